Source: an optimization exercise on an open RTL-to-GDS flow (aim: small area). Production flows keep margins and buffers that such runs may drop. RTL that was checked went through simulation tests only; none was proved equivalent to the original. Order is by start time. A run may have started before the one above it ended, and the first run may already hold edits. The series may have gaps, and a smaller design here may also do less where the tests do not look. Only the layout flow was run in runs 7 and 10; the RTL was not checked for function there. The flow treats the clock pin as an ideal source, which a real chip does not have.

$ cat flow/run.sh
#!/bin/bash
# synth_recipe.tcl (not shown) runs the flow's synth.tcl, then flattens the netlist and writes it again
# the make line also repeats each setting of config.mk as NAME=value (left out here)
make -C /OpenROAD-flow-scripts/flow DESIGN_CONFIG=/design/flow/config.mk WORK_HOME=/design/flow/orfs CLKGATE_MAP_FILE= SYNTH_SCRIPT=/design/flow/synth_recipe.tcl finish
$ cat flow/config.mk
export PLATFORM = sky130hd
export DESIGN_NAME = rms_normalizer_top
export DESIGN_NICKNAME = rms_normalizer_top
export VERILOG_FILES = /design/flow/design.v
export SDC_FILE = /design/flow/constraint.sdc
export NUM_CORES = 4
export LEC_CHECK = 0
export CAP_MARGIN = 20
export CORE_MARGIN = 2
export CORE_UTILIZATION = 40
export SLEW_MARGIN = 20
$ cat flow/constraint.sdc
create_clock -name core_clock -period 10.0 [get_ports {clk}]
set_input_delay 2.0000 -clock core_clock [delete_from_list [all_inputs] [get_ports {clk}]]
set_output_delay 2.0000 -clock core_clock [all_outputs]
set_load 0.01 [all_outputs]
$ cat flow/design.v
package rmsn_pkg;
    localparam int MAX_LEN_DEF = 64;
    localparam int VAL_W       = 16;
    localparam int SUM_W       = 37;
    localparam int SQ_W        = 32;
    localparam int EPS_W       = 24;
    localparam logic [EPS_W-1:0] EPS_RESET = 24'd168;
    localparam int UNIT_W      = 62;
    localparam int OPND_W      = 61;
    localparam int DVSR_W      = 31;
    localparam int SCALE_W     = 31;
    localparam int STEP_W      = 6;
    localparam logic [STEP_W-1:0] MEAN_STEPS  = 6'd37;
    localparam logic [STEP_W-1:0] RECIP_STEPS = 6'd61;
    localparam logic [STEP_W-1:0] SQRT_STEPS  = 6'd31;
    localparam logic [SCALE_W-1:0] SCALE_MAX = 31'h4000_0000;
    localparam logic [2:0] ADDR_EPSILON = 3'd0;
    typedef struct packed {
        logic              start;
        logic              is_sqrt;
        logic [STEP_W-1:0] steps;
    } unit_ctrl_t;
    typedef struct packed {
        logic busy;
        logic done;
    } unit_stat_t;
endpackage
module rmsn_mem #(
    parameter int DEPTH = rmsn_pkg::MAX_LEN_DEF,
    parameter int AW    = $clog2(DEPTH)
) (
    input  logic                        clk,
    input  logic                        wr_en,
    input  logic [AW-1:0]               wr_addr,
    input  logic [2*rmsn_pkg::VAL_W-1:0] wr_data,
    input  logic [AW-1:0]               rd_addr,
    output logic [2*rmsn_pkg::VAL_W-1:0] rd_data
);
    logic [2*rmsn_pkg::VAL_W-1:0] mem [DEPTH];
    logic [2*rmsn_pkg::VAL_W-1:0] rd_data_reg;
    always_ff @(posedge clk)
    begin
        if (wr_en)
        begin
            mem[wr_addr] <= wr_data;
        end
        rd_data_reg <= mem[rd_addr];
    end
    assign rd_data = rd_data_reg;
endmodule
module rmsn_unit (
    input  logic                          clk,
    input  logic                          rst_n,
    input  rmsn_pkg::unit_ctrl_t          ctrl,
    input  logic [rmsn_pkg::OPND_W-1:0]   operand,
    input  logic [rmsn_pkg::DVSR_W-1:0]   divisor,
    output rmsn_pkg::unit_stat_t          stat,
    output logic [rmsn_pkg::OPND_W-1:0]   result
);
    localparam int W = rmsn_pkg::UNIT_W;
    logic [W-1:0]                    a_reg, a_next;
    logic [W-1:0]                    b_reg, b_next;
    logic [W-1:0]                    bit_reg, bit_next;
    logic [rmsn_pkg::DVSR_W-1:0]     d_reg;
    logic                            sqrt_reg;
    logic [rmsn_pkg::STEP_W-1:0]     cnt_reg;
    logic                            busy_reg;
    logic                            done_reg;
    logic [W-1:0] r_sh;
    logic [W-1:0] lhs;
    logic [W-1:0] rhs;
    logic [W:0]   diff;
    logic         ge;
    always_comb
    begin
        r_sh = {a_reg[W-2:0], b_reg[rmsn_pkg::OPND_W-1]};
        lhs  = sqrt_reg ? a_reg : r_sh;
        rhs  = sqrt_reg ? (b_reg + bit_reg) : W'(d_reg);
        diff = {1'b0, lhs} - {1'b0, rhs};
        ge   = ~diff[W];
        if (sqrt_reg)
        begin
            a_next   = ge ? diff[W-1:0] : a_reg;
            b_next   = ge ? ((b_reg >> 1) + bit_reg) : (b_reg >> 1);
            bit_next = bit_reg >> 2;
        end
        else
        begin
            a_next   = ge ? diff[W-1:0] : r_sh;
            b_next   = {1'b0, b_reg[rmsn_pkg::OPND_W-2:0], ge};
            bit_next = bit_reg;
        end
    end
    always_ff @(posedge clk or negedge rst_n)
    begin
        if (!rst_n)
        begin
            busy_reg <= 1'b0;
            done_reg <= 1'b0;
            cnt_reg  <= '0;
            sqrt_reg <= 1'b0;
        end
        else
        begin
            done_reg <= 1'b0;
            if (ctrl.start)
            begin
                busy_reg <= 1'b1;
                cnt_reg  <= ctrl.steps;
                sqrt_reg <= ctrl.is_sqrt;
            end
            else if (busy_reg)
            begin
                cnt_reg <= cnt_reg - 1'b1;
                if (cnt_reg == 6'd1)
                begin
                    busy_reg <= 1'b0;
                    done_reg <= 1'b1;
                end
            end
        end
    end
    always_ff @(posedge clk)
    begin
        if (ctrl.start)
        begin
            a_reg   <= ctrl.is_sqrt ? W'(operand) : '0;
            b_reg   <= ctrl.is_sqrt ? '0 : W'(operand);
            bit_reg <= W'(1) << (2 * (rmsn_pkg::SQRT_STEPS - 1));
            d_reg   <= divisor;
        end
        else if (busy_reg)
        begin
            a_reg   <= a_next;
            b_reg   <= b_next;
            bit_reg <= bit_next;
        end
    end
    assign stat.busy = busy_reg;
    assign stat.done = done_reg;
    assign result    = b_reg[rmsn_pkg::OPND_W-1:0];
endmodule
module rms_normalizer_top #(
    parameter int MAX_LEN = rmsn_pkg::MAX_LEN_DEF
) (
    input  logic        clk,
    input  logic        rst_n,
    input  logic        psel,
    input  logic        penable,
    input  logic        pwrite,
    input  logic [2:0]  paddr,
    input  logic [31:0] pwdata,
    output logic [31:0] prdata,
    output logic        pready,
    input  logic        in_valid,
    output logic        in_stall,
    input  logic signed [15:0] element_value,
    input  logic signed [15:0] gain_weight,
    input  logic        end_of_vector,
    output logic        out_valid,
    input  logic        out_stall,
    output logic signed [15:0] normalized_value,
    output logic        final_output,
    output logic        length_overflow
);
    localparam int CW = $clog2(MAX_LEN + 1);
    localparam int AW = (MAX_LEN > 1) ? $clog2(MAX_LEN) : 1;
    localparam int VW = rmsn_pkg::VAL_W;
    localparam logic ADDR_EPSILON_BIT = rmsn_pkg::ADDR_EPSILON[2];
    typedef enum logic [12:0] {
        S_IDLE   = 13'b0000000000001,
        S_ACC    = 13'b0000000000010,
        S_MEAN   = 13'b0000000000100,
        S_MEANW  = 13'b0000000001000,
        S_RECIP  = 13'b0000000010000,
        S_RECIPW = 13'b0000000100000,
        S_SQRT   = 13'b0000001000000,
        S_SQRTW  = 13'b0000010000000,
        S_RD     = 13'b0000100000000,
        S_MUL1   = 13'b0001000000000,
        S_MUL2   = 13'b0010000000000,
        S_RND    = 13'b0100000000000,
        S_OUT    = 13'b1000000000000
    } state_t;
    state_t                          state_reg, state_next;
    logic [rmsn_pkg::EPS_W-1:0]      eps_reg;
    logic [CW-1:0]                   count_reg, count_next;
    logic [rmsn_pkg::SUM_W-1:0]      sum_reg, sum_next;
    logic                            ovf_reg, ovf_next;
    logic                            last_reg;
    logic [rmsn_pkg::SQ_W-1:0]       sq_reg;
    logic [CW-1:0]                   k_reg, k_next;
    logic [rmsn_pkg::DVSR_W-1:0]     v_reg;
    logic [rmsn_pkg::SCALE_W-1:0]    scale_reg;
    logic                            neg_reg;
    logic [31:0]                     p1_reg;
    logic [61:0]                     p2_reg;
    logic [VW-1:0]                   res_reg;
    logic                            fin_reg;
    logic                            rovf_reg;
    logic                            in_acc;
    logic                            store_ok;
    logic                            cfg_wr;
    rmsn_pkg::unit_ctrl_t            u_ctrl;
    rmsn_pkg::unit_stat_t            u_stat;
    logic [rmsn_pkg::OPND_W-1:0]     u_opnd;
    logic [rmsn_pkg::DVSR_W-1:0]     u_dvsr;
    logic [rmsn_pkg::OPND_W-1:0]     u_res;
    logic [rmsn_pkg::DVSR_W-1:0]     v_calc;
    logic [2*VW-1:0]                 rd_data;
    logic [VW-1:0]                   mx;
    logic [VW-1:0]                   mw;
    logic [61:0]                     rsum;
    logic [31:0]                     mag;
    logic [VW-1:0]                   res_calc;
    assign pready   = 1'b1;
    assign cfg_wr   = psel && penable && pwrite;
    assign prdata   = (paddr[2] == ADDR_EPSILON_BIT) ? 32'(eps_reg) : 32'd0;
    assign in_stall = (state_reg != S_IDLE);
    assign in_acc   = in_valid && !in_stall;
    assign store_ok = (count_reg < CW'(MAX_LEN));
    assign v_calc = u_res[rmsn_pkg::DVSR_W-1:0] + rmsn_pkg::DVSR_W'(eps_reg);
    rmsn_mem #(
        .DEPTH (MAX_LEN),
        .AW    (AW)
    ) u_mem (
        .clk     (clk),
        .wr_en   (in_acc && store_ok),
        .wr_addr (count_reg[AW-1:0]),
        .wr_data ({element_value, gain_weight}),
        .rd_addr (k_reg[AW-1:0]),
        .rd_data (rd_data)
    );
    rmsn_unit u_unit (
        .clk     (clk),
        .rst_n   (rst_n),
        .ctrl    (u_ctrl),
        .operand (u_opnd),
        .divisor (u_dvsr),
        .stat    (u_stat),
        .result  (u_res)
    );
    always_comb
    begin
        u_ctrl.start   = 1'b0;
        u_ctrl.is_sqrt = 1'b0;
        u_ctrl.steps   = rmsn_pkg::MEAN_STEPS;
        u_opnd         = {sum_reg, {(rmsn_pkg::OPND_W - rmsn_pkg::SUM_W){1'b0}}};
        u_dvsr         = rmsn_pkg::DVSR_W'(count_reg);
        case (state_reg)
            S_MEAN:
            begin
                u_ctrl.start = 1'b1;
            end
            S_RECIP:
            begin
                u_ctrl.start = 1'b1;
                u_ctrl.steps = rmsn_pkg::RECIP_STEPS;
                u_opnd       = rmsn_pkg::OPND_W'(1) << (rmsn_pkg::OPND_W - 1);
                u_dvsr       = v_reg;
            end
            S_SQRT:
            begin
                u_ctrl.start   = 1'b1;
                u_ctrl.is_sqrt = 1'b1;
                u_ctrl.steps   = rmsn_pkg::SQRT_STEPS;
                u_opnd         = u_res;
            end
            default:
            begin
            end
        endcase
    end
    always_comb
    begin
        mx   = rd_data[2*VW-1] ? (VW'(0) - rd_data[2*VW-1:VW]) : rd_data[2*VW-1:VW];
        mw   = rd_data[VW-1] ? (VW'(0) - rd_data[VW-1:0]) : rd_data[VW-1:0];
        rsum = p2_reg + (62'd1 << 29);
        mag  = rsum[61:30];
        if (neg_reg)
        begin
            res_calc = (mag >= 32'd32768) ? 16'h8000 : (VW'(0) - mag[VW-1:0]);
        end
        else
        begin
            res_calc = (mag > 32'd32767) ? 16'h7FFF : mag[VW-1:0];
        end
    end
    always_comb
    begin
        state_next = state_reg;
        count_next = count_reg;
        sum_next   = sum_reg;
        ovf_next   = ovf_reg;
        k_next     = k_reg;
        case (state_reg)
            S_IDLE:
            begin
                if (in_acc)
                begin
                    state_next = S_ACC;
                    if (store_ok)
                    begin
                        count_next = count_reg + 1'b1;
                    end
                    else
                    begin
                        ovf_next = 1'b1;
                    end
                end
            end
            S_ACC:
            begin
                sum_next   = sum_reg + rmsn_pkg::SUM_W'(sq_reg);
                state_next = last_reg ? S_MEAN : S_IDLE;
            end
            S_MEAN:
            begin
                state_next = S_MEANW;
            end
            S_MEANW:
            begin
                if (u_stat.done)
                begin
                    k_next     = '0;
                    state_next = (v_calc == '0) ? S_RD : S_RECIP;
                end
            end
            S_RECIP:
            begin
                state_next = S_RECIPW;
            end
            S_RECIPW:
            begin
                if (u_stat.done)
                begin
                    state_next = S_SQRT;
                end
            end
            S_SQRT:
            begin
                state_next = S_SQRTW;
            end
            S_SQRTW:
            begin
                if (u_stat.done)
                begin
                    k_next     = '0;
                    state_next = S_RD;
                end
            end
            S_RD:
            begin
                state_next = S_MUL1;
            end
            S_MUL1:
            begin
                state_next = S_MUL2;
            end
            S_MUL2:
            begin
                state_next = S_RND;
            end
            S_RND:
            begin
                state_next = S_OUT;
            end
            S_OUT:
            begin
                if (!out_stall)
                begin
                    if (fin_reg)
                    begin
                        count_next = '0;
                        sum_next   = '0;
                        ovf_next   = 1'b0;
                        state_next = S_IDLE;
                    end
                    else
                    begin
                        k_next     = k_reg + 1'b1;
                        state_next = S_RD;
                    end
                end
            end
            default:
            begin
                state_next = S_IDLE;
            end
        endcase
    end
    always_ff @(posedge clk or negedge rst_n)
    begin
        if (!rst_n)
        begin
            state_reg <= S_IDLE;
            eps_reg   <= rmsn_pkg::EPS_RESET;
            count_reg <= '0;
            sum_reg   <= '0;
            ovf_reg   <= 1'b0;
            k_reg     <= '0;
        end
        else
        begin
            state_reg <= state_next;
            count_reg <= count_next;
            sum_reg   <= sum_next;
            ovf_reg   <= ovf_next;
            k_reg     <= k_next;
            if (cfg_wr && (paddr[2] == ADDR_EPSILON_BIT))
            begin
                eps_reg <= pwdata[rmsn_pkg::EPS_W-1:0];
            end
        end
    end
    always_ff @(posedge clk)
    begin
        if (in_acc)
        begin
            last_reg <= end_of_vector;
            sq_reg   <= store_ok ? rmsn_pkg::SQ_W'(element_value * element_value) : '0;
        end
        if ((state_reg == S_MEANW) && u_stat.done)
        begin
            v_reg     <= v_calc;
            scale_reg <= rmsn_pkg::SCALE_MAX;
        end
        if ((state_reg == S_SQRTW) && u_stat.done)
        begin
            scale_reg <= u_res[rmsn_pkg::SCALE_W-1:0];
        end
        if (state_reg == S_MUL1)
        begin
            p1_reg  <= 32'(mx) * 32'(mw);
            neg_reg <= rd_data[2*VW-1] ^ rd_data[VW-1];
        end
        if (state_reg == S_MUL2)
        begin
            p2_reg <= 62'(p1_reg[30:0]) * 62'(scale_reg);
        end
        if (state_reg == S_RND)
        begin
            res_reg  <= res_calc;
            fin_reg  <= (CW'(k_reg + 1'b1) == count_reg);
            rovf_reg <= ovf_reg;
        end
    end
    assign out_valid        = (state_reg == S_OUT);
    assign normalized_value = res_reg;
    assign final_output     = fin_reg;
    assign length_overflow  = rovf_reg;
endmodule
==> metrics.md, run 1 <==
| Metric | Value |
|---|---|
| Status | finished clean |
| Fill cell count | 35100 |
| Crit-path max cell delay | roughly 1200 ps |
| Number of cells on the critical path | 24 |
| Syn Area/Cell | 13.5 um^2 |
| H-tree Lvls | 5 |
| Global route overflow | 0 |
| CP Buf/Inv Count | 2 |
| Dominant cell type by area after synthesis | edfxtp_1 |
| Pins Over Slew Limit | 0 |
| CP max-delay cell | edfxtp_1 |
| DRT Wirelength | 410 mm |
| I/O pins | 128 |
| Largest net degree at the start of global routing | between 100 and 150 |
| Hold_buf cts | 0 |
| Global Route Usage Sum | 0.205 |
| Post-Place Cell Area | 165000 um^2 |
| Vias in the first global route | 99800 |
| Post-CTS repair timing setup buffer count | 0 |
| Worst setup path endpoint | p2_reg[60]$_DFFE_PP_ |
| Critical path class | reg2reg |
| Max Clock Freq | 0.109 GHz |
| Global-route wire length before repair | just over 600 mm |
| Hold path start | ovf_reg$_DFFE_PN0P_ |
| Sequential element share of the synthesized area | 0.478 |
| Worst reg-to-reg setup slack | 820 ps |
| DRC | 0 |
| Post-DRT Antenna Nets | 0 |
| Cell family with most CP delay | adder cells |
| WP data arrival | 9830 ps |
| First-pass DRT Iterations | 5 |
| Area of the mapped netlist | 157000 um^2 |
| Initial antenna violation count | 35 |
| Worst-Margin Slew | 1190 ps |
| DP HPWL | 279 mm |
| Post-route cell area | 174000 um^2 |
| Required @ worst endpoint | ~11000 ps |
| Library cells used by synthesis | 94 |
| Max reg flops | 2048 |
| Die area | between 300000 and 400000 um^2 |
| CTS Buf Count | 275 |
| Worst reg2reg endpoint | p2_reg[60]$_DFFE_PP_ |
| Final GP Congestion | 0.925 |
| Period utilisation layout | 0.918 |
| CP startpoint | p1_reg[17]$_DFFE_PP_ |
| Area growth from synthesis to layout | 10.6% |
| Setup TNS | 0 ps |
| CP endpoint kind | flip-flop |
| Synth top cells by count | edfxtp_1 (2380), inv_1 (1376), fa_1 (1271) |
| Initial Util | 0.401 |
| Initial DRC count | about 8600 |
| Cts repair resizes | 0 |
| Setup violators final | 0 |
| RSZ-0062 raised after global routing | false |
| Vias per std cell | 5.51 |
| Root Driver | clkbuf_16 |
| Count leader, synth | edfxtp_1 |
| # clock sinks | 2541 |
| Clock tree buffer depth | 4 |
| Register bit count reported by yosys | 2541 |
| Largest fanout on the critical path | 22 |
| Largest cells by area after synthesis | edfxtp_1 (45%), fa_1 (16%), mux4_2 (9.6%) |
| Chip height | 631 um |
| Share of layout cells above drive strength 1 | 0.134 |
| CTS tree | done |
| HP Class | reg2reg |
| Reg clk slew, reported paths | 60 ps |
| Row count | 230 |
| Most frequent CP cell | fa_1 |
| Vias | ~95000 |
| Mapped Cells | 11600 |
| Clock Latency Late Sink | 920 ps |
| Routed wire per std cell | about 24 um |
| R2r startpoint | p1_reg[17]$_DFFE_PP_ |
| Number of synthesized flops with an enable pin | 2380 |
| Post-synth top area share | 0.454 |
| Synth warn | 3 |
| Crit start category | flip-flop |
| Most used DFF post-synth | edfxtp_1 |
| Max-slew headroom | 0.194 |
| Tmin final | 9180 ps |
| Port buffer count | 108 |
| Crit-path cells | and2_1 -> fa_1 -> fa_1 -> inv_1 -> fa_1 -> fa_1 -> inv_1 -> fa_1 -> fa_1 -> fa_1 -> fa_1 -> ha_1 -> a21o_1 -> a21oi_1 -> o21ai_0 -> a21o_1 -> a221oi_1 -> nand2_1 -> a21oi_1 -> a21oi_1 -> a211oi_1 -> o21ai_0 -> a211oi_1 -> nor2_1 |
| Final net count | 13700 |
| Max-cap violation count | 0 |
| Clock Skew | 86.8 ps |
| Die width | 631 um |
| FF-to-FF path depth | 24 |
| Endpoints failing hold | 0 |
| CORE AREA | 392000 um^2 |
| Synth async-reset ratio | 0.0386 |
## worst min-delay path by stage
stage                              end  slack [ps]  depth (start not counted)
CTS                 rovf_reg$_DFFE_PP_         450                          0
floorplan           rovf_reg$_DFFE_PP_         430                          0
global placement    rovf_reg$_DFFE_PP_         430                          0
detailed placement  rovf_reg$_DFFE_PP_         440                          0
finish              rovf_reg$_DFFE_PP_         450                          0
global route        rovf_reg$_DFFE_PP_         460                          0
## metal layers
layer  track usage  share of wire  vias up
met1         0.283           0.42    49600
met4        0.0562          0.027       12
met2         0.340           0.48     3246
li1              -              -    41000
met3        0.0300          0.066      661
met5             0        0.00017        -
## cell type report
type,count,area [um^2],area share
clock inverter,141,1330,0.00762
clock buffer,346,7350,0.0422
antenna,14,35.0,0.000201
inverter,1379,5180,0.0298
multi-input combinational,7144,75400,0.433
tap,5220,6530,0.0375
sequential,2541,75200,0.432
timing repair buffer,378,3050,0.0175
## cells in the final DEF, fill, tap and decap left out, types with 140 or more instances in the layout
cell / n
edfxtp_1: 2380
inv_1: 1375
fa_1: 1271
nand2_1: 1093
mux4_2: 672
ha_1: 628
and2_1: 622
nor2_1: 407
o21ai_0: 336
a21oi_1: 315
clkbuf_16: 281
buf_4: 277
xnor2_1: 230
xor2_1: 175
a21o_1: 140
## per-stage QoR
step	util	instances	hold WS, ps	setup WS, ps
floorplan	-	11700	425	1540
global placement	0.422	16700	434	893
detailed placement	0.422	16700	441	841
CTS	0.444	17100	454	795
global route	0.444	17200	462	392
finish	0.444	17200	454	816
## cells by family (layout without fill, tap and decap cells)
kind of cell | Yosys count | in the layout | share of synthesized area
simple gates | 2771 | 2771 | 0.0848
fa+ha+maj | 1899 | 1899 | 0.212
other cells | 2 | 23 | 0.0000477
xor+xnor | 410 | 410 | 0.0228
buf+inv | 1970 | 2244 | 0.0473
flops | 2541 | 2541 | 0.478
mux | 806 | 806 | 0.105
compound gates | 1249 | 1249 | 0.0499
Power of run 1 is not shown: the default activity estimate is doubtful for this run.
==> run 2: changes to the inputs <==
==> flow/design.v (replaced) <==
package rmsn_pkg;
    localparam int MAX_LEN_DEF = 64;
    localparam int VAL_W       = 16;
    localparam int EPS_W       = 24;
    localparam logic [EPS_W-1:0] EPS_RESET = 24'd168;
    localparam int RING_W      = 37;
endpackage
module rmsn_mem #(
    parameter int DEPTH = rmsn_pkg::MAX_LEN_DEF,
    parameter int W     = 2 * rmsn_pkg::VAL_W
) (
    input  logic         clk,
    input  logic         wr_en,
    input  logic [W-1:0] wr_data,
    output logic [DEPTH-1:0][W-1:0] q
);
    logic [DEPTH-1:0][W-1:0] ring;
    always_ff @(posedge clk)
    begin
        ring[0] <= wr_en ? wr_data : ring[DEPTH-1];
        for (int i = 1; i < DEPTH; i++)
        begin
            ring[i] <= ring[i-1];
        end
    end
    assign q = ring;
endmodule
module rmsn_unit (
    input  logic a,
    input  logic b,
    input  logic ci,
    output logic s,
    output logic co
);
    assign s  = a ^ b ^ ci;
    assign co = (a & b) | (a & ci) | (b & ci);
endmodule
module rms_normalizer_top #(
    parameter int MAX_LEN = rmsn_pkg::MAX_LEN_DEF
) (
    input  logic        clk,
    input  logic        rst_n,
    input  logic        psel,
    input  logic        penable,
    input  logic        pwrite,
    input  logic [2:0]  paddr,
    input  logic [31:0] pwdata,
    output logic [31:0] prdata,
    output logic        pready,
    input  logic        in_valid,
    output logic        in_stall,
    input  logic signed [15:0] element_value,
    input  logic signed [15:0] gain_weight,
    input  logic        end_of_vector,
    output logic        out_valid,
    input  logic        out_stall,
    output logic signed [15:0] normalized_value,
    output logic        final_output,
    output logic        length_overflow
);
    localparam int RW = rmsn_pkg::RING_W;
    typedef enum logic [2:0] {
        S_COL = 3'd0,    
        S_MD  = 3'd1,    
        S_EPS = 3'd2,    
        S_RS  = 3'd3,    
        S_OW  = 3'd4,    
        S_OC  = 3'd5,    
        S_OV  = 3'd6     
    } state_t;
    state_t                     state;
    logic [5:0]                 ph;
    logic [6:0]                 cnt;
    logic                       ovf;
    logic [5:0]                 k;
    logic [5:0]                 c;
    logic [5:0]                 u;
    logic                       sqbusy;
    logic                       lastf;
    logic                       xfirst;
    logic [rmsn_pkg::EPS_W-1:0] eps;
    logic                       take;
    logic                       wr;
    logic [63:0][31:0]          ring;
    assign pready = 1'b1;
    assign prdata = paddr[2] ? 32'd0 : {8'd0, eps};
    assign in_stall = !((state == S_COL) && !sqbusy && !lastf && (cnt[6] || (ph == cnt[5:0])));
    assign take     = in_valid && !in_stall;
    assign wr       = take && !cnt[6];
    rmsn_mem #(
        .DEPTH (MAX_LEN),
        .W     (32)
    ) u_mem (
        .clk     (clk),
        .wr_en   (wr),
        .wr_data ({element_value, gain_weight}),
        .q       (ring)
    );
    logic signed [15:0] a1;
    logic signed [15:0] acc1;
    logic               neg;
    logic [15:0]        xd;
    logic [15:0]        wd;
    logic [3:0]         bi;
    logic               in_mul;
    logic               sbit;
    logic               last_mul;
    logic signed [16:0] add1;
    logic signed [16:0] sum1;
    logic               pbit;
    for (genvar gi = 0; gi < 16; gi++)
    begin : g_diag
        assign xd[gi] = ring[gi+1][16+gi];
        assign wd[gi] = ring[gi+1][gi];
    end
    always_comb
    begin
        bi       = 4'(c - 6'd1);
        in_mul   = (c >= 6'd1) && (c <= 6'd16);
        sbit     = in_mul && ((state == S_COL) ? xd[bi] : wd[bi]);
        last_mul = (c == 6'd16);
        add1     = sbit ? (last_mul ? -{a1[15], a1} : {a1[15], a1}) : 17'sd0;
        sum1     = {acc1[15], acc1} + add1;
        pbit     = sum1[0];
    end
    always_ff @(posedge clk)
    begin
        acc1 <= (c == 6'd0) ? 16'sd0 : sum1[16:1];
        if (c == 6'd0)
        begin
            a1  <= ring[0][31:16];
            neg <= ring[0][31] ^ ring[0][15];
        end
    end
    logic [RW-1:0] xr;       
    logic [RW-1:0] rr;       
    logic [RW-1:0] r2;       
    logic [RW-1:0] qr;       
    logic          cx, cr, cr2;
    logic          rd, r2d1, r2d2, qd1, qd2, qd3;
    logic          bflop, qa, qb, pend, pos2, vz;
    logic x_a, x_b, x_ci, x_s, x_co, x_in, x_en;
    logic epsbit;
    always_comb
    begin
        epsbit = (c < 6'd24) ? eps[c[4:0]] : 1'b0;
        x_a    = xr[0] & !((state == S_COL) && xfirst);
        x_b    = (state == S_EPS) ? epsbit : pbit;
        x_ci   = (((state == S_COL) && (c == 6'd1)) || ((state == S_EPS) && (c == 6'd0))) ? 1'b0 : cx;
        x_s    = x_a ^ x_b ^ x_ci;
        x_co   = (x_a & x_b) | (x_a & x_ci) | (x_b & x_ci);
        if ((state == S_COL) || (state == S_EPS))
            x_in = x_s;
        else if ((state == S_MD) && (u >= 6'd2) && (c == 6'd38 - u))
            x_in = qb;
        else
            x_in = xr[0];
        x_en = (state != S_COL) || (sqbusy && (c != 6'd0));
    end
    logic r_first, r_a, r_sub, r_d, r_b, r_ci, r_s, r_co, nbit, r_step;
    always_comb
    begin
        nbit    = (c < 6'd7) ? cnt[c[2:0]] : 1'b0;
        r_first = (state == S_MD) ? (u == 6'd1) : (u == 6'd0);
        r_step  = ((state == S_MD) && (u >= 6'd1) && (u <= 6'd37)) || ((state == S_RS) && (u <= 6'd60));
        r_a     = (c == 6'd0) ? ((state == S_MD) ? bflop : (u == 6'd0)) : (rd && !r_first);
        r_sub   = r_first || qb;
        r_d     = (state == S_MD) ? nbit : (xr[0] || ((c == 6'd0) && vz));
        r_b     = r_d ^ r_sub;
        r_ci    = (c == 6'd0) ? r_sub : cr;
        r_s     = r_a ^ r_b ^ r_ci;
        r_co    = (r_a & r_b) | (r_a & r_ci) | (r_b & r_ci);
    end
    logic sq_act, sq_first, pos2e, a2, o2, b2, ci2, s2, co2, q_en, q_in;
    always_comb
    begin
        sq_act   = (state == S_RS) && u[0];
        sq_first = (u == 6'd1);
        pos2e    = sq_first || pos2;
        if (c == 6'd0)
        begin
            a2 = qb;
            o2 = 1'b1;
        end
        else if (c == 6'd1)
        begin
            a2 = qa;
            o2 = !pos2e;
        end
        else if (c == 6'd2)
        begin
            a2 = r2d2 && !sq_first;
            o2 = pend && !sq_first;
        end
        else
        begin
            a2 = r2d2 && !sq_first;
            o2 = qd3 && !sq_first;
        end
        b2   = o2 ^ pos2e;
        ci2  = (c == 6'd0) ? pos2e : cr2;
        s2   = a2 ^ b2 ^ ci2;
        co2  = (a2 & b2) | (a2 & ci2) | (b2 & ci2);
        q_en = (state == S_RS) && (u[0] || (u == 6'd62));
        q_in = ((c == 6'd0) ? pend : qd1) && !sq_first;
    end
    always_ff @(posedge clk)
    begin
        if (x_en)
            xr <= {x_in, xr[RW-1:1]};
        cx   <= x_co;
        rr   <= {r_s, rr[RW-1:1]};
        cr   <= r_co;
        rd   <= rr[0];
        r2   <= {sq_act ? s2 : r2[0], r2[RW-1:1]};
        cr2  <= co2;
        r2d1 <= r2[0];
        r2d2 <= r2d1;
        if (q_en)
            qr <= {q_in, qr[RW-1:1]};
        qd1  <= qr[0];
        qd2  <= qd1;
        qd3  <= qd2;
        if (state == S_EPS)
            vz <= ((c == 6'd0) ? 1'b1 : vz) && !x_s;
        if ((state == S_MD) && (u <= 6'd36) && (c == 6'd36 - u))
            bflop <= xr[0];
        if (state == S_EPS)
            qb <= 1'b0;
        else if (r_step && (c == 6'd36))
        begin
            qa <= qb;
            qb <= !r_s;
        end
        if (sq_act && (c == 6'd36))
        begin
            pend <= !s2;
            pos2 <= !s2;
        end
    end
    logic [33:0]        acc2;
    logic               st2;
    logic               sub2;
    logic               ci_2;
    logic signed [32:0] top;
    logic signed [32:0] op2;
    logic signed [32:0] sum2;
    logic               inrange;
    always_comb
    begin
        st2  = (state == S_OC) && (c >= 6'd1) && (c <= 6'd32);
        sub2 = (c == 6'd32);
        ci_2 = (pbit && sub2) || (neg ? (c <= 6'd29) : (c == 6'd30));
        top  = (c == 6'd1) ? 33'sd0 : {acc2[33], acc2[33:2]};
        op2  = pbit ? ({2'b00, qr[30:0]} ^ {33{sub2}}) : 33'sd0;
        sum2 = top + op2 + 33'(ci_2);
        inrange = (acc2[33:15] == {19{1'b0}}) || (acc2[33:15] == {19{1'b1}});
    end
    always_ff @(posedge clk)
    begin
        if (st2)
            acc2 <= {sum2[32:1], sum2[0], acc2[1]};
    end
    assign out_valid        = (state == S_OV);
    assign normalized_value = inrange ? acc2[15:0] : (acc2[33] ? 16'h8000 : 16'h7fff);
    assign final_output     = (7'(k) + 7'd1 == cnt);
    assign length_overflow  = ovf;
    always_ff @(posedge clk or negedge rst_n)
    begin
        if (!rst_n)
        begin
            state  <= S_COL;
            ph     <= '0;
            cnt    <= '0;
            ovf    <= 1'b0;
            k      <= '0;
            c      <= '0;
            u      <= '0;
            sqbusy <= 1'b0;
            lastf  <= 1'b0;
            xfirst <= 1'b0;
            eps    <= rmsn_pkg::EPS_RESET;
        end
        else
        begin
            ph <= ph + 6'd1;
            if (psel && penable && pwrite && !paddr[2])
                eps <= pwdata[rmsn_pkg::EPS_W-1:0];
            case (state)
                S_COL:
                begin
                    if (take)
                    begin
                        if (cnt[6])
                        begin
                            ovf <= 1'b1;
                            if (end_of_vector)
                            begin
                                state <= S_MD;
                                c     <= '0;
                                u     <= '0;
                            end
                        end
                        else
                        begin
                            cnt    <= cnt + 7'd1;
                            xfirst <= (cnt == 7'd0);
                            sqbusy <= 1'b1;
                            lastf  <= end_of_vector;
                            c      <= '0;
                        end
                    end
                    else if (sqbusy)
                    begin
                        c <= c + 6'd1;
                        if (c == 6'd37)
                        begin
                            sqbusy <= 1'b0;
                            if (lastf)
                            begin
                                lastf <= 1'b0;
                                state <= S_MD;
                                c     <= '0;
                                u     <= '0;
                            end
                        end
                    end
                end
                S_MD, S_EPS, S_RS:
                begin
                    c <= (c == 6'd36) ? 6'd0 : c + 6'd1;
                    if (c == 6'd36)
                    begin
                        u <= u + 6'd1;
                        if ((state == S_MD) && (u == 6'd38))
                            state <= S_EPS;
                        if (state == S_EPS)
                        begin
                            state <= S_RS;
                            u     <= '0;
                        end
                        if ((state == S_RS) && (u == 6'd62))
                        begin
                            state <= S_OW;
                            k     <= '0;
                        end
                    end
                end
                S_OW:
                begin
                    if (ph == k)
                    begin
                        state <= S_OC;
                        c     <= '0;
                    end
                end
                S_OC:
                begin
                    c <= c + 6'd1;
                    if (c == 6'd32)
                        state <= S_OV;
                end
                S_OV:
                begin
                    if (!out_stall)
                    begin
                        if (7'(k) + 7'd1 == cnt)
                        begin
                            state <= S_COL;
                            cnt   <= '0;
                            ovf   <= 1'b0;
                        end
                        else
                        begin
                            k     <= k + 6'd1;
                            state <= S_OW;
                        end
                    end
                end
                default:
                begin
                    state <= S_COL;
                end
            endcase
        end
    end
endmodule
==> run 2 against run 1 <==
  * Critical path depth fell by 3
  * Highest routed layer unchanged
  * First-iteration DRC count fell by 85%
  * Still clean on timing, DRC and antenna
  * Sequential share of layout area rose by 30 points
  * Area after synthesis fell by 64%
  * Final cell count fell by 66%
  * Wire length fell by 81%
  * Via count fell by 75%
  * Critical endpoint is now acc2[33]$_DFFE_PP_
  * Utilization rose by 3.4 points
  * Setup slack improved by 2400 ps
  * Synthesized cell count fell by 70%
==> metrics.md, run 2 <==
| Metric | Value |
|---|---|
| HP Class | reg2reg |
| Routed wire per std cell | 13.4 um (-44%) |
| Mapped Cells | 3500 (-70%) |
| Tmin final | 6820 ps (-2370 ps) |
| Die area | 143000 um^2 (-64%) |
| H-tree Lvls | 4 (-1) |
| Sequential element share of the synthesized area | 0.866 (+0.388) |
| Initial antenna violation count | 6 (-83%) |
| Setup TNS | 0 ps (unchanged) |
| Global-route wire length before repair | 126 mm (-80%) |
| Max-slew headroom | 0.413 (+0.219) |
| Hold path start | u_mem.ring[802]$_DFF_P_ |
| Final net count | 3908 (-71%) |
| CTS Buf Count | 206 (-25%) |
| Vias | 23900 (-75%) |
| Area growth from synthesis to layout | 19.1% |
| DP HPWL | 44.8 mm (-84%) |
| Worst-Margin Slew | 877 ps (-316 ps) |
| Most frequent cells in the layout | dfxtp_1 (2148), clkbuf_16 (217), nand2_1 (178), edfxtp_1 (129), clkdlybuf4s50_1 (107) |
| First-pass DRT Iterations | 7 (+2) |
| Endpoints failing hold | 0 (unchanged) |
| I/O pins | 128 (unchanged) |
| Hold_buf cts | 0 (unchanged) |
| Critical path class | reg2reg |
| Final hold slack | 299 ps (-155 ps) |
| Library cells used by synthesis | 71 (-24%) |
| Vias in the first global route | 23500 (-76%) |
| Clock tree buffer depth | 3 (-1) |
| CP endpoint kind | flip-flop |
| # clock sinks | 2339 (-7.9%) |
| CTS tree | done |
| Root Driver | clkbuf_16 |
| Pins Over Slew Limit | 0 (unchanged) |
| Largest fanout on the critical path | 33 (+50%) |
| Die width | 378 um (-40%) |
| Row count | 137 (-40%) |
| Register bit count reported by yosys | 2339 (-7.9%) |
| Max Clock Freq | 0.147 GHz (+35%) |
| Status | finished clean |
| Setup violators final | 0 (unchanged) |
| Post-route cell area | 66600 um^2 (-62%) |
| Max-cap violation count | 0 (unchanged) |
| Post-CTS repair timing setup buffer count | 0 (unchanged) |
| Global route overflow | 0 (unchanged) |
| Port buffer count | 108 (unchanged) |
| # diodes | 0 (-14) |
| Syn Area/Cell | 16.0 um^2 (+18%) |
| CP startpoint | state[1]$_DFFE_PN0P_ |
| Synth warn | 2 (-1) |
| Largest cells by area after synthesis | dfxtp_1 (77%), edfxtp_1 (6.9%), dfrtp_1 (2.6%) |
| Clock Skew | 42.0 ps (-44.8 ps) |
| Post-synth top area share | 0.769 (+0.315) |
| Max reg flops | 2048 (unchanged) |
| Crit start category | flip-flop |
| Initial Util | 0.402 (+0.000449) |
| Vias per std cell | 4.10 (-26%) |
| Clock Latency Late Sink | 810 ps (-110 ps) |
| Share of layout cells above drive strength 1 | 0.107 (-0.0266) |
| Top reg by flops | u_mem.ring |
| Post-DRT Antenna Nets | 0 (unchanged) |
| Synth async-reset ratio | 0.0265 (-0.0121) |
| Cts repair resizes | 0 (unchanged) |
| Dominant cell type by area after synthesis | dfxtp_1 |
| Largest net degree at the start of global routing | 63 (-56%) |
| Chip height | 378 um (-40%) |
| R2r startpoint | state[1]$_DFFE_PN0P_ |
| Area of the mapped netlist | 55900 um^2 (-64%) |
| CORE AREA | 139000 um^2 (-64%) |
| Initial DRC count | 1289 (-85%) |
| Final GP Congestion | 0.788 (-15%) |
| Global Route Usage Sum | 0.111 (-0.0943) |
| Period utilisation layout | 0.682 (-0.237) |
| Synth top cells by count | dfxtp_1 (2148), nand2_1 (178), edfxtp_1 (129) |
| Most used DFF post-synth | dfxtp_1 |
| Number of synthesized flops with an enable pin | 129 (-95%) |
| Min setup slack post-route | 3180 ps (+2370 ps) |
| Reg clk slew, reported paths | 70 ps (about the same) |
| WP data arrival | 7460 ps (-2370 ps) |
| Count leader, synth | dfxtp_1 |
| DP Worst Slack | 3120 ps (+2280 ps) |
| RSZ-0062 raised after global routing | false |
| DRC | 0 (unchanged) |
| Commonest non-fill, non-tap cell in the layout | dfxtp_1 |
| DRT Wirelength | 77.8 mm (-81%) |
| Post-Place Cell Area | 59200 um^2 (-64%) |
| Required @ worst endpoint | 10640 ps (about the same) |
-- run 2: cell types whose count changed after synthesis, moves of 252 or more --
cell / previous run / this run
a21oi_1: 316 / 64
and2_1: 622 / 70
clkbuf_1: 519 / 58
dfxtp_1: 63 / 2148
edfxtp_1: 2380 / 129
fa_1: 1271 / 6
ha_1: 628 / 61
inv_1: 1376 / 46
mux4_2: 672 / 16
nand2_1: 1094 / 178
nor2_1: 477 / 99
o21ai_0: 336 / 63
-- run 2: path summary, 6_finish.rpt --
check	endpoint	slack [ps]	cells after the start
min reg2reg	u_mem.ring[834]$_DFF_P_	300	0
max reg2reg	acc2[33]$_DFFE_PP_	3180	21
max	acc2[33]$_DFFE_PP_	3180	21
min in group asynchronous	eps[17]$_DFFE_PN0P_	1410	2
max in group asynchronous	c[4]$_DFFE_PN0P_	8030	2
min	u_mem.ring[834]$_DFF_P_	300	0
-- run 2: stage by stage --
step | instances | util
floorplan | 3507 | -
global placement | 5434 | 0.426
detailed placement | 5434 | 0.426
CTS | 5818 | 0.478
global route | 5818 | 0.478
finish | 5818 | 0.478
-- run 2: metal layers --
| metal | vias to the layer above | GRT usage | wire length [um] |
|---|---|---|---|
| li1 | 12000 | - | - |
| met1 | 11300 | 0.161 | 40500 |
| met2 | 430 | 0.155 | 31500 |
| met3 | 154 | 0.0307 | 3860 |
| met4 | 4 | 0.0450 | 1990 |
| met5 | - | 0 | 22 |
-- run 2: area by class of cell --
type                    instances  area [um^2]
clock inverters                83         1160
fillers                     11800        72600
flip-flops and latches       2339        48400
well taps                    1876         2350
multi-input cells            1047         7080
inverters                      48          180
clock buffers                 301         6200
repair buffers                124         1200
-- run 2: kinds of logic after synthesis --
logic type,after synthesis,synth area share
flops,2339,0.866
simple gates,540,0.0469
compound gates,264,0.0306
buf+inv,121,0.00879
xor+xnor,117,0.0188
fa+ha+maj,67,0.0158
mux,50,0.0131
other cells,2,0.000134
-- run 2: critical path: stages, from the launching register on --
cell	delay [ps]
dfrtp_1	730
or3_1	740
mux4_2	630
a22oi_1	190
a21oi_1	100
o21ai_2	590
nor2_1	90
ha_1	290
buf_4	250
and2_1	210
nor2_1	200
fa_1	230
inv_1	60
fa_1	400
a21oi_1	270
nor2_1	130
o2111ai_1	200
o211ai_1	270
a211oi_1	450
o31ai_1	130
a21oi_1	270
a2bb2oi_1	210
Power of run 2 is not shown: the default activity estimate is doubtful for this run.
==> run 3: changes to the inputs <==
--- a/flow/config.mk
+++ b/flow/config.mk
@@ -8,4 +8,7 @@
 export CAP_MARGIN = 20
 export CORE_MARGIN = 2
 export CORE_UTILIZATION = 40
+export CTS_BUF_LIST = sky130_fd_sc_hd__clkbuf_16
+export CTS_CLUSTER_DIAMETER = 60
+export CTS_CLUSTER_SIZE = 35
 export SLEW_MARGIN = 20
==> run 3 against run 2 <==
  * Hold slack worse by 8.5 ps
  * Wire length is 3.9% lower
  * Die area stayed put
  * Clock-buffer cell count is 193 lower
  * Non-clock buffer count stayed put
  * Via count is 3.3% lower
  * Clock skew hardly changed
  * Critical path depth stayed put
  * First-iteration DRC count is 2.7% higher
  * Register-to-register slack hardly changed
  * Final area is 4.8% lower
  * Synthesized cell count stayed put
  * Critical endpoint unchanged
==> metrics.md, run 3 <==
| Metric | Value |
|---|---|
| Post-DRT Antenna Nets | 0 (unchanged) |
| Chip height | 378 um (unchanged) |
| Endpoints failing hold | 0 (unchanged) |
| Vias per std cell | 4.10 (about the same) |
| DP HPWL | 44.8 mm (unchanged) |
| Reg clk slew, reported paths | 110 ps (+40 ps) |
| Row count | 137 (unchanged) |
| Final net count | 3810 (-2.5%) |
| CP endpoint kind | flip-flop |
| Die width | 378 um (unchanged) |
| Pins Over Slew Limit | 0 (unchanged) |
| Clock Skew | 42.2 ps (+0.142 ps) |
| Initial DRC count | 1324 (+2.7%) |
| FF-to-FF path depth | 21 (unchanged) |
| CORE AREA | 139000 um^2 (unchanged) |
| CP max-delay cell | dfrtp_1 |
| CP Buf/Inv Count | 2 (unchanged) |
| Hold_buf cts | 0 (unchanged) |
| # clock sinks | 2339 (unchanged) |
| Routed wire per std cell | 13.3 um (-0.68%) |
| Register bit count reported by yosys | 2339 (unchanged) |
| Port buffer count | 108 (unchanged) |
| HP Class | reg2reg |
| Max Clock Freq | 0.147 GHz (about the same) |
| Syn Area/Cell | 16.0 um^2 (unchanged) |
| Max-cap violation count | 0 (unchanged) |
| Dominant cell type by area after synthesis | dfxtp_1 |
| Crit start category | flip-flop |
| Commonest non-fill, non-tap cell in the layout | dfxtp_1 |
| Crit-path max cell delay | 740 ps (about the same) |
| Fill cell count | 12100 (+2.4%) |
| Worst setup path endpoint | acc2[33]$_DFFE_PP_ |
| Cell family with most CP delay | compound AO/OA/AOI/OAI gates |
| I/O pins | 128 (unchanged) |
| Clock tree buffer depth | 3 (unchanged) |
| Synth async-reset ratio | 0.0265 (unchanged) |
| Clock Latency Late Sink | 760 ps (-50 ps) |
| Area of the mapped netlist | 55900 um^2 (unchanged) |
| Status | finished clean |
| Root Driver | clkbuf_16 |
| Max reg flops | 2048 (unchanged) |
| Tmin final | 6810 ps (-5.67 ps) |
| WHS Path Cells | 0 (unchanged) |
| Count leader, synth | dfxtp_1 |
| Hold path start | u_mem.ring[1260]$_DFF_P_ |
| Post-CTS repair timing setup buffer count | 0 (unchanged) |
| WP data arrival | 7390 ps (-70 ps) |
| DP Worst Slack | 3120 ps (unchanged) |
| Global-route wire length before repair | 120 mm (-4.5%) |
| Reg area | 48400 um^2 (unchanged) |
| Post-synth top area share | 0.769 (unchanged) |
| Final hold slack | 290 ps (-8.48 ps) |
| Setup violators final | 0 (unchanged) |
| Vias in the first global route | 22300 (-5.1%) |
| Min setup slack post-route | 3190 ps (+5.67 ps) |
| CP startpoint | state[1]$_DFFE_PN0P_ |
| CTS tree | done |
| Period utilisation layout | 0.681 (about the same) |
| Number of synthesized flops with an enable pin | 129 (unchanged) |
| Number of cells on the critical path | 21 (unchanged) |
| RSZ-0062 raised after global routing | false |
| Share of layout cells above drive strength 1 | 0.0720 (-0.0353) |
| DRT Wirelength | 74.8 mm (-3.9%) |
| Setup TNS | 0 ps (unchanged) |
| Most frequent cells in the layout | dfxtp_1 (2148), nand2_1 (178), edfxtp_1 (129), clkbuf_16 (108), clkdlybuf4s50_1 (107) |
| Final GP Congestion | 0.788 (unchanged) |
| Worst reg-to-reg setup slack | 3190 ps (about the same) |
| Initial antenna violation count | 6 (unchanged) |
| H-tree Lvls | 3 (-1) |
| Initial Util | 0.402 (unchanged) |
| # diodes | 0 (unchanged) |
| DRC | 0 (unchanged) |
| R2r startpoint | state[1]$_DFFE_PN0P_ |
| Mapped Cells | 3500 (unchanged) |
| CTS Buf Count | 108 (-48%) |
| Global route overflow | 0 (unchanged) |
| Cts repair resizes | 0 (unchanged) |
| Sequential element share of the synthesized area | 0.866 (unchanged) |
| Top reg by flops | u_mem.ring |
| Worst reg2reg endpoint | acc2[33]$_DFFE_PP_ |
| Most used DFF post-synth | dfxtp_1 |
| Synth warn | 2 (unchanged) |
| Largest cells by area after synthesis | dfxtp_1 (77%), edfxtp_1 (6.9%), dfrtp_1 (2.6%) |
| Multi-input logic area | 7080 um^2 (unchanged) |
| Global Route Usage Sum | 0.106 (-0.00530) |
| Die area | 143000 um^2 (unchanged) |
| Worst-Margin Slew | 878 ps (+0.584 ps) |
| Vias | 23100 (-3.3%) |
| Largest net degree at the start of global routing | 63 (unchanged) |
| Crit-path cells | or3_1 -> mux4_2 -> a22oi_1 -> a21oi_1 -> o21ai_2 -> nor2_1 -> ha_1 -> buf_4 -> and2_1 -> nor2_1 -> fa_1 -> inv_1 -> fa_1 -> a21oi_1 -> nor2_1 -> o2111ai_1 -> o211ai_1 -> a211oi_1 -> o31ai_1 -> a21oi_1 -> a2bb2oi_1 |
| Max-slew headroom | 0.412 (about the same) |
| Synth top cells by count | dfxtp_1 (2148), nand2_1 (178), edfxtp_1 (129) |
| Required @ worst endpoint | 10580 ps (-60 ps) |
| First-pass DRT Iterations | 5 (-2) |
| Area growth from synthesis to layout | 13.4% |
| Library cells used by synthesis | 71 (unchanged) |
| Largest fanout on the critical path | 33 (unchanged) |
| Critical path class | reg2reg |
==> run 3: worst min-delay path by stage <==
stage                               endpoint
finish              u_mem.ring[1292]$_DFF_P_
global placement     u_mem.ring[897]$_DFF_P_
CTS                 u_mem.ring[1292]$_DFF_P_
global route        u_mem.ring[1292]$_DFF_P_
detailed placement            rr[35]$_DFF_P_
floorplan                        qd3$_DFF_P_
==> run 3: cell type report <==
cell class / instances / share of cell area
flip-flops and latches: 2339 / 0.764
multi-input cells: 1047 / 0.112
clock buffers: 108 / 0.0426
well taps: 1876 / 0.0370
clock inverters: 86 / 0.0231
repair buffers: 124 / 0.0189
inverters: 48 / 0.00284
==> run 3: worst reg2reg max path: stages (launching register included) <==
cell	delay [ps]
dfrtp_1	740
or3_1	730
mux4_2	650
a22oi_1	190
a21oi_1	100
o21ai_2	590
nor2_1	100
ha_1	290
buf_4	240
and2_1	230
nor2_1	200
fa_1	230
inv_1	60
fa_1	400
a21oi_1	270
nor2_1	130
o2111ai_1	200
o211ai_1	260
a211oi_1	440
o31ai_1	130
a21oi_1	280
a2bb2oi_1	210
==> run 3: cell families (layout without fill, tap and decap cells) <==
| logic type | Yosys count | after routing | synth area share |
|---|---|---|---|
| flip-flops | 2339 | 2339 | 0.866 |
| buffers and inverters | 121 | 366 | 0.00879 |
| AO/OA/AOI/OAI | 264 | 264 | 0.0306 |
| AND/OR/NAND/NOR | 540 | 540 | 0.0469 |
| adder cells (fa/ha/maj) | 67 | 67 | 0.0158 |
| other | 2 | 9 | 0.000134 |
| XOR/XNOR | 117 | 117 | 0.0188 |
| multiplexers | 50 | 50 | 0.0131 |
==> run 3: per-layer routing <==
layer	part of all wire	GRT usage	vias up
li1	-	-	11700
met1	0.53	0.158	10900
met2	0.40	0.150	299
met3	0.039	0.0227	133
met4	0.027	0.0368	4
met5	0.00025	0	-
==> run 3: through the flow <==
step,utilization,instances,area (um^2)
CTS,0.456,5628,63400
detailed placement,0.426,5434,59200
finish,0.456,5628,63400
global placement,0.426,5434,59200
global route,0.456,5628,63400
floorplan,-,3507,56000
Power of run 3 is not shown: the default activity estimate is doubtful for this run.
==> run 4: changes to the inputs <==
--- a/flow/design.v
+++ b/flow/design.v
@@ -59,14 +59,16 @@
     output logic        length_overflow
 );
     localparam int RW = rmsn_pkg::RING_W;
-    typedef enum logic [2:0] {
-        S_COL = 3'd0,    
-        S_MD  = 3'd1,    
-        S_EPS = 3'd2,    
-        S_RS  = 3'd3,    
-        S_OW  = 3'd4,    
-        S_OC  = 3'd5,    
-        S_OV  = 3'd6     
+    typedef enum logic [3:0] {
+        S_COL = 4'd0,    
+        S_MD  = 4'd1,    
+        S_EPS = 4'd2,    
+        S_RS  = 4'd3,    
+        S_TS  = 4'd4,    
+        S_OW  = 4'd5,    
+        S_OC  = 4'd6,    
+        S_OP  = 4'd7,    
+        S_OV  = 4'd8     
     } state_t;
     state_t                     state;
     logic [5:0]                 ph;
@@ -96,6 +98,7 @@
         .wr_data ({element_value, gain_weight}),
         .q       (ring)
     );
+    logic               ld;
     logic signed [15:0] a1;
     logic signed [15:0] acc1;
     logic               neg;
@@ -115,6 +118,7 @@
     end
     always_comb
     begin
+        ld       = ((state == S_COL) || (state == S_OC)) && (c == 6'd0);
         bi       = 4'(c - 6'd1);
         in_mul   = (c >= 6'd1) && (c <= 6'd16);
         sbit     = in_mul && ((state == S_COL) ? xd[bi] : wd[bi]);
@@ -126,7 +130,7 @@
     always_ff @(posedge clk)
     begin
         acc1 <= (c == 6'd0) ? 16'sd0 : sum1[16:1];
-        if (c == 6'd0)
+        if (ld)
         begin
             a1  <= ring[0][31:16];
             neg <= ring[0][31] ^ ring[0][15];
@@ -139,25 +143,35 @@
     logic          cx, cr, cr2;
     logic          rd, r2d1, r2d2, qd1, qd2, qd3;
     logic          bflop, qa, qb, pend, pos2, vz;
+    logic [1:0]    pp;       
     logic x_a, x_b, x_ci, x_s, x_co, x_in, x_en;
     logic epsbit;
     always_comb
     begin
         epsbit = (c < 6'd24) ? eps[c[4:0]] : 1'b0;
-        x_a    = xr[0] & !((state == S_COL) && xfirst);
-        x_b    = (state == S_EPS) ? epsbit : pbit;
-        x_ci   = (((state == S_COL) && (c == 6'd1)) || ((state == S_EPS) && (c == 6'd0))) ? 1'b0 : cx;
+        if (state == S_TS)
+            x_a = qd1 && (c != 6'd0);
+        else
+            x_a = xr[0] && !((state == S_COL) && xfirst);
+        if (state == S_COL)
+            x_b = pbit;
+        else if (state == S_EPS)
+            x_b = epsbit;
+        else
+            x_b = qr[0];
+        x_ci   = (((state == S_COL) && (c == 6'd1)) || (((state == S_EPS) || (state == S_TS)) && (c == 6'd0))) ? 1'b0 : cx;
         x_s    = x_a ^ x_b ^ x_ci;
         x_co   = (x_a & x_b) | (x_a & x_ci) | (x_b & x_ci);
-        if ((state == S_COL) || (state == S_EPS))
+        if ((state == S_COL) || (state == S_EPS) || (state == S_TS))
             x_in = x_s;
         else if ((state == S_MD) && (u >= 6'd2) && (c == 6'd38 - u))
             x_in = qb;
         else
             x_in = xr[0];
-        x_en = (state != S_COL) || (sqbusy && (c != 6'd0));
+        x_en = ((state == S_COL) && sqbusy && (c != 6'd0)) || (state == S_MD) || (state == S_EPS)
+            || (state == S_RS) || (state == S_TS) || (state == S_OP);
     end
-    logic r_first, r_a, r_sub, r_d, r_b, r_ci, r_s, r_co, nbit, r_step;
+    logic r_first, r_a, r_sub, r_d, r_b, r_ci, r_s, r_co, nbit, r_step, r_in;
     always_comb
     begin
         nbit    = (c < 6'd7) ? cnt[c[2:0]] : 1'b0;
@@ -170,49 +184,81 @@
         r_ci    = (c == 6'd0) ? r_sub : cr;
         r_s     = r_a ^ r_b ^ r_ci;
         r_co    = (r_a & r_b) | (r_a & r_ci) | (r_b & r_ci);
+        if (state == S_OC)
+            r_in = pbit;
+        else if (state == S_OP)
+            r_in = (c <= 6'd34) ? rr[2] : ((c == 6'd35) ? rr[1] : rr[0]);
+        else
+            r_in = r_s;
     end
-    logic sq_act, sq_first, pos2e, a2, o2, b2, ci2, s2, co2, q_en, q_in;
+    logic sq_act, sq_first, op_first, op_last, pos2e, a2, o2, b2, ci2, s2, co2, q_en, q_in, r2_en;
     always_comb
     begin
         sq_act   = (state == S_RS) && u[0];
         sq_first = (u == 6'd1);
+        op_first = (u == 6'd0);
+        op_last  = (u == 6'd15);
         pos2e    = sq_first || pos2;
-        if (c == 6'd0)
-        begin
-            a2 = qb;
-            o2 = 1'b1;
-        end
-        else if (c == 6'd1)
-        begin
-            a2 = qa;
-            o2 = !pos2e;
-        end
-        else if (c == 6'd2)
+        if (state == S_OP)
         begin
-            a2 = r2d2 && !sq_first;
-            o2 = pend && !sq_first;
+            if (op_first)
+                a2 = neg ? (c < 6'd29) : (c == 6'd29);
+            else if (c <= 6'd34)
+                a2 = r2[2];
+            else if (c == 6'd35)
+                a2 = r2[1];
+            else
+                a2 = r2[0];
+            case (pp)
+                2'd1:    o2 = qr[0];
+                2'd2:    o2 = qd1 && (c != 6'd0);
+                2'd3:    o2 = op_last ? qr[0] : xr[0];
+                default: o2 = 1'b0;
+            endcase
+            b2  = o2 ^ (op_last && pp[1]);
+            ci2 = (c == 6'd0) ? (op_last && pp[1]) : cr2;
         end
         else
         begin
-            a2 = r2d2 && !sq_first;
-            o2 = qd3 && !sq_first;
+            if (c == 6'd0)
+            begin
+                a2 = qb;
+                o2 = 1'b1;
+            end
+            else if (c == 6'd1)
+            begin
+                a2 = qa;
+                o2 = !pos2e;
+            end
+            else if (c == 6'd2)
+            begin
+                a2 = r2d2 && !sq_first;
+                o2 = pend && !sq_first;
+            end
+            else
+            begin
+                a2 = r2d2 && !sq_first;
+                o2 = qd3 && !sq_first;
+            end
+            b2  = o2 ^ pos2e;
+            ci2 = (c == 6'd0) ? pos2e : cr2;
         end
-        b2   = o2 ^ pos2e;
-        ci2  = (c == 6'd0) ? pos2e : cr2;
-        s2   = a2 ^ b2 ^ ci2;
-        co2  = (a2 & b2) | (a2 & ci2) | (b2 & ci2);
-        q_en = (state == S_RS) && (u[0] || (u == 6'd62));
-        q_in = ((c == 6'd0) ? pend : qd1) && !sq_first;
+        s2    = a2 ^ b2 ^ ci2;
+        co2   = (a2 & b2) | (a2 & ci2) | (b2 & ci2);
+        r2_en = sq_act || (state == S_OP);
+        q_en  = ((state == S_RS) && (u[0] || (u == 6'd62))) || (state == S_TS) || (state == S_OP);
+        q_in  = (state == S_RS) ? (((c == 6'd0) ? pend : qd1) && !sq_first) : qr[0];
     end
     always_ff @(posedge clk)
     begin
         if (x_en)
             xr <= {x_in, xr[RW-1:1]};
         cx   <= x_co;
-        rr   <= {r_s, rr[RW-1:1]};
+        rr   <= {r_in, rr[RW-1:1]};
         cr   <= r_co;
         rd   <= rr[0];
-        r2   <= {sq_act ? s2 : r2[0], r2[RW-1:1]};
+        if (r2_en)
+            r2 <= {s2, r2[RW-1:1]};
         cr2  <= co2;
         r2d1 <= r2[0];
         r2d2 <= r2d1;
@@ -237,32 +283,13 @@
             pend <= !s2;
             pos2 <= !s2;
         end
+        if (((state == S_OC) && (c == 6'd37)) || ((state == S_OP) && (c == 6'd36)))
+            pp <= rr[2:1];
     end
-    logic [33:0]        acc2;
-    logic               st2;
-    logic               sub2;
-    logic               ci_2;
-    logic signed [32:0] top;
-    logic signed [32:0] op2;
-    logic signed [32:0] sum2;
-    logic               inrange;
-    always_comb
-    begin
-        st2  = (state == S_OC) && (c >= 6'd1) && (c <= 6'd32);
-        sub2 = (c == 6'd32);
-        ci_2 = (pbit && sub2) || (neg ? (c <= 6'd29) : (c == 6'd30));
-        top  = (c == 6'd1) ? 33'sd0 : {acc2[33], acc2[33:2]};
-        op2  = pbit ? ({2'b00, qr[30:0]} ^ {33{sub2}}) : 33'sd0;
-        sum2 = top + op2 + 33'(ci_2);
-        inrange = (acc2[33:15] == {19{1'b0}}) || (acc2[33:15] == {19{1'b1}});
-    end
-    always_ff @(posedge clk)
-    begin
-        if (st2)
-            acc2 <= {sum2[32:1], sum2[0], acc2[1]};
-    end
+    logic inrange;
+    assign inrange          = (r2[RW-1:15] == '0) || (r2[RW-1:15] == '1);
     assign out_valid        = (state == S_OV);
-    assign normalized_value = inrange ? acc2[15:0] : (acc2[33] ? 16'h8000 : 16'h7fff);
+    assign normalized_value = inrange ? r2[15:0] : (r2[RW-1] ? 16'h8000 : 16'h7fff);
     assign final_output     = (7'(k) + 7'd1 == cnt);
     assign length_overflow  = ovf;
     always_ff @(posedge clk or negedge rst_n)
@@ -326,7 +353,7 @@
                         end
                     end
                 end
-                S_MD, S_EPS, S_RS:
+                S_MD, S_EPS, S_RS, S_TS, S_OP:
                 begin
                     c <= (c == 6'd36) ? 6'd0 : c + 6'd1;
                     if (c == 6'd36)
@@ -340,10 +367,14 @@
                             u     <= '0;
                         end
                         if ((state == S_RS) && (u == 6'd62))
+                            state <= S_TS;
+                        if (state == S_TS)
                         begin
                             state <= S_OW;
                             k     <= '0;
                         end
+                        if ((state == S_OP) && (u == 6'd15))
+                            state <= S_OV;
                     end
                 end
                 S_OW:
@@ -357,8 +388,12 @@
                 S_OC:
                 begin
                     c <= c + 6'd1;
-                    if (c == 6'd32)
-                        state <= S_OV;
+                    if (c == 6'd37)
+                    begin
+                        state <= S_OP;
+                        c     <= '0;
+                        u     <= '0;
+                    end
                 end
                 S_OV:
                 begin
==> run 4 against run 3 <==
  * Highest routed layer unchanged
  * Final cell count fell by 7.2%
  * Largest cell class unchanged
  * Wire length fell by 9.8%
  * Sequential share of layout area rose by 2.9 points
  * Clock skew rose by 15 ps
  * Flip-flop and latch count fell by 31
  * First-iteration DRC count rose by 1.1%
  * Hold slack got worse by 7.0 ps
  * Register-to-register slack improved by 1700 ps
  * Setup slack improved by 710 ps
  * Final area fell by 4.7%
  * Via count fell by 7.9%
  * Utilization fell by 0.19 points
==> metrics.md, run 4 <==
| Metric | Value |
|---|---|
| DP HPWL | 39.8 mm (-11%) |
| Status | finished clean |
| Mapped Cells | 3196 (-8.7%) |
| Register bit count reported by yosys | 2308 (-1.3%) |
| Share of layout cells above drive strength 1 | 0.0739 (+0.00193) |
| Max-slew headroom | 0.347 (-0.0659) |
| Largest fanout on the critical path | 16 (-52%) |
| Final core occ | 0.454 (-0.00186) |
| Synth warn | 2 (unchanged) |
| Max reg flops | 2048 (unchanged) |
| Clock tree buffer depth | 3 (unchanged) |
| Vias in the first global route | 20300 (-9.1%) |
| Root Driver | clkbuf_16 |
| # clock sinks | 2308 (-1.3%) |
| Number of synthesized flops with an enable pin | 134 (+3.9%) |
| Max-cap violation count | 0 (unchanged) |
| Combinational family with the most area after synthesis | simple AND/OR/NAND/NOR gates |
| Crit-path cells | or4_1 -> or4_1 -> o21ai_1 -> nor2_1 -> a21o_1 -> clkdlybuf4s50_1 |
| Setup TNS | 0 ps (unchanged) |
| Vias per std cell | 4.07 (-0.77%) |
| Endpoints failing hold | 0 (unchanged) |
| HP Class | reg2reg |
| Adder-Cell Fraction of Synth Area | 0.00852 (-0.00727) |
| Dominant cell type by area after synthesis | dfxtp_1 |
| Clock Skew | 56.7 ps (+14.5 ps) |
| Initial antenna violation count | 2 (-4) |
| Area of the mapped netlist | 53400 um^2 (-4.4%) |
| Tmin final | 6100 ps (-707 ps) |
| Routed wire per std cell | 12.9 um (-2.8%) |
| CORE AREA | 133000 um^2 (-4.4%) |
| Mux share of post-synthesis cell area | 0.0137 (+0.000632) |
| DRT Wirelength | 67.4 mm (-9.8%) |
| Syn Area/Cell | 16.7 um^2 (+4.6%) |
| Period utilisation layout | 0.610 (-0.0707) |
| Cell Count, Final, Fillers Out | 5221 (-7.2%) |
| Top reg by flops | u_mem.ring |
| Cts repair resizes | 0 (unchanged) |
| Crit start category | flip-flop |
| Setup violators final | 0 (unchanged) |
| Sequential element share of the synthesized area | 0.896 (+0.0297) |
| Commonest non-fill, non-tap cell in the layout | dfxtp_1 |
| Post-DRT Antenna Nets | 0 (unchanged) |
| I/O pins | 128 (unchanged) |
| Largest cells by area after synthesis | dfxtp_1 (79%), edfxtp_1 (7.5%), dfrtp_1 (2.8%) |
| CP endpoint kind | output pin |
| Final net count | 3471 (-8.9%) |
| Final GP Congestion | 0.796 (+0.94%) |
| Final hold slack | 283 ps (-7.00 ps) |
| Max Clock Freq | 0.164 GHz (+12%) |
| Compound-Gate Fraction of Synth Area | 0.0263 (-0.00424) |
| Required @ worst endpoint | 8000 ps (-2580 ps) |
| Pins Over Slew Limit | 0 (unchanged) |
| Die width | 370 um (-2.2%) |
| DRC | 0 (unchanged) |
| Post-synthesis simple-gate area fraction | 0.0367 (-0.0103) |
| Crit-path max cell delay | 770 ps (+30 ps) |
| Dpl cells | 5025 (-7.5%) |
| Global-route wire length before repair | 108 mm (-9.8%) |
| XOR/XNOR share of the synthesized area | 0.0111 (-0.00774) |
| Die area | 137000 um^2 (-4.4%) |
| Largest net degree at the start of global routing | 64 (+1.6%) |
| Chip height | 370 um (-2.2%) |
| WP data arrival | 4100 ps (-3290 ps) |
| Hold_buf cts | 0 (unchanged) |
| Global route overflow | 0 (unchanged) |
| CTS tree | done |
| Count leader, synth | dfxtp_1 |
| Synth top cells by count | dfxtp_1 (2111), nand2_1 (168), edfxtp_1 (134) |
| CP max-delay cell | o21ai_1 |
| CTS Buf Count | 103 (-4.6%) |
| Synth async-reset ratio | 0.0273 (+0.000789) |
| Initial DRC count | 1339 (+1.1%) |
| Vias | 21200 (-7.9%) |
| Post-CTS repair timing setup buffer count | 0 (unchanged) |
| Most frequent cells in the layout | dfxtp_1 (2111), nand2_1 (168), edfxtp_1 (134), clkbuf_16 (107), clkdlybuf4s50_1 (107) |
| Most frequent CP cell | or4_1 |
| Clock Latency Late Sink | 750 ps (about the same) |
| RSZ-0062 raised after global routing | false |
| Global Route Usage Sum | 0.0993 (-0.00627) |
| Initial Util | 0.401 (about the same) |
| Area growth from synthesis to layout | 13.0% |
| Reg clk slew, reported paths | 120 ps (about the same) |
| Library cells used by synthesis | 81 (+14%) |
| Worst-Margin Slew | 974 ps (+95.6 ps) |
| Most used DFF post-synth | dfxtp_1 |
| Post-synth top area share | 0.791 (+0.0219) |
| Port buffer count | 108 (unchanged) |
| Critical path class | reg2out |
| H-tree Lvls | 3 (unchanged) |
| First-pass DRT Iterations | 5 (unchanged) |
| Row count | 134 (-2.2%) |
## run 4: cell type report
class	instances	area, um^2
diodes	2	5.00
clock buffers	107	2680
clock inverters	87	1150
fillers	11500	72700
inverters	33	124
multi-input cells	797	5200
flip-flops and latches	2308	47900
well taps	1768	2210
repair buffers	119	1160
## run 4: kinds of logic after synthesis
family	after synthesis
AOI/OAI and AO/OA	221
xor gates and xnor gates	66
adders and majority gates	34
buffers and inverters	98
DFF	2308
muxes	52
other	2
and+or+nand+nor	415
## run 4: per-stage QoR
step / setup WS [ps] / instance area, um^2
finish: 3900 / 60400
global route: 3560 / 60400
CTS: 3760 / 60400
detailed placement: 4330 / 56600
global placement: 4410 / 56600
floorplan: 4760 / 53500
## run 4: metal layers
layer,vias to the layer above,share of wire,track usage
met5,-,0.00019,0
met4,2,0.027,0.0339
met3,137,0.049,0.0250
met2,330,0.39,0.138
met1,10100,0.53,0.149
li1,10700,-,-
## run 4: critical path, delay by kind of cell (launching register included)
family / cells / cell delay [ps]
DFF: 1 / 410
AOI/OAI and AO/OA: 2 / 1040
buffers and inverters: 1 / 490
and+or+nand+nor: 3 / 1430
## run 4: path summary, 6_finish.rpt
check / startpoint / slack, ps / endpoint / depth (start not counted)
max: r2[16]$_DFFE_PP_ / 3900 / normalized_value[1] / 6
min: rr[16]$_DFF_P_ / 280 / rr[15]$_DFF_P_ / 0
max reg2reg: state[0]$_DFFE_PN0P_ / 4890 / acc1[13]$_SDFF_PP0_ / 14
min reg2reg: rr[16]$_DFF_P_ / 280 / rr[15]$_DFF_P_ / 0
max in group asynchronous: rst_n / 7980 / k[5]$_DFFE_PN0P_ / 2
min in group asynchronous: rst_n / 1450 / eps[6]$_DFFE_PN0P_ / 2
Power of run 4 is not shown: the default activity estimate is doubtful for this run.
==> run 5: changes to the inputs <==
==> flow/flow/run.sh (new file) <==
#!/bin/bash
# Standard ORFS flow; only the clock tree (no dummy loads) and the port
# buffer cell are chosen here. Tool output goes to flow_make.log.
set -euo pipefail
export CTS_ARGS="-sink_clustering_enable -repair_clock_nets -dont_use_dummy_load -buf_list sky130_fd_sc_hd__clkbuf_16 -sink_clustering_size 35 -sink_clustering_max_diameter 60"
export BUFFER_PORTS_ARGS="-buffer_cell sky130_fd_sc_hd__buf_1"
bash standard.sh > flow_make.log 2>&1
==> flow/standard.sh (new file) <==
#!/bin/bash
# synth_recipe.tcl (not shown) runs the flow's synth.tcl, then flattens the netlist and writes it again
# the make line also repeats each setting of config.mk as NAME=value (left out here)
make -C /OpenROAD-flow-scripts/flow DESIGN_CONFIG=/design/flow/config.mk WORK_HOME=/design/flow/orfs CLKGATE_MAP_FILE= SYNTH_SCRIPT=/design/flow/synth_recipe.tcl "${@:-finish}"
removed: flow/run.sh
==> run 5 against run 4 <==
  * Synthesized cell count stayed put
  * Highest routed layer unchanged
  * Critical path type unchanged
  * Critical endpoint is now normalized_value[3]
  * Setup slack better by 480 ps
  * Still clean on timing, DRC and antenna
  * Register-to-register slack worse by 100 ps
  * Clock-buffer cell count is 5 lower
  * Clock skew is 22 ps higher
==> metrics.md, run 5 <==
| Metric | Value |
|---|---|
| Initial Util | 0.401 (unchanged) |
| Max-cap violation count | 0 (unchanged) |
| Initial DRC count | 1115 (-17%) |
| Synth async-reset ratio | 0.0273 (unchanged) |
| Final GP Congestion | 0.797 (+0.11%) |
| FF-to-FF path depth | 14 (unchanged) |
| Most used DFF post-synth | dfxtp_1 |
| Max Clock Freq | 0.178 GHz (+8.5%) |
| DP HPWL | 40.0 mm (+0.50%) |
| Multi-input logic area | 5200 um^2 (unchanged) |
| # clock sinks | 2308 (unchanged) |
| Post-synth top area share | 0.791 (unchanged) |
| Die width | 370 um (unchanged) |
| Worst reg2reg endpoint | acc1[14]$_SDFF_PP0_ |
| Sequential element share of the synthesized area | 0.896 (unchanged) |
| Post-CTS repair timing setup buffer count | 0 (unchanged) |
| Clock Skew | 78.3 ps (+21.6 ps) |
| Global route overflow | 0 (unchanged) |
| Post-DRT Antenna Nets | 0 (unchanged) |
| Worst-Margin Slew | 953 ps (-20.8 ps) |
| Final net count | 3470 (-0.029%) |
| Synth top cells by count | dfxtp_1 (2111), nand2_1 (168), edfxtp_1 (134) |
| CORE AREA | 133000 um^2 (unchanged) |
| WP data arrival | 3630 ps (-470 ps) |
| DRT Wirelength | 67.0 mm (-0.61%) |
| Area growth from synthesis to layout | 9.37% |
| Hold_buf cts | 0 (unchanged) |
| Dpl cells | 5025 (unchanged) |
| CTS tree | done |
| Chip height | 370 um (unchanged) |
| Endpoints failing hold | 0 (unchanged) |
| Commonest non-fill, non-tap cell in the layout | dfxtp_1 |
| Vias | 20900 (-1.5%) |
| R2r startpoint | state[0]$_DFFE_PN0P_ |
| Number of synthesized flops with an enable pin | 134 (unchanged) |
| Setup TNS | 0 ps (unchanged) |
| Max-slew headroom | 0.361 (+0.0140) |
| Required @ worst endpoint | 8000 ps (about the same) |
| Cell Count, Final, Fillers Out | 5128 (-1.8%) |
| Hold path start | u_mem.ring[1717]$_DFF_P_ |
| Status | finished clean |
| I/O pins | 128 (unchanged) |
| Cts repair resizes | 0 (unchanged) |
| Vias in the first global route | 20200 (-0.50%) |
| H-tree Lvls | 3 (unchanged) |
| Count leader, synth | dfxtp_1 |
| Reg area | 47900 um^2 (unchanged) |
| Die area | 137000 um^2 (unchanged) |
| Mapped Cells | 3196 (unchanged) |
| Pins Over Slew Limit | 0 (unchanged) |
| Row count | 134 (unchanged) |
| Setup violators final | 0 (unchanged) |
| Period utilisation layout | 0.563 (-0.0476) |
| Initial antenna violation count | 2 (unchanged) |
| Port buffer count | 108 (unchanged) |
| Worst reg-to-reg setup slack | 4790 ps (-100 ps) |
| Library cells used by synthesis | 81 (unchanged) |
| Largest net degree at the start of global routing | 64 (unchanged) |
| WHS Path Cells | 0 (unchanged) |
| CTS Buf Count | 102 (-0.97%) |
| RSZ-0062 raised after global routing | false |
| Clock tree buffer depth | 3 (unchanged) |
| Crit start category | flip-flop |
| Critical path class | reg2out |
| Synth warn | 2 (unchanged) |
| DRC | 0 (unchanged) |
| Fill cell count | 11700 (+1.3%) |
| Global-route wire length before repair | 108 mm (-0.27%) |
| Reg clk slew, reported paths | 110 ps (about the same) |
| CP endpoint kind | output pin |
| Routed wire per std cell | 13.1 um (+1.2%) |
| Most frequent cells in the layout | dfxtp_1 (2111), nand2_1 (168), edfxtp_1 (134), buf_1 (107), clkbuf_16 (102) |
| Vias per std cell | 4.08 (+0.29%) |
| Dominant cell type by area after synthesis | dfxtp_1 |
| Register bit count reported by yosys | 2308 (unchanged) |
| Largest fanout on the critical path | 16 (unchanged) |
| Root Driver | clkbuf_16 |
| Max reg flops | 2048 (unchanged) |
| Area of the mapped netlist | 53400 um^2 (unchanged) |
| Top reg by flops | u_mem.ring |
| Share of layout cells above drive strength 1 | 0.0518 (-0.0221) |
| Clock Latency Late Sink | 710 ps (-40 ps) |
| HP Class | reg2reg |
| Global Route Usage Sum | 0.0989 (-0.000411) |
| Tmin final | 5630 ps (-476 ps) |
| Final hold slack | 247 ps (-35.8 ps) |
| WHS Endpoint | u_mem.ring[1749]$_DFF_P_ |
| Largest cells by area after synthesis | dfxtp_1 (79%), edfxtp_1 (7.5%), dfrtp_1 (2.8%) |
| First-pass DRT Iterations | 5 (unchanged) |
| Syn Area/Cell | 16.7 um^2 (unchanged) |
==> run 5: cell counts after synthesis <==
No cell type changed its count.
==> run 5: worst max-delay path by stage <==
stage,depth (start not counted),to,start
2_1_floorplan,9,xr[0]$_DFFE_PP_,c[0]$_DFFE_PN0P_
3_3_place_gp,15,acc1[15]$_SDFF_PP0_,state[0]$_DFFE_PN0P_
3_5_place_dp,14,acc1[14]$_SDFF_PP0_,state[0]$_DFFE_PN0P_
4_1_cts,6,normalized_value[3],r2[17]$_DFFE_PP_
5_1_grt,6,normalized_value[13],r2[16]$_DFFE_PP_
6_report,6,normalized_value[3],r2[17]$_DFFE_PP_
==> run 5: final cells by class <==
class                   count  share of cell area
diodes                      1           0.0000428
clock buffers             102              0.0437
inverters                  33             0.00212
multi-input cells         797              0.0890
flip-flops and latches   2308               0.819
well taps                1768              0.0378
repair buffers            119             0.00850
==> run 5: metal layers <==
layer  part of all wire  up-vias  GRT usage
met1               0.53     9901      0.150
met5            0.00040        -          0
met2               0.40      307      0.138
li1                   -    10600          -
met3              0.045      123     0.0236
met4              0.026        4     0.0312
==> run 5: critical path: stages (launching register included) <==
cell and delay, ps:
edfxtp_1 420, or4_1 500, or4_1 470, o21ai_1 750, nor2_1 430, a21o_1 260
buf_1 120
==> run 5: per-stage QoR <==
stage	cell area (um^2)	setup slack (ps)	utilization
2_1_floorplan	53500	4760	-
5_1_grt	58500	4040	0.439
6_report	58500	4370	0.439
3_3_place_gp	55900	4880	0.420
3_5_place_dp	55900	4830	0.420
4_1_cts	58500	4290	0.439
==> run 5: cells by family after synthesis <==
logic type                 share of synthesized area
AOI/OAI and AO/OA                             0.0263
xor gates and xnor gates                      0.0111
adders and majority gates                    0.00852
buffers and inverters                        0.00801
DFF                                            0.896
muxes                                         0.0137
other                                       0.000141
and+or+nand+nor                               0.0367
Power of run 5 is not shown: the default activity estimate is doubtful for this run.
==> run 6: changes to the inputs <==
==> flow/design.v (replaced) <==
package rmsn_pkg;
    localparam int MAX_LEN_DEF = 64;
    localparam int VAL_W       = 16;
    localparam int EPS_W       = 24;
    localparam logic [EPS_W-1:0] EPS_RESET = 24'd168;
    localparam int RING_W      = 37;
endpackage
module rmsn_mem #(
    parameter int DEPTH = rmsn_pkg::MAX_LEN_DEF,
    parameter int W     = 2 * rmsn_pkg::VAL_W
) (
    input  logic         clk,
    input  logic         wr_en,
    input  logic [W-1:0] wr_data,
    output logic [DEPTH-1:0][W-1:0] q
);
    logic [DEPTH-1:0][W-1:0] ring;
    always_ff @(posedge clk)
    begin
        ring[0] <= wr_en ? wr_data : ring[DEPTH-1];
        for (int i = 1; i < DEPTH; i++)
        begin
            ring[i] <= ring[i-1];
        end
    end
    assign q = ring;
endmodule
module rmsn_unit (
    input  logic a,
    input  logic b,
    input  logic ci,
    output logic s,
    output logic co
);
    assign s  = a ^ b ^ ci;
    assign co = (a & b) | (a & ci) | (b & ci);
endmodule
module rms_normalizer_top #(
    parameter int MAX_LEN = rmsn_pkg::MAX_LEN_DEF
) (
    input  logic        clk,
    input  logic        rst_n,
    input  logic        psel,
    input  logic        penable,
    input  logic        pwrite,
    input  logic [2:0]  paddr,
    input  logic [31:0] pwdata,
    output logic [31:0] prdata,
    output logic        pready,
    input  logic        in_valid,
    output logic        in_stall,
    input  logic signed [15:0] element_value,
    input  logic signed [15:0] gain_weight,
    input  logic        end_of_vector,
    output logic        out_valid,
    input  logic        out_stall,
    output logic signed [15:0] normalized_value,
    output logic        final_output,
    output logic        length_overflow
);
    localparam int RW = rmsn_pkg::RING_W;
    typedef enum logic [3:0] {
        S_COL = 4'd0,    
        S_LD  = 4'd1,    
        S_M1  = 4'd2,    
        S_ADD = 4'd3,    
        S_MD  = 4'd4,    
        S_EPS = 4'd5,    
        S_RS  = 4'd6,    
        S_OW  = 4'd7,    
        S_M2  = 4'd8,    
        S_OV  = 4'd9     
    } state_t;
    state_t                     state;
    logic                       om;          
    logic [5:0]                 ph;
    logic [6:0]                 cnt;
    logic                       ovf;
    logic [5:0]                 k;
    logic [5:0]                 c;
    logic [5:0]                 u;
    logic                       lastf;
    logic                       xfirst;
    logic [rmsn_pkg::EPS_W-1:0] eps;
    logic                       take;
    logic                       wr;
    logic [63:0][31:0]          ring;
    assign pready = 1'b1;
    assign prdata = paddr[2] ? 32'd0 : {8'd0, eps};
    assign in_stall = !((state == S_COL) && (cnt[6] || (ph == cnt[5:0])));
    assign take     = in_valid && !in_stall;
    assign wr       = take && !cnt[6];
    rmsn_mem #(
        .DEPTH (MAX_LEN),
        .W     (32)
    ) u_mem (
        .clk     (clk),
        .wr_en   (wr),
        .wr_data ({element_value, gain_weight}),
        .q       (ring)
    );
    logic [15:0] xd;
    logic [15:0] wd;
    logic [3:0]  bi;
    logic        ld_bit;
    logic        xb;
    logic        wb;
    logic        xsgn;
    logic        neg;
    for (genvar gi = 0; gi < 16; gi++)
    begin : g_diag
        assign xd[gi] = ring[gi+1][16+gi];
        assign wd[gi] = ring[gi+1][gi];
    end
    always_comb
    begin
        bi     = 4'(c - 6'd1);
        ld_bit = (c >= 6'd1) && (c <= 6'd16);
        xb     = ld_bit ? xd[bi] : xsgn;
        wb     = ld_bit && wd[bi];
    end
    always_ff @(posedge clk)
    begin
        if ((state == S_LD) && (c == 6'd0))
        begin
            xsgn <= ring[0][31];
            neg  <= ring[0][31] ^ ring[0][15];
        end
    end
    logic [RW-1:0] xr;
    logic [RW-1:0] rr;
    logic [RW-1:0] r2;
    logic [RW-1:0] qr;
    logic          cx, cr, cr2;
    logic          rd, rd2, r2d1, r2d2, qd1, qd2, qd3, xd1, xd2;
    logic          bflop, qa, qb, pend, pos2, vz;
    logic [2:0]    bw;       
    logic [1:0]    pp;       
    logic          pprev;
    logic b1_one, b1_two, b1_neg, b2_one, b2_two, b2_neg;
    assign b1_one = bw[1] ^ bw[0];
    assign b1_two = (bw == 3'b100) || (bw == 3'b011);
    assign b1_neg = bw[2];
    assign b2_one = pp[0] ^ pprev;
    assign b2_two = ((pp == 2'b10) && !pprev) || ((pp == 2'b01) && pprev);
    assign b2_neg = pp[1];
    logic m16, m15, m14;
    assign m16 = om ? xr[16] : qr[16];
    assign m15 = om ? xr[15] : qr[15];
    assign m14 = om ? xr[14] : qr[14];
    logic x_a, x_b, x_ci, x_s, x_co, x_in, x_en;
    logic epsbit;
    always_comb
    begin
        epsbit = (c < 6'd24) ? eps[c[4:0]] : 1'b0;
        x_a    = xr[0] && !((state == S_ADD) && xfirst);
        x_b    = (state == S_EPS) ? epsbit : rr[0];
        x_ci   = (c == 6'd0) ? 1'b0 : cx;
        x_s    = x_a ^ x_b ^ x_ci;
        x_co   = (x_a & x_b) | (x_a & x_ci) | (x_b & x_ci);
        if ((state == S_ADD) || (state == S_EPS))
            x_in = x_s;
        else if ((state == S_MD) && (u >= 6'd2) && (c == 6'd38 - u))
            x_in = qb;
        else if (state == S_LD)
            x_in = wb;
        else if (state == S_M1)
            x_in = (c >= 6'd2) && xd2;
        else
            x_in = xr[0];
        x_en = (state == S_ADD) || (state == S_MD) || (state == S_EPS) || (state == S_RS)
            || (om && (((state == S_LD) && (c != 6'd0)) || (state == S_M1)));
    end
    logic r_first, r_a, r_sub, r_d, r_b, r_ci, r_s, r_co, nbit, r_step, r_in;
    always_comb
    begin
        nbit    = (c < 6'd7) ? cnt[c[2:0]] : 1'b0;
        r_first = (state == S_MD) ? (u == 6'd1) : (u == 6'd0);
        r_step  = ((state == S_MD) && (u >= 6'd1) && (u <= 6'd37)) || ((state == S_RS) && (u <= 6'd60));
        if (state == S_M1)
        begin
            r_a   = (c >= 6'd2) && rd2 && !r_first;
            r_sub = b1_neg;
            r_d   = b1_one ? r2[0] : (b1_two && r2d1 && (c != 6'd0));
        end
        else
        begin
            r_a   = (c == 6'd0) ? ((state == S_MD) ? bflop : (u == 6'd0)) : (rd && !r_first);
            r_sub = r_first || qb;
            r_d   = (state == S_MD) ? nbit : (xr[0] || ((c == 6'd0) && vz));
        end
        r_b     = r_d ^ r_sub;
        r_ci    = (c == 6'd0) ? r_sub : cr;
        r_s     = r_a ^ r_b ^ r_ci;
        r_co    = (r_a & r_b) | (r_a & r_ci) | (r_b & r_ci);
        if (state == S_M2)
            r_in = (c <= 6'd34) ? rr[2] : ((c == 6'd35) ? rr[1] : rr[0]);
        else
            r_in = r_s;
    end
    logic sq_act, sq_first, pos2e, a2, o2, b2, ci2, s2, co2, q_en, q_in, r2_en, r2_in;
    always_comb
    begin
        sq_act   = (state == S_RS) && u[0];
        sq_first = (u == 6'd1);
        pos2e    = sq_first || pos2;
        if (state == S_M2)
        begin
            if (u == 6'd0)
                a2 = neg ? (c < 6'd29) : (c == 6'd29);
            else if (c <= 6'd34)
                a2 = r2[2];
            else if (c == 6'd35)
                a2 = r2[1];
            else
                a2 = r2[0];
            o2  = b2_one ? qr[0] : (b2_two && qd1 && (c != 6'd0));
            b2  = o2 ^ b2_neg;
            ci2 = (c == 6'd0) ? b2_neg : cr2;
        end
        else
        begin
            if (c == 6'd0)
            begin
                a2 = qb;
                o2 = 1'b1;
            end
            else if (c == 6'd1)
            begin
                a2 = qa;
                o2 = !pos2e;
            end
            else if (c == 6'd2)
            begin
                a2 = r2d2 && !sq_first;
                o2 = pend && !sq_first;
            end
            else
            begin
                a2 = r2d2 && !sq_first;
                o2 = qd3 && !sq_first;
            end
            b2  = o2 ^ pos2e;
            ci2 = (c == 6'd0) ? pos2e : cr2;
        end
        s2    = a2 ^ b2 ^ ci2;
        co2   = (a2 & b2) | (a2 & ci2) | (b2 & ci2);
        if (state == S_LD)
            r2_in = xb;
        else if (state == S_M1)
            r2_in = r2[0];
        else
            r2_in = s2;
        r2_en = sq_act || (state == S_M2) || (state == S_M1) || ((state == S_LD) && (c != 6'd0));
        if (state == S_RS)
            q_in = ((c == 6'd0) ? pend : qd1) && !sq_first;
        else if (state == S_LD)
            q_in = xb;
        else if (state == S_M1)
            q_in = (c >= 6'd2) && qd2;
        else
            q_in = qr[0];
        q_en  = ((state == S_RS) && (u[0] || (u == 6'd62))) || (state == S_M2)
            || (!om && (((state == S_LD) && (c != 6'd0)) || (state == S_M1)));
    end
    always_ff @(posedge clk)
    begin
        if (x_en)
            xr <= {x_in, xr[RW-1:1]};
        cx   <= x_co;
        xd1  <= xr[0];
        xd2  <= xd1;
        rr   <= {r_in, rr[RW-1:1]};
        cr   <= r_co;
        rd   <= rr[0];
        rd2  <= rd;
        if (r2_en)
            r2 <= {r2_in, r2[RW-1:1]};
        cr2  <= co2;
        r2d1 <= r2[0];
        r2d2 <= r2d1;
        if (q_en)
            qr <= {q_in, qr[RW-1:1]};
        qd1  <= qr[0];
        qd2  <= qd1;
        qd3  <= qd2;
        if (state == S_EPS)
            vz <= ((c == 6'd0) ? 1'b1 : vz) && !x_s;
        if ((state == S_MD) && (u <= 6'd36) && (c == 6'd36 - u))
            bflop <= xr[0];
        if (state == S_EPS)
            qb <= 1'b0;
        else if (r_step && (c == 6'd36))
        begin
            qa <= qb;
            qb <= !r_s;
        end
        if (sq_act && (c == 6'd36))
        begin
            pend <= !s2;
            pos2 <= !s2;
        end
        if (((state == S_LD) && (c == 6'd37)) || ((state == S_M1) && (c == 6'd36)))
            bw <= {m16, m15, m14};
        if (((state == S_M1) || (state == S_M2)) && (c == 6'd36))
        begin
            pp    <= rr[2:1];
            pprev <= (state == S_M2) && pp[1];
        end
    end
    logic inrange;
    assign inrange          = (r2[RW-1:15] == '0) || (r2[RW-1:15] == '1);
    assign out_valid        = (state == S_OV);
    assign normalized_value = inrange ? r2[15:0] : (r2[RW-1] ? 16'h8000 : 16'h7fff);
    assign final_output     = (7'(k) + 7'd1 == cnt);
    assign length_overflow  = ovf;
    logic pass_end;
    assign pass_end = (c == 6'd36);
    always_ff @(posedge clk or negedge rst_n)
    begin
        if (!rst_n)
        begin
            state  <= S_COL;
            om     <= 1'b0;
            ph     <= '0;
            cnt    <= '0;
            ovf    <= 1'b0;
            k      <= '0;
            c      <= '0;
            u      <= '0;
            lastf  <= 1'b0;
            xfirst <= 1'b0;
            eps    <= rmsn_pkg::EPS_RESET;
        end
        else
        begin
            ph <= ph + 6'd1;
            if (psel && penable && pwrite && !paddr[2])
                eps <= pwdata[rmsn_pkg::EPS_W-1:0];
            c <= pass_end ? 6'd0 : c + 6'd1;
            if (pass_end)
                u <= u + 6'd1;
            case (state)
                S_COL:
                begin
                    if (take)
                    begin
                        c <= '0;
                        u <= '0;
                        if (cnt[6])
                        begin
                            ovf <= 1'b1;
                            if (end_of_vector)
                                state <= S_MD;
                        end
                        else
                        begin
                            cnt    <= cnt + 7'd1;
                            xfirst <= (cnt == 7'd0);
                            lastf  <= end_of_vector;
                            state  <= S_LD;
                        end
                    end
                end
                S_LD:
                begin
                    c <= c + 6'd1;
                    if (c == 6'd37)
                    begin
                        state <= S_M1;
                        c     <= '0;
                        u     <= '0;
                    end
                end
                S_M1:
                begin
                    if (pass_end && (u == 6'd7))
                    begin
                        state <= om ? S_M2 : S_ADD;
                        u     <= '0;
                    end
                end
                S_ADD:
                begin
                    if (pass_end)
                    begin
                        state <= lastf ? S_MD : S_COL;
                        u     <= '0;
                    end
                end
                S_MD:
                begin
                    if (pass_end && (u == 6'd38))
                        state <= S_EPS;
                end
                S_EPS:
                begin
                    if (pass_end)
                    begin
                        state <= S_RS;
                        u     <= '0;
                    end
                end
                S_RS:
                begin
                    if (pass_end && (u == 6'd62))
                    begin
                        state <= S_OW;
                        om    <= 1'b1;
                        k     <= '0;
                    end
                end
                S_OW:
                begin
                    if (ph == k)
                    begin
                        state <= S_LD;
                        c     <= '0;
                    end
                end
                S_M2:
                begin
                    if (pass_end && (u == 6'd15))
                        state <= S_OV;
                end
                S_OV:
                begin
                    if (!out_stall)
                    begin
                        if (7'(k) + 7'd1 == cnt)
                        begin
                            state <= S_COL;
                            om    <= 1'b0;
                            cnt   <= '0;
                            ovf   <= 1'b0;
                            lastf <= 1'b0;
                        end
                        else
                        begin
                            k     <= k + 6'd1;
                            state <= S_OW;
                        end
                    end
                end
                default:
                begin
                    state <= S_COL;
                end
            endcase
        end
    end
endmodule
==> run 6 against run 5 <==
  * Still clean
  * Setup slack gained 720 ps
  * Die area shrank 2.9%
  * Clock-buffer cell count grew 7
  * Utilization grew 0.29 points
  * Clock skew grew 56 ps
  * Critical path type unchanged
  * Critical endpoint is now normalized_value[10]
  * Highest routed layer is now met4
==> metrics.md, run 6 <==
| Metric | Value |
|---|---|
| DP HPWL | 36.6 mm (-8.5%) |
| Initial antenna violation count | 2 (unchanged) |
| Worst setup path endpoint | normalized_value[10] |
| Port buffer count | 108 (unchanged) |
| Critical path class | reg2out |
| Mapped Cells | 2933 (-8.2%) |
| Max-slew headroom | 0.350 (-0.0109) |
| Routed wire per std cell | 13.2 um (+0.70%) |
| Max reg flops | 2048 (unchanged) |
| Sequential element share of the synthesized area | 0.911 (+0.0157) |
| Largest fanout on the critical path | 16 (unchanged) |
| HP Class | reg2reg |
| Crit start category | flip-flop |
| Area growth from synthesis to layout | 10.0% |
| H-tree Lvls | 3 (unchanged) |
| Global Route Usage Sum | 0.0970 (-0.00181) |
| Largest cells by area after synthesis | dfxtp_1 (81%), edfxtp_1 (7.1%), dfrtp_1 (2.9%) |
| Final net count | 3209 (-7.5%) |
| Synth top cells by count | dfxtp_1 (2098), edfxtp_1 (123), nand2_1 (67) |
| Library cells used by synthesis | 74 (-8.6%) |
| Most frequent cells in the layout | dfxtp_1 (2098), edfxtp_1 (123), clkbuf_16 (109), buf_1 (107), nand2_1 (67) |
| Chip height | 364 um (-1.5%) |
| Share of layout cells above drive strength 1 | 0.0726 (+0.0208) |
| Setup TNS | 0 ps (unchanged) |
| Global-route wire length before repair | 102 mm (-5.5%) |
| RSZ-0062 raised after global routing | false |
| Die width | 364 um (-1.5%) |
| Commonest non-fill, non-tap cell in the layout | dfxtp_1 |
| Initial Util | 0.402 (about the same) |
| Vias | 19500 (-6.9%) |
| Global route overflow | 0 (unchanged) |
| WP data arrival | 2910 ps (-720 ps) |
| Hold_buf cts | 0 (unchanged) |
| R2r startpoint | c[0]$_DFF_PN0_ |
| I/O pins | 128 (unchanged) |
| Post-CTS repair timing setup buffer count | 0 (unchanged) |
| Number of synthesized flops with an enable pin | 123 (-8.2%) |
| Post-synth top area share | 0.810 (+0.0189) |
| Count leader, synth | dfxtp_1 |
| Dpl cells | 4745 (-5.6%) |
| Register bit count reported by yosys | 2284 (-1.0%) |
| Final hold slack | 260 ps (+12.9 ps) |
| Max-cap violation count | 0 (unchanged) |
| DRT Wirelength | 63.9 mm (-4.7%) |
| Area of the mapped netlist | 51900 um^2 (-2.9%) |
| # clock sinks | 2284 (-1.0%) |
| Period utilisation layout | 0.491 (-0.0716) |
| Vias per std cell | 4.01 (-1.6%) |
| CP endpoint kind | output pin |
| Max Clock Freq | 0.204 GHz (+15%) |
| Synth warn | 2 (unchanged) |
| First-pass DRT Iterations | 5 (unchanged) |
| CP startpoint | r2[30]$_DFFE_PP_ |
| Dominant cell type by area after synthesis | dfxtp_1 |
| Row count | 132 (-1.5%) |
| Worst-Margin Slew | 976 ps (+22.8 ps) |
| Worst reg2reg endpoint | r2[36]$_DFFE_PP_ |
| Endpoints failing hold | 0 (unchanged) |
| Setup violators final | 0 (unchanged) |
| Fill cell count | 11300 (-3.0%) |
| Tmin final | 4910 ps (-716 ps) |
| Largest net degree at the start of global routing | 64 (unchanged) |
| Vias in the first global route | 18900 (-6.5%) |
| Status | finished clean |
| Worst reg-to-reg setup slack | 6210 ps (+1420 ps) |
| Initial DRC count | 1089 (-2.3%) |
| Required @ worst endpoint | 8000 ps (about the same) |
| Clock Latency Late Sink | 740 ps (+30 ps) |
| Cts repair resizes | 0 (unchanged) |
| Min setup slack post-route | 5090 ps (+716 ps) |
| CTS Buf Count | 109 (+6.9%) |
| Top reg by flops | u_mem.ring |
| FF-to-FF path depth | 12 (-2) |
| CORE AREA | 129000 um^2 (-3.0%) |
| Clock tree buffer depth | 3 (unchanged) |
| Reg clk slew, reported paths | 110 ps (about the same) |
| Syn Area/Cell | 17.7 um^2 (+5.8%) |
| DP Worst Slack | 5370 ps (+540 ps) |
| Pins Over Slew Limit | 0 (unchanged) |
| CTS tree | done |
| Clock Skew | 134 ps (+55.7 ps) |
| Root Driver | clkbuf_16 |
| Die area | 133000 um^2 (-2.9%) |
| DRC | 0 (unchanged) |
| Synth async-reset ratio | 0.0276 (+0.000287) |
| Most used DFF post-synth | dfxtp_1 |
| Final GP Congestion | 0.816 (+2.4%) |
| Post-DRT Antenna Nets | 0 (unchanged) |
| Cell Count, Final, Fillers Out | 4855 (-5.3%) |
| # diodes | 0 (-1) |
## run 6: stage by stage
step	utilization	instance area, um^2
2_1_floorplan	-	51900
3_3_place_gp	0.421	54300
3_5_place_dp	0.421	54300
4_1_cts	0.442	57100
5_1_grt	0.442	57100
6_report	0.442	57100
## run 6: layer usage
metal	GRT usage	vias to the layer above	part of all wire
li1	-	9777	-
met1	0.150	9301	0.55
met2	0.130	271	0.38
met3	0.0216	122	0.043
met4	0.0395	0	0.028
met5	0	-	0
## run 6: final cells by class
class,instances,area [um^2],area share
Inverter,30,113,0.00197
Multi-Input combinational cell,568,4260,0.0746
Sequential cell,2284,47300,0.828
Tap cell,1742,2180,0.0382
Clock buffer,109,2730,0.0478
Timing Repair Buffer,122,532,0.00932
## run 6: kinds of logic after synthesis
family / after synthesis / synth area share
buf+inv: 88 / 0.00767
xor+xnor: 45 / 0.00760
fa+ha+maj: 19 / 0.00502
mux: 93 / 0.0234
simple gates: 241 / 0.0256
other cells: 2 / 0.000145
flops: 2284 / 0.911
compound gates: 161 / 0.0194
## run 6: how the worst min path moves through the flow
stage	from	endpoint	slack (ps)	cells past startpoint
floorplan	rr[11]$_DFF_P_	rr[10]$_DFF_P_	310	0
global placement	u_mem.ring[998]$_DFF_P_	u_mem.ring[1030]$_DFF_P_	310	0
detailed placement	u_mem.ring[1333]$_DFF_P_	u_mem.ring[1365]$_DFF_P_	310	0
CTS	u_mem.ring[762]$_DFF_P_	u_mem.ring[794]$_DFF_P_	260	0
global route	u_mem.ring[762]$_DFF_P_	u_mem.ring[794]$_DFF_P_	250	0
finish	u_mem.ring[762]$_DFF_P_	u_mem.ring[794]$_DFF_P_	260	0
## run 6: worst max-delay path, stage by stage (launching register included)
cell	delay, ps
edfxtp_1	390
nand4_1	100
or4_1	540
nor3_1	230
buf_4	220
or3_1	410
nand2_1	160
buf_1	160
Power of run 6 is not shown: the default activity estimate is doubtful for this run.
==> run 7: changes to the inputs <==
--- a/flow/design.v
+++ b/flow/design.v
@@ -160,8 +160,8 @@
         x_co   = (x_a & x_b) | (x_a & x_ci) | (x_b & x_ci);
         if ((state == S_ADD) || (state == S_EPS))
             x_in = x_s;
-        else if ((state == S_MD) && (u >= 6'd2) && (c == 6'd38 - u))
-            x_in = qb;
+        else if (state == S_MD)
+            x_in = (c == 6'd0) ? qb : xd1;
         else if (state == S_LD)
             x_in = wb;
         else if (state == S_M1)
@@ -286,7 +286,7 @@
         qd3  <= qd2;
         if (state == S_EPS)
             vz <= ((c == 6'd0) ? 1'b1 : vz) && !x_s;
-        if ((state == S_MD) && (u <= 6'd36) && (c == 6'd36 - u))
+        if ((state == S_MD) && (c == 6'd36))
             bflop <= xr[0];
         if (state == S_EPS)
             qb <= 1'b0;
@@ -312,10 +312,35 @@
     assign inrange          = (r2[RW-1:15] == '0) || (r2[RW-1:15] == '1);
     assign out_valid        = (state == S_OV);
     assign normalized_value = inrange ? r2[15:0] : (r2[RW-1] ? 16'h8000 : 16'h7fff);
-    assign final_output     = (7'(k) + 7'd1 == cnt);
+    assign final_output     = is_final;
     assign length_overflow  = ovf;
     logic pass_end;
     assign pass_end = (c == 6'd36);
+    logic is_final;
+    assign is_final = (7'(k) + 7'd1 == cnt);
+    always_ff @(posedge clk)
+    begin
+        if (((state == S_COL) && take) || ((state == S_OW) && (ph == k)) || ((state == S_LD) && (c == 6'd37)))
+            c <= '0;
+        else if (state == S_LD)
+            c <= c + 6'd1;
+        else
+            c <= pass_end ? 6'd0 : c + 6'd1;
+        if (((state == S_COL) && take) || ((state == S_LD) && (c == 6'd37))
+            || (pass_end && (((state == S_M1) && (u == 6'd7)) || (state == S_ADD) || (state == S_EPS))))
+            u <= '0;
+        else if (pass_end)
+            u <= u + 6'd1;
+        if ((state == S_RS) && pass_end && (u == 6'd62))
+            k <= '0;
+        else if ((state == S_OV) && !out_stall)
+            k <= k + 6'd1;
+        if ((state == S_COL) && take && !cnt[6])
+        begin
+            lastf  <= end_of_vector;
+            xfirst <= (cnt == 7'd0);
+        end
+    end
     always_ff @(posedge clk or negedge rst_n)
     begin
         if (!rst_n)
@@ -325,11 +350,6 @@
             ph     <= '0;
             cnt    <= '0;
             ovf    <= 1'b0;
-            k      <= '0;
-            c      <= '0;
-            u      <= '0;
-            lastf  <= 1'b0;
-            xfirst <= 1'b0;
             eps    <= rmsn_pkg::EPS_RESET;
         end
         else
@@ -337,16 +357,11 @@
             ph <= ph + 6'd1;
             if (psel && penable && pwrite && !paddr[2])
                 eps <= pwdata[rmsn_pkg::EPS_W-1:0];
-            c <= pass_end ? 6'd0 : c + 6'd1;
-            if (pass_end)
-                u <= u + 6'd1;
             case (state)
                 S_COL:
                 begin
                     if (take)
                     begin
-                        c <= '0;
-                        u <= '0;
                         if (cnt[6])
                         begin
                             ovf <= 1'b1;
@@ -356,20 +371,15 @@
                         else
                         begin
                             cnt    <= cnt + 7'd1;
-                            xfirst <= (cnt == 7'd0);
-                            lastf  <= end_of_vector;
                             state  <= S_LD;
                         end
                     end
                 end
                 S_LD:
                 begin
-                    c <= c + 6'd1;
                     if (c == 6'd37)
                     begin
                         state <= S_M1;
-                        c     <= '0;
-                        u     <= '0;
                     end
                 end
                 S_M1:
@@ -377,7 +387,6 @@
                     if (pass_end && (u == 6'd7))
                     begin
                         state <= om ? S_M2 : S_ADD;
-                        u     <= '0;
                     end
                 end
                 S_ADD:
@@ -385,7 +394,6 @@
                     if (pass_end)
                     begin
                         state <= lastf ? S_MD : S_COL;
-                        u     <= '0;
                     end
                 end
                 S_MD:
@@ -398,7 +406,6 @@
                     if (pass_end)
                     begin
                         state <= S_RS;
-                        u     <= '0;
                     end
                 end
                 S_RS:
@@ -407,7 +414,6 @@
                     begin
                         state <= S_OW;
                         om    <= 1'b1;
-                        k     <= '0;
                     end
                 end
                 S_OW:
@@ -415,7 +421,6 @@
                     if (ph == k)
                     begin
                         state <= S_LD;
-                        c     <= '0;
                     end
                 end
                 S_M2:
@@ -427,17 +432,15 @@
                 begin
                     if (!out_stall)
                     begin
-                        if (7'(k) + 7'd1 == cnt)
+                        if (is_final)
                         begin
                             state <= S_COL;
                             om    <= 1'b0;
                             cnt   <= '0;
                             ovf   <= 1'b0;
-                            lastf <= 1'b0;
                         end
                         else
                         begin
-                            k     <= k + 6'd1;
                             state <= S_OW;
                         end
                     end
==> flow/flow/run.sh (replaced) <==
#!/bin/bash
# Standard ORFS flow; only the clock tree (no dummy loads) and the port
# buffer cell are chosen here. Tool output goes to flow_make.log.
set -euo pipefail
export CTS_ARGS="-sink_clustering_enable -repair_clock_nets -dont_use_dummy_load -buf_list sky130_fd_sc_hd__clkbuf_16 -sink_clustering_size 40 -sink_clustering_max_diameter 50"
export BUFFER_PORTS_ARGS="-buffer_cell sky130_fd_sc_hd__buf_1"
bash standard.sh > flow_make.log 2>&1
--- a/flow/config.mk
+++ b/flow/config.mk
@@ -7,8 +7,9 @@
 export LEC_CHECK = 0
 export CAP_MARGIN = 20
 export CORE_MARGIN = 2
-export CORE_UTILIZATION = 40
+export CORE_UTILIZATION = 65
 export CTS_BUF_LIST = sky130_fd_sc_hd__clkbuf_16
-export CTS_CLUSTER_DIAMETER = 60
-export CTS_CLUSTER_SIZE = 35
+export CTS_CLUSTER_DIAMETER = 50
+export CTS_CLUSTER_SIZE = 40
+export PLACE_DENSITY = 0.8
 export SLEW_MARGIN = 20
==> run 7 against run 6 <==
  * Global-route usage rose by 10 points
  * Setup slack got worse by 270 ps
  * Area after synthesis fell by 0.75%
  * Via count rose by 0.22%
  * Non-clock buffer count fell by 6
  * Flip-flop and latch count did not move
  * Critical path depth fell by 1
  * Wire length rose by 23%
  * Clock-buffer cell count rose by 10
  * Die area fell by 39%
  * Critical path type unchanged
  * Register-to-register slack improved by 110 ps
  * Still clean
==> metrics.md, run 7 <==
| Metric | Value |
|---|---|
| Critical path class | reg2out |
| HP Class | reg2reg |
| Post-route cell area | 56000 um^2 (-1.8%) |
| Area of the mapped netlist | 51500 um^2 (-0.75%) |
| Top reg by flops | u_mem.ring |
| Area growth from synthesis to layout | 8.82% |
| Post-synth top area share | 0.823 (+0.0131) |
| Synth top cells by count | dfxtp_1 (2116), edfxtp_1 (125), mux2_2 (59), nand2_1 (59), nor2_1 (46) |
| Clock Latency Late Sink | 700 ps (-40 ps) |
| Cts repair resizes | 0 (unchanged) |
| Largest fanout on the critical path | 16 (unchanged) |
| Commonest non-fill, non-tap cell in the layout | dfxtp_1 |
| Max reg flops | 2048 (unchanged) |
| Syn Area/Cell | 17.9 um^2 (+1.3%) |
| Highest metal used | met4 |
| Initial DRC count | 1039 (-4.6%) |
| Die width | 285 um (-22%) |
| Required @ worst endpoint | 8000 ps (about the same) |
| WP data arrival | 3190 ps (+280 ps) |
| Vias | 19500 (+0.22%) |
| Row count | 103 (-22%) |
| Hold path start | r2d1$_DFF_P_ |
| DRT Wirelength | 78.8 mm (+23%) |
| Clock tree buffer depth | 3 (unchanged) |
| Tmin final | 5190 ps (+275 ps) |
| # diodes | 0 (unchanged) |
| Port buffer count | 108 (unchanged) |
| CP Buf/Inv Count | 1 (-1) |
| Crit-path cells | nor4_1 -> nand4_1 -> nor4_2 -> or3_1 -> nand2_1 -> buf_1 |
| Worst reg-to-reg setup slack | 6320 ps (+110 ps) |
| Status | finished clean |
| Final GP Congestion | 0.810 (-0.65%) |
| Dominant cell type by area after synthesis | dfxtp_1 |
| R2r startpoint | c[1]$_SDFF_PP0_ |
| Root Driver | clkbuf_16 |
| Max-cap violation count | 0 (unchanged) |
| WL met1 | 35.8 mm (+2.8%) |
| Vias per std cell | 4.75 (+18%) |
| CP max-delay cell | nor4_2 |
| Met2 wire length | 38.9 mm (+58%) |
| Max Clock Freq | 0.193 GHz (-5.3%) |
| Die area | 81500 um^2 (-39%) |
| Fill cell count | 4523 (-60%) |
| Most frequent cells in the layout | dfxtp_1 (2116), edfxtp_1 (125), clkbuf_16 (119), buf_1 (106) |
| Setup TNS | 0 ps (unchanged) |
| Final core occ | 0.712 (+0.270) |
| Setup violators final | 0 (unchanged) |
| Clock Skew | 87.5 ps (-46.5 ps) |
| Global-route wire length before repair | 124 mm (+21%) |
| Worst-Margin Slew | 1000 ps (+28.7 ps) |
| H-tree Lvls | 3 (unchanged) |
| CP endpoint kind | output pin |
| WHS Path Cells | 0 (unchanged) |
| Pins Over Slew Limit | 0 (unchanged) |
| Global route overflow | 0 (unchanged) |
| Synth warn | 2 (unchanged) |
| Cell family with most CP delay | simple AND/OR/NAND/NOR gates |
| DP HPWL | 42.5 mm (+16%) |
| Worst reg2reg endpoint | r2[36]$_DFFE_PP_ |
| FF-to-FF path depth | 11 (-1) |
| Number of synthesized flops with an enable pin | 125 (+1.6%) |
| First-pass DRT Iterations | 5 (unchanged) |
| Sequential element share of the synthesized area | 0.917 (+0.00529) |
| Largest cells by area after synthesis | dfxtp_1 (82%), edfxtp_1 (7.3%), dfrtp_1 (1.9%) |
| Initial Util | 0.654 (+0.252) |
| Reg clk slew, reported paths | 100 ps (about the same) |
| Post-Place Cell Area | 53000 um^2 (-2.4%) |
| WHS Endpoint | r2d2$_DFF_P_ |
| Crit-path max cell delay | 840 ps (+300 ps) |
| Post-DRT Antenna Nets | 0 (unchanged) |
| Met3 wire length | 2.37 mm (-14%) |
| Max-slew headroom | 0.325 (-0.0247) |
| Mapped Cells | 2873 (-2.0%) |
| Initial antenna violation count | 4 (+2) |
| Final net count | 3152 (-1.8%) |
| Register bit count reported by yosys | 2284 (unchanged) |
| Most used DFF post-synth | dfxtp_1 |
| CTS Buf Count | 119 (+9.2%) |
| I/O pins | 128 (unchanged) |
| Synth async-reset ratio | 0.0188 (-0.00876) |
| Vias in the first global route | 21300 (+13%) |
| Post-CTS repair timing setup buffer count | 0 (unchanged) |
| # clock sinks | 2284 (unchanged) |
| Largest net degree at the start of global routing | 44 (-31%) |
| RSZ-0062 raised after global routing | false |
| CTS tree | done |
| Hold_buf cts | 0 (unchanged) |
| Crit start category | flip-flop |
| DRC | 0 (unchanged) |
| Global Route Usage Sum | 0.198 (+0.101) |
| Library cells used by synthesis | 86 (+16%) |
| Period utilisation layout | 0.519 (+0.0275) |
| Count leader, synth | dfxtp_1 |
| CORE AREA | 78700 um^2 (-39%) |
| Routed wire per std cell | 19.2 um (+46%) |
| Endpoints failing hold | 0 (unchanged) |
| Share of layout cells above drive strength 1 | 0.0756 (+0.00297) |
| Chip height | 285 um (-22%) |
run 7: cell families (layout without fill, tap and decap cells):
group | after synthesis | in the layout | synth area share
XOR/XNOR | 45 | 45 | 0.00765
adder cells (fa/ha/maj) | 19 | 19 | 0.00501
other | 2 | 9 | 0.000146
buffers and inverters | 79 | 256 | 0.00736
multiplexers | 88 | 88 | 0.0225
flip-flops | 2284 | 2284 | 0.917
AO/OA/AOI/OAI | 122 | 122 | 0.0162
AND/OR/NAND/NOR | 234 | 234 | 0.0246
run 7: layout make-up:
cell class | count | area, um^2 | area share
clock buffers | 119 | 2980 | 0.0531
inverters | 21 | 78.8 | 0.00141
multi-input cells | 517 | 3980 | 0.0710
flip-flops and latches | 2284 | 47200 | 0.842
well taps | 1050 | 1310 | 0.0234
repair buffers | 116 | 490 | 0.00875
run 7: worst max-delay path by stage:
| stage | depth (start not counted) | endpoint | slack [ps] | from |
|---|---|---|---|---|
| global route | 6 | normalized_value[9] | 4500 | r2[36]$_DFFE_PP_ |
| global placement | 3 | prdata[17] | 4880 | paddr[2] |
| CTS | 3 | prdata[20] | 4740 | paddr[2] |
| finish | 6 | normalized_value[0] | 4810 | r2[36]$_DFFE_PP_ |
| detailed placement | 3 | prdata[20] | 4750 | paddr[2] |
| floorplan | 9 | r2[0]$_DFFE_PP_ | 5300 | c[0]$_SDFF_PP0_ |
run 7: worst register-to-register path, cell delays in order, from the launching register on:
cell,delay (ps)
dfxtp_1,490
buf_4,300
inv_1,150
ha_1,310
nand2_1,540
nand2_1,200
nand3_1,120
a21oi_1,60
o31a_1,310
fa_1,600
nor3_1,80
a211o_1,270
run 7: metal layers:
metal,GRT usage,vias to the layer above
met1,0.272,9536
met4,0.0563,0
met2,0.335,317
li1,-,9545
met3,0.0277,116
met5,0,-
run 7: through the flow:
step           cells  hold slack, ps  setup WS, ps
2_1_floorplan   2880             310          5300
3_3_place_gp    3987             310          4880
3_5_place_dp    3987             312          4750
4_1_cts         4106             272          4740
5_1_grt         4107             272          4500
6_report        4107             265          4810
Power of run 7 is not shown: the default activity estimate is doubtful for this run.
==> run 8: changes to the inputs <==
--- a/flow/design.v
+++ b/flow/design.v
@@ -144,32 +144,24 @@
     assign b2_one = pp[0] ^ pprev;
     assign b2_two = ((pp == 2'b10) && !pprev) || ((pp == 2'b01) && pprev);
     assign b2_neg = pp[1];
-    logic m16, m15, m14;
-    assign m16 = om ? xr[16] : qr[16];
-    assign m15 = om ? xr[15] : qr[15];
-    assign m14 = om ? xr[14] : qr[14];
-    logic x_a, x_b, x_ci, x_s, x_co, x_in, x_en;
+    logic x_a, x_b, x_ci, x_s, x_co, x_in;
     logic epsbit;
     always_comb
     begin
         epsbit = (c < 6'd24) ? eps[c[4:0]] : 1'b0;
-        x_a    = xr[0] && !((state == S_ADD) && xfirst);
+        x_a    = qr[0] && !((state == S_ADD) && xfirst);
         x_b    = (state == S_EPS) ? epsbit : rr[0];
         x_ci   = (c == 6'd0) ? 1'b0 : cx;
         x_s    = x_a ^ x_b ^ x_ci;
         x_co   = (x_a & x_b) | (x_a & x_ci) | (x_b & x_ci);
-        if ((state == S_ADD) || (state == S_EPS))
+        if (state == S_EPS)
             x_in = x_s;
-        else if (state == S_MD)
-            x_in = (c == 6'd0) ? qb : xd1;
         else if (state == S_LD)
-            x_in = wb;
+            x_in = om ? wb : xb;
         else if (state == S_M1)
             x_in = (c >= 6'd2) && xd2;
         else
             x_in = xr[0];
-        x_en = (state == S_ADD) || (state == S_MD) || (state == S_EPS) || (state == S_RS)
-            || (om && (((state == S_LD) && (c != 6'd0)) || (state == S_M1)));
     end
     logic r_first, r_a, r_sub, r_d, r_b, r_ci, r_s, r_co, nbit, r_step, r_in;
     always_comb
@@ -254,19 +246,18 @@
         r2_en = sq_act || (state == S_M2) || (state == S_M1) || ((state == S_LD) && (c != 6'd0));
         if (state == S_RS)
             q_in = ((c == 6'd0) ? pend : qd1) && !sq_first;
-        else if (state == S_LD)
-            q_in = xb;
-        else if (state == S_M1)
-            q_in = (c >= 6'd2) && qd2;
+        else if (state == S_ADD)
+            q_in = x_s;
+        else if (state == S_MD)
+            q_in = (c == 6'd0) ? qb : qd1;
         else
             q_in = qr[0];
         q_en  = ((state == S_RS) && (u[0] || (u == 6'd62))) || (state == S_M2)
-            || (!om && (((state == S_LD) && (c != 6'd0)) || (state == S_M1)));
+            || (state == S_ADD) || (state == S_MD) || (state == S_EPS);
     end
     always_ff @(posedge clk)
     begin
-        if (x_en)
-            xr <= {x_in, xr[RW-1:1]};
+        xr   <= {x_in, xr[RW-1:1]};
         cx   <= x_co;
         xd1  <= xr[0];
         xd2  <= xd1;
@@ -287,7 +278,7 @@
         if (state == S_EPS)
             vz <= ((c == 6'd0) ? 1'b1 : vz) && !x_s;
         if ((state == S_MD) && (c == 6'd36))
-            bflop <= xr[0];
+            bflop <= qr[0];
         if (state == S_EPS)
             qb <= 1'b0;
         else if (r_step && (c == 6'd36))
@@ -301,7 +292,7 @@
             pos2 <= !s2;
         end
         if (((state == S_LD) && (c == 6'd37)) || ((state == S_M1) && (c == 6'd36)))
-            bw <= {m16, m15, m14};
+            bw <= xr[16:14];
         if (((state == S_M1) || (state == S_M2)) && (c == 6'd36))
         begin
             pp    <= rr[2:1];
==> flow/flow/run.sh (replaced) <==
#!/bin/bash
# Standard ORFS flow; only the clock tree (no dummy loads) and the port
# buffer cell are chosen here. Tool output goes to flow_make.log.
set -euo pipefail
export CTS_ARGS="-sink_clustering_enable -repair_clock_nets -dont_use_dummy_load -buf_list sky130_fd_sc_hd__clkbuf_16 -sink_clustering_size 35 -sink_clustering_max_diameter 60"
export BUFFER_PORTS_ARGS="-buffer_cell sky130_fd_sc_hd__buf_1"
bash standard.sh > flow_make.log 2>&1
--- a/flow/config.mk
+++ b/flow/config.mk
@@ -7,9 +7,8 @@
 export LEC_CHECK = 0
 export CAP_MARGIN = 20
 export CORE_MARGIN = 2
-export CORE_UTILIZATION = 65
+export CORE_UTILIZATION = 40
 export CTS_BUF_LIST = sky130_fd_sc_hd__clkbuf_16
-export CTS_CLUSTER_DIAMETER = 50
-export CTS_CLUSTER_SIZE = 40
-export PLACE_DENSITY = 0.8
+export CTS_CLUSTER_DIAMETER = 60
+export CTS_CLUSTER_SIZE = 35
 export SLEW_MARGIN = 20
==> run 8 against run 7 <==
  * Setup slack gained 230 ps
  * Clock skew decreased by 32 ps
  * Via count fell by 3.8%
  * Global-route usage decreased by 11 points
  * Non-clock buffer count grew 1
  * Utilization is 27 points lower
  * First-iteration DRC count up 3.0%
  * Highest routed layer is now met5
==> metrics.md, run 8 <==
| Metric | Value |
|---|---|
| Max-slew headroom | 0.364 (+0.0395) |
| Critical path class | reg2out |
| Area growth from synthesis to layout | 9.94% |
| Top reg by flops | u_mem.ring |
| Hold_buf cts | 0 (unchanged) |
| CP endpoint kind | output pin |
| Final hold slack | 273 ps (+8.04 ps) |
| Initial Util | 0.402 (-0.252) |
| Count leader, synth | dfxtp_1 |
| Crit start category | flip-flop |
| Setup TNS | 0 ps (unchanged) |
| Initial antenna violation count | 3 (-1) |
| Dominant cell type by area after synthesis | dfxtp_1 |
| Crit-path max cell delay | 570 ps (-270 ps) |
| Row count | 131 (+27%) |
| # clock sinks | 2284 (unchanged) |
| Max-cap violation count | 0 (unchanged) |
| DRT Wirelength | 60.6 mm (-23%) |
| Fill cell count | 10900 (+140%) |
| DP Worst Slack | 4790 ps (+44.4 ps) |
| Largest fanout on the critical path | 16 (unchanged) |
| Post-synthesis simple-gate area fraction | 0.0236 (-0.000950) |
| I/O pins | 128 (unchanged) |
| Highest metal used | met5 |
| Die width | 361 um (+27%) |
| Syn Area/Cell | 17.8 um^2 (-0.88%) |
| Register bit count reported by yosys | 2284 (unchanged) |
| WP data arrival | 2960 ps (-230 ps) |
| Port buffer count | 108 (unchanged) |
| Min setup slack post-route | 5040 ps (+227 ps) |
| Root Driver | clkbuf_16 |
| Largest net degree at the start of global routing | 44 (unchanged) |
| Largest cells by area after synthesis | dfxtp_1 (84%), edfxtp_1 (5.2%), dfrtp_1 (2.0%) |
| Crit-path cells | nand4_1 -> or4_1 -> nor3_2 -> or3_1 -> nand2_1 -> buf_1 |
| Setup violators final | 0 (unchanged) |
| Area of the mapped netlist | 51000 um^2 (-0.92%) |
| Commonest non-fill, non-tap cell in the layout | dfxtp_1 |
| Worst-Margin Slew | 953 ps (-50.8 ps) |
| R2r startpoint | c[0]$_SDFF_PP0_ |
| Post-DRT Antenna Nets | 0 (unchanged) |
| Clock tree buffer depth | 3 (unchanged) |
| Tmin final | 4960 ps (-227 ps) |
| Final net count | 3142 (-0.32%) |
| Met3 wire length | 2.66 mm (+12%) |
| Routed wire per std cell | 12.9 um (-33%) |
| Adder-Cell Fraction of Synth Area | 0.00486 (-0.000150) |
| CP max-delay cell | nor3_2 |
| Vias in the first global route | 17800 (-16%) |
| Combinational family with the most area after synthesis | simple AND/OR/NAND/NOR gates |
| Cts repair resizes | 0 (unchanged) |
| CORE AREA | 127000 um^2 (+61%) |
| Final GP Congestion | 0.800 (-1.3%) |
| CP startpoint | r2[33]$_DFFE_PP_ |
| Global-route wire length before repair | 96.4 mm (-22%) |
| Reg area | 46800 um^2 (-0.78%) |
| Post-synth top area share | 0.845 (+0.0221) |
| Chip height | 361 um (+27%) |
| Multi-input logic area | 3900 um^2 (-2.0%) |
| Synth warn | 2 (unchanged) |
| Most used DFF post-synth | dfxtp_1 |
| Synth async-reset ratio | 0.0188 (unchanged) |
| Met2 wire length | 22.7 mm (-41%) |
| Die area | 130000 um^2 (+60%) |
| Period utilisation layout | 0.496 (-0.0227) |
| Pins Over Slew Limit | 0 (unchanged) |
| Initial DRC count | 1070 (+3.0%) |
| Post-Place Cell Area | 53300 um^2 (+0.61%) |
| DP HPWL | 34.4 mm (-19%) |
| Endpoints failing hold | 0 (unchanged) |
| H-tree Lvls | 3 (unchanged) |
| HP Class | reg2reg |
| Number of synthesized flops with an enable pin | 88 (-30%) |
| DRC | 0 (unchanged) |
| Clock Latency Late Sink | 710 ps (about the same) |
| XOR/XNOR share of the synthesized area | 0.00755 (-0.000101) |
| Vias per std cell | 3.98 (-16%) |
| WL met1 | 33.4 mm (-6.9%) |
| CTS Buf Count | 108 (-9.2%) |
| RSZ-0062 raised after global routing | false |
| Mux share of post-synthesis cell area | 0.0227 (+0.000184) |
| Post-route cell area | 56100 um^2 (+0.11%) |
| Clock Skew | 55.3 ps (-32.3 ps) |
| Most frequent cells in the layout | dfxtp_1 (2152), clkbuf_16 (108), buf_1 (106), edfxtp_1 (88), mux2_2 (62) |
| Status | finished clean |
| Library cells used by synthesis | 70 (-19%) |
| Compound-Gate Fraction of Synth Area | 0.0164 (+0.000248) |
| Vias | 18800 (-3.8%) |
| Global route overflow | 0 (unchanged) |
| Global Route Usage Sum | 0.0926 (-0.106) |
| First-pass DRT Iterations | 5 (unchanged) |
| Required @ worst endpoint | 8000 ps (about the same) |
| Mapped Cells | 2872 (-0.035%) |
| Reg clk slew, reported paths | 110 ps (about the same) |
| Synth top cells by count | dfxtp_1 (2153), edfxtp_1 (88), mux2_2 (62) |
| Post-CTS repair timing setup buffer count | 0 (unchanged) |
| CTS tree | done |
| Hold path start | u_mem.ring[680]$_DFF_P_ |
| Max Clock Freq | 0.202 GHz (+4.6%) |
| Sequential element share of the synthesized area | 0.918 (+0.00121) |
| Max reg flops | 2048 (unchanged) |
| Share of layout cells above drive strength 1 | 0.0696 (-0.00599) |
[run 8: changes by cell type in the layout (fill, tap and decap cells not counted), moves of 9 or more]
| cell | change |
|---|---|
| edfxtp_1 | -37 |
| dfxtp_1 | +36 |
| clkbuf_16 | -11 |
| xnor2_1 | -9 |
| a21oi_1 | +9 |
[run 8: per-stage QoR]
step | cells | util
finish | 4714 | 0.442
floorplan | 2879 | -
CTS | 4708 | 0.441
global route | 4709 | 0.441
global placement | 4600 | 0.420
detailed placement | 4600 | 0.420
[run 8: logic make-up after synthesis]
kind of cell,Yosys count
flops,2284
simple gates,228
compound gates,130
mux,88
buf+inv,78
xor+xnor,44
fa+ha+maj,18
other cells,2
[run 8: layer usage]
layer / GRT usage / vias up
li1: - / 9496
met1: 0.143 / 8879
met2: 0.123 / 273
met3: 0.0204 / 123
met4: 0.0407 / 4
met5: 0 / -
[run 8: final cells by class]
type	count	area share
clock buffer	108	0.0482
inverter	21	0.00141
antenna	5	0.000223
tap	1662	0.0371
multi-input combinational	517	0.0695
timing repair buffer	117	0.00883
sequential	2284	0.835
[run 8: worst max-delay path, delay by kind of cell, from the launching register on]
family,cells,cell delay [ps]
flip-flops,1,370
AND/OR/NAND/NOR,5,1750
buffers and inverters,1,140
[run 8: worst paths after layout]
check,end,slack (ps),cells past startpoint
worst max-delay path,normalized_value[11],5040,6
worst max register to register,r2[36]$_DFFE_PP_,5980,11
worst min register to register,u_mem.ring[712]$_DFF_P_,270,0
min in group asynchronous,state[0]$_DFFE_PN0P_,1400,2
worst min-delay path,u_mem.ring[712]$_DFF_P_,270,0
max in group asynchronous,eps[16]$_DFFE_PN0P_,8180,2
Power of run 8 is not shown: the default activity estimate is doubtful for this run.
==> run 9: changes to the inputs <==
==> flow/flow/run.sh (replaced) <==
#!/bin/bash
# Standard ORFS flow; only the clock tree (no dummy loads) and the port
# buffer cell are chosen here. Tool output goes to flow_make.log.
set -euo pipefail
export CTS_ARGS="-sink_clustering_enable -repair_clock_nets -dont_use_dummy_load -buf_list sky130_fd_sc_hd__clkbuf_16 -sink_clustering_size 35 -sink_clustering_max_diameter 100"
export BUFFER_PORTS_ARGS="-buffer_cell sky130_fd_sc_hd__buf_1"
bash standard.sh > flow_make.log 2>&1
==> run 9 against run 8 <==
  * Die area stayed put
  * Critical path depth stayed put
  * Sequential share of layout area is 1.2 points higher
  * Area after synthesis stayed put
  * Maximum frequency is 0.69% higher
  * Via count is 1.4% lower
  * Non-clock buffer count stayed put
  * Final cell count is 0.68% lower
  * Final area is 1.4% lower
  * Highest routed layer unchanged
==> metrics.md, run 9 <==
| Metric | Value |
|---|---|
| Global Route Usage Sum | 0.0907 (-0.00188) |
| CTS tree | done |
| Cell family with most CP delay | simple AND/OR/NAND/NOR gates |
| Required @ worst endpoint | 8000 ps (about the same) |
| Hold_buf cts | 0 (unchanged) |
| Mapped Cells | 2872 (unchanged) |
| Min setup slack post-route | 5070 ps (+33.8 ps) |
| Post-DRT Antenna Nets | 0 (unchanged) |
| Reg clk slew, reported paths | 120 ps (about the same) |
| Number of cells on the critical path | 6 (unchanged) |
| Area of the mapped netlist | 51000 um^2 (unchanged) |
| Vias per std cell | 3.95 (-0.70%) |
| Syn Area/Cell | 17.8 um^2 (unchanged) |
| Largest fanout on the critical path | 16 (unchanged) |
| R2r startpoint | c[0]$_SDFF_PP0_ |
| Chip height | 361 um (unchanged) |
| Worst reg-to-reg setup slack | 5960 ps (-20 ps) |
| Root Driver | clkbuf_16 |
| Fill cell count | 11000 (+0.58%) |
| CORE AREA | 127000 um^2 (unchanged) |
| Initial Util | 0.402 (unchanged) |
| Multi-input logic area | 3900 um^2 (unchanged) |
| Post-route cell area | 55300 um^2 (-1.4%) |
| Synth async-reset ratio | 0.0188 (unchanged) |
| Endpoints failing hold | 0 (unchanged) |
| Worst reg2reg endpoint | r2[36]$_DFFE_PP_ |
| Largest cells by area after synthesis | dfxtp_1 (84%), edfxtp_1 (5.2%), dfrtp_1 (2.0%) |
| Crit start category | flip-flop |
| HP Class | reg2reg |
| Status | finished clean |
| Most frequent cells in the layout | dfxtp_1 (2152), buf_1 (106), edfxtp_1 (88), clkbuf_16 (77), mux2_2 (62) |
| CP max-delay cell | nor3_2 |
| Period utilisation layout | 0.493 (-0.00338) |
| Post-CTS repair timing setup buffer count | 0 (unchanged) |
| DRC | 0 (unchanged) |
| FF-to-FF path depth | 11 (unchanged) |
| Worst setup path endpoint | normalized_value[11] |
| Register bit count reported by yosys | 2284 (unchanged) |
| Max-slew headroom | 0.357 (-0.00698) |
| Setup TNS | 0 ps (unchanged) |
| Library cells used by synthesis | 70 (unchanged) |
| Initial DRC count | 1099 (+2.7%) |
| Max reg flops | 2048 (unchanged) |
| First-pass DRT Iterations | 4 (-1) |
| Post-synth top area share | 0.845 (unchanged) |
| DP HPWL | 34.4 mm (unchanged) |
| Post-Place Cell Area | 53300 um^2 (unchanged) |
| RSZ-0062 raised after global routing | false |
| Max-cap violation count | 0 (unchanged) |
| Global route overflow | 0 (unchanged) |
| Critical path class | reg2out |
| Routed wire per std cell | 12.7 um (-1.1%) |
| Row count | 131 (unchanged) |
| DRT Wirelength | 59.5 mm (-1.8%) |
| Initial antenna violation count | 3 (unchanged) |
| H-tree Lvls | 3 (unchanged) |
| Top reg by flops | u_mem.ring |
| Reg area | 46800 um^2 (unchanged) |
| Die width | 361 um (unchanged) |
| Area growth from synthesis to layout | 8.41% |
| Clock Latency Late Sink | 670 ps (-40 ps) |
| Vias in the first global route | 17600 (-1.3%) |
| Tmin final | 4930 ps (-33.8 ps) |
| Worst-Margin Slew | 964 ps (+10.5 ps) |
| Max Clock Freq | 0.203 GHz (+0.69%) |
| Port buffer count | 108 (unchanged) |
| DP Worst Slack | 4790 ps (unchanged) |
| Count leader, synth | dfxtp_1 |
| Largest net degree at the start of global routing | 44 (unchanged) |
| Clock Skew | 70.1 ps (+14.8 ps) |
| Most used DFF post-synth | dfxtp_1 |
| Dominant cell type by area after synthesis | dfxtp_1 |
| Synth top cells by count | dfxtp_1 (2153), edfxtp_1 (88), mux2_2 (62) |
| Pins Over Slew Limit | 0 (unchanged) |
| Cts repair resizes | 0 (unchanged) |
| Global-route wire length before repair | 94.9 mm (-1.6%) |
| Crit-path cells | nand4_1 -> or4_1 -> nor3_2 -> or3_1 -> nand2_1 -> buf_1 |
| Share of layout cells above drive strength 1 | 0.0600 (-0.00956) |
| Synth warn | 2 (unchanged) |
| CTS Buf Count | 77 (-29%) |
| Setup violators final | 0 (unchanged) |
| Clock tree buffer depth | 3 (unchanged) |
| Number of synthesized flops with an enable pin | 88 (unchanged) |
| Vias | 18500 (-1.4%) |
| CP endpoint kind | output pin |
| Final net count | 3111 (-0.99%) |
| CP Buf/Inv Count | 1 (unchanged) |
| I/O pins | 128 (unchanged) |
| Crit-path max cell delay | 570 ps (about the same) |
| WP data arrival | 2930 ps (-30 ps) |
| CP startpoint | r2[34]$_DFFE_PP_ |
| # clock sinks | 2284 (unchanged) |
| Sequential element share of the synthesized area | 0.918 (unchanged) |
| Commonest non-fill, non-tap cell in the layout | dfxtp_1 |
| Die area | 130000 um^2 (unchanged) |
| Final GP Congestion | 0.800 (unchanged) |
[run 9: cell families (layout without fill, tap and decap cells)]
group / after synthesis / after routing / synth area share
xor+xnor: 44 / 44 / 0.00755
fa+ha+maj: 18 / 18 / 0.00486
mux: 88 / 88 / 0.0227
compound gates: 130 / 130 / 0.0164
flops: 2284 / 2284 / 0.918
simple gates: 228 / 228 / 0.0236
buf+inv: 78 / 215 / 0.00692
other cells: 2 / 13 / 0.000147
[run 9: stage by stage]
step / hold WS, ps / std cells / util
after CTS: 275 / 4677 / 0.435
after floorplan: 310 / 2879 / -
final: 278 / 4682 / 0.435
after global placement: 310 / 4600 / 0.420
after global routing: 277 / 4678 / 0.435
after detailed placement: 312 / 4600 / 0.420
[run 9: layout make-up]
type,count,area share
tap,1662,0.0376
timing repair buffer,117,0.00896
inverter,21,0.00143
clock buffer,77,0.0348
sequential,2284,0.847
multi-input combinational,517,0.0705
antenna,4,0.000181
[run 9: metal layers]
layer | wire length [um] | vias to the layer above | track usage
met5 | 14 | - | 0
met4 | 1420 | 4 | 0.0331
met3 | 2490 | 88 | 0.0185
met2 | 22400 | 225 | 0.122
met1 | 33200 | 8785 | 0.142
li1 | - | 9415 | -
[run 9: worst reg2reg max path, stage by stage, from the launching register on]
cell      delay, ps
dfxtp_2         980
ha_1            370
nor4b_1         580
mux2_2          410
mux2i_1         160
a21oi_1          70
a311o_1         340
o21ai_0         120
fa_1            470
nand2_1          90
o211ai_1        100
o21ai_0         150
[run 9: how the worst min path moves through the flow]
| stage | depth (start not counted) | startpoint | to | slack (ps) |
|---|---|---|---|---|
| floorplan | 0 | qd2$_DFF_P_ | qd3$_DFF_P_ | 310 |
| global placement | 0 | rr[18]$_DFF_P_ | rr[17]$_DFF_P_ | 310 |
| detailed placement | 0 | u_mem.ring[1076]$_DFF_P_ | u_mem.ring[1108]$_DFF_P_ | 310 |
| CTS | 0 | u_mem.ring[1268]$_DFF_P_ | u_mem.ring[1300]$_DFF_P_ | 270 |
| global route | 0 | u_mem.ring[1268]$_DFF_P_ | u_mem.ring[1300]$_DFF_P_ | 280 |
| finish | 0 | u_mem.ring[1268]$_DFF_P_ | u_mem.ring[1300]$_DFF_P_ | 280 |
Power of run 9 is not shown: the default activity estimate is doubtful for this run.
==> run 10: changes to the inputs <==
--- a/flow/design.v
+++ b/flow/design.v
@@ -76,7 +76,7 @@
     logic [5:0]                 ph;
     logic [6:0]                 cnt;
     logic                       ovf;
-    logic [5:0]                 k;
+    logic [6:0]                 k;           
     logic [5:0]                 c;
     logic [5:0]                 u;
     logic                       lastf;
@@ -133,7 +133,7 @@
     logic [RW-1:0] qr;
     logic          cx, cr, cr2;
     logic          rd, rd2, r2d1, r2d2, qd1, qd2, qd3, xd1, xd2;
-    logic          bflop, qa, qb, pend, pos2, vz;
+    logic          bflop, qa, qb, pend, vz;
     logic [2:0]    bw;       
     logic [1:0]    pp;       
     logic          pprev;
@@ -195,7 +195,7 @@
     begin
         sq_act   = (state == S_RS) && u[0];
         sq_first = (u == 6'd1);
-        pos2e    = sq_first || pos2;
+        pos2e    = sq_first || pend;
         if (state == S_M2)
         begin
             if (u == 6'd0)
@@ -289,7 +289,6 @@
         if (sq_act && (c == 6'd36))
         begin
             pend <= !s2;
-            pos2 <= !s2;
         end
         if (((state == S_LD) && (c == 6'd37)) || ((state == S_M1) && (c == 6'd36)))
             bw <= xr[16:14];
@@ -307,11 +306,13 @@
     assign length_overflow  = ovf;
     logic pass_end;
     assign pass_end = (c == 6'd36);
-    logic is_final;
-    assign is_final = (7'(k) + 7'd1 == cnt);
+    logic       is_final;
+    logic [5:0] ph_next;
+    assign is_final = (k == cnt);
+    assign ph_next  = ph + 6'd1;
     always_ff @(posedge clk)
     begin
-        if (((state == S_COL) && take) || ((state == S_OW) && (ph == k)) || ((state == S_LD) && (c == 6'd37)))
+        if (((state == S_COL) && take) || ((state == S_OW) && (ph_next == k[5:0])) || ((state == S_LD) && (c == 6'd37)))
             c <= '0;
         else if (state == S_LD)
             c <= c + 6'd1;
@@ -323,9 +324,9 @@
         else if (pass_end)
             u <= u + 6'd1;
         if ((state == S_RS) && pass_end && (u == 6'd62))
-            k <= '0;
+            k <= 7'd1;
         else if ((state == S_OV) && !out_stall)
-            k <= k + 6'd1;
+            k <= k + 7'd1;
         if ((state == S_COL) && take && !cnt[6])
         begin
             lastf  <= end_of_vector;
@@ -345,7 +346,7 @@
         end
         else
         begin
-            ph <= ph + 6'd1;
+            ph <= ph_next;
             if (psel && penable && pwrite && !paddr[2])
                 eps <= pwdata[rmsn_pkg::EPS_W-1:0];
             case (state)
@@ -409,7 +410,7 @@
                 end
                 S_OW:
                 begin
-                    if (ph == k)
+                    if (ph_next == k[5:0])
                     begin
                         state <= S_LD;
                     end
==> run 10 against run 9 <==
  * Critical path depth unchanged
  * First-iteration DRC count down 3.2%
  * Final area rose by 0.19%
  * Area after synthesis grew 0.23%
  * Utilization is essentially flat
  * Setup slack worse by 85 ps
  * Clock-buffer cell count unchanged
  * Via count is 0.48% higher
  * Still clean on timing, DRC and antenna
  * Wire length up 2.4%
  * Final cell count up 0.15%
  * Hold slack worse by 1.4 ps
==> metrics.md, run 10 <==
| Metric | Value |
|---|---|
| Met2 wire length | 23.0 mm (+2.6%) |
| Worst reg-to-reg setup slack | 6330 ps (+370 ps) |
| Period utilisation layout | 0.501 (+0.00852) |
| Number of synthesized flops with an enable pin | 88 (unchanged) |
| Max-slew headroom | 0.389 (+0.0314) |
| Post-DRT Antenna Nets | 0 (unchanged) |
| Dominant cell type by area after synthesis | dfxtp_1 |
| CP Buf/Inv Count | 1 (unchanged) |
| Mapped Cells | 2880 (+0.28%) |
| Initial DRC count | 1064 (-3.2%) |
| Dpl cells | 4607 (+0.15%) |
| Compound-Gate Fraction of Synth Area | 0.0148 (-0.00160) |
| Cell family with most CP delay | simple AND/OR/NAND/NOR gates |
| Routed wire per std cell | 13.0 um (+2.3%) |
| Sequential element share of the synthesized area | 0.916 (-0.00170) |
| Setup TNS | 0 ps (unchanged) |
| Commonest non-fill, non-tap cell in the layout | dfxtp_1 |
| Crit start category | flip-flop |
| Die width | 362 um (+0.11%) |
| CP max-delay cell | nor3_2 |
| CTS Buf Count | 77 (unchanged) |
| Most frequent cells in the layout | dfxtp_1 (2153), buf_1 (107), edfxtp_1 (88), clkbuf_16 (77), nand2_1 (57) |
| I/O pins | 128 (unchanged) |
| Register bit count reported by yosys | 2285 (+0.044%) |
| Synth top cells by count | dfxtp_1 (2154), edfxtp_1 (88), nand2_1 (57) |
| # clock sinks | 2285 (+0.044%) |
| Cell Count, Final, Fillers Out | 4689 (+0.15%) |
| Post-synth top area share | 0.843 (-0.00153) |
| Post-route cell area | 55400 um^2 (+0.19%) |
| Max-cap violation count | 0 (unchanged) |
| Global Route Usage Sum | 0.0929 (+0.00215) |
| Max Clock Freq | 0.200 GHz (-1.7%) |
| Highest metal used | met5 |
| Area growth from synthesis to layout | 8.37% (about the same) |
| Synth async-reset ratio | 0.0188 (about the same) |
| Largest net degree at the start of global routing | 44 (unchanged) |
| WP data arrival | 3010 ps (+80 ps) |
| Post-synthesis simple-gate area fraction | 0.0255 (+0.00185) |
| Most used DFF post-synth | dfxtp_1 |
| Clock tree buffer depth | 3 (unchanged) |
| WL met1 | 33.8 mm (+1.8%) |
| DRT Wirelength | 60.9 mm (+2.4%) |
| Required @ worst endpoint | 8000 ps (about the same) |
| CTS tree | done |
| Clock Skew | 50.8 ps (-19.3 ps) |
| Combinational family with the most area after synthesis | simple AND/OR/NAND/NOR gates |
| Vias | 18600 (+0.48%) |
| CP endpoint kind | output pin |
| Final GP Congestion | 0.800 (about the same) |
| Row count | 131 (unchanged) |
| First-pass DRT Iterations | 5 (+1) |
| XOR/XNOR share of the synthesized area | 0.00754 (-0.0000172) |
| Clock Latency Late Sink | 670 ps (about the same) |
| Port buffer count | 108 (unchanged) |
| Initial Util | 0.402 (about the same) |
| Syn Area/Cell | 17.8 um^2 (about the same) |
| Pins Over Slew Limit | 0 (unchanged) |
| Reg clk slew, reported paths | 120 ps (about the same) |
| Area of the mapped netlist | 51100 um^2 (+0.23%) |
| Tmin final | 5010 ps (+85.2 ps) |
| Mux share of post-synthesis cell area | 0.0238 (+0.00105) |
| Worst-Margin Slew | 917 ps (-47.1 ps) |
| Largest fanout on the critical path | 16 (unchanged) |
| Count leader, synth | dfxtp_1 |
| Hold_buf cts | 0 (unchanged) |
| CORE AREA | 127000 um^2 (+0.13%) |
| Share of layout cells above drive strength 1 | 0.0503 (-0.00972) |
| Initial antenna violation count | 5 (+2) |
| Global route overflow | 0 (unchanged) |
| Setup violators final | 0 (unchanged) |
| Synth warn | 2 (unchanged) |
| Post-Place Cell Area | 53500 um^2 (+0.23%) |
| Met3 wire length | 2.54 mm (+2.1%) |
| Global-route wire length before repair | 96.9 mm (+2.2%) |
| H-tree Lvls | 3 (unchanged) |
| Max reg flops | 2048 (unchanged) |
| Adder-Cell Fraction of Synth Area | 0.00504 (+0.000185) |
| Critical path class | reg2out |
| Vias in the first global route | 17900 (+1.6%) |
| RSZ-0062 raised after global routing | false |
| Final net count | 3117 (+0.19%) |
| Library cells used by synthesis | 73 (+4.3%) |
| Endpoints failing hold | 0 (unchanged) |
| Chip height | 362 um (+0.11%) |
| Root Driver | clkbuf_16 |
| Cts repair resizes | 0 (unchanged) |
| Crit-path cells | nand4_1 -> or4_1 -> nor3_2 -> or3_1 -> nand2_1 -> buf_1 |
| DRC | 0 (unchanged) |
| Status | finished clean |
| HP Class | reg2reg |
| Die area | 131000 um^2 (+0.23%) |
| Crit-path max cell delay | 620 ps (+50 ps) |
| DP HPWL | 35.7 mm (+3.8%) |
| Top reg by flops | u_mem.ring |
| Largest cells by area after synthesis | dfxtp_1 (84%), edfxtp_1 (5.2%), dfrtp_1 (2.0%) |
| Post-CTS repair timing setup buffer count | 0 (unchanged) |
| Vias per std cell | 3.97 (+0.33%) |
run 10: worst paths after layout:
kind | start | end | cells after the start
setup reg to reg | c[0]$_SDFF_PP0_ | qr[36]$_DFFE_PP_ | 8
min in group asynchronous | rst_n | eps[6]$_DFFE_PN0P_ | 2
hold / removal | u_mem.ring[1194]$_DFF_P_ | u_mem.ring[1226]$_DFF_P_ | 0
setup / recovery | r2[28]$_DFFE_PP_ | normalized_value[8] | 6
max in group asynchronous | rst_n | cnt[6]$_DFFE_PN0P_ | 2
hold reg to reg | u_mem.ring[1194]$_DFF_P_ | u_mem.ring[1226]$_DFF_P_ | 0
run 10: cells by family (layout without fill, tap and decap cells):
group / count (synthesis) / after routing
multiplexers: 92 / 92
flip-flops: 2285 / 2285
adder cells (fa/ha/maj): 19 / 19
buffers and inverters: 78 / 213
AND/OR/NAND/NOR: 242 / 242
AO/OA/AOI/OAI: 118 / 118
XOR/XNOR: 44 / 44
other: 2 / 14
run 10: per-layer routing:
metal / track usage / vias to the layer above
li1: - / 9434
met1: 0.144 / 8816
met2: 0.126 / 249
met3: 0.0210 / 105
met4: 0.0305 / 2
met5: 0 / -
run 10: cell type report:
class                      instances  area, um^2
antenna                            5        12.5
clock buffer                      77        1930
fill                           11100       71800
inverter                          21        78.8
multi-input combinational        524        3990
sequential                      2285       46800
tap                             1662        2080
timing repair buffer             115         479
run 10: through the flow:
step                      utilization  setup WS [ps]  hold WS [ps]
final                           0.436           4990           276
after detailed placement        0.420           5310           312
after global routing            0.436           4700           287
after floorplan                     -           5620           310
after CTS                       0.435           4570           282
after global placement          0.420           5380           310
Power of run 10 is not shown: the default activity estimate is doubtful for this run.
==> run 11: changes to the inputs <==
==> flow/design.v (replaced) <==
package rmsn_pkg;
    localparam int MAX_LEN_DEF = 64;
    localparam int VAL_W       = 16;
    localparam int EPS_W       = 24;
    localparam logic [EPS_W-1:0] EPS_RESET = 24'd168;
    localparam int RING_W      = 37;
endpackage
module rmsn_mem #(
    parameter int DEPTH = rmsn_pkg::MAX_LEN_DEF,
    parameter int W     = 2 * rmsn_pkg::VAL_W
) (
    input  logic         clk,
    input  logic         wr_en,
    input  logic [W-1:0] wr_data,
    output logic [DEPTH-1:0][W-1:0] q
);
    logic [DEPTH-1:0][W-1:0] ring;
    always_ff @(posedge clk)
    begin
        ring[0] <= wr_en ? wr_data : ring[DEPTH-1];
        for (int i = 1; i < DEPTH; i++)
        begin
            ring[i] <= ring[i-1];
        end
    end
    assign q = ring;
endmodule
module rmsn_unit (
    input  logic a,
    input  logic b,
    input  logic ci,
    output logic s,
    output logic co
);
    assign s  = a ^ b ^ ci;
    assign co = (a & b) | (a & ci) | (b & ci);
endmodule
module rms_normalizer_top #(
    parameter int MAX_LEN = rmsn_pkg::MAX_LEN_DEF
) (
    input  logic        clk,
    input  logic        rst_n,
    input  logic        psel,
    input  logic        penable,
    input  logic        pwrite,
    input  logic [2:0]  paddr,
    input  logic [31:0] pwdata,
    output logic [31:0] prdata,
    output logic        pready,
    input  logic        in_valid,
    output logic        in_stall,
    input  logic signed [15:0] element_value,
    input  logic signed [15:0] gain_weight,
    input  logic        end_of_vector,
    output logic        out_valid,
    input  logic        out_stall,
    output logic signed [15:0] normalized_value,
    output logic        final_output,
    output logic        length_overflow
);
    localparam int RW = rmsn_pkg::RING_W;
    localparam int PW = 31;
    typedef enum logic [3:0] {
        S_COL = 4'd0,    
        S_IN  = 4'd1,    
        S_MD  = 4'd2,    
        S_EPS = 4'd3,    
        S_RS  = 4'd4,    
        S_OW  = 4'd5,    
        S_LD  = 4'd6,    
        S_M2  = 4'd7,    
        S_OV  = 4'd8     
    } state_t;
    state_t                     state;
    logic [5:0]                 ph;
    logic [5:0]                 ph_next;
    logic [6:0]                 cnt;
    logic                       ovf;
    logic [6:0]                 k;           
    logic [5:0]                 c;
    logic [5:0]                 u;
    logic                       lastf;
    logic                       xfirst;
    logic [rmsn_pkg::EPS_W-1:0] eps;
    logic                       take;
    logic                       kept;
    logic                       wr_p;
    logic                       pass_end;
    logic                       is_final;
    logic [63:0][PW-1:0]        ring;
    assign pass_end = (c == 6'd36);
    assign ph_next  = ph + 6'd1;
    assign is_final = (k == cnt);
    assign pready = 1'b1;
    assign prdata = paddr[2] ? 32'd0 : {8'd0, eps};
    assign in_stall = !((state == S_COL) && (cnt[6] || (ph == cnt[5:0])));
    assign take     = in_valid && !in_stall;
    assign kept     = take && !cnt[6];
    logic [RW-1:0] xr;       
    logic [RW-1:0] rr;       
    logic [RW-1:0] r2;       
    logic [RW-1:0] qr;       
    assign wr_p = (state == S_IN) && (u == 6'd19) && (c == 6'd0);
    rmsn_mem #(
        .DEPTH (MAX_LEN),
        .W     (PW)
    ) u_mem (
        .clk     (clk),
        .wr_en   (wr_p),
        .wr_data (xr[PW-1:0]),
        .q       (ring)
    );
    logic [PW-1:0] pdiag;
    logic          pd;
    logic          pz;       
    logic          psgn;     
    for (genvar gi = 0; gi < PW; gi++)
    begin : g_diag
        assign pdiag[gi] = ring[gi+1][gi];
    end
    assign pd = pdiag[5'(c - 6'd1)];
    always_ff @(posedge clk)
    begin
        if (state == S_LD)
        begin
            if (c <= 6'd30)
                pz <= ((c == 6'd1) || pz) && !pd;
            if (c == 6'd31)
                psgn <= pd && !pz;
        end
    end
    logic          cx, cr, cr2;
    logic          rd, rd2, r2d1, r2d2, qd1, qd2, qd3, xd1, xd2;
    logic          xsgn;
    logic          bflop, qa, qb, pend, vz;
    logic [2:0]    bw;       
    logic [2:0]    nb;       
    logic [1:0]    pp;       
    logic          pprev;
    logic in_m1a, in_cpy, in_m1b, in_add, in_m1;
    assign in_m1a = (state == S_IN) && (u <= 6'd7);
    assign in_cpy = (state == S_IN) && (u == 6'd8);
    assign in_m1b = (state == S_IN) && (u >= 6'd9) && (u <= 6'd16);
    assign in_add = (state == S_IN) && (u == 6'd17);
    assign in_m1  = in_m1a || in_m1b;
    logic b1_one, b1_two, b1_neg, b2_one, b2_two, b2_neg;
    assign b1_one = bw[1] ^ bw[0];
    assign b1_two = (bw == 3'b100) || (bw == 3'b011);
    assign b1_neg = bw[2];
    assign b2_one = pp[0] ^ pprev;
    assign b2_two = ((pp == 2'b10) && !pprev) || ((pp == 2'b01) && pprev);
    assign b2_neg = pp[1];
    logic mc0, mc1;
    assign mc0 = (c >= 6'd16) ? xsgn : r2[0];
    assign mc1 = (c >= 6'd17) ? xsgn : (r2d1 && (c != 6'd0));
    logic [6:0] tcap;
    assign tcap = 7'(c) + {u, 1'b0};
    logic x_a, x_b, x_ci, x_s, x_co, x_in;
    logic epsbit;
    always_comb
    begin
        epsbit = (c < 6'd24) ? eps[c[4:0]] : 1'b0;
        x_a    = qr[0] && !(in_add && xfirst);
        x_b    = (state == S_EPS) ? epsbit : rr[0];
        x_ci   = (c == 6'd0) ? 1'b0 : cx;
        x_s    = x_a ^ x_b ^ x_ci;
        x_co   = (x_a & x_b) | (x_a & x_ci) | (x_b & x_ci);
        if (state == S_EPS)
            x_in = x_s;
        else if (in_m1a)
            x_in = (c >= 6'd2) && xd2;
        else if (in_cpy)
            x_in = rr[0];
        else
            x_in = xr[0];
    end
    logic r_first, r_a, r_sub, r_d, r_b, r_ci, r_s, r_co, nbit, r_step, r_in;
    always_comb
    begin
        nbit    = (c < 6'd7) ? cnt[c[2:0]] : 1'b0;
        r_step  = ((state == S_MD) && (u >= 6'd1) && (u <= 6'd37)) || ((state == S_RS) && (u <= 6'd60));
        if (in_m1)
        begin
            r_first = (u == 6'd0) || (u == 6'd9);
            r_a     = (c >= 6'd2) && rd2 && !r_first;
            r_sub   = b1_neg;
            r_d     = b1_one ? mc0 : (b1_two && mc1);
        end
        else
        begin
            r_first = (state == S_MD) ? (u == 6'd1) : (u == 6'd0);
            r_a     = (c == 6'd0) ? ((state == S_MD) ? bflop : (u == 6'd0)) : (rd && !r_first);
            r_sub   = r_first || qb;
            r_d     = (state == S_MD) ? nbit : (xr[0] || ((c == 6'd0) && vz));
        end
        r_b     = r_d ^ r_sub;
        r_ci    = (c == 6'd0) ? r_sub : cr;
        r_s     = r_a ^ r_b ^ r_ci;
        r_co    = (r_a & r_b) | (r_a & r_ci) | (r_b & r_ci);
        if (state == S_LD)
            r_in = (c <= 6'd31) ? pd : psgn;
        else if (state == S_M2)
            r_in = (c <= 6'd34) ? rr[2] : ((c == 6'd35) ? rr[1] : rr[0]);
        else
            r_in = r_s;
    end
    logic sq_act, sq_first, pos2e, a2, o2, b2, ci2, s2, co2, q_en, q_in, r2_en, r2_in;
    always_comb
    begin
        sq_act   = (state == S_RS) && u[0];
        sq_first = (u == 6'd1);
        pos2e    = sq_first || pend;
        if (state == S_M2)
        begin
            if (u == 6'd0)
                a2 = psgn ? (c < 6'd29) : (c == 6'd29);
            else if (c <= 6'd34)
                a2 = r2[2];
            else if (c == 6'd35)
                a2 = r2[1];
            else
                a2 = r2[0];
            o2  = b2_one ? qr[0] : (b2_two && qd1 && (c != 6'd0));
            b2  = o2 ^ b2_neg;
            ci2 = (c == 6'd0) ? b2_neg : cr2;
        end
        else
        begin
            if (c == 6'd0)
            begin
                a2 = qb;
                o2 = 1'b1;
            end
            else if (c == 6'd1)
            begin
                a2 = qa;
                o2 = !pos2e;
            end
            else if (c == 6'd2)
            begin
                a2 = r2d2 && !sq_first;
                o2 = pend && !sq_first;
            end
            else
            begin
                a2 = r2d2 && !sq_first;
                o2 = qd3 && !sq_first;
            end
            b2  = o2 ^ pos2e;
            ci2 = (c == 6'd0) ? pos2e : cr2;
        end
        s2    = a2 ^ b2 ^ ci2;
        co2   = (a2 & b2) | (a2 & ci2) | (b2 & ci2);
        r2_in = (state == S_IN) ? r2[0] : s2;
        r2_en = sq_act || (state == S_M2) || (state == S_IN);
        if (state == S_RS)
            q_in = ((c == 6'd0) ? pend : qd1) && !sq_first;
        else if (in_add)
            q_in = x_s;
        else if (state == S_MD)
            q_in = (c == 6'd0) ? qb : qd1;
        else
            q_in = qr[0];
        q_en  = ((state == S_RS) && (u[0] || (u == 6'd62))) || (state == S_M2)
            || in_add || (state == S_MD) || (state == S_EPS);
    end
    always_ff @(posedge clk)
    begin
        xr <= {x_in, xr[RW-1:1]};
        if (kept)
            xr[15:0] <= gain_weight;
        if (r2_en)
            r2 <= {r2_in, r2[RW-1:1]};
        if (kept)
            r2[15:0] <= element_value;
        if (kept)
        begin
            xsgn <= element_value[15];
            bw   <= gain_weight[15:13];
        end
        else if (in_m1a && pass_end)
            bw <= xr[16:14];
        else if ((state == S_IN) && (u >= 6'd8) && (u <= 6'd15) && pass_end)
            bw <= nb;
        if ((state == S_IN) && pass_end)
            nb <= 3'd0;
        else if ((tcap >= 7'd29) && (tcap <= 7'd31))
            nb <= {r2[0], nb[2:1]};
        cx   <= x_co;
        xd1  <= xr[0];
        xd2  <= xd1;
        rr   <= {r_in, rr[RW-1:1]};
        cr   <= r_co;
        rd   <= rr[0];
        rd2  <= rd;
        cr2  <= co2;
        r2d1 <= r2[0];
        r2d2 <= r2d1;
        if (q_en)
            qr <= {q_in, qr[RW-1:1]};
        qd1  <= qr[0];
        qd2  <= qd1;
        qd3  <= qd2;
        if (state == S_EPS)
            vz <= ((c == 6'd0) ? 1'b1 : vz) && !x_s;
        if ((state == S_MD) && pass_end)
            bflop <= qr[0];
        if (state == S_EPS)
            qb <= 1'b0;
        else if (r_step && pass_end)
        begin
            qa <= qb;
            qb <= !r_s;
        end
        if (sq_act && pass_end)
            pend <= !s2;
        if (((state == S_LD) && (c == 6'd37)) || ((state == S_M2) && pass_end))
        begin
            pp    <= rr[2:1];
            pprev <= (state == S_M2) && pp[1];
        end
    end
    logic inrange;
    assign inrange          = (r2[RW-1:15] == '0) || (r2[RW-1:15] == '1);
    assign out_valid        = (state == S_OV);
    assign normalized_value = inrange ? r2[15:0] : (r2[RW-1] ? 16'h8000 : 16'h7fff);
    assign final_output     = is_final;
    assign length_overflow  = ovf;
    always_ff @(posedge clk)
    begin
        if (take || ((state == S_OW) && (ph_next == k[5:0])) || ((state == S_LD) && (c == 6'd37)) || wr_p)
            c <= '0;
        else if (state == S_LD)
            c <= c + 6'd1;
        else
            c <= pass_end ? 6'd0 : c + 6'd1;
        if (take || ((state == S_LD) && (c == 6'd37)) || wr_p
            || (pass_end && (state == S_EPS)))
            u <= '0;
        else if (pass_end)
            u <= u + 6'd1;
        if ((state == S_RS) && pass_end && (u == 6'd62))
            k <= 7'd1;
        else if ((state == S_OV) && !out_stall)
            k <= k + 7'd1;
        if (kept)
        begin
            lastf  <= end_of_vector;
            xfirst <= (cnt == 7'd0);
        end
    end
    always_ff @(posedge clk or negedge rst_n)
    begin
        if (!rst_n)
        begin
            state <= S_COL;
            ph    <= '0;
            cnt   <= '0;
            ovf   <= 1'b0;
            eps   <= rmsn_pkg::EPS_RESET;
        end
        else
        begin
            ph <= ph_next;
            if (psel && penable && pwrite && !paddr[2])
                eps <= pwdata[rmsn_pkg::EPS_W-1:0];
            case (state)
                S_COL:
                begin
                    if (take)
                    begin
                        if (cnt[6])
                        begin
                            ovf <= 1'b1;
                            if (end_of_vector)
                                state <= S_MD;
                        end
                        else
                        begin
                            cnt   <= cnt + 7'd1;
                            state <= S_IN;
                        end
                    end
                end
                S_IN:
                begin
                    if (wr_p)
                        state <= lastf ? S_MD : S_COL;
                end
                S_MD:
                begin
                    if (pass_end && (u == 6'd38))
                        state <= S_EPS;
                end
                S_EPS:
                begin
                    if (pass_end)
                        state <= S_RS;
                end
                S_RS:
                begin
                    if (pass_end && (u == 6'd62))
                        state <= S_OW;
                end
                S_OW:
                begin
                    if (ph_next == k[5:0])
                        state <= S_LD;
                end
                S_LD:
                begin
                    if (c == 6'd37)
                        state <= S_M2;
                end
                S_M2:
                begin
                    if (pass_end && (u == 6'd15))
                        state <= S_OV;
                end
                S_OV:
                begin
                    if (!out_stall)
                    begin
                        if (is_final)
                        begin
                            state <= S_COL;
                            cnt   <= '0;
                            ovf   <= 1'b0;
                        end
                        else
                        begin
                            state <= S_OW;
                        end
                    end
                end
                default:
                begin
                    state <= S_COL;
                end
            endcase
        end
    end
endmodule
==> flow/flow/run.sh (replaced) <==
#!/bin/bash
# Standard ORFS flow; only the clock tree (no dummy loads) and the port
# buffer cell are chosen here. Tool output goes to flow_make.log.
set -euo pipefail
export CTS_ARGS="-sink_clustering_enable -repair_clock_nets -dont_use_dummy_load -buf_list sky130_fd_sc_hd__clkbuf_16 -sink_clustering_size 35 -sink_clustering_max_diameter 80"
export BUFFER_PORTS_ARGS="-buffer_cell sky130_fd_sc_hd__buf_1"
bash standard.sh > flow_make.log 2>&1
==> run 11 against run 10 <==
  * Register-to-register slack got worse by 580 ps
  * Critical path depth unchanged
  * Clock skew is 20 ps higher
  * Synthesized cell count rose by 1.0%
  * Area after synthesis is 1.0% lower
  * First-iteration DRC count is 7.0% higher
  * Setup slack got worse by 220 ps
  * Maximum frequency down 4.2%
  * Critical endpoint is now normalized_value[14]
==> metrics.md, run 11 <==
| Metric | Value |
|---|---|
| Root Driver | clkbuf_16 |
| Number of synthesized flops with an enable pin | 89 (+1.1%) |
| Synth warn | 2 (unchanged) |
| Dominant cell type by area after synthesis | dfxtp_1 |
| Max Clock Freq | 0.191 GHz (-4.2%) |
| Synth async-reset ratio | 0.0189 (+0.0000665) |
| Post-synth top area share | 0.828 (-0.0154) |
| Sequential element share of the synthesized area | 0.902 (-0.0145) |
| Max reg flops | 1984 (-3.1%) |
| Endpoints failing hold | 0 (unchanged) |
| Row count | 130 (-0.76%) |
| Vias | 18900 (+1.7%) |
| Initial Util | 0.403 (+0.00102) |
| Worst setup path endpoint | normalized_value[14] |
| Period utilisation layout | 0.523 (+0.0221) |
| Largest fanout on the critical path | 16 (unchanged) |
| Max-slew headroom | 0.314 (-0.0744) |
| Clock Skew | 70.5 ps (+19.7 ps) |
| Most frequent cells in the layout | dfxtp_1 (2092), buf_1 (107), edfxtp_1 (89), mux2_2 (82), clkbuf_16 (80) |
| Final core occ | 0.437 (+0.00118) |
| Reg clk slew, reported paths | 110 ps (about the same) |
| Worst reg-to-reg setup slack | 5750 ps (-580 ps) |
| Hold_buf cts | 0 (unchanged) |
| Chip height | 360 um (-0.51%) |
| Library cells used by synthesis | 80 (+9.6%) |
| Reg area | 45600 um^2 (-2.6%) |
| Post-CTS repair timing setup buffer count | 0 (unchanged) |
| Clock Latency Late Sink | 680 ps (about the same) |
| # diodes | 0 (-5) |
| CP startpoint | r2[36]$_DFFE_PP_ |
| CTS tree | done |
| Fill cell count | 11000 (-1.5%) |
| DRT Wirelength | 62.3 mm (+2.2%) |
| Initial antenna violation count | 3 (-2) |
| CORE AREA | 126000 um^2 (-1.3%) |
| RSZ-0062 raised after global routing | false |
| R2r startpoint | c[1]$_SDFF_PP0_ |
| Critical path class | reg2out |
| Synth top cells by count | dfxtp_1 (2093), edfxtp_1 (89), mux2_2 (82) |
| Die area | 129000 um^2 (-1.0%) |
| Share of layout cells above drive strength 1 | 0.0672 (+0.0169) |
| Syn Area/Cell | 17.4 um^2 (-2.0%) |
| DRC | 0 (unchanged) |
| Area of the mapped netlist | 50600 um^2 (-1.0%) |
| Count leader, synth | dfxtp_1 |
| HP Class | reg2reg |
| Cts repair resizes | 0 (unchanged) |
| Worst reg2reg endpoint | rr[36]$_DFF_P_ |
| Max-cap violation count | 0 (unchanged) |
| Setup TNS | 0 ps (unchanged) |
| Routed wire per std cell | 13.3 um (+2.0%) |
| Final GP Congestion | 0.826 (+3.3%) |
| Most used DFF post-synth | dfxtp_1 |
| Clock tree buffer depth | 3 (unchanged) |
| Register bit count reported by yosys | 2224 (-2.7%) |
| Crit start category | flip-flop |
| Worst-Margin Slew | 1030 ps (+109 ps) |
| First-pass DRT Iterations | 5 (unchanged) |
| I/O pins | 128 (unchanged) |
| Setup violators final | 0 (unchanged) |
| Vias in the first global route | 18600 (+4.0%) |
| WP data arrival | 3230 ps (+220 ps) |
| Multi-input logic area | 4610 um^2 (+15%) |
| Final net count | 3150 (+1.1%) |
| DP HPWL | 36.3 mm (+1.9%) |
| CTS Buf Count | 80 (+3.9%) |
| Tmin final | 5230 ps (+221 ps) |
| Port buffer count | 108 (unchanged) |
| Global Route Usage Sum | 0.0968 (+0.00389) |
| Global-route wire length before repair | 101 mm (+3.9%) |
| Global route overflow | 0 (unchanged) |
| Die width | 360 um (-0.51%) |
| Required @ worst endpoint | 8000 ps (about the same) |
| H-tree Lvls | 3 (unchanged) |
| Largest cells by area after synthesis | dfxtp_1 (83%), edfxtp_1 (5.3%), dfrtp_1 (1.9%) |
| Post-DRT Antenna Nets | 0 (unchanged) |
| Pins Over Slew Limit | 0 (unchanged) |
| FF-to-FF path depth | 12 (+4) |
| Top reg by flops | u_mem.ring |
| Largest net degree at the start of global routing | 44 (unchanged) |
| Area growth from synthesis to layout | 8.39% (about the same) |
| Vias per std cell | 4.03 (+1.4%) |
| Mapped Cells | 2909 (+1.0%) |
| Status | finished clean |
| CP endpoint kind | output pin |
| # clock sinks | 2224 (-2.7%) |
| Initial DRC count | 1138 (+7.0%) |
| Commonest non-fill, non-tap cell in the layout | dfxtp_1 |
run 11: cell types whose count changed in the layout (fill, tap and decap cells not counted), moves of 7 or more:
cell,previous run,this run
a21oi_1,22,40
dfxtp_1,2153,2092
inv_1,21,28
mux2_1,32,2
mux2_2,27,82
mux2i_1,13,25
nand2_1,57,44
nor2_1,49,73
xnor2_1,10,31
xor2_1,34,14
run 11: layout make-up:
class / count / area share
Multi-Input combinational cell: 603 / 0.0840
Inverter: 28 / 0.00192
Tap cell: 1650 / 0.0376
Timing Repair Buffer: 114 / 0.00823
Sequential cell: 2224 / 0.832
Clock buffer: 80 / 0.0365
run 11: layer usage:
metal  vias up  wire length (um)  GRT usage
met4         0              1560     0.0369
met5         -                 0          0
li1       9564                 -          -
met2       247             24700      0.136
met3        96              2430     0.0190
met1      9007             33600      0.146
run 11: kinds of logic (layout without fill, tap and decap cells):
family	Yosys count	after routing	share of synthesized area
flip-flops	2224	2224	0.902
AND/OR/NAND/NOR	266	266	0.0286
AO/OA/AOI/OAI	134	134	0.0165
multiplexers	123	123	0.0299
buffers and inverters	89	222	0.00826
XOR/XNOR	47	47	0.00855
adder cells (fa/ha/maj)	24	24	0.00653
other	2	9	0.000148
run 11: worst min-delay path by stage:
stage	startpoint	end	slack [ps]	depth (start not counted)
global route	u_mem.ring[247]$_DFF_P_	u_mem.ring[278]$_DFF_P_	270	0
finish	u_mem.ring[247]$_DFF_P_	u_mem.ring[278]$_DFF_P_	270	0
floorplan	qd2$_DFF_P_	qd3$_DFF_P_	310	0
detailed placement	u_mem.ring[993]$_DFF_P_	u_mem.ring[1024]$_DFF_P_	310	0
global placement	u_mem.ring[1675]$_DFF_P_	u_mem.ring[1706]$_DFF_P_	310	0
CTS	u_mem.ring[247]$_DFF_P_	u_mem.ring[278]$_DFF_P_	270	0
run 11: critical path, cell delays in order (launching register included):
cell	delay (ps)
edfxtp_1	450
nor4_1	380
nand4_1	130
or4_1	870
and3_4	420
nor2_1	150
buf_1	180
run 11: metrics by stage:
step	worst slack, ps	hold slack (ps)	cells	area (um^2)
floorplan	5620	310	2916	50600
global placement	5140	310	4619	52900
detailed placement	5060	312	4619	52900
CTS	4680	272	4699	54900
global route	4470	270	4699	54900
finish	4770	268	4699	54900
Power of run 11 is not shown: the default activity estimate is doubtful for this run.
==> run 12: changes to the inputs <==
--- a/flow/design.v
+++ b/flow/design.v
@@ -3,7 +3,7 @@
     localparam int VAL_W       = 16;
     localparam int EPS_W       = 24;
     localparam logic [EPS_W-1:0] EPS_RESET = 24'd168;
-    localparam int RING_W      = 37;
+    localparam int RING_W      = 33;
 endpackage
 module rmsn_mem #(
     parameter int DEPTH = rmsn_pkg::MAX_LEN_DEF,
@@ -88,7 +88,7 @@
     logic                       pass_end;
     logic                       is_final;
     logic [63:0][PW-1:0]        ring;
-    assign pass_end = (c == 6'd36);
+    assign pass_end = (c == 6'd32);
     assign ph_next  = ph + 6'd1;
     assign is_final = (k == cnt);
     assign pready = 1'b1;
@@ -100,7 +100,7 @@
     logic [RW-1:0] rr;       
     logic [RW-1:0] r2;       
     logic [RW-1:0] qr;       
-    assign wr_p = (state == S_IN) && (u == 6'd19) && (c == 6'd0);
+    assign wr_p = (state == S_IN) && (u == 6'd31) && (c == 6'd0);
     rmsn_mem #(
         .DEPTH (MAX_LEN),
         .W     (PW)
@@ -132,6 +132,7 @@
     logic          cx, cr, cr2;
     logic          rd, rd2, r2d1, r2d2, qd1, qd2, qd3, xd1, xd2;
     logic          xsgn;
+    logic [3:0]    shi;      
     logic          bflop, qa, qb, pend, vz;
     logic [2:0]    bw;       
     logic [2:0]    nb;       
@@ -200,7 +201,7 @@
         if (state == S_LD)
             r_in = (c <= 6'd31) ? pd : psgn;
         else if (state == S_M2)
-            r_in = (c <= 6'd34) ? rr[2] : ((c == 6'd35) ? rr[1] : rr[0]);
+            r_in = (c <= 6'd30) ? rr[2] : ((c == 6'd31) ? rr[1] : rr[0]);
         else
             r_in = r_s;
     end
@@ -214,9 +215,9 @@
         begin
             if (u == 6'd0)
                 a2 = psgn ? (c < 6'd29) : (c == 6'd29);
-            else if (c <= 6'd34)
+            else if (c <= 6'd30)
                 a2 = r2[2];
-            else if (c == 6'd35)
+            else if (c == 6'd31)
                 a2 = r2[1];
             else
                 a2 = r2[0];
@@ -262,7 +263,7 @@
         else
             q_in = qr[0];
         q_en  = ((state == S_RS) && (u[0] || (u == 6'd62))) || (state == S_M2)
-            || in_add || (state == S_MD) || (state == S_EPS);
+            || in_add || ((state == S_MD) && (u >= 6'd4)) || (state == S_EPS);
     end
     always_ff @(posedge clk)
     begin
@@ -304,7 +305,9 @@
         if (state == S_EPS)
             vz <= ((c == 6'd0) ? 1'b1 : vz) && !x_s;
         if ((state == S_MD) && pass_end)
-            bflop <= qr[0];
+            bflop <= (u >= 6'd4) ? qr[0] : shi[2'd3 - u[1:0]];
+        if (in_add && pass_end)
+            shi <= (xfirst ? 4'd0 : shi) + 4'(x_co);
         if (state == S_EPS)
             qb <= 1'b0;
         else if (r_step && pass_end)
@@ -314,7 +317,7 @@
         end
         if (sq_act && pass_end)
             pend <= !s2;
-        if (((state == S_LD) && (c == 6'd37)) || ((state == S_M2) && pass_end))
+        if (((state == S_LD) && (c == 6'd33)) || ((state == S_M2) && pass_end))
         begin
             pp    <= rr[2:1];
             pprev <= (state == S_M2) && pp[1];
@@ -328,13 +331,13 @@
     assign length_overflow  = ovf;
     always_ff @(posedge clk)
     begin
-        if (take || ((state == S_OW) && (ph_next == k[5:0])) || ((state == S_LD) && (c == 6'd37)) || wr_p)
+        if (take || ((state == S_OW) && (ph_next == k[5:0])) || ((state == S_LD) && (c == 6'd33)) || wr_p)
             c <= '0;
         else if (state == S_LD)
             c <= c + 6'd1;
         else
             c <= pass_end ? 6'd0 : c + 6'd1;
-        if (take || ((state == S_LD) && (c == 6'd37)) || wr_p
+        if (take || ((state == S_LD) && (c == 6'd33)) || wr_p
             || (pass_end && (state == S_EPS)))
             u <= '0;
         else if (pass_end)
@@ -409,7 +412,7 @@
                 end
                 S_LD:
                 begin
-                    if (c == 6'd37)
+                    if (c == 6'd33)
                         state <= S_M2;
                 end
                 S_M2:
==> run 12 against run 11 <==
  * Hold slack got worse by 3.6 ps
  * Sequential share of layout area fell by 0.22 points
  * Clock-buffer cell count fell by 1
  * Setup slack improved by 87 ps
  * Maximum frequency rose by 1.7%
  * Flip-flop and latch count fell by 12
  * First-iteration DRC count fell by 6.9%
  * Non-clock buffer count rose by 5
  * Final area fell by 0.36%
  * Utilization fell by 0.099 points
  * Area after synthesis fell by 0.39%
  * Critical path type unchanged
  * Largest cell class unchanged
==> metrics.md, run 12 <==
| Metric | Value |
|---|---|
| Row count | 130 (unchanged) |
| Clock Skew | 84.2 ps (+13.8 ps) |
| Global-route wire length before repair | 99.5 mm (-1.2%) |
| Grt peak-use layer | met1 |
| Met3 Usage GRT | 0.0217 (+0.00271) |
| Fill cell count | 11000 (+0.25%) |
| Clock Latency Late Sink | 690 ps (about the same) |
| Final hold slack | 265 ps (-3.63 ps) |
| Synth warn | 2 (unchanged) |
| DRT Wirelength | 61.9 mm (-0.59%) |
| Required @ worst endpoint | 8000 ps (about the same) |
| Top reg by flops | u_mem.ring |
| Dominant cell type by area after synthesis | dfxtp_1 |
| Register bit count reported by yosys | 2212 (-0.54%) |
| Post-CTS repair timing setup buffer count | 0 (unchanged) |
| Most used DFF post-synth | dfxtp_1 |
| Cts repair resizes | 0 (unchanged) |
| I/O pins | 128 (unchanged) |
| Vias in the first global route | 18200 (-2.1%) |
| Synth top cells by count | dfxtp_1 (2085), edfxtp_1 (85), mux2_2 (85) |
| Worst-Margin Slew | 959 ps (-66.3 ps) |
| RSZ-0062 raised after global routing | false |
| DRC | 0 (unchanged) |
| CTS tree | done |
| Largest cells by area after synthesis | dfxtp_1 (83%), edfxtp_1 (5.1%), dfrtp_1 (1.9%) |
| Dpl cells | 4622 (+0.065%) |
| CP endpoint kind | output pin |
| Tmin final | 5140 ps (-86.9 ps) |
| # clock sinks | 2212 (-0.54%) |
| Share of layout cells above drive strength 1 | 0.0728 (+0.00553) |
| Cell Count, Final, Fillers Out | 4702 (+0.064%) |
| Area growth from synthesis to layout | 8.43% (about the same) |
| Endpoints failing hold | 0 (unchanged) |
| Root Driver | clkbuf_16 |
| Initial Util | 0.402 (-0.00106) |
| Initial DRC count | 1060 (-6.9%) |
| Post-DRT Antenna Nets | 0 (unchanged) |
| Global Route Usage Sum | 0.0959 (-0.000848) |
| Setup TNS | 0 ps (unchanged) |
| Setup violators final | 0 (unchanged) |
| Count leader, synth | dfxtp_1 |
| Mapped Cells | 2910 (+0.034%) |
| HP Class | reg2reg |
| Period utilisation layout | 0.514 (-0.00869) |
| Max-slew headroom | 0.360 (+0.0452) |
| Routed wire per std cell | 13.2 um (-0.66%) |
| Final core occ | 0.436 (-0.000990) |
| Final net count | 3153 (+0.095%) |
| Hold_buf cts | 0 (unchanged) |
| Pins Over Slew Limit | 0 (unchanged) |
| Die area | 129000 um^2 (-0.39%) |
| Initial antenna violation count | 5 (+2) |
| First-pass DRT Iterations | 5 (unchanged) |
| Reg clk slew, reported paths | 120 ps (about the same) |
| Global Route met2 Usage | 0.133 (-0.00320) |
| Synth async-reset ratio | 0.0190 (+0.000102) |
| WP data arrival | 3140 ps (-90 ps) |
| Number of synthesized flops with an enable pin | 85 (-4.5%) |
| Clock tree buffer depth | 3 (unchanged) |
| H-tree Lvls | 3 (unchanged) |
| Die width | 359 um (-0.19%) |
| Critical path class | reg2out |
| CP max-delay cell | nand4b_1 |
| Final GP Congestion | 0.830 (+0.45%) |
| Most frequent cells in the layout | dfxtp_1 (2084), buf_1 (107), mux2_2 (85), edfxtp_1 (85), clkbuf_16 (79) |
| Vias | 18900 (+0.026%) |
| Library cells used by synthesis | 77 (-3.8%) |
| Largest net degree at the start of global routing | 44 (unchanged) |
| Crit-path max cell delay | 550 ps (-320 ps) |
| Crit-path cells | nor4_1 -> nand2_1 -> nor4_1 -> nand4b_1 -> and3_1 -> nor2_1 -> buf_1 |
| CTS Buf Count | 79 (-1.3%) |
| Vias per std cell | 4.02 (about the same) |
| Area of the mapped netlist | 50400 um^2 (-0.39%) |
| Max-cap violation count | 0 (unchanged) |
| Cell family with most CP delay | simple AND/OR/NAND/NOR gates |
| Post-synth top area share | 0.828 (about the same) |
| Max reg flops | 1984 (unchanged) |
| Status | finished clean |
| Crit start category | flip-flop |
| Global route overflow | 0 (unchanged) |
| Largest fanout on the critical path | 16 (unchanged) |
| Max Clock Freq | 0.194 GHz (+1.7%) |
| Commonest non-fill, non-tap cell in the layout | dfxtp_1 |
| Port buffer count | 108 (unchanged) |
| Syn Area/Cell | 17.3 um^2 (-0.43%) |
| CORE AREA | 125000 um^2 (-0.13%) |
| Sequential element share of the synthesized area | 0.900 (-0.00200) |
| Most frequent CP cell | nor4_1 |
| Met1 usage | 0.147 (+0.000726) |
| DP HPWL | 36.1 mm (-0.59%) |
| CP Buf/Inv Count | 1 (unchanged) |
| Chip height | 359 um (-0.19%) |
## run 12: cell types whose count changed in the layout (fill, tap and decap cells not counted), sizes merged, moves of 5 or more
cell	previous run	this run
dfxtp	2093	2085
inv	28	22
mux2i	25	19
nand2	44	51
nand3	20	30
nand3b	1	6
xnor2	31	25
xor2	15	23
## run 12: per-layer routing
| metal | vias to the layer above | share of wire |
|---|---|---|
| li1 | 9562 | - |
| met1 | 9003 | 0.54 |
| met2 | 243 | 0.39 |
| met3 | 111 | 0.042 |
| met4 | 0 | 0.024 |
| met5 | - | 0 |
## run 12: kinds of logic (layout without fill, tap and decap cells)
group	after synthesis	count (layout)	share of synthesized area
DFF	2212	2212	0.900
and+or+nand+nor	282	282	0.0298
AOI/OAI and AO/OA	132	132	0.0165
muxes	122	122	0.0305
buffers and inverters	86	220	0.00802
xor gates and xnor gates	49	49	0.00879
adders and majority gates	25	25	0.00680
other	2	10	0.000149
## run 12: cell type report
class,instances,area [um^2],area share
tap,1650,2060,0.0378
sequential,2212,45300,0.830
inverter,22,82.6,0.00151
timing repair buffer,119,489,0.00895
clock buffer,79,1980,0.0362
antenna,1,2.50,0.0000458
multi-input combinational,619,4700,0.0860
## run 12: per-stage QoR
| step | area (um^2) | setup WS [ps] |
|---|---|---|
| after floorplan | 50400 | 5620 |
| after global placement | 52700 | 5390 |
| after detailed placement | 52700 | 5370 |
| after CTS | 54700 | 4800 |
| after global routing | 54700 | 4590 |
| final | 54700 | 4860 |
## run 12: worst register-to-register path: cells and delay by family, from the launching register on
kind	cells	cell delay, ps
multiplexers	3	1330
buffers and inverters	1	420
AO/OA/AOI/OAI	1	130
flip-flops	1	750
adder cells (fa/ha/maj)	3	940
XOR/XNOR	1	120
## run 12: path summary, 6_finish.rpt
path | slack, ps | depth (start not counted) | from | end
max reg2reg | 6040 | 9 | c[0]$_SDFF_PP0_ | shi[2]$_DFFE_PP_
min reg2reg | 260 | 0 | u_mem.ring[1543]$_DFF_P_ | u_mem.ring[1574]$_DFF_P_
max | 4860 | 7 | r2[20]$_DFFE_PP_ | normalized_value[0]
max in group asynchronous | 8110 | 2 | rst_n | eps[20]$_DFFE_PN0P_
min | 260 | 0 | u_mem.ring[1543]$_DFF_P_ | u_mem.ring[1574]$_DFF_P_
min in group asynchronous | 1420 | 2 | rst_n | eps[22]$_DFFE_PN0P_
Power of run 12 is not shown: the default activity estimate is doubtful for this run.
==> run 13: changes to the inputs <==
==> flow/flow/run.sh (replaced) <==
#!/bin/bash
# Standard ORFS flow; only the clock tree (no dummy loads) and the port
# buffer cell are chosen here. Tool output goes to flow_make.log.
set -euo pipefail
export CTS_ARGS="-sink_clustering_enable -repair_clock_nets -dont_use_dummy_load -buf_list sky130_fd_sc_hd__clkbuf_16 -sink_clustering_size 32 -sink_clustering_max_diameter 80"
export BUFFER_PORTS_ARGS="-buffer_cell sky130_fd_sc_hd__buf_1"
bash standard.sh > flow_make.log 2>&1
==> run 13 against run 12 <==
  * Largest cell class unchanged
  * Final cell count barely moved
  * Highest routed layer unchanged
  * Utilization rose by 0.080 points
  * Via count fell by 0.16%
  * Critical path depth did not move
  * First-iteration DRC count fell by 2.1%
==> metrics.md, run 13 <==
| Metric | Value |
|---|---|
| Global Route Usage Sum | 0.0962 (+0.000268) |
| Required @ worst endpoint | 8000 ps (about the same) |
| CP max-delay cell | nand4b_1 |
| Vias per std cell | 4.01 (-0.25%) |
| Crit-path cells | nor4_1 -> nand2_1 -> nor4_1 -> nand4b_1 -> and3_1 -> nor2_1 -> buf_1 |
| Most frequent cells in the layout | dfxtp_1 (2084), buf_1 (107), mux2_2 (85), edfxtp_1 (85), clkbuf_16 (83) |
| Reg clk slew, reported paths | 110 ps (about the same) |
| FF-to-FF path depth | 9 (unchanged) |
| Status | finished clean |
| CTS tree | done |
| Largest fanout on the critical path | 16 (unchanged) |
| WHS Path Cells | 0 (unchanged) |
| Synth async-reset ratio | 0.0190 (unchanged) |
| Setup violators final | 0 (unchanged) |
| Global route overflow | 0 (unchanged) |
| Cell Count, Final, Fillers Out | 4706 (+0.085%) |
| Final net count | 3157 (+0.13%) |
| Fill cell count | 11000 (-0.055%) |
| Initial DRC count | 1038 (-2.1%) |
| Initial Util | 0.402 (unchanged) |
| Count leader, synth | dfxtp_1 |
| Synth warn | 2 (unchanged) |
| Clock tree buffer depth | 3 (unchanged) |
| CP endpoint kind | output pin |
| H-tree Lvls | 3 (unchanged) |
| Global-route wire length before repair | 100 mm (+0.49%) |
| Period utilisation layout | 0.515 (+0.000673) |
| Largest cells by area after synthesis | dfxtp_1 (83%), edfxtp_1 (5.1%), dfrtp_1 (1.9%) |
| Post-DRT Antenna Nets | 0 (unchanged) |
| Dpl cells | 4622 (unchanged) |
| # clock sinks | 2212 (unchanged) |
| Initial antenna violation count | 4 (-1) |
| Post-CTS repair timing setup buffer count | 0 (unchanged) |
| DP HPWL | 36.1 mm (unchanged) |
| Library cells used by synthesis | 77 (unchanged) |
| Commonest non-fill, non-tap cell in the layout | dfxtp_1 |
| Mapped Cells | 2910 (unchanged) |
| HP Class | reg2reg |
| CORE AREA | 125000 um^2 (unchanged) |
| Max-slew headroom | 0.377 (+0.0174) |
| WP data arrival | 3150 ps (about the same) |
| Hold_buf cts | 0 (unchanged) |
| Syn Area/Cell | 17.3 um^2 (unchanged) |
| Largest net degree at the start of global routing | 44 (unchanged) |
| Most used DFF post-synth | dfxtp_1 |
| DRT Wirelength | 62.0 mm (about the same) |
| First-pass DRT Iterations | 5 (unchanged) |
| Critical path class | reg2out |
| Register bit count reported by yosys | 2212 (unchanged) |
| Max reg flops | 1984 (unchanged) |
| Tmin final | 5150 ps (+6.73 ps) |
| Final core occ | 0.437 (+0.000799) |
| Share of layout cells above drive strength 1 | 0.0740 (+0.00121) |
| DRC | 0 (unchanged) |
| Final GP Congestion | 0.830 (unchanged) |
| Endpoints failing hold | 0 (unchanged) |
| Final hold slack | 266 ps (+1.26 ps) |
| Crit start category | flip-flop |
| Row count | 130 (unchanged) |
| Cts repair resizes | 0 (unchanged) |
| Max-cap violation count | 0 (unchanged) |
| Root Driver | clkbuf_16 |
| I/O pins | 128 (unchanged) |
| Post-synth top area share | 0.828 (unchanged) |
| Clock Latency Late Sink | 680 ps (about the same) |
| Crit-path max cell delay | 550 ps (about the same) |
| Max Clock Freq | 0.194 GHz (-0.13%) |
| Area of the mapped netlist | 50400 um^2 (unchanged) |
| Sequential element share of the synthesized area | 0.900 (unchanged) |
| Number of synthesized flops with an enable pin | 85 (unchanged) |
| Chip height | 359 um (unchanged) |
| Synth top cells by count | dfxtp_1 (2085), edfxtp_1 (85), mux2_2 (85) |
| Clock Skew | 78.3 ps (-5.95 ps) |
| Most frequent CP cell | nor4_1 |
| Port buffer count | 108 (unchanged) |
| Vias in the first global route | 18200 (+0.18%) |
| Die area | 129000 um^2 (unchanged) |
| Setup TNS | 0 ps (unchanged) |
| Pins Over Slew Limit | 0 (unchanged) |
| RSZ-0062 raised after global routing | false |
| Dominant cell type by area after synthesis | dfxtp_1 |
| Area growth from synthesis to layout | 8.63% |
| Worst-Margin Slew | 933 ps (-26.1 ps) |
| Routed wire per std cell | 13.2 um (about the same) |
| CTS Buf Count | 83 (+5.1%) |
| Vias | 18900 (-0.16%) |
| Top reg by flops | u_mem.ring |
| Die width | 359 um (unchanged) |
## run 13: logic make-up (layout without fill, tap and decap cells)
logic type | Yosys count | count (layout) | share of synthesized area
other cells | 2 | 10 | 0.000149
xor+xnor | 49 | 49 | 0.00879
simple gates | 282 | 282 | 0.0298
mux | 122 | 122 | 0.0305
compound gates | 132 | 132 | 0.0165
flops | 2212 | 2212 | 0.900
buf+inv | 86 | 224 | 0.00802
fa+ha+maj | 25 | 25 | 0.00680
## run 13: critical path, delay by kind of cell (launching register included)
| kind | cells | cell delay, ps |
|---|---|---|
| DFF | 1 | 420 |
| buffers and inverters | 1 | 170 |
| and+or+nand+nor | 6 | 1900 |
## run 13: final timing paths
kind | start | endpoint | slack [ps]
worst max-delay path | r2[24]$_DFFE_PP_ | normalized_value[0] | 4850
worst min-delay path | u_mem.ring[1144]$_DFF_P_ | u_mem.ring[1175]$_DFF_P_ | 270
worst max register to register | c[0]$_SDFF_PP0_ | shi[2]$_DFFE_PP_ | 6100
worst min register to register | u_mem.ring[1144]$_DFF_P_ | u_mem.ring[1175]$_DFF_P_ | 270
max in group asynchronous | rst_n | eps[20]$_DFFE_PN0P_ | 8130
min in group asynchronous | rst_n | eps[6]$_DFFE_PN0P_ | 1420
## run 13: per-layer routing
metal	track usage	share of wire	up-vias
met3	0.0212	0.038	110
met1	0.148	0.55	8967
met5	0	0	-
li1	-	-	9583
met2	0.133	0.39	228
met4	0.0319	0.025	0
## run 13: final cells by class
| class | count | area (um^2) | share of cell area |
|---|---|---|---|
| Inverter | 22 | 82.6 | 0.00151 |
| Antenna cell | 1 | 2.50 | 0.0000457 |
| Tap cell | 1650 | 2060 | 0.0377 |
| Clock buffer | 83 | 2080 | 0.0379 |
| Multi-Input combinational cell | 619 | 4700 | 0.0858 |
| Sequential cell | 2212 | 45300 | 0.828 |
| Timing Repair Buffer | 119 | 489 | 0.00893 |
## run 13: metrics by stage
stage	cell area (um^2)	setup WS, ps
finish	54800	4850
global route	54800	4570
global placement	52700	5390
CTS	54800	4780
floorplan	50400	5620
detailed placement	52700	5370
Power of run 13 is not shown: the default activity estimate is doubtful for this run.

[static timing again, ports no longer ideal]
The flow's constraints put no driver on any port. The routed layouts listed below were extracted and timed again, unchanged, in two steps.
Step 1 (the two cells are an assumption about what drives the block):
set clk [get_ports {clk}]
set_driving_cell -lib_cell sky130_fd_sc_hd__clkbuf_16 $clk
set_driving_cell -lib_cell sky130_fd_sc_hd__buf_2 [delete_from_list [all_inputs] $clk]
Step 2 times the ports against the registers' clock, not the clock port: input delays grow and output delays shrink by t, the midpoint of the rising clock arrivals with the driver on.
Slacks: ideal / step 1 / step 2; pairs: ideal / step 1.
| run | t (ns) | slack for setup (ns) | worst slew at a driven data input, ns |
|---|---|---|---|
| run 1 | 0.975 | 0.816 / 0.816 / 0.769 | 0.14 |
| run 2 | 0.858 | 3.185 / 3.185 / 3.185 | 0.10 |
| run 3 | 0.800 | 3.190 / 3.190 / 3.190 | 0.10 |
| run 4 | 0.789 | 3.897 / 3.826 / 4.321 | 0.07 |
| run 5 | 0.750 | 4.373 / 4.300 / 4.785 | 0.07 |
| run 6 | 0.748 | 5.089 / 5.017 / 5.343 | 0.05 |
| run 7 | 0.724 | 4.814 / 4.749 / 5.128 | 0.05 |
| run 8 | 0.757 | 5.041 / 4.971 / 5.212 | 0.08 |
| run 9 | 0.705 | 5.075 / 5.006 / 5.213 | 0.08 |
| run 10 | 0.709 | 4.990 / 4.921 / 5.321 | 0.07 |
| run 11 | 0.719 | 4.769 / 4.700 / 5.010 | 0.06 |
| run 12 | 0.712 | 4.855 / 4.789 / 5.346 | 0.11 |
| run 13 | 0.709 | 4.849 / 4.782 / 5.342 | 0.11 |
After both steps every run listed still meets setup and hold. The setup slack of run 1, which loses most, moves by 0.000 ns with the drivers and by -0.047 ns with both steps.
